This is an optimization exercise on Yosys and OpenROAD, whose aim is small area, not a production implementation. Where RTL was checked, it was by simulation tests only, not by an equivalence proof against the original. Runs are listed by start time; runs that overlapped did not see each other's results, and the first one shown may already differ from the original design. The series may have gaps, and a smaller design here may also do less where the tests do not look. Only the layout flow was run in runs 1, 2 and 5; the RTL was not checked for function there. Power is estimated from default activity; no workload was simulated.

$ cat flow/design.v
package tsf_pkg;
	localparam int unsigned ADC_W    = 12;
	localparam int unsigned PRESS_W  = 13;
	localparam int unsigned TIME_W   = 32;
	localparam int unsigned IVAL_W   = 8;
	localparam int unsigned CFG_IDX_W  = 2;
	localparam int unsigned CFG_DATA_W = 13;
	localparam logic [ADC_W-1:0] FULL_SCALE = 12'd4095;
	localparam logic [CFG_IDX_W-1:0] REG_ORIENTATION  = 2'd0;
	localparam logic [CFG_IDX_W-1:0] REG_PRESS_THRESH = 2'd1;
	localparam logic [CFG_IDX_W-1:0] REG_MIN_INTERVAL = 2'd2;
	typedef enum logic [1:0] {
		ORIENT_SWAP_INV_X = 2'd0,
		ORIENT_IDENTITY   = 2'd1,
		ORIENT_SWAP_INV_Y = 2'd2,
		ORIENT_INV_BOTH   = 2'd3
	} orient_t;
	localparam orient_t            RST_ORIENTATION  = ORIENT_IDENTITY;
	localparam logic [PRESS_W-1:0] RST_PRESS_THRESH = 13'd400;
	localparam logic [IVAL_W-1:0]  RST_MIN_INTERVAL = 8'd3;
	localparam logic [TIME_W-1:0]  RST_LAST_GOOD    = 32'h8000_0000;
	typedef struct packed {
		logic [ADC_W-1:0] first;
		logic [ADC_W-1:0] second;
		logic [ADC_W-1:0] third;
	} axis_set_t;
endpackage
module tsf_pair_lane
(
	input  tsf_pkg::axis_set_t        readings,
	output logic [tsf_pkg::ADC_W-1:0] mean
);
	logic [tsf_pkg::ADC_W-1:0]   d_ab;
	logic [tsf_pkg::ADC_W-1:0]   d_ac;
	logic [tsf_pkg::ADC_W-1:0]   d_bc;
	logic [tsf_pkg::ADC_W-1:0]   op_l;
	logic [tsf_pkg::ADC_W-1:0]   op_r;
	logic [tsf_pkg::ADC_W:0]     pair_sum;
	always_comb begin
		d_ab = (readings.first > readings.second) ? readings.first - readings.second
		                                          : readings.second - readings.first;
		d_ac = (readings.first > readings.third)  ? readings.first - readings.third
		                                          : readings.third - readings.first;
		d_bc = (readings.second > readings.third) ? readings.second - readings.third
		                                          : readings.third - readings.second;
	end
	always_comb begin
		if (d_ab <= d_ac && d_ab <= d_bc) begin
			op_l = readings.first;
			op_r = readings.second;
		end else if (d_ac <= d_bc) begin
			op_l = readings.first;
			op_r = readings.third;
		end else begin
			op_l = readings.second;
			op_r = readings.third;
		end
	end
	assign pair_sum = {1'b0, op_l} + {1'b0, op_r};
	assign mean     = pair_sum[tsf_pkg::ADC_W:1];
endmodule
module tsf_rotate
(
	input  logic [1:0]       orient,
	input  logic [tsf_pkg::ADC_W-1:0] mean_x,
	input  logic [tsf_pkg::ADC_W-1:0] mean_y,
	output logic [tsf_pkg::ADC_W-1:0] rot_x,
	output logic [tsf_pkg::ADC_W-1:0] rot_y
);
	always_comb begin
		unique case (orient)
			tsf_pkg::ORIENT_SWAP_INV_X: begin
				rot_x = tsf_pkg::FULL_SCALE - mean_y;
				rot_y = mean_x;
			end
			tsf_pkg::ORIENT_IDENTITY: begin
				rot_x = mean_x;
				rot_y = mean_y;
			end
			tsf_pkg::ORIENT_SWAP_INV_Y: begin
				rot_x = mean_y;
				rot_y = tsf_pkg::FULL_SCALE - mean_x;
			end
			default: begin
				rot_x = tsf_pkg::FULL_SCALE - mean_x;
				rot_y = tsf_pkg::FULL_SCALE - mean_y;
			end
		endcase
	end
endmodule
module touch_sample_filter
(
	input  logic                  clk,
	input  logic                  arst_n,
	input  logic                  cfg_we,
	input  logic [tsf_pkg::CFG_IDX_W-1:0]  cfg_index,
	input  logic [tsf_pkg::CFG_DATA_W-1:0] cfg_wdata,
	input  logic                  in_valid,
	output logic                  in_ready,
	input  logic [tsf_pkg::TIME_W-1:0]     now_ms,
	input  logic [tsf_pkg::ADC_W-1:0]      press_a,
	input  logic [tsf_pkg::ADC_W-1:0]      press_b,
	input  logic [tsf_pkg::ADC_W-1:0]      x_first,
	input  logic [tsf_pkg::ADC_W-1:0]      x_second,
	input  logic [tsf_pkg::ADC_W-1:0]      x_third,
	input  logic [tsf_pkg::ADC_W-1:0]      y_first,
	input  logic [tsf_pkg::ADC_W-1:0]      y_second,
	input  logic [tsf_pkg::ADC_W-1:0]      y_third,
	output logic                  out_valid,
	input  logic                  out_ready,
	output logic                  sampled,
	output logic                  touched,
	output logic [tsf_pkg::ADC_W-1:0]      pos_x,
	output logic [tsf_pkg::ADC_W-1:0]      pos_y,
	output logic [tsf_pkg::PRESS_W-1:0]    pressure
);
	logic [1:0]           orient_q;
	logic [tsf_pkg::PRESS_W-1:0]   thresh_q;
	logic [tsf_pkg::IVAL_W-1:0]    min_ival_q;
	logic [tsf_pkg::TIME_W-1:0]    last_good_q;
	logic [tsf_pkg::PRESS_W-1:0]   held_press_q;
	logic [tsf_pkg::ADC_W-1:0]     held_x_q;
	logic [tsf_pkg::ADC_W-1:0]     held_y_q;
	logic                 out_valid_q;
	logic                 sampled_q;
	logic                 touched_q;
	logic [tsf_pkg::ADC_W-1:0]     pos_x_q;
	logic [tsf_pkg::ADC_W-1:0]     pos_y_q;
	logic [tsf_pkg::PRESS_W-1:0]   pressure_q;
	logic                 in_fire;
	logic [tsf_pkg::TIME_W-1:0]    elapsed;
	logic                 pass;
	logic [tsf_pkg::PRESS_W-1:0]   z_val;
	logic                 light;
	tsf_pkg::axis_set_t            set_x;
	tsf_pkg::axis_set_t            set_y;
	logic [tsf_pkg::ADC_W-1:0]     mean_x;
	logic [tsf_pkg::ADC_W-1:0]     mean_y;
	logic [tsf_pkg::ADC_W-1:0]     rot_x;
	logic [tsf_pkg::ADC_W-1:0]     rot_y;
	logic [tsf_pkg::PRESS_W-1:0]   nxt_press;
	logic [tsf_pkg::ADC_W-1:0]     nxt_x;
	logic [tsf_pkg::ADC_W-1:0]     nxt_y;
	logic [tsf_pkg::TIME_W-1:0]    nxt_last;
	always_ff @(posedge clk or negedge arst_n) begin
		if (!arst_n) begin
			orient_q   <= tsf_pkg::RST_ORIENTATION;
			thresh_q   <= tsf_pkg::RST_PRESS_THRESH;
			min_ival_q <= tsf_pkg::RST_MIN_INTERVAL;
		end else if (cfg_we) begin
			unique case (cfg_index)
				tsf_pkg::REG_ORIENTATION:  orient_q   <= cfg_wdata[1:0];
				tsf_pkg::REG_PRESS_THRESH: thresh_q   <= cfg_wdata[tsf_pkg::PRESS_W-1:0];
				tsf_pkg::REG_MIN_INTERVAL: min_ival_q <= cfg_wdata[tsf_pkg::IVAL_W-1:0];
				default: ;
			endcase
		end
	end
	assign in_ready = !out_valid_q || out_ready;
	assign in_fire  = in_valid && in_ready;
	assign elapsed = now_ms - last_good_q;
	assign pass    = elapsed >= {{(tsf_pkg::TIME_W-tsf_pkg::IVAL_W){1'b0}}, min_ival_q};
	assign z_val   = {1'b0, press_a} + {1'b0, tsf_pkg::FULL_SCALE} - {1'b0, press_b};
	assign light   = z_val < thresh_q;
	assign set_x = {x_first, x_second, x_third};
	assign set_y = {y_first, y_second, y_third};
	tsf_pair_lane u_lane_x (
		.readings (set_x),
		.mean     (mean_x)
	);
	tsf_pair_lane u_lane_y (
		.readings (set_y),
		.mean     (mean_y)
	);
	tsf_rotate u_rotate (
		.orient (orient_q),
		.mean_x (mean_x),
		.mean_y (mean_y),
		.rot_x  (rot_x),
		.rot_y  (rot_y)
	);
	always_comb begin
		nxt_press = held_press_q;
		nxt_x     = held_x_q;
		nxt_y     = held_y_q;
		nxt_last  = last_good_q;
		if (pass) begin
			if (light) begin
				nxt_press = '0;
			end else begin
				nxt_press = z_val;
				nxt_x     = rot_x;
				nxt_y     = rot_y;
				nxt_last  = now_ms;
			end
		end
	end
	always_ff @(posedge clk or negedge arst_n) begin
		if (!arst_n) begin
			last_good_q  <= tsf_pkg::RST_LAST_GOOD;
			held_press_q <= '0;
			held_x_q     <= '0;
			held_y_q     <= '0;
		end else if (in_fire) begin
			last_good_q  <= nxt_last;
			held_press_q <= nxt_press;
			held_x_q     <= nxt_x;
			held_y_q     <= nxt_y;
		end
	end
	always_ff @(posedge clk or negedge arst_n) begin
		if (!arst_n) begin
			out_valid_q <= 1'b0;
		end else if (in_fire) begin
			out_valid_q <= 1'b1;
		end else if (out_ready) begin
			out_valid_q <= 1'b0;
		end
	end
	always_ff @(posedge clk) begin
		if (in_fire) begin
			sampled_q  <= pass;
			touched_q  <= nxt_press >= thresh_q;
			pos_x_q    <= nxt_x;
			pos_y_q    <= nxt_y;
			pressure_q <= nxt_press;
		end
	end
	assign out_valid = out_valid_q;
	assign sampled   = sampled_q;
	assign touched   = touched_q;
	assign pos_x     = pos_x_q;
	assign pos_y     = pos_y_q;
	assign pressure  = pressure_q;
endmodule
$ cat flow/run.sh
#!/bin/bash
# synth_recipe.tcl (not shown) runs the flow's synth.tcl, then flattens the netlist and writes it again
# the make line also repeats each setting of config.mk as NAME=value (left out here)
make -C /OpenROAD-flow-scripts/flow DESIGN_CONFIG=/design/flow/config.mk WORK_HOME=/design/flow/orfs CLKGATE_MAP_FILE= SYNTH_SCRIPT=/design/flow/synth_recipe.tcl finish
$ cat flow/config.mk
export PLATFORM = sky130hd
export DESIGN_NAME = touch_sample_filter
export DESIGN_NICKNAME = touch_sample_filter
export VERILOG_FILES = /design/flow/design.v
export SDC_FILE = /design/flow/constraint.sdc
export NUM_CORES = 4
export LEC_CHECK = 0
export CAP_MARGIN = 20
export CORE_MARGIN = 2
export CORE_UTILIZATION = 40
export SLEW_MARGIN = 20
$ cat flow/constraint.sdc
create_clock -name core_clock -period 12.0 [get_ports {clk}]
set_input_delay 2.4000 -clock core_clock [delete_from_list [all_inputs] [get_ports {clk}]]
set_output_delay 2.4000 -clock core_clock [all_outputs]
set_load 0.01 [all_outputs]
==> metrics.md, run 1 <==
| Metric | Value |
|---|---|
| Row Count | `77` |
| Status | `finished clean` |
| Chip height | `approximately 210 µm` |
| Final wirelength | `just over 50,000 µm` |
| Syn nets | `2,564` |
| Max Slew Vio Count | `0` |
| Core Box Area | `roughly 44,000 µm²` |
| Portion of netlist area occupied by mux cells | `9.98%` |
| First-pass GRT wire length | `between 80,000 and 90,000 µm` |
| Setup CP Type | `in2reg` |
| Area leader, netlist | `ha_1` |
| Share of post-route cells with drive strength above 1 | `around 6.4%` |
| Slowest cell on crit path | `clkdlybuf4s50_1` |
| Relative slew margins | `36.0%` |
| Post-synthesis simple-gate area fraction | `12.5%` |
| Worst hold-check path type | `reg2reg` |
| Crit share post-route | `between 90 and 100%` |
| Setup TNS Final | `0 ns` |
| Most common cell type on the critical path | `a21oi_1` |
| Worst reg2reg path depth | `30` |
| Max Cap Viol | `0` |
| Seq cells post-synth | `132` |
| Power per cell area | `about 230 nW/µm²` |
| Hold path start | `held_y_q[2]` |
| Max Fanout on Critical Path | `23` |
| Starting Density | `between 40% and 50%` |
| Crit path time final | `between 10 and 15 ns` |
| FF-to-FF Start | `last_good_q[1]` |
| Xor and xnor fraction of the mapped netlist area | `~7%` |
| Hold_buf cts | `0` |
| Predominant post-synthesis flop cell | `dfrtp_1` |
| Top cells by area, synth | `ha_1, dfrtp_1, edfxtp_1, a21oi_1, inv_1` |
| Hold depth | `1` |
| Initial DRC Count | `945` |
| Routed vias | `roughly 16,000` |
| Mapped Cells | `about 2,100` |
| RR Endpoint | `touched_q` |
| Worst-Margin Slew | `about 0.96 ns` |
| Dpl hpwl | `42,900 µm` |
| FF-to-FF setup slack | `5.04 ns` |
| YS warnings | `3` |
| Gr ovfl total | `0` |
| Initial antenna violation count | `0` |
| Clock-pin slew on the worst setup and hold paths | `0.07 ns` |
| Number of buffers added for setup after CTS | `0` |
| Leak | `0.00966 µW` |
| Post-CTS sizing | `0` |
| Clock network latency to the later pin of the worst-skew pair | `around 0.44 ns` |
| Place WS | `about 0.57 ns` |
| TritonCTS buffer count | `17` |
| IO Pins | `189` |
| Cell Area, Synth | `between 15,000 and 20,000 µm²` |
| Final setup vio count | `0` |
| EDFF count, synth | `39` |
| Seq/Total Area, Yosys | `19.8%` |
| Slowest stage delay, CP | `~0.66 ns` |
| Hold WS | `just under 0.5 ns` |
| FFs w/ async S/R, synth | `between 70% and 80%` |
| Final Hold Violating Endpoints | `0` |
| Area Growth Syn to Fin | `16.9%` |
| Clk Tree Root Cell | `clkbuf_16` |
| CTS tree | `done` |
| GP Congestion | `between 0.9 and 1` |
| Compound-cell area share of the yosys netlist | `approximately a fifth` |
| Total Routing Usage GR | `around 22%` |
| DRC | `0` |
| Req. time, crit path | `around 12 ns` |
| # fillers | `~4,300` |
| RSZ-0062 raised after global routing | `no` |
| Nets@finish | `between 2,000 and 3,000` |
| Worst Setup End Kind | `flip-flop` |
| Mean post-synth cell area | `8.46 µm²` |
| Die area | `roughly 46,000 µm²` |
| Fmax | `0.0893 GHz` |
| Final WS setup | `slightly above 0.8 ns` |
| Arrival @ worst endpoint | `11.38 ns` |
| Clock Tree Buf Depth | `2` |
| Largest family of logic cells by synthesized area | `adder cells` |
| WL/cell | `about 18 µm` |
| Largest net degree at the start of global routing | `89` |
| Vias in the first global route | `approximately 15,000` |
| Via-to-Cell Ratio | `5.43` |
| Yosys top cell area share | `a little over a fifth` |
| Synth top cells by count | `ha_1, inv_1, a21oi_1` |
| Port bufs | `approximately 190` |
| Startpoint class of the critical path | `input port` |
| Count leader, synth | `ha_1` |
| Worst Hold End | `held_y_q[2]` |
| Clk_skew | `around 0.014 ns` |
| H-tree depth | `4` |
| CTS Sinks | `132` |
| Netlist cell types | `86` |
| DRT antenna net count | `0` |
| Adder-cell share of the synthesized area | `between 20% and 30%` |
| Drt pass-1 iters | `6` |
| Peak VDD IR | `0.000138 V` |
| Die width | `214 µm` |
[cell type report]
class	count	area [µm²]	area share, %
Sequential cell	132	3510	16.9
Antenna cell	1	2.50	0.0121
Inverter	223	837	4.04
Clock buffer	18	429	2.07
Multi-Input combinational cell	1676	13100	63.1
Tap cell	592	741	3.58
Timing Repair Buffer	201	1980	9.55
Clock inverter	14	144	0.695
[cell families (layout without fill, tap and decap cells)]
| logic type | count (synthesis) | in the layout |
|---|---|---|
| adder cells (fa/ha/maj) | 322 | 322 |
| other | 0 | 1 |
| flip-flops | 132 | 132 |
| XOR/XNOR | 140 | 140 |
| AO/OA/AOI/OAI | 595 | 595 |
| multiplexers | 160 | 160 |
| AND/OR/NAND/NOR | 459 | 459 |
| buffers and inverters | 286 | 456 |
[metrics by stage]
stage	instances	area, µm²	total power [µW]	util [%]
2_1_floorplan	2094	17700	3350	-
4_1_cts	2856	20700	4790	47.1
3_3_place_gp	2824	20100	4190	45.8
5_1_grt	2856	20700	5230	47.1
6_report	2857	20700	4770	47.1
3_5_place_dp	2824	20100	4230	45.8
[worst max-delay path by stage]
stage                          start           to  slack [ns]  depth (start not counted)
after floorplan           y_first[0]  pos_x_q[11]        1.92                         40
after global placement    x_first[0]  pos_y_q[11]        0.64                         37
after detailed placement  x_first[0]  pos_y_q[11]        0.57                         37
after CTS                 x_first[0]  pos_y_q[11]        1.01                         37
after global routing      x_third[1]  pos_x_q[11]        0.35                         36
final                     x_first[0]  pos_y_q[11]        0.81                         37
[worst max-delay path: cells and delay by family]
kind                     cells  cell delay (ns)
XOR/XNOR                     2             0.50
adder cells (fa/ha/maj)      4             1.28
AND/OR/NAND/NOR              3             0.36
AO/OA/AOI/OAI               21             4.90
buffers and inverters        4             1.14
multiplexers                 3             0.79
[state kept, by name, indices dropped and copies added (netlist names)]
signal and count:
pos_y_q 12, thresh_q 13, out_valid_q 1, held_y_q 12, orient_q 2, pressure_q 13, held_press_q 13, sampled_q 1
held_x_q 12, last_good_q 32, pos_x_q 12, min_ival_q 8, touched_q 1
[layout by cell type, fill, tap and decap left out, types with 10 or more instances in the layout]
cell and count:
edfxtp_1 39, xnor2_1 94, nor2b_1 31, mux2_1 31, nor2_1 89, mux2i_1 57, nor3_1 30, mux2_4 10
o21a_1 11, a21o_1 73, mux2_2 62, nand4_1 39, o21ai_0 148, dfrtp_1 86, nand2b_1 24, xor2_1 46
o21bai_1 33, a21oi_1 177, o21ai_1 26, a31oi_1 15, and3_1 11, fa_1 16, nand2_1 170, inv_1 222
nand3_1 25, o31ai_1 10, o211ai_1 14, ha_1 306, a211oi_1 13, clkbuf_16 17, a21boi_0 10, clkdlybuf4s50_1 187
buf_4 14
[per-layer routing]
layer / share of wire [%] / vias up / track usage, %
li1: - / 7773 / -
met1: 48 / 7357 / 30.2
met2: 46 / 340 / 37.2
met3: 4.1 / 40 / 3.18
met4: 1.4 / 0 / 4.49
met5: 0 / - / 0
[where the power goes]
| part | internal (µW) | total [µW] | switching (µW) |
|---|---|---|---|
| logic | 1530 | 3480 | 1950 |
| clock network | 292 | 521 | 229 |
| registers | 692 | 773 | 80.4 |
| total | 2510 | 4770 | 2260 |
==> inputs of run 2 (changes only) <==
--- a/flow/design.v
+++ b/flow/design.v
@@ -115,5 +115,5 @@
 	output logic [tsf_pkg::PRESS_W-1:0]    pressure
 );
-	logic [1:0]           orient_q;
+	logic [1:0]                    orient_q;
 	logic [tsf_pkg::PRESS_W-1:0]   thresh_q;
 	logic [tsf_pkg::IVAL_W-1:0]    min_ival_q;
@@ -122,25 +122,16 @@
 	logic [tsf_pkg::ADC_W-1:0]     held_x_q;
 	logic [tsf_pkg::ADC_W-1:0]     held_y_q;
-	logic                 out_valid_q;
-	logic                 sampled_q;
-	logic                 touched_q;
-	logic [tsf_pkg::ADC_W-1:0]     pos_x_q;
-	logic [tsf_pkg::ADC_W-1:0]     pos_y_q;
-	logic [tsf_pkg::PRESS_W-1:0]   pressure_q;
-	logic                 in_fire;
-	logic [tsf_pkg::TIME_W-1:0]    elapsed;
-	logic                 pass;
+	logic                          out_valid_q;
+	logic                          sampled_q;
+	logic                          touched_q;
+	logic                          in_fire;
+	logic                          pass;
 	logic [tsf_pkg::PRESS_W-1:0]   z_val;
-	logic                 light;
-	tsf_pkg::axis_set_t            set_x;
-	tsf_pkg::axis_set_t            set_y;
+	logic                          light;
+	logic                          held_touch;
 	logic [tsf_pkg::ADC_W-1:0]     mean_x;
 	logic [tsf_pkg::ADC_W-1:0]     mean_y;
 	logic [tsf_pkg::ADC_W-1:0]     rot_x;
 	logic [tsf_pkg::ADC_W-1:0]     rot_y;
-	logic [tsf_pkg::PRESS_W-1:0]   nxt_press;
-	logic [tsf_pkg::ADC_W-1:0]     nxt_x;
-	logic [tsf_pkg::ADC_W-1:0]     nxt_y;
-	logic [tsf_pkg::TIME_W-1:0]    nxt_last;
 	always_ff @(posedge clk or negedge arst_n) begin
 		if (!arst_n) begin
@@ -159,16 +150,14 @@
 	assign in_ready = !out_valid_q || out_ready;
 	assign in_fire  = in_valid && in_ready;
-	assign elapsed = now_ms - last_good_q;
-	assign pass    = elapsed >= {{(tsf_pkg::TIME_W-tsf_pkg::IVAL_W){1'b0}}, min_ival_q};
-	assign z_val   = {1'b0, press_a} + {1'b0, tsf_pkg::FULL_SCALE} - {1'b0, press_b};
-	assign light   = z_val < thresh_q;
-	assign set_x = {x_first, x_second, x_third};
-	assign set_y = {y_first, y_second, y_third};
+	assign pass       = (now_ms - last_good_q) >= {{(tsf_pkg::TIME_W-tsf_pkg::IVAL_W){1'b0}}, min_ival_q};
+	assign z_val      = {1'b0, press_a} + {1'b0, ~press_b};
+	assign light      = z_val < thresh_q;
+	assign held_touch = held_press_q >= thresh_q;
 	tsf_pair_lane u_lane_x (
-		.readings (set_x),
+		.readings ({x_first, x_second, x_third}),
 		.mean     (mean_x)
 	);
 	tsf_pair_lane u_lane_y (
-		.readings (set_y),
+		.readings ({y_first, y_second, y_third}),
 		.mean     (mean_y)
 	);
@@ -180,31 +169,20 @@
 		.rot_y  (rot_y)
 	);
-	always_comb begin
-		nxt_press = held_press_q;
-		nxt_x     = held_x_q;
-		nxt_y     = held_y_q;
-		nxt_last  = last_good_q;
-		if (pass) begin
-			if (light) begin
-				nxt_press = '0;
-			end else begin
-				nxt_press = z_val;
-				nxt_x     = rot_x;
-				nxt_y     = rot_y;
-				nxt_last  = now_ms;
-			end
-		end
-	end
-	always_ff @(posedge clk or negedge arst_n) begin
-		if (!arst_n) begin
-			last_good_q  <= tsf_pkg::RST_LAST_GOOD;
+	always_ff @(posedge clk or negedge arst_n) begin
+		if (!arst_n) begin
 			held_press_q <= '0;
-			held_x_q     <= '0;
-			held_y_q     <= '0;
-		end else if (in_fire) begin
-			last_good_q  <= nxt_last;
-			held_press_q <= nxt_press;
-			held_x_q     <= nxt_x;
-			held_y_q     <= nxt_y;
+		end else if (in_fire && pass) begin
+			held_press_q <= light ? '0 : z_val;
+		end
+	end
+	always_ff @(posedge clk or negedge arst_n) begin
+		if (!arst_n) begin
+			last_good_q <= tsf_pkg::RST_LAST_GOOD;
+			held_x_q    <= '0;
+			held_y_q    <= '0;
+		end else if (in_fire && pass && !light) begin
+			last_good_q <= now_ms;
+			held_x_q    <= rot_x;
+			held_y_q    <= rot_y;
 		end
 	end
@@ -220,9 +198,6 @@
 	always_ff @(posedge clk) begin
 		if (in_fire) begin
-			sampled_q  <= pass;
-			touched_q  <= nxt_press >= thresh_q;
-			pos_x_q    <= nxt_x;
-			pos_y_q    <= nxt_y;
-			pressure_q <= nxt_press;
+			sampled_q <= pass;
+			touched_q <= pass ? !light : held_touch;
 		end
 	end
@@ -230,6 +205,6 @@
 	assign sampled   = sampled_q;
 	assign touched   = touched_q;
-	assign pos_x     = pos_x_q;
-	assign pos_y     = pos_y_q;
-	assign pressure  = pressure_q;
+	assign pos_x     = held_x_q;
+	assign pos_y     = held_y_q;
+	assign pressure  = held_press_q;
 endmodule
==> flow/flow/run.sh (new file) <==
#!/bin/bash
# Standard layout, with the port buffers made from the smallest buffer cell.
set -o pipefail
export BUFFER_PORTS_ARGS="-buffer_cell sky130_fd_sc_hd__buf_1"
bash standard.sh > standard.log 2>&1
==> flow/standard.sh (new file) <==
#!/bin/bash
# synth_recipe.tcl (not shown) runs the flow's synth.tcl, then flattens the netlist and writes it again
# the make line also repeats each setting of config.mk as NAME=value (left out here)
make -C /OpenROAD-flow-scripts/flow DESIGN_CONFIG=/design/flow/config.mk WORK_HOME=/design/flow/orfs CLKGATE_MAP_FILE= SYNTH_SCRIPT=/design/flow/synth_recipe.tcl "${@:-finish}"
removed: flow/run.sh
==> run 2 against run 1 <==
Core utilization is 3.0 points lower. Sequential share of layout area fell by 3.6 points. Clock skew rose by 0.0028 ns. Maximum frequency rose by 0.32%. Combinational power fell by 8.6%. Die area shrank 7.3%. Critical endpoint is now held_y_q[11]. Wire length down 6.4%. Critical path depth up 3. Still clean. Via count is 5.4% lower.
==> metrics.md, run 2 <==
| Metric | Value |
|---|---|
| Drt pass-1 iters | `6 (unchanged)` |
| Gr ovfl total | `0 (unchanged)` |
| Startpoint class of the critical path | `input port (unchanged)` |
| Post-Place Cell Area | `17,600 µm² (was 20,100 µm²)` |
| Clock Tree Buf Depth | `2 (unchanged)` |
| Via-to-Cell Ratio | `5.50 (was 5.43)` |
| GP Congestion | `0.945 (was 0.929)` |
| Worst Setup End Kind | `flip-flop (unchanged)` |
| Share of post-route cells with drive strength above 1 | `7.77% (was 6.45%)` |
| Seq cells post-synth | `95 (was 132)` |
| Synth top cells by count | `ha_1, inv_1, a21oi_1 (unchanged)` |
| Relative slew margins | `23.8% (was 36.0%)` |
| Netlist cell types | `81 (was 86)` |
| Yosys top cell area share | `23.3% (was 21.6%)` |
| Dpl hpwl | `41,000 µm (was 42,900 µm)` |
| Worst reg2reg path depth | `22 (was 30)` |
| Crit path launch | `y_second[0] (was x_first[0])` |
| Arrival @ worst endpoint | `11.42 ns (was 11.38 ns)` |
| Biggest regs | `last_good_q x32, held_press_q x13, thresh_q x13` |
| Clk_skew | `0.0165 ns (was 0.0136 ns)` |
| Most common cell after layout, fill and taps aside | `ha_1 (unchanged)` |
| Antenna Cells | `0 (was 1)` |
| IO Pins | `189 (unchanged)` |
| Core Box Area | `40,600 µm² (was 43,900 µm²)` |
| Design Area, Final | `17,900 µm² (was 20,700 µm²)` |
| CTS tree | `done (unchanged)` |
| Crit path time final | `11.16 ns (was 11.19 ns)` |
| Final setup vio count | `0 (unchanged)` |
| Slowest stage delay, CP | `0.59 ns (was 0.66 ns)` |
| Worst-Margin Slew | `1.13 ns (was 0.957 ns)` |
| Final Hold Violating Endpoints | `0 (unchanged)` |
| Status | `finished clean (unchanged)` |
| YS warnings | `3 (unchanged)` |
| RR Endpoint | `held_x_q[11] (was touched_q)` |
| Area leader, netlist | `ha_1 (unchanged)` |
| Routed vias | `14,700 (was 15,500)` |
| Port bufs | `188 (unchanged)` |
| Logic pwr share | `78.6% (was 72.9%)` |
| P_int | `1990 µW (was 2510 µW)` |
| First-pass GRT wire length | `76,300 µm (was 82,100 µm)` |
| Final wirelength | `48,200 µm (was 51,500 µm)` |
| Max Fanout on Critical Path | `23 (unchanged)` |
| RSZ-0062 raised after global routing | `no (unchanged)` |
| Dpl cells | `2,651 (was 2,824)` |
| Predominant post-synthesis flop cell | `dfrtp_1 (unchanged)` |
| Max Slew Vio Count | `0 (unchanged)` |
| Mean post-synth cell area | `8.32 µm² (was 8.46 µm²)` |
| Worst hold-check path type | `reg2reg (unchanged)` |
| CP Capture Point | `held_y_q[11] (was pos_y_q[11])` |
| Non-filler cells, final | `2,668 (was 2,857)` |
| Total Routing Usage GR | `22.7% (was 22.1%)` |
| DRC | `0 (unchanged)` |
| FF-to-FF setup slack | `5.53 ns (was 5.04 ns)` |
| Seq/Total Area, Yosys | `14.6% (was 19.8%)` |
| Max Cap Viol | `0 (unchanged)` |
| Req. time, crit path | `12.27 ns (was 12.19 ns)` |
| Leak | `0.00893 µW (was 0.00966 µW)` |
| Nets@finish | `2,601 (was 2,721)` |
| Top reg by flops | `last_good_q (unchanged)` |
| Die area | `42,700 µm² (was 46,000 µm²)` |
| TritonCTS buffer count | `9 (was 17)` |
| Final core occ | `44.1% (was 47.1%)` |
| Setup TNS Final | `0 ns (unchanged)` |
| EDFF count, synth | `2 (was 39)` |
| Starting Density | `40.4% (was 40.3%)` |
| Power per cell area | `225 nW/µm² (was 231 nW/µm²)` |
| Cell Area, Synth | `16,400 µm² (was 17,700 µm²)` |
| Top cells by area, synth | `ha_1, dfrtp_1, inv_1, a21oi_1, mux2_2 (was ha_1, dfrtp_1, edfxtp_1, a21oi_1, inv_1)` |
| Chip height | `207 µm (was 214 µm)` |
| Clock network latency to the later pin of the worst-skew pair | `0.39 ns (was 0.44 ns)` |
| FF-to-FF Start | `last_good_q[0] (was last_good_q[1])` |
| Count leader, synth | `ha_1 (unchanged)` |
| Sw Share | `50.7% (was 47.3%)` |
| Area Growth Syn to Fin | `9.24% (was 16.9%)` |
| NetSw | `2050 µW (was 2260 µW)` |
| Clk network pwr share | `7.9% (was 10.9%)` |
| CTS Sinks | `95 (was 132)` |
| Largest register FFs | `32 (unchanged)` |
| Most frequent cells in the layout | `ha_1, inv_1, buf_1 (was ha_1, inv_1, clkdlybuf4s50_1)` |
| Clock-pin slew on the worst setup and hold paths | `0.08 ns (was 0.07 ns)` |
| Seq pwr share | `13.6% (was 16.2%)` |
| Largest net degree at the start of global routing | `79 (was 89)` |
| Crit share post-route | `93.0% (was 93.3%)` |
| Fmax | `0.0896 GHz (was 0.0893 GHz)` |
| Die width | `207 µm (was 214 µm)` |
| Slowest cell on crit path | `a2111oi_0 (was clkdlybuf4s50_1)` |
| Most common cell type on the critical path | `a21oi_1 (unchanged)` |
| Syn nets | `2,442 (was 2,564)` |
| WL/cell | `18.1 µm (was 18.0 µm)` |
| FFs w/ async S/R, synth | `97.9% (was 70.5%)` |
| Initial antenna violation count | `2 (was 0)` |
| Vias in the first global route | `14,400 (was 15,200)` |
| Mapped Cells | `1,972 (was 2,094)` |
| Setup CP Type | `in2reg (unchanged)` |
| Clk Tree Root Cell | `clkbuf_16 (unchanged)` |
| H-tree depth | `3 (was 4)` |
| Row Count | `74 (was 77)` |
| Peak VDD IR | `0.000233 V (was 0.000138 V)` |
| Number of buffers added for setup after CTS | `0 (unchanged)` |
| Initial DRC Count | `944 (was 945)` |
| DRT antenna net count | `0 (unchanged)` |
## run 2: changes by cell type after synthesis, moves of 8 or more
cell and change:
mux2_4 +30, o21ai_1 -23, a21oi_1 -9, o21ai_0 -25
nand2_1 -35, nor2_1 -8, mux2_1 -31, edfxtp_1 -37
nand3_1 +9, a21o_1 +24, xnor2_1 -12
## run 2: cell families (layout without fill, tap and decap cells)
group | after synthesis | after routing | share of synthesized area, %
muxes | 163 | 163 | 11.7
and+or+nand+nor | 414 | 414 | 12.3
AOI/OAI and AO/OA | 573 | 573 | 22.5
xor gates and xnor gates | 125 | 125 | 6.67
DFF | 95 | 95 | 14.6
buffers and inverters | 280 | 444 | 7.01
adders and majority gates | 322 | 322 | 25.3
## run 2: per-stage QoR
step | total power, µW | hold slack (ns) | setup slack, ns
2_1_floorplan | 2930 | 0.479 | 2.07
5_1_grt | 4480 | 0.521 | 0.0731
4_1_cts | 4050 | 0.512 | 0.789
3_3_place_gp | 3640 | 0.487 | 0.566
6_report | 4040 | 0.508 | 0.843
3_5_place_dp | 3700 | 0.490 | 0.404
## run 2: what timing repair did
item	4_1_cts	5_1_grt
setup endpoints to repair	0	4
resized for setup	0	1
hold buffers	0	0
## run 2: metal layers
layer	vias to the layer above	track usage, %	routed length [µm]
met4	4	7.91	1650
met5	-	0	17
met1	6824	29.9	22100
met3	92	3.19	2440
li1	7351	-	-
met2	396	37.6	22000
## run 2: final cells by class
cell class                      count  area (µm²)
Multi-Input combinational cell   1597       12900
Inverter                          228         856
Clock buffer                        9         225
Tap cell                          532         666
Timing Repair Buffer              200         803
Sequential cell                    95        2400
Clock inverter                      7         109
Fill cell                        4088       22700
## run 2: worst max-delay path, delay by kind of cell
| family | cells | cell delay, ns |
|---|---|---|
| multiplexers | 2 | 0.71 |
| AND/OR/NAND/NOR | 2 | 0.72 |
| AO/OA/AOI/OAI | 26 | 5.21 |
| buffers and inverters | 4 | 0.64 |
| adder cells (fa/ha/maj) | 4 | 1.33 |
| XOR/XNOR | 2 | 0.39 |
## run 2: power groups by stage
| stage | Combinational [µW] | Clock [µW] | Sequential [µW] |
|---|---|---|---|
| after floorplan | 2380 | 0 | 543 |
| after global placement | 3090 | 0 | 549 |
| after detailed placement | 3140 | 0 | 553 |
| after CTS | 3170 | 334 | 549 |
| after global routing | 3570 | 343 | 563 |
| final | 3180 | 318 | 548 |
## run 2: worst min-delay path by stage
stage	from	end	slack, ns	depth (start not counted)
2_1_floorplan	last_good_q[23]	last_good_q[23]	0.48	1
5_1_grt	last_good_q[18]	last_good_q[18]	0.52	1
3_3_place_gp	last_good_q[25]	last_good_q[25]	0.49	1
4_1_cts	last_good_q[24]	last_good_q[24]	0.51	1
6_report	last_good_q[24]	last_good_q[24]	0.51	1
3_5_place_dp	held_x_q[4]	held_x_q[4]	0.49	1
==> inputs of run 3 (changes only) <==
--- a/flow/design.v
+++ b/flow/design.v
@@ -26,4 +26,30 @@
 	} axis_set_t;
 endpackage
+module tsf_add #(parameter int W = 12) (
+	input  logic [W-1:0] x,
+	input  logic [W-1:0] y,
+	output logic [W:0]   s
+);
+	logic [W:0] c;
+	assign c[0] = 1'b0;
+	for (genvar i = 0; i < W; i++) begin : g_bit
+		assign s[i]   = x[i] ^ y[i] ^ c[i];
+		assign c[i+1] = (x[i] & y[i]) | ((x[i] ^ y[i]) & c[i]);
+	end
+	assign s[W] = c[W];
+endmodule
+module tsf_cmp #(parameter int W = 12) (
+	input  logic [W-1:0] x,
+	input  logic [W-1:0] y,
+	input  logic         cin,
+	output logic         ge
+);
+	logic [W:0] c;
+	assign c[0] = cin;
+	for (genvar i = 0; i < W; i++) begin : g_bit
+		assign c[i+1] = (x[i] & ~y[i]) | (~(x[i] ^ y[i]) & c[i]);
+	end
+	assign ge = c[W];
+endmodule
 module tsf_pair_lane
 (
@@ -31,32 +57,37 @@
 	output logic [tsf_pkg::ADC_W-1:0] mean
 );
-	logic [tsf_pkg::ADC_W-1:0]   d_ab;
-	logic [tsf_pkg::ADC_W-1:0]   d_ac;
-	logic [tsf_pkg::ADC_W-1:0]   d_bc;
-	logic [tsf_pkg::ADC_W-1:0]   op_l;
-	logic [tsf_pkg::ADC_W-1:0]   op_r;
-	logic [tsf_pkg::ADC_W:0]     pair_sum;
+	logic [11:0] a, b, c;
+	logic [12:0] s_ab, s_ac, s_bc;
+	logic        g_ab, g_ac, g_bc;
+	logic        med_a, med_b;
+	logic        k_a, k_b, k_c;
+	logic        sel_ab, sel_ac;
+	assign a = readings.first;
+	assign b = readings.second;
+	assign c = readings.third;
+	tsf_add u_s_ab (.x(a), .y(b), .s(s_ab));
+	tsf_add u_s_ac (.x(a), .y(c), .s(s_ac));
+	tsf_add u_s_bc (.x(b), .y(c), .s(s_bc));
+	tsf_cmp u_g_ab (.x(a), .y(b), .cin(1'b0), .ge(g_ab));
+	tsf_cmp u_g_ac (.x(a), .y(c), .cin(1'b0), .ge(g_ac));
+	tsf_cmp u_g_bc (.x(b), .y(c), .cin(1'b0), .ge(g_bc));
+	assign med_a = g_ab ^ g_ac;
+	assign med_b = !g_ab ^ g_bc;
+	tsf_cmp u_k_a (.x(s_bc[12:1]), .y(a), .cin(g_ab | s_bc[0]), .ge(k_a));
+	tsf_cmp u_k_b (.x(s_ac[12:1]), .y(b), .cin(!g_ab | s_ac[0]), .ge(k_b));
+	tsf_cmp u_k_c (.x(s_ab[12:1]), .y(c), .cin(!g_ac | s_ab[0]), .ge(k_c));
 	always_comb begin
-		d_ab = (readings.first > readings.second) ? readings.first - readings.second
-		                                          : readings.second - readings.first;
-		d_ac = (readings.first > readings.third)  ? readings.first - readings.third
-		                                          : readings.third - readings.first;
-		d_bc = (readings.second > readings.third) ? readings.second - readings.third
-		                                          : readings.third - readings.second;
-	end
-	always_comb begin
-		if (d_ab <= d_ac && d_ab <= d_bc) begin
-			op_l = readings.first;
-			op_r = readings.second;
-		end else if (d_ac <= d_bc) begin
-			op_l = readings.first;
-			op_r = readings.third;
+		if (med_a) begin
+			sel_ab = k_a ^ !g_ab;
+			sel_ac = !sel_ab;
+		end else if (med_b) begin
+			sel_ab = k_b ^ g_ab;
+			sel_ac = 1'b0;
 		end else begin
-			op_l = readings.second;
-			op_r = readings.third;
-		end
-	end
-	assign pair_sum = {1'b0, op_l} + {1'b0, op_r};
-	assign mean     = pair_sum[tsf_pkg::ADC_W:1];
+			sel_ab = 1'b0;
+			sel_ac = k_c ^ g_ac;
+		end
+	end
+	assign mean = sel_ab ? s_ab[12:1] : sel_ac ? s_ac[12:1] : s_bc[12:1];
 endmodule
 module tsf_rotate
@@ -129,4 +160,5 @@
 	logic [tsf_pkg::PRESS_W-1:0]   z_val;
 	logic                          light;
+	logic                          nlight;
 	logic                          held_touch;
 	logic [tsf_pkg::ADC_W-1:0]     mean_x;
@@ -150,8 +182,20 @@
 	assign in_ready = !out_valid_q || out_ready;
 	assign in_fire  = in_valid && in_ready;
-	assign pass       = (now_ms - last_good_q) >= {{(tsf_pkg::TIME_W-tsf_pkg::IVAL_W){1'b0}}, min_ival_q};
-	assign z_val      = {1'b0, press_a} + {1'b0, ~press_b};
-	assign light      = z_val < thresh_q;
-	assign held_touch = held_press_q >= thresh_q;
+	logic [tsf_pkg::TIME_W:0]      el_b;
+	logic [tsf_pkg::TIME_W-1:0]    elapsed;
+	logic                          el_hi_zero;
+	logic                          el_lo_ge;
+	assign el_b[0] = 1'b0;
+	for (genvar i = 0; i < tsf_pkg::TIME_W; i++) begin : g_elapsed
+		assign elapsed[i] = now_ms[i] ^ last_good_q[i] ^ el_b[i];
+		assign el_b[i+1]  = (~now_ms[i] & last_good_q[i]) | (~(now_ms[i] ^ last_good_q[i]) & el_b[i]);
+	end
+	assign el_hi_zero = ~|elapsed[tsf_pkg::TIME_W-1:tsf_pkg::IVAL_W];
+	tsf_cmp #(tsf_pkg::IVAL_W) u_ival (.x(elapsed[tsf_pkg::IVAL_W-1:0]), .y(min_ival_q), .cin(1'b1), .ge(el_lo_ge));
+	assign pass = !el_hi_zero || el_lo_ge;
+	tsf_add u_z (.x(press_a), .y(~press_b), .s(z_val));
+	tsf_cmp #(tsf_pkg::PRESS_W) u_light (.x(z_val), .y(thresh_q), .cin(1'b1), .ge(nlight));
+	assign light = !nlight;
+	tsf_cmp #(tsf_pkg::PRESS_W) u_touch (.x(held_press_q), .y(thresh_q), .cin(1'b1), .ge(held_touch));
 	tsf_pair_lane u_lane_x (
 		.readings ({x_first, x_second, x_third}),
==> flow/flow/run.sh (replaced) <==
#!/bin/bash
# Standard layout (standard.sh), with two changes:
#  - synthesis maps the combinational logic with an area-oriented ABC script
#    and without adder extraction (flow/synth_recipe_area.tcl);
#  - the port buffers use the smallest buffer cell.
set -euo pipefail
W=$PWD
export MY_ABC_SCRIPT=$W/flow/abc_area.script
export BUFFER_PORTS_ARGS="-buffer_cell sky130_fd_sc_hd__buf_1"
sed "s#SYNTH_SCRIPT=[^ ]*synth_recipe.tcl#SYNTH_SCRIPT=$W/flow/synth_recipe_area.tcl#" standard.sh > my_standard.sh
grep -q "synth_recipe_area.tcl" my_standard.sh
bash my_standard.sh > standard.log 2>&1
==> flow/flow/abc_area.script (new file) <==
&get -n
&st
&dch
&nf -R 1000
&put
topo
==> flow/flow/synth_recipe_area.tcl (new file) <==
# The standard flow's synthesis script (synth_recipe.tcl) with two changes to the
# combinational mapping only: no full/half adder extraction, and an
# area-oriented ABC script. Registers are inferred and mapped exactly as in
# the standard synthesis.
proc synth {args} { yosys synth -nofsm -noshare {*}$args }
proc extract_fa {args} { puts "extract_fa skipped" }
proc abc {args} {
  set i [lsearch -exact $args -script]
  if { $i >= 0 } { lset args [expr {$i + 1}] $::env(MY_ABC_SCRIPT) }
  yosys abc {*}$args
}
source $::env(SCRIPTS_DIR)/synth.tcl
# left out here: clear keep_hierarchy, flatten, clean up, hide names made inside functions, write 1_2_yosys.v
==> run 3 against run 2 <==
Wire length shrank 53%. Sequential power is 4.9% lower. Die area down 41%. Total power fell by 59%. Maximum frequency is 0.65% higher. Combinational power shrank 72%. Synthesized cell count is 44% lower. First-iteration DRC count fell by 73%. Worst hold slack lost 0.029 ns. Clock skew is 0.010 ns lower. Critical path type unchanged. Largest cell class unchanged.
==> metrics.md, run 3 <==
| Metric | Value |
|---|---|
| Status | `finished clean (unchanged)` |
| Antenna Cells | `0 (unchanged)` |
| Largest net degree at the start of global routing | `54 (was 79)` |
| Fmax | `0.0902 GHz (was 0.0896 GHz)` |
| TritonCTS buffer count | `9 (unchanged)` |
| H-tree depth | `3 (unchanged)` |
| Mapped Cells | `1,107 (was 1,972)` |
| Row Count | `56 (was 74)` |
| Seq cells post-synth | `95 (unchanged)` |
| FF-to-FF setup slack | `2.68 ns (was 5.53 ns)` |
| Chip height | `158 µm (was 207 µm)` |
| Starting Density | `40.5% (was 40.4%)` |
| Synth top cells by count | `xnor2_1, maj3_1, o21ai_0 (was ha_1, inv_1, a21oi_1)` |
| Nets@finish | `1,463 (was 2,601)` |
| Dpl hpwl | `18,600 µm (was 41,000 µm)` |
| Gr ovfl total | `0 (unchanged)` |
| Port bufs | `188 (unchanged)` |
| Power per cell area | `153 nW/µm² (was 225 nW/µm²)` |
| Final Hold Violating Endpoints | `0 (unchanged)` |
| Predominant post-synthesis flop cell | `dfrtp_1 (unchanged)` |
| Max Fanout on Critical Path | `47 (was 23)` |
| RSZ-0062 raised after global routing | `no (unchanged)` |
| Top cells by area, synth | `dfrtp_1, maj3_1, xnor2_1, xor2_1, o21ai_0 (was ha_1, dfrtp_1, inv_1, a21oi_1, mux2_2)` |
| Die area | `25,000 µm² (was 42,700 µm²)` |
| Final setup vio count | `0 (unchanged)` |
| Via-to-Cell Ratio | `5.02 (was 5.50)` |
| Crit path time final | `11.08 ns (was 11.16 ns)` |
| Syn nets | `1,255 (was 2,442)` |
| Crit share post-route | `92.4% (was 93.0%)` |
| Post-CTS sizing | `0 (unchanged)` |
| Yosys top cell area share | `22.7% (was 23.3%)` |
| Area leader, netlist | `dfrtp_1 (was ha_1)` |
| Worst Setup End Kind | `flip-flop (unchanged)` |
| Routed vias | `8,231 (was 14,700)` |
| Startpoint class of the critical path | `input port (unchanged)` |
| Initial DRC Count | `251 (was 944)` |
| Netlist cell types | `47 (was 81)` |
| Slowest stage delay, CP | `0.41 ns (was 0.59 ns)` |
| YS warnings | `3 (unchanged)` |
| Clk Tree Root Cell | `clkbuf_16 (unchanged)` |
| Req. time, crit path | `12.23 ns (was 12.27 ns)` |
| Arrival @ worst endpoint | `11.31 ns (was 11.42 ns)` |
| Seq. cell area | `2400 µm² (unchanged)` |
| Relative slew margins | `50.4% (was 23.8%)` |
| FFs w/ async S/R, synth | `97.9% (unchanged)` |
| Slowest cell on crit path | `maj3_1 (was a2111oi_0)` |
| Setup CP Type | `in2reg (unchanged)` |
| Max Cap Viol | `0 (unchanged)` |
| Clock-pin slew on the worst setup and hold paths | `0.06 ns (was 0.08 ns)` |
| Count leader, synth | `xnor2_1 (was ha_1)` |
| Mean post-synth cell area | `8.57 µm² (was 8.32 µm²)` |
| Seq/Total Area, Yosys | `25.3% (was 14.6%)` |
| IO Pins | `189 (unchanged)` |
| Top reg by flops | `last_good_q (unchanged)` |
| CTS Sinks | `95 (unchanged)` |
| Vias in the first global route | `7,634 (was 14,400)` |
| Area Growth Syn to Fin | `15.4% (was 9.24%)` |
| Drt pass-1 iters | `4 (was 6)` |
| Biggest regs | `last_good_q x32, held_press_q x13, thresh_q x13 (unchanged)` |
| Worst-Margin Slew | `0.742 ns (was 1.13 ns)` |
| Clock Tree Buf Depth | `2 (unchanged)` |
| Clock network latency to the later pin of the worst-skew pair | `0.34 ns (was 0.39 ns)` |
| Max Slew Vio Count | `0 (unchanged)` |
| Clk_skew | `0.00626 ns (was 0.0165 ns)` |
| Most frequent cells in the layout | `buf_1, xnor2_1, maj3_1 (was ha_1, inv_1, buf_1)` |
| Largest register FFs | `32 (unchanged)` |
| Setup TNS Final | `0 ns (unchanged)` |
| WL/cell | `13.9 µm (was 18.1 µm)` |
| EDFF count, synth | `2 (unchanged)` |
| Tot Pwr | `1680 µW (was 4040 µW)` |
| Most common cell after layout, fill and taps aside | `buf_1 (was ha_1)` |
| Worst hold-check path type | `reg2reg (unchanged)` |
| Initial antenna violation count | `1 (was 2)` |
| Number of buffers added for setup after CTS | `0 (unchanged)` |
| Multi-input gate area | `6790 µm² (was 12,900 µm²)` |
| CTS tree | `done (unchanged)` |
| # fillers | `2,402 (was 4,088)` |
| Hold_buf cts | `0 (unchanged)` |
| Total Routing Usage GR | `18.0% (was 22.7%)` |
| Leak | `0.00387 µW (was 0.00893 µW)` |
| Final wirelength | `22,800 µm (was 48,200 µm)` |
| Die width | `158 µm (was 207 µm)` |
| Core Box Area | `23,400 µm² (was 40,600 µm²)` |
| GP Congestion | `0.836 (was 0.945)` |
| DRT antenna net count | `0 (unchanged)` |
| DRC | `0 (unchanged)` |
| Cell Area, Synth | `9490 µm² (was 16,400 µm²)` |
| Peak VDD IR | `0.0000718 V (was 0.000233 V)` |
| First-pass GRT wire length | `36,600 µm (was 76,300 µm)` |
| Share of post-route cells with drive strength above 1 | `2.35% (was 7.77%)` |
## run 3: cell types whose count changed after synthesis, moves of 47 or more
cell      change
clkinv_1     +82
xnor2_1      +65
inv_1       -227
nor2_1       -55
a21oi_1     -122
mux2_1       +47
mux2_2       -65
ha_1        -306
maj3_1      +140
a21o_1       -89
## run 3: worst paths after layout
path	startpoint	to	cells after the start
min	held_y_q[2]	held_y_q[2]	2
max in group asynchronous	arst_n	held_y_q[8]	2
min in group asynchronous	arst_n	last_good_q[23]	1
min reg2reg	held_y_q[2]	held_y_q[2]	2
max	now_ms[1]	last_good_q[17]	45
max reg2reg	last_good_q[1]	last_good_q[17]	44
## run 3: cell type report
cell class	count	share of cell area [%]
Clock buffer	14	2.32
Clock inverter	2	0.0915
Multi-Input combinational cell	930	62.1
Tap cell	319	3.65
Inverter	83	2.85
Sequential cell	95	21.9
Timing Repair Buffer	196	7.15
## run 3: cell families (layout without fill, tap and decap cells)
group	after synthesis	count (layout)	share of synthesized area, %
AO/OA/AOI/OAI	261	261	16.1
XOR/XNOR	226	226	20.9
adder cells (fa/ha/maj)	140	140	14.8
buffers and inverters	83	295	3.28
flip-flops	95	95	25.3
multiplexers	80	80	9.06
AND/OR/NAND/NOR	222	223	10.6
## run 3: power by group
part	switching [µW]	internal, µW
sequential	85.5	436
clock	118	146
combinational	495	395
## run 3: worst max-delay path, delay by kind of cell
| kind | cells | cell delay (ns) |
|---|---|---|
| AO/OA/AOI/OAI | 27 | 4.46 |
| adder cells (fa/ha/maj) | 5 | 2.00 |
| AND/OR/NAND/NOR | 8 | 1.33 |
| buffers and inverters | 3 | 0.54 |
| multiplexers | 1 | 0.34 |
| XOR/XNOR | 1 | 0.22 |
## run 3: layer usage
| metal | GRT usage [%] | wire [µm] |
|---|---|---|
| met1 | 23.5 | 10700 |
| met2 | 30.0 | 10400 |
| met3 | 4.49 | 1300 |
| met4 | 4.46 | 440 |
| met5 | 0 | 13 |
## run 3: stage by stage
stage / instance area (µm²) / instances / utilization (%) / hold WS (ns) / setup slack, ns
floorplan: 9490 / 1107 / - / 0.466 / 0.0892
global placement: 10700 / 1622 / 45.6 / 0.462 / 0.747
detailed placement: 10700 / 1622 / 45.6 / 0.470 / 0.454
CTS: 10900 / 1638 / 46.7 / 0.485 / 0.797
global route: 10900 / 1639 / 46.8 / 0.509 / 0.0124
finish: 10900 / 1639 / 46.8 / 0.479 / 0.915
==> inputs of run 4 (changes only) <==
==> flow/flow/synth_recipe_area.tcl (replaced) <==
# The standard flow's synthesis script (synth_recipe.tcl) with changes to the
# combinational mapping only: full/half adders are extracted only inside the
# tsf_add adder module (kept as its own module until the final flatten), and
# ABC uses an area-oriented script. Registers are inferred and mapped exactly
# as in the standard synthesis.
set ::my_first_synth 1
proc synth {args} {
  if { $::my_first_synth } {
    set ::my_first_synth 0
    yosys setattr -mod -set keep_hierarchy 1 tsf_add
  }
  yosys synth -nofsm -noshare {*}$args
}
proc extract_fa {args} { yosys extract_fa {*}$args tsf_add }
proc abc {args} {
  set i [lsearch -exact $args -script]
  if { $i >= 0 } { lset args [expr {$i + 1}] $::env(MY_ABC_SCRIPT) }
  yosys abc {*}$args
}
source $::env(SCRIPTS_DIR)/synth.tcl
# left out here: clear keep_hierarchy, flatten, clean up, hide names made inside functions, write 1_2_yosys.v
--- a/flow/config.mk
+++ b/flow/config.mk
@@ -9,3 +9,5 @@
 export CORE_MARGIN = 2
 export CORE_UTILIZATION = 40
+export CTS_BUF_LIST = sky130_fd_sc_hd__clkbuf_4 sky130_fd_sc_hd__clkbuf_8
+export CTS_CLUSTER_SIZE = 10
 export SLEW_MARGIN = 20
==> run 4 against run 3 <==
Still clean. First-iteration DRC count rose by 14%. Combinational power shrank 1%. Worst setup slack better by 0.11 ns. Count of clock-buffer cells in the layout down 4. Wire length fell by 0.14%. Maximum frequency grew 0.96%. Final cell count decreased by 9.0%. Flip-flop and latch count stayed put.
==> metrics.md, run 4 <==
| Metric | Value |
|---|---|
| Most common cell type on the critical path | `o21ai_0` |
| Clock Tree Buf Depth | `2 (unchanged)` |
| Vias in the first global route | `7,617 (was 7,634)` |
| Total Routing Usage GR | `19.0% (was 18.0%)` |
| Crit. path cell count | `41 (was 45)` |
| Mean post-synth cell area | `9.34 µm² (was 8.57 µm²)` |
| Max Fanout on Critical Path | `62 (was 47)` |
| Hold path start | `held_y_q[1] (was held_y_q[2])` |
| Clk Tree Root Cell | `clkbuf_8 (was clkbuf_16)` |
| GRT busiest layer | `met2 (unchanged)` |
| Met2 usage in global routing | `33.0% (was 30.0%)` |
| Synth top cells by count | `clkinv_1, maj3_1, o21ai_0 (was xnor2_1, maj3_1, o21ai_0)` |
| Seq cells post-synth | `95 (unchanged)` |
| RR Endpoint | `held_y_q[7] (was last_good_q[17])` |
| Fmax | `0.0911 GHz (was 0.0902 GHz)` |
| Drt pass-1 iters | `4 (unchanged)` |
| Netlist cell types | `47 (unchanged)` |
| Sw Share | `43.7% (was 41.7%)` |
| Biggest regs | `last_good_q x32, held_press_q x13, thresh_q x13 (unchanged)` |
| Slowest stage delay, CP | `0.48 ns (was 0.41 ns)` |
| Top reg by flops | `last_good_q (unchanged)` |
| Peak VDD IR | `0.0000595 V (was 0.0000718 V)` |
| Clk network pwr share | `14.2% (was 15.7%)` |
| Met1 Usage GRT | `24.7% (was 23.5%)` |
| Req. time, crit path | `12.25 ns (was 12.23 ns)` |
| Worst Setup End Kind | `flip-flop (unchanged)` |
| Most frequent cells in the layout | `buf_1, clkinv_1, maj3_1 (was buf_1, xnor2_1, maj3_1)` |
| Arrival @ worst endpoint | `11.23 ns (was 11.31 ns)` |
| Worst hold-check path type | `reg2reg (unchanged)` |
| DRT antenna net count | `0 (unchanged)` |
| Most common cell after layout, fill and taps aside | `buf_1 (unchanged)` |
| FF-to-FF setup slack | `2.75 ns (was 2.68 ns)` |
| # fillers | `2,251 (was 2,402)` |
| Initial DRC Count | `287 (was 251)` |
| CP Capture Point | `held_y_q[7] (was last_good_q[17])` |
| GP Congestion | `0.883 (was 0.836)` |
| H-tree depth | `3 (unchanged)` |
| Antenna Cells | `0 (unchanged)` |
| Final Hold Violating Endpoints | `0 (unchanged)` |
| Startpoint class of the critical path | `input port (unchanged)` |
| NetSw | `716 µW (was 698 µW)` |
| Routed vias | `7,622 (was 8,231)` |
| Mapped Cells | `994 (was 1,107)` |
| Clock network latency to the later pin of the worst-skew pair | `0.38 ns (was 0.34 ns)` |
| Share of post-route cells with drive strength above 1 | `2.98% (was 2.35%)` |
| CTS tree | `done (unchanged)` |
| P_int | `921 µW (was 977 µW)` |
| Seq/Total Area, Yosys | `25.8% (was 25.3%)` |
| Logic pwr share | `53.6% (was 53.1%)` |
| Area leader, netlist | `dfrtp_1 (unchanged)` |
| Largest net degree at the start of global routing | `79 (was 54)` |
| Final WS setup | `1.02 ns (was 0.915 ns)` |
| Final wirelength | `22,800 µm (about the same)` |
| Crit path buf inv count | `2 (was 3)` |
| Top cells by area, synth | `dfrtp_1, fa_1, maj3_1, clkinv_1, mux2_1 (was dfrtp_1, maj3_1, xnor2_1, xor2_1, o21ai_0)` |
| Seq pwr share | `32.2% (was 31.1%)` |
| Crit path max-delay family | `compound AO/OA/AOI/OAI gates (unchanged)` |
| Slowest cell on crit path | `a2111o_1 (was maj3_1)` |
| Via-to-Cell Ratio | `5.11 (was 5.02)` |
| Final setup vio count | `0 (unchanged)` |
| FFs w/ async S/R, synth | `97.9% (unchanged)` |
| DRC | `0 (unchanged)` |
| Die area | `24,400 µm² (was 25,000 µm²)` |
| Initial antenna violation count | `0 (was 1)` |
| Leak | `0.00387 µW (about the same)` |
| Place WS | `0.256 ns (was 0.454 ns)` |
| Crit path time final | `10.98 ns (was 11.08 ns)` |
| Count leader, synth | `clkinv_1 (was xnor2_1)` |
| Nets@finish | `1,434 (was 1,463)` |
| Crit path launch | `now_ms[1] (unchanged)` |
| Gr ovfl total | `0 (unchanged)` |
| Clk_skew | `0.0154 ns (was 0.00626 ns)` |
| Predominant post-synthesis flop cell | `dfrtp_1 (unchanged)` |
| TritonCTS buffer count | `9 (unchanged)` |
| EDFF count, synth | `2 (unchanged)` |
| Relative slew margins | `49.6% (was 50.4%)` |
| Clock-pin slew on the worst setup and hold paths | `0.10 ns (was 0.06 ns)` |
| Core Box Area | `22,700 µm² (was 23,400 µm²)` |
| Final core occ | `46.9% (was 46.8%)` |
| Met3 GRT Util | `3.30% (was 4.49%)` |
| Die width | `156 µm (was 158 µm)` |
| WL/cell | `15.3 µm (was 13.9 µm)` |
| Max Slew Vio Count | `0 (unchanged)` |
| CTS Sinks | `95 (unchanged)` |
| Setup CP Type | `in2reg (unchanged)` |
| Worst-Margin Slew | `0.756 ns (was 0.742 ns)` |
| Setup TNS Final | `0 ns (unchanged)` |
| Crit share post-route | `91.5% (was 92.4%)` |
| Largest register FFs | `32 (unchanged)` |
| RSZ-0062 raised after global routing | `no (unchanged)` |
| Syn nets | `1,226 (was 1,255)` |
| YS warnings | `3 (unchanged)` |
| Starting Density | `40.9% (was 40.5%)` |
| Status | `finished clean (unchanged)` |
| Row Count | `55 (was 56)` |
| Number of buffers added for setup after CTS | `0 (unchanged)` |
| Port bufs | `188 (unchanged)` |
| First-pass GRT wire length | `37,200 µm (was 36,600 µm)` |
| Max Cap Viol | `0 (unchanged)` |
| Area Growth Syn to Fin | `14.8% (was 15.4%)` |
| Chip height | `156 µm (was 158 µm)` |
| Dpl hpwl | `18,700 µm (was 18,600 µm)` |
| Yosys top cell area share | `23.2% (was 22.7%)` |
| FF-to-FF Start | `last_good_q[1] (unchanged)` |
| IO Pins | `189 (unchanged)` |
| Cell Area, Synth | `9280 µm² (was 9490 µm²)` |
| Worst reg2reg path depth | `40 (was 44)` |
| Power per cell area | `154 nW/µm² (was 153 nW/µm²)` |
## run 4: cell count changes in the layout (fill, tap and decap cells not counted), sizes merged, moves of 5 or more
cell    delta
xor2      -38
mux2i     -20
and2       -5
a21oi      -7
xnor2    -116
clkinv    +93
o211ai    +13
o21ai     -39
ha         +7
fa        +77
a22oi     -17
nand2     -49
nand3b     -5
maj3      -13
## run 4: timing repair
item                                    CTS  global route
resized for setup                         0             1
endpoints found under the hold margin     0             0
hold buffers                              0             0
endpoints found under the setup margin    0            52
## run 4: per-layer routing
metal  routed length, µm  vias to the layer above
met3                1040                       28
met5                   0                        -
li1                    -                     3824
met2               11000                      171
met4                 520                        0
met1               10200                     3599
## run 4: cell type report
type | count | area, µm² | share of cell area (%)
flip-flops and latches | 95 | 2400 | 22.5
repair buffers | 196 | 786 | 7.38
inverters | 176 | 661 | 6.20
well taps | 285 | 357 | 3.35
multi-input cells | 724 | 6240 | 58.6
clock inverters | 6 | 77.6 | 0.728
clock buffers | 10 | 138 | 1.29
## run 4: worst min-delay path by stage
stage / end / slack (ns) / depth (start not counted)
after floorplan: min_ival_q[2] / 0.47 / 1
after global placement: held_y_q[0] / 0.46 / 2
after detailed placement: held_y_q[4] / 0.47 / 2
after CTS: held_y_q[4] / 0.49 / 2
after global routing: held_y_q[0] / 0.51 / 2
final: held_y_q[1] / 0.49 / 2
## run 4: worst min-delay path, stage by stage, from the launching register on
cell,delay [ns]
dfrtp_1,0.35
nand2_1,0.04
o21ai_0,0.06
## run 4: power by group through the flow
stage               combinational, µW  clock (µW)  sequential (µW)
floorplan                         608           0              539
global placement                  868           0              530
detailed placement                884           0              532
CTS                               886         241              528
global route                      996         253              544
finish                            877         232              527
## run 4: modules after synthesis, one instance, submodules excluded
module	cells inside	times used	area, µm²
touch_sample_filter	875	1	7520
tsf_add	17	7	251
## run 4: cells by family after synthesis
kind of cell | after synthesis | synth area share, %
AOI/OAI and AO/OA | 211 | 13.6
xor gates and xnor gates | 72 | 6.80
adders and majority gates | 211 | 31.3
buffers and inverters | 176 | 7.12
DFF | 95 | 25.8
muxes | 57 | 6.74
and+or+nand+nor | 172 | 8.66
## run 4: per-stage QoR
step | cell area, µm² | total power, µW | std cells | hold WS, ns
finish | 10700 | 1640 | 1492 | 0.486
global route | 10700 | 1790 | 1492 | 0.508
CTS | 10600 | 1660 | 1491 | 0.491
detailed placement | 10400 | 1420 | 1475 | 0.469
global placement | 10400 | 1400 | 1475 | 0.464
floorplan | 9280 | 1150 | 994 | 0.468
==> inputs of run 5 (changes only) <==
--- a/flow/design.v
+++ b/flow/design.v
@@ -160,6 +160,4 @@
 	logic [tsf_pkg::PRESS_W-1:0]   z_val;
 	logic                          light;
-	logic                          nlight;
-	logic                          held_touch;
 	logic [tsf_pkg::ADC_W-1:0]     mean_x;
 	logic [tsf_pkg::ADC_W-1:0]     mean_y;
@@ -182,20 +180,29 @@
 	assign in_ready = !out_valid_q || out_ready;
 	assign in_fire  = in_valid && in_ready;
-	logic [tsf_pkg::TIME_W:0]      el_b;
-	logic [tsf_pkg::TIME_W-1:0]    elapsed;
-	logic                          el_hi_zero;
-	logic                          el_lo_ge;
+	localparam int unsigned LO = tsf_pkg::IVAL_W;
+	localparam int unsigned HI = tsf_pkg::TIME_W;
+	logic [LO:0]     el_b;
+	logic [LO-1:0]   el_lo;
+	logic [HI-1:LO]  el_zbit;
+	logic            el_hi_zero;
+	logic            el_lo_ge;
 	assign el_b[0] = 1'b0;
-	for (genvar i = 0; i < tsf_pkg::TIME_W; i++) begin : g_elapsed
-		assign elapsed[i] = now_ms[i] ^ last_good_q[i] ^ el_b[i];
-		assign el_b[i+1]  = (~now_ms[i] & last_good_q[i]) | (~(now_ms[i] ^ last_good_q[i]) & el_b[i]);
-	end
-	assign el_hi_zero = ~|elapsed[tsf_pkg::TIME_W-1:tsf_pkg::IVAL_W];
-	tsf_cmp #(tsf_pkg::IVAL_W) u_ival (.x(elapsed[tsf_pkg::IVAL_W-1:0]), .y(min_ival_q), .cin(1'b1), .ge(el_lo_ge));
+	for (genvar i = 0; i < LO; i++) begin : g_el_lo
+		assign el_lo[i]  = now_ms[i] ^ last_good_q[i] ^ el_b[i];
+		assign el_b[i+1] = (~now_ms[i] & last_good_q[i]) | (~(now_ms[i] ^ last_good_q[i]) & el_b[i]);
+	end
+	assign el_zbit[LO] = ~(now_ms[LO] ^ last_good_q[LO] ^ el_b[LO]);
+	for (genvar i = LO + 1; i < HI; i++) begin : g_el_hi
+		assign el_zbit[i] = (now_ms[i] ^ last_good_q[i]) ^ (now_ms[i-1] | ~last_good_q[i-1]);
+	end
+	assign el_hi_zero = &el_zbit;
+	tsf_cmp #(LO) u_ival (.x(el_lo), .y(min_ival_q), .cin(1'b1), .ge(el_lo_ge));
 	assign pass = !el_hi_zero || el_lo_ge;
+	logic [tsf_pkg::PRESS_W-1:0]   cmp_press;
+	logic                          press_ge;
 	tsf_add u_z (.x(press_a), .y(~press_b), .s(z_val));
-	tsf_cmp #(tsf_pkg::PRESS_W) u_light (.x(z_val), .y(thresh_q), .cin(1'b1), .ge(nlight));
-	assign light = !nlight;
-	tsf_cmp #(tsf_pkg::PRESS_W) u_touch (.x(held_press_q), .y(thresh_q), .cin(1'b1), .ge(held_touch));
+	assign cmp_press = pass ? z_val : held_press_q;
+	tsf_cmp #(tsf_pkg::PRESS_W) u_thresh (.x(cmp_press), .y(thresh_q), .cin(1'b1), .ge(press_ge));
+	assign light = !press_ge;
 	tsf_pair_lane u_lane_x (
 		.readings ({x_first, x_second, x_third}),
@@ -243,5 +250,5 @@
 		if (in_fire) begin
 			sampled_q <= pass;
-			touched_q <= pass ? !light : held_touch;
+			touched_q <= press_ge;
 		end
 	end
==> flow/flow/run.sh (replaced) <==
#!/bin/bash
# Standard layout (standard.sh), with these changes:
#  - synthesis maps the combinational logic with an area-oriented ABC script
#    and extracts full adders only inside the adder module
#    (flow/synth_recipe_area.tcl); registers are inferred exactly as in the
#    standard synthesis;
#  - the port buffers use the smallest buffer cell;
#  - clock tree: small clock buffers, small sink clusters, no dummy loads.
set -euo pipefail
W=$PWD
export MY_ABC_SCRIPT=$W/flow/abc_area.script
export BUFFER_PORTS_ARGS="-buffer_cell sky130_fd_sc_hd__buf_1"
export CTS_ARGS="-sink_clustering_enable -repair_clock_nets -dont_use_dummy_load -buf_list {sky130_fd_sc_hd__clkbuf_4 sky130_fd_sc_hd__clkbuf_8} -sink_clustering_size 10"
sed "s#SYNTH_SCRIPT=[^ ]*synth_recipe.tcl#SYNTH_SCRIPT=$W/flow/synth_recipe_area.tcl#" standard.sh > my_standard.sh
grep -q "synth_recipe_area.tcl" my_standard.sh
bash my_standard.sh > standard.log 2>&1
==> flow/flow/abc_area.script (replaced) <==
strash
dc2
&get -n
&st
&dch
&nf -R 1000
&put
topo
--- a/flow/config.mk
+++ b/flow/config.mk
@@ -9,5 +9,3 @@
 export CORE_MARGIN = 2
 export CORE_UTILIZATION = 40
-export CTS_BUF_LIST = sky130_fd_sc_hd__clkbuf_4 sky130_fd_sc_hd__clkbuf_8
-export CTS_CLUSTER_SIZE = 10
 export SLEW_MARGIN = 20
==> run 5 against run 4 <==
Sequential power decreased by 2%. Register-to-register slack improved by 1.7 ns. Global-route usage increased by 1.3 points. Worst hold slack got worse by 0.015 ns. Core utilization decreased by 0.38 points. Die area decreased by 3.7%. Critical path depth decreased by 8. Critical endpoint is now held_x_q[10]. Highest routed layer unchanged.
==> metrics.md, run 5 <==
| Metric | Value |
|---|---|
| Area leader, netlist | `dfrtp_1 (unchanged)` |
| Netlist cell types | `42 (was 47)` |
| Req. time, crit path | `12.30 ns (was 12.25 ns)` |
| CTS Sinks | `95 (unchanged)` |
| Starting Density | `40.8% (was 40.9%)` |
| Leak | `0.00377 µW (was 0.00387 µW)` |
| Crit path buf inv count | `4 (was 2)` |
| # fillers | `2,215 (was 2,251)` |
| RSZ-0062 raised after global routing | `no (unchanged)` |
| FFs w/ async S/R, synth | `97.9% (unchanged)` |
| Status | `finished clean (unchanged)` |
| Share of post-route cells with drive strength above 1 | `2.16% (was 2.98%)` |
| Hold WS | `0.471 ns (was 0.486 ns)` |
| Most common cell after layout, fill and taps aside | `buf_1 (unchanged)` |
| Hold path start | `held_x_q[10] (was held_y_q[1])` |
| Crit path max-delay family | `compound AO/OA/AOI/OAI gates (unchanged)` |
| Seq/Total Area, Yosys | `26.8% (was 25.8%)` |
| CTS tree | `done (unchanged)` |
| Initial DRC Count | `519 (was 287)` |
| Top cells by area, synth | `dfrtp_1, fa_1, clkinv_1, mux2_1, o22ai_1 (was dfrtp_1, fa_1, maj3_1, clkinv_1, mux2_1)` |
| Worst hold-check path type | `reg2reg (unchanged)` |
| TritonCTS buffer count | `9 (unchanged)` |
| First-pass GRT wire length | `39,000 µm (was 37,200 µm)` |
| Tot Pwr | `1530 µW (was 1640 µW)` |
| Number of buffers added for setup after CTS | `0 (unchanged)` |
| Row Count | `54 (was 55)` |
| Via-to-Cell Ratio | `5.42 (was 5.11)` |
| Vias in the first global route | `7,830 (was 7,617)` |
| Clock-pin slew on the worst setup and hold paths | `0.07 ns (was 0.10 ns)` |
| Multi-input gate area | `5930 µm² (was 6240 µm²)` |
| Max Cap Viol | `0 (unchanged)` |
| Dpl cells | `1,472 (was 1,475)` |
| Clock Tree Buf Depth | `2 (unchanged)` |
| Max Fanout on Critical Path | `61 (was 62)` |
| Hold_buf cts | `0 (unchanged)` |
| RR Endpoint | `held_x_q[10] (was held_y_q[7])` |
| Met1 Usage GRT | `27.2% (was 24.7%)` |
| Arrival @ worst endpoint | `9.55 ns (was 11.23 ns)` |
| FF-to-FF Start | `last_good_q[1] (unchanged)` |
| Seq cells post-synth | `95 (unchanged)` |
| Synth top cells by count | `clkinv_1, o21ai_0, dfrtp_1 (was clkinv_1, maj3_1, o21ai_0)` |
| Peak VDD IR | `0.0000636 V (was 0.0000595 V)` |
| Relative slew margins | `48.1% (was 49.6%)` |
| Worst-Margin Slew | `0.779 ns (was 0.756 ns)` |
| Hold depth | `2 (unchanged)` |
| Most common cell type on the critical path | `o21ai_0 (unchanged)` |
| Syn nets | `1,229 (was 1,226)` |
| Total Routing Usage GR | `20.3% (was 19.0%)` |
| Met3 GRT Util | `2.41% (was 3.30%)` |
| DRT antenna net count | `0 (unchanged)` |
| Clock network latency to the later pin of the worst-skew pair | `0.37 ns (was 0.38 ns)` |
| EDFF count, synth | `2 (unchanged)` |
| Worst reg2reg path depth | `32 (was 40)` |
| Die area | `23,500 µm² (was 24,400 µm²)` |
| Slowest stage delay, CP | `0.74 ns (was 0.48 ns)` |
| Mean post-synth cell area | `8.96 µm² (was 9.34 µm²)` |
| Fmax | `0.108 GHz (was 0.0911 GHz)` |
| Setup CP Type | `in2reg (unchanged)` |
| Cell Area, Synth | `8930 µm² (was 9280 µm²)` |
| Non-filler cells, final | `1,481 (was 1,492)` |
| Final Hold Violating Endpoints | `0 (unchanged)` |
| Nets@finish | `1,435 (was 1,434)` |
| Dpl hpwl | `19,500 µm (was 18,700 µm)` |
| Mapped Cells | `997 (was 994)` |
| Yosys top cell area share | `24.1% (was 23.2%)` |
| Core Box Area | `21,900 µm² (was 22,700 µm²)` |
| Initial antenna violation count | `0 (unchanged)` |
| Crit share post-route | `77.1% (was 91.5%)` |
| H-tree depth | `3 (unchanged)` |
| Slowest cell on crit path | `clkinv_1 (was a2111o_1)` |
| Clk Tree Root Cell | `clkbuf_8 (unchanged)` |
| Power per cell area | `151 nW/µm² (was 154 nW/µm²)` |
| Area Growth Syn to Fin | `14.1% (was 14.8%)` |
| WL/cell | `16.1 µm (was 15.3 µm)` |
| Worst Hold End | `held_x_q[10] (was held_y_q[1])` |
| Chip height | `153 µm (was 156 µm)` |
| Predominant post-synthesis flop cell | `dfrtp_1 (unchanged)` |
| Clk_skew | `0.0163 ns (was 0.0154 ns)` |
| Met2 usage in global routing | `33.4% (was 33.0%)` |
| Top reg by flops | `last_good_q (unchanged)` |
| Startpoint class of the critical path | `input port (unchanged)` |
| Biggest regs | `last_good_q x32, held_press_q x13, thresh_q x13 (unchanged)` |
| Largest register FFs | `32 (unchanged)` |
| Final wirelength | `23,800 µm (was 22,800 µm)` |
| Setup TNS Final | `0 ns (unchanged)` |
| Max Slew Vio Count | `0 (unchanged)` |
| Largest net degree at the start of global routing | `62 (was 79)` |
| IO Pins | `189 (unchanged)` |
| YS warnings | `3 (unchanged)` |
| Seq. cell area | `2400 µm² (unchanged)` |
| DRC | `0 (unchanged)` |
| GP Congestion | `0.968 (was 0.883)` |
| Routed vias | `8,029 (was 7,622)` |
| Count leader, synth | `clkinv_1 (unchanged)` |
| Worst Setup End Kind | `flip-flop (unchanged)` |
| Port bufs | `188 (unchanged)` |
| Most frequent cells in the layout | `buf_1, clkinv_1, o21ai_0 (was buf_1, clkinv_1, maj3_1)` |
| FF-to-FF setup slack | `4.46 ns (was 2.75 ns)` |
| Post-CTS sizing | `0 (unchanged)` |
| Crit path time final | `9.25 ns (was 10.98 ns)` |
| Gr ovfl total | `0 (unchanged)` |
| GRT busiest layer | `met2 (unchanged)` |
| Drt pass-1 iters | `6 (was 4)` |
| Antenna Cells | `0 (unchanged)` |
| Final setup vio count | `0 (unchanged)` |
| Die width | `153 µm (was 156 µm)` |
| Crit path launch | `now_ms[1] (unchanged)` |
[run 5: changes by cell type after synthesis, moves of 12 or more]
cell and delta:
a221oi_1 +18, nor2_1 +12, maj3_1 -99, mux2i_1 +17, o221ai_1 +13, o22ai_1 +51, a21oi_1 +40, xor2_1 -29
o211ai_1 -14
[run 5: power by group]
| part | switching [µW] | internal (µW) |
|---|---|---|
| combinational | 493 | 353 |
| clock | 103 | 67.4 |
| sequential | 78.6 | 438 |
[run 5: worst max-delay path by stage]
stage / endpoint / slack [ns] / cells past startpoint
4_1_cts: held_x_q[10] / 2.76 / 33
3_5_place_dp: held_x_q[10] / 2.41 / 33
5_1_grt: held_x_q[10] / 2.09 / 33
3_3_place_gp: held_y_q[0] / 2.50 / 27
2_1_floorplan: last_good_q[11] / 1.82 / 21
6_report: held_x_q[10] / 2.75 / 33
[run 5: stage by stage]
step | setup WS [ns] | instance area, µm² | utilization (%)
3_5_place_dp | 2.41 | 10100 | 46.0
2_1_floorplan | 1.82 | 8930 | -
6_report | 2.75 | 10200 | 46.5
5_1_grt | 2.09 | 10200 | 46.5
4_1_cts | 2.76 | 10200 | 46.5
3_3_place_gp | 2.50 | 10100 | 46.0
[run 5: routing by layer]
| metal | share of wire [%] | vias to the layer above |
|---|---|---|
| met2 | 47 | 230 |
| li1 | - | 3967 |
| met4 | 3.7 | 0 |
| met5 | 0 | - |
| met3 | 4.6 | 47 |
| met1 | 45 | 3785 |
[run 5: worst register-to-register path: cells and delay by family (launching register included)]
family,cells,cell delay (ns)
flip-flops,1,0.41
buffers and inverters,3,1.42
adder cells (fa/ha/maj),2,0.77
multiplexers,1,0.29
AND/OR/NAND/NOR,8,1.76
AO/OA/AOI/OAI,17,2.68
XOR/XNOR,1,0.16
[run 5: layout make-up]
type	instances	area share [%]
clock buffer	9	1.22
tap	280	3.44
multi-input combinational	736	58.2
timing repair buffer	195	7.48
inverter	166	6.12
sequential	95	23.5
[run 5: cell families after synthesis]
family | count (synthesis) | synth area share (%)
compound gates | 333 | 23.0
mux | 72 | 8.66
fa+ha+maj | 112 | 21.4
xor+xnor | 46 | 4.51
flops | 95 | 26.8
simple gates | 173 | 8.60
buf+inv | 166 | 6.98
[run 5: modules after synthesis, one instance, submodules excluded]
module               copies in the design  cells  flip-flops and latches
touch_sample_filter                     1    878                      95
tsf_add                                 7     17                       0
==> inputs of run 6 (changes only) <==
--- a/flow/design.v
+++ b/flow/design.v
@@ -59,8 +59,6 @@
 	logic [11:0] a, b, c;
 	logic [12:0] s_ab, s_ac, s_bc;
-	logic        g_ab, g_ac, g_bc;
-	logic        med_a, med_b;
-	logic        k_a, k_b, k_c;
-	logic        sel_ab, sel_ac;
+	logic        lt_a, lt_b, lt_c, gt_a, gt_b, gt_c;
+	logic        n_a, n_b, n_c, twos, sel_ab, sel_ac;
 	assign a = readings.first;
 	assign b = readings.second;
@@ -69,24 +67,17 @@
 	tsf_add u_s_ac (.x(a), .y(c), .s(s_ac));
 	tsf_add u_s_bc (.x(b), .y(c), .s(s_bc));
-	tsf_cmp u_g_ab (.x(a), .y(b), .cin(1'b0), .ge(g_ab));
-	tsf_cmp u_g_ac (.x(a), .y(c), .cin(1'b0), .ge(g_ac));
-	tsf_cmp u_g_bc (.x(b), .y(c), .cin(1'b0), .ge(g_bc));
-	assign med_a = g_ab ^ g_ac;
-	assign med_b = !g_ab ^ g_bc;
-	tsf_cmp u_k_a (.x(s_bc[12:1]), .y(a), .cin(g_ab | s_bc[0]), .ge(k_a));
-	tsf_cmp u_k_b (.x(s_ac[12:1]), .y(b), .cin(!g_ab | s_ac[0]), .ge(k_b));
-	tsf_cmp u_k_c (.x(s_ab[12:1]), .y(c), .cin(!g_ac | s_ab[0]), .ge(k_c));
-	always_comb begin
-		if (med_a) begin
-			sel_ab = k_a ^ !g_ab;
-			sel_ac = !sel_ab;
-		end else if (med_b) begin
-			sel_ab = k_b ^ g_ab;
-			sel_ac = 1'b0;
-		end else begin
-			sel_ab = 1'b0;
-			sel_ac = k_c ^ g_ac;
-		end
-	end
+	tsf_cmp u_gt_a (.x(a), .y(s_bc[12:1]), .cin(1'b0), .ge(gt_a));
+	tsf_cmp u_lt_a (.x(s_bc[12:1]), .y(a), .cin(s_bc[0]), .ge(lt_a));
+	tsf_cmp u_gt_b (.x(b), .y(s_ac[12:1]), .cin(1'b0), .ge(gt_b));
+	tsf_cmp u_lt_b (.x(s_ac[12:1]), .y(b), .cin(s_ac[0]), .ge(lt_b));
+	tsf_cmp u_gt_c (.x(c), .y(s_ab[12:1]), .cin(1'b0), .ge(gt_c));
+	tsf_cmp u_lt_c (.x(s_ab[12:1]), .y(c), .cin(s_ab[0]), .ge(lt_c));
+	assign n_a  = !lt_a && !gt_a;
+	assign n_b  = !lt_b && !gt_b;
+	assign n_c  = !lt_c && !gt_c;
+	assign twos = (lt_a && lt_b) || (lt_a && lt_c) || (lt_b && lt_c) ||
+	              (gt_a && gt_b) || (gt_a && gt_c) || (gt_b && gt_c);
+	assign sel_ab = (lt_a && lt_b) || (gt_a && gt_b) || (!twos && (n_a || n_b));
+	assign sel_ac = (lt_a && lt_c) || (gt_a && gt_c) || (!twos && n_c);
 	assign mean = sel_ab ? s_ab[12:1] : sel_ac ? s_ac[12:1] : s_bc[12:1];
 endmodule
==> run 6 against run 5 <==
Clock skew grew 0.010 ns. Flip-flop and latch count unchanged. Count of clock-buffer cells in the layout unchanged. Combinational power is 1% higher. Wire length decreased by 9.6%. Worst hold slack gained 0.0052 ns. Worst setup slack worse by 0.78 ns. Via count shrank 8.7%.
==> metrics.md, run 6 <==
| Metric | Value |
|---|---|
| Worst hold-check path type | `reg2reg (unchanged)` |
| Xor and xnor fraction of the mapped netlist area | `4.80% (was 4.51%)` |
| DRT antenna net count | `0 (unchanged)` |
| Hold path start | `held_y_q[3] (was held_x_q[10])` |
| Seq/Total Area, Yosys | `28.6% (was 26.8%)` |
| Yosys top cell area share | `25.7% (was 24.1%)` |
| Row Count | `52 (was 54)` |
| Relative slew margins | `37.4% (was 48.1%)` |
| Antenna Cells | `0 (unchanged)` |
| Initial antenna violation count | `0 (unchanged)` |
| Mean post-synth cell area | `9.16 µm² (was 8.96 µm²)` |
| Max Cap Viol | `0 (unchanged)` |
| Starting Density | `41.1% (was 40.8%)` |
| Worst Setup End Kind | `flip-flop (unchanged)` |
| Clk Tree Root Cell | `clkbuf_8 (unchanged)` |
| Biggest regs | `last_good_q x32, held_press_q x13, thresh_q x13 (unchanged)` |
| Tot Pwr | `1550 µW (was 1530 µW)` |
| WL/cell | `15.5 µm (was 16.1 µm)` |
| Initial DRC Count | `377 (was 519)` |
| RR Endpoint | `held_y_q[6] (was held_x_q[10])` |
| Most frequent cells in the layout | `buf_1, clkinv_1, dfrtp_1 (was buf_1, clkinv_1, o21ai_0)` |
| Total Routing Usage GR | `19.9% (was 20.3%)` |
| Final wirelength | `21,500 µm (was 23,800 µm)` |
| YS warnings | `2 (was 3)` |
| RSZ-0062 raised after global routing | `no (unchanged)` |
| Number of buffers added for setup after CTS | `0 (unchanged)` |
| Max Fanout on Critical Path | `19 (was 61)` |
| CTS tree | `done (unchanged)` |
| Largest net degree at the start of global routing | `60 (was 62)` |
| Seq. cell area | `2400 µm² (unchanged)` |
| Mapped Cells | `916 (was 997)` |
| Largest register FFs | `32 (unchanged)` |
| Crit share post-route | `83.6% (was 77.1%)` |
| Leak | `0.00367 µW (was 0.00377 µW)` |
| DRC | `0 (unchanged)` |
| CTS Sinks | `95 (unchanged)` |
| Clock network latency to the later pin of the worst-skew pair | `0.37 ns (about the same)` |
| Setup CP Type | `in2reg (unchanged)` |
| Portion of netlist area occupied by mux cells | `9.07% (was 8.66%)` |
| Peak VDD IR | `0.0000548 V (was 0.0000636 V)` |
| Dpl hpwl | `17,900 µm (was 19,500 µm)` |
| Most common cell type on the critical path | `fa_1 (was o21ai_0)` |
| Slowest cell on crit path | `o311a_1 (was clkinv_1)` |
| Nets@finish | `1,351 (was 1,435)` |
| Netlist cell types | `46 (was 42)` |
| Count leader, synth | `clkinv_1 (unchanged)` |
| Fmax | `0.0997 GHz (was 0.108 GHz)` |
| FF-to-FF Start | `last_good_q[1] (unchanged)` |
| Post-synthesis simple-gate area fraction | `11.4% (was 8.60%)` |
| Routed vias | `7,327 (was 8,029)` |
| Final setup vio count | `0 (unchanged)` |
| Top cells by area, synth | `dfrtp_1, fa_1, clkinv_1, mux2_1, o21ai_0 (was dfrtp_1, fa_1, clkinv_1, mux2_1, o22ai_1)` |
| Final core occ | `47.0% (was 46.5%)` |
| Area leader, netlist | `dfrtp_1 (unchanged)` |
| Port bufs | `188 (unchanged)` |
| Seq cells post-synth | `95 (unchanged)` |
| # fillers | `2,076 (was 2,215)` |
| H-tree depth | `3 (unchanged)` |
| Hold_buf cts | `0 (unchanged)` |
| Largest family of logic cells by synthesized area | `adder cells (was compound AO/OA/AOI/OAI gates)` |
| Place WS | `1.65 ns (was 2.41 ns)` |
| Slowest stage delay, CP | `0.60 ns (was 0.74 ns)` |
| Final Hold Violating Endpoints | `0 (unchanged)` |
| Core Box Area | `20,400 µm² (was 21,900 µm²)` |
| Predominant post-synthesis flop cell | `dfrtp_1 (unchanged)` |
| Worst reg2reg path depth | `27 (was 32)` |
| Multi-input gate area | `5430 µm² (was 5930 µm²)` |
| Post-CTS sizing | `0 (unchanged)` |
| Die width | `149 µm (was 153 µm)` |
| Crit path max-delay family | `adder cells (was compound AO/OA/AOI/OAI gates)` |
| EDFF count, synth | `2 (unchanged)` |
| Most common cell after layout, fill and taps aside | `buf_1 (unchanged)` |
| Area Growth Syn to Fin | `14.5% (was 14.1%)` |
| Share of post-route cells with drive strength above 1 | `1.97% (was 2.16%)` |
| Setup TNS Final | `0 ns (unchanged)` |
| Vias in the first global route | `7,072 (was 7,830)` |
| Clk_skew | `0.0265 ns (was 0.0163 ns)` |
| First-pass GRT wire length | `34,900 µm (was 39,000 µm)` |
| GP Congestion | `0.933 (was 0.968)` |
| Arrival @ worst endpoint | `10.24 ns (was 9.55 ns)` |
| Top reg by flops | `last_good_q (unchanged)` |
| Clock-pin slew on the worst setup and hold paths | `0.07 ns (about the same)` |
| Clock Tree Buf Depth | `2 (unchanged)` |
| Via-to-Cell Ratio | `5.28 (was 5.42)` |
| Compound-cell area share of the yosys netlist | `19.4% (was 23.0%)` |
| Startpoint class of the critical path | `input port (unchanged)` |
| FFs w/ async S/R, synth | `97.9% (unchanged)` |
| FF-to-FF setup slack | `5.25 ns (was 4.46 ns)` |
| Req. time, crit path | `12.21 ns (was 12.30 ns)` |
| Drt pass-1 iters | `5 (was 6)` |
| Chip height | `149 µm (was 153 µm)` |
| Hold depth | `2 (unchanged)` |
| Worst Hold End | `held_y_q[3] (was held_x_q[10])` |
| Cell Area, Synth | `8390 µm² (was 8930 µm²)` |
| Non-filler cells, final | `1,387 (was 1,481)` |
| Dpl cells | `1,378 (was 1,472)` |
| Gr ovfl total | `0 (unchanged)` |
| Crit path time final | `10.03 ns (was 9.25 ns)` |
| Max Slew Vio Count | `0 (unchanged)` |
| Final WS setup | `1.97 ns (was 2.75 ns)` |
| Crit path buf inv count | `4 (unchanged)` |
| Worst-Margin Slew | `0.935 ns (was 0.779 ns)` |
| Die area | `22,100 µm² (was 23,500 µm²)` |
| TritonCTS buffer count | `9 (unchanged)` |
| Syn nets | `1,148 (was 1,229)` |
| Power per cell area | `161 nW/µm² (was 151 nW/µm²)` |
| Synth top cells by count | `clkinv_1, dfrtp_1, nand2_1 (was clkinv_1, o21ai_0, dfrtp_1)` |
| Adder-cell share of the synthesized area | `20.0% (was 21.4%)` |
| IO Pins | `189 (unchanged)` |
| Status | `finished clean (unchanged)` |
[run 6: per-layer routing]
metal | wire length [µm] | global-route usage, % | up-vias
met2 | 10400 | 33.4 | 214
met5 | 0 | 0 | -
met3 | 1300 | 4.16 | 34
li1 | - | - | 3586
met1 | 9340 | 25.8 | 3493
met4 | 441 | 6.24 | 0
[run 6: Yosys stat by module, one instance, submodules excluded]
module,copies in the design,flip-flops and latches,cells,area [µm²]
touch_sample_filter,1,95,797,6630
tsf_add,7,0,17,251
[run 6: cells by family (layout without fill, tap and decap cells)]
logic type | count (synthesis) | after routing
muxes | 71 | 71
adders and majority gates | 89 | 89
AOI/OAI and AO/OA | 256 | 256
DFF | 95 | 95
buffers and inverters | 152 | 353
xor gates and xnor gates | 46 | 46
and+or+nand+nor | 207 | 207
[run 6: tightest hold or removal path: cells and delay by family, from the launching register on]
family           cells  cell delay, ns
flip-flops           1            0.34
AO/OA/AOI/OAI        1            0.06
AND/OR/NAND/NOR      1            0.04
[run 6: worst max path at each step]
| stage | startpoint | end | slack [ns] | cells past startpoint |
|---|---|---|---|---|
| detailed placement | x_second[0] | held_y_q[11] | 1.65 | 30 |
| global route | x_second[0] | held_y_q[11] | 1.39 | 30 |
| global placement | x_third[0] | held_y_q[11] | 1.82 | 30 |
| finish | x_second[0] | held_y_q[11] | 1.97 | 30 |
| CTS | x_second[0] | held_y_q[11] | 2.04 | 30 |
| floorplan | press_b[0] | last_good_q[11] | 1.82 | 23 |
[run 6: area by class of cell]
class | count | area share, %
clock buffers | 9 | 1.29
inverters | 152 | 5.94
multi-input cells | 669 | 56.6
flip-flops and latches | 95 | 25.0
well taps | 270 | 3.52
repair buffers | 192 | 7.70
[run 6: through the flow]
stage          cell area, µm²  hold slack (ns)
2_1_floorplan            8390            0.458
3_3_place_gp             9480            0.462
3_5_place_dp             9480            0.469
4_1_cts                  9600            0.486
5_1_grt                  9600            0.502
6_report                 9600            0.476
[run 6: where the power goes]
group / internal, µW / total, µW / switching [µW]
Clock: 67.5 / 171 / 103
Sequential: 438 / 517 / 79.5
Combinational: 356 / 858 / 502
==> inputs of run 7 (changes only) <==
--- a/flow/design.v
+++ b/flow/design.v
@@ -55,10 +55,15 @@
 (
 	input  tsf_pkg::axis_set_t        readings,
-	output logic [tsf_pkg::ADC_W-1:0] mean
+	output logic [tsf_pkg::ADC_W-1:0] m_ab,
+	output logic [tsf_pkg::ADC_W-1:0] m_ac,
+	output logic [tsf_pkg::ADC_W-1:0] m_bc,
+	output logic                      sel_ab,
+	output logic                      sel_ac,
+	output logic                      sel_bc
 );
 	logic [11:0] a, b, c;
 	logic [12:0] s_ab, s_ac, s_bc;
 	logic        lt_a, lt_b, lt_c, gt_a, gt_b, gt_c;
-	logic        n_a, n_b, n_c, twos, sel_ab, sel_ac;
+	logic        n_a, n_b, n_c, twos;
 	assign a = readings.first;
 	assign b = readings.second;
@@ -80,34 +85,8 @@
 	assign sel_ab = (lt_a && lt_b) || (gt_a && gt_b) || (!twos && (n_a || n_b));
 	assign sel_ac = (lt_a && lt_c) || (gt_a && gt_c) || (!twos && n_c);
-	assign mean = sel_ab ? s_ab[12:1] : sel_ac ? s_ac[12:1] : s_bc[12:1];
-endmodule
-module tsf_rotate
-(
-	input  logic [1:0]       orient,
-	input  logic [tsf_pkg::ADC_W-1:0] mean_x,
-	input  logic [tsf_pkg::ADC_W-1:0] mean_y,
-	output logic [tsf_pkg::ADC_W-1:0] rot_x,
-	output logic [tsf_pkg::ADC_W-1:0] rot_y
-);
-	always_comb begin
-		unique case (orient)
-			tsf_pkg::ORIENT_SWAP_INV_X: begin
-				rot_x = tsf_pkg::FULL_SCALE - mean_y;
-				rot_y = mean_x;
-			end
-			tsf_pkg::ORIENT_IDENTITY: begin
-				rot_x = mean_x;
-				rot_y = mean_y;
-			end
-			tsf_pkg::ORIENT_SWAP_INV_Y: begin
-				rot_x = mean_y;
-				rot_y = tsf_pkg::FULL_SCALE - mean_x;
-			end
-			default: begin
-				rot_x = tsf_pkg::FULL_SCALE - mean_x;
-				rot_y = tsf_pkg::FULL_SCALE - mean_y;
-			end
-		endcase
-	end
+	assign sel_bc = (lt_b && lt_c) || (gt_b && gt_c);
+	assign m_ab = s_ab[12:1];
+	assign m_ac = s_ac[12:1];
+	assign m_bc = s_bc[12:1];
 endmodule
 module touch_sample_filter
@@ -151,6 +130,4 @@
 	logic [tsf_pkg::PRESS_W-1:0]   z_val;
 	logic                          light;
-	logic [tsf_pkg::ADC_W-1:0]     mean_x;
-	logic [tsf_pkg::ADC_W-1:0]     mean_y;
 	logic [tsf_pkg::ADC_W-1:0]     rot_x;
 	logic [tsf_pkg::ADC_W-1:0]     rot_y;
@@ -196,19 +173,46 @@
 	tsf_cmp #(tsf_pkg::PRESS_W) u_thresh (.x(cmp_press), .y(thresh_q), .cin(1'b1), .ge(press_ge));
 	assign light = !press_ge;
+	logic [tsf_pkg::ADC_W-1:0]     mx_ab, mx_ac, mx_bc, my_ab, my_ac, my_bc;
+	logic                          sx_ab, sx_ac, sx_bc, sy_ab, sy_ac, sy_bc;
 	tsf_pair_lane u_lane_x (
 		.readings ({x_first, x_second, x_third}),
-		.mean     (mean_x)
+		.m_ab     (mx_ab),
+		.m_ac     (mx_ac),
+		.m_bc     (mx_bc),
+		.sel_ab   (sx_ab),
+		.sel_ac   (sx_ac),
+		.sel_bc   (sx_bc)
 	);
 	tsf_pair_lane u_lane_y (
 		.readings ({y_first, y_second, y_third}),
-		.mean     (mean_y)
+		.m_ab     (my_ab),
+		.m_ac     (my_ac),
+		.m_bc     (my_bc),
+		.sel_ab   (sy_ab),
+		.sel_ac   (sy_ac),
+		.sel_bc   (sy_bc)
 	);
-	tsf_rotate u_rotate (
-		.orient (orient_q),
-		.mean_x (mean_x),
-		.mean_y (mean_y),
-		.rot_x  (rot_x),
-		.rot_y  (rot_y)
-	);
+	logic swap, inv_x, inv_y;
+	assign swap  = !orient_q[0];
+	assign inv_x = orient_q[0] ~^ orient_q[1];
+	assign inv_y = orient_q[1];
+	logic ld_xy;
+	assign ld_xy = in_fire && pass && !light;
+	assign rot_x = {tsf_pkg::ADC_W{inv_x && ld_xy}} ^
+		(({tsf_pkg::ADC_W{sx_ab && !swap && ld_xy}} & mx_ab) |
+		 ({tsf_pkg::ADC_W{sx_ac && !swap && ld_xy}} & mx_ac) |
+		 ({tsf_pkg::ADC_W{sx_bc && !swap && ld_xy}} & mx_bc) |
+		 ({tsf_pkg::ADC_W{sy_ab &&  swap && ld_xy}} & my_ab) |
+		 ({tsf_pkg::ADC_W{sy_ac &&  swap && ld_xy}} & my_ac) |
+		 ({tsf_pkg::ADC_W{sy_bc &&  swap && ld_xy}} & my_bc) |
+		 ({tsf_pkg::ADC_W{!ld_xy}} & held_x_q));
+	assign rot_y = {tsf_pkg::ADC_W{inv_y && ld_xy}} ^
+		(({tsf_pkg::ADC_W{sy_ab && !swap && ld_xy}} & my_ab) |
+		 ({tsf_pkg::ADC_W{sy_ac && !swap && ld_xy}} & my_ac) |
+		 ({tsf_pkg::ADC_W{sy_bc && !swap && ld_xy}} & my_bc) |
+		 ({tsf_pkg::ADC_W{sx_ab &&  swap && ld_xy}} & mx_ab) |
+		 ({tsf_pkg::ADC_W{sx_ac &&  swap && ld_xy}} & mx_ac) |
+		 ({tsf_pkg::ADC_W{sx_bc &&  swap && ld_xy}} & mx_bc) |
+		 ({tsf_pkg::ADC_W{!ld_xy}} & held_y_q));
 	always_ff @(posedge clk or negedge arst_n) begin
 		if (!arst_n) begin
@@ -221,8 +225,13 @@
 		if (!arst_n) begin
 			last_good_q <= tsf_pkg::RST_LAST_GOOD;
+		end else if (ld_xy) begin
+			last_good_q <= now_ms;
+		end
+	end
+	always_ff @(posedge clk or negedge arst_n) begin
+		if (!arst_n) begin
 			held_x_q    <= '0;
 			held_y_q    <= '0;
-		end else if (in_fire && pass && !light) begin
-			last_good_q <= now_ms;
+		end else begin
 			held_x_q    <= rot_x;
 			held_y_q    <= rot_y;
==> run 7 against run 6 <==
Still clean on timing, DRC and antenna. Count of clock-buffer cells in the layout stayed put. Flip-flop and latch count stayed put. Via count is 2.5% higher. Sequential share of layout area is 0.20 points higher. Maximum frequency is 3.1% higher. Worst setup slack better by 0.30 ns. Critical path type unchanged. Largest cell class unchanged.
==> metrics.md, run 7 <==
| Metric | Value |
|---|---|
| Status | `finished clean (unchanged)` |
| First-pass GRT wire length | `38,200 µm (was 34,900 µm)` |
| Max Slew Vio Count | `0 (unchanged)` |
| Share of post-route cells with drive strength above 1 | `2.47% (was 1.97%)` |
| TritonCTS buffer count | `9 (unchanged)` |
| Area leader, netlist | `dfrtp_1 (unchanged)` |
| Seq/Total Area, Yosys | `28.9% (was 28.6%)` |
| Slowest cell on crit path | `nor2_1 (was o311a_1)` |
| Die width | `148 µm (was 149 µm)` |
| Hold depth | `1 (was 2)` |
| Max Fanout on Critical Path | `65 (was 19)` |
| Port bufs | `188 (unchanged)` |
| Clock network latency to the later pin of the worst-skew pair | `0.39 ns (was 0.37 ns)` |
| Drt pass-1 iters | `10 (was 5)` |
| GP Congestion | `0.907 (was 0.933)` |
| Worst Setup End Kind | `flip-flop (unchanged)` |
| Die area | `21,900 µm² (was 22,100 µm²)` |
| Peak VDD IR | `0.0000755 V (was 0.0000548 V)` |
| YS warnings | `1 (was 2)` |
| Worst reg2reg path depth | `30 (was 27)` |
| H-tree depth | `3 (unchanged)` |
| CTS Sinks | `95 (unchanged)` |
| Top reg by flops | `last_good_q (unchanged)` |
| IO Pins | `189 (unchanged)` |
| Synth top cells by count | `clkinv_1, dfrtp_1, fa_1 (was clkinv_1, dfrtp_1, nand2_1)` |
| DRT antenna net count | `0 (unchanged)` |
| Worst-Margin Slew | `1.10 ns (was 0.935 ns)` |
| Dpl hpwl | `19,400 µm (was 17,900 µm)` |
| Largest net degree at the start of global routing | `66 (was 60)` |
| Arrival @ worst endpoint | `9.95 ns (was 10.24 ns)` |
| Initial DRC Count | `920 (was 377)` |
| Starting Density | `40.8% (was 41.1%)` |
| Crit share post-route | `81.1% (was 83.6%)` |
| Crit path max-delay family | `adder cells (unchanged)` |
| Number of buffers added for setup after CTS | `0 (unchanged)` |
| Clock Tree Buf Depth | `2 (unchanged)` |
| Clk_skew | `0.0326 ns (was 0.0265 ns)` |
| Mean post-synth cell area | `9.78 µm² (was 9.16 µm²)` |
| Final wirelength | `24,400 µm (was 21,500 µm)` |
| Gr ovfl total | `0 (unchanged)` |
| Non-filler cells, final | `1,324 (was 1,387)` |
| Req. time, crit path | `12.22 ns (was 12.21 ns)` |
| Area Growth Syn to Fin | `15.0% (was 14.5%)` |
| Hold_buf cts | `0 (unchanged)` |
| Netlist cell types | `45 (was 46)` |
| Row Count | `52 (unchanged)` |
| Final core occ | `46.9% (was 47.0%)` |
| Yosys top cell area share | `26.0% (was 25.7%)` |
| Place WS | `1.88 ns (was 1.65 ns)` |
| Final Hold Violating Endpoints | `0 (unchanged)` |
| Clk Tree Root Cell | `clkbuf_8 (unchanged)` |
| DRC | `0 (unchanged)` |
| Routed vias | `7,507 (was 7,327)` |
| Most common cell type on the critical path | `fa_1 (unchanged)` |
| EDFF count, synth | `2 (unchanged)` |
| Final setup vio count | `0 (unchanged)` |
| Final WS setup | `2.27 ns (was 1.97 ns)` |
| RSZ-0062 raised after global routing | `no (unchanged)` |
| Setup CP Type | `in2reg (unchanged)` |
| Predominant post-synthesis flop cell | `dfrtp_1 (unchanged)` |
| Cell Area, Synth | `8280 µm² (was 8390 µm²)` |
| Seq cells post-synth | `95 (unchanged)` |
| FFs w/ async S/R, synth | `97.9% (unchanged)` |
| Top cells by area, synth | `dfrtp_1, fa_1, clkinv_1, mux2_1, a222oi_1 (was dfrtp_1, fa_1, clkinv_1, mux2_1, o21ai_0)` |
| Design Area, Final | `9530 µm² (was 9600 µm²)` |
| Fmax | `0.103 GHz (was 0.0997 GHz)` |
| Biggest regs | `last_good_q x32, held_press_q x13, thresh_q x13 (unchanged)` |
| Mapped Cells | `847 (was 916)` |
| WL/cell | `18.4 µm (was 15.5 µm)` |
| Post-Place Cell Area | `9400 µm² (was 9480 µm²)` |
| Core Box Area | `20,300 µm² (was 20,400 µm²)` |
| Clock-pin slew on the worst setup and hold paths | `0.08 ns (was 0.07 ns)` |
| Worst hold-check path type | `reg2reg (unchanged)` |
| Power per cell area | `161 nW/µm² (about the same)` |
| Count leader, synth | `clkinv_1 (unchanged)` |
| Initial antenna violation count | `3 (was 0)` |
| Post-CTS sizing | `0 (unchanged)` |
| Vias in the first global route | `7,151 (was 7,072)` |
| Most common cell after layout, fill and taps aside | `buf_1 (unchanged)` |
| Most frequent cells in the layout | `buf_1, clkinv_1, dfrtp_1 (unchanged)` |
| Via-to-Cell Ratio | `5.67 (was 5.28)` |
| Dpl cells | `1,313 (was 1,378)` |
| Total Routing Usage GR | `22.4% (was 19.9%)` |
| Chip height | `148 µm (was 149 µm)` |
| Crit. path cell count | `28 (was 30)` |
| CTS tree | `done (unchanged)` |
| Crit path time final | `9.73 ns (was 10.03 ns)` |
| Setup TNS Final | `0 ns (unchanged)` |
| Crit path buf inv count | `5 (was 4)` |
| Syn nets | `1,079 (was 1,148)` |
| Relative slew margins | `26.2% (was 37.4%)` |
| Max Cap Viol | `0 (unchanged)` |
| Slowest stage delay, CP | `0.89 ns (was 0.60 ns)` |
| Leak | `0.00356 µW (was 0.00367 µW)` |
| Largest register FFs | `32 (unchanged)` |
| Startpoint class of the critical path | `input port (unchanged)` |
| Nets@finish | `1,286 (was 1,351)` |
[run 7: cell count changes in the layout (fill, tap and decap cells not counted), moves of 19 or more]
cell / before / now
nand3_1: 2 / 27
nand2_1: 83 / 45
nor2_1: 60 / 41
a22oi_1: 20 / 41
o21ai_0: 68 / 26
a222oi_1: 10 / 42
a21oi_1: 60 / 29
[run 7: worst paths after layout]
kind	from	to	slack [ns]
max reg2reg	last_good_q[1]	held_y_q[10]	4.28
min reg2reg	min_ival_q[4]	min_ival_q[4]	0.50
min	min_ival_q[4]	min_ival_q[4]	0.50
min in group asynchronous	arst_n	last_good_q[12]	2.00
max	press_b[0]	held_y_q[10]	2.27
max in group asynchronous	arst_n	held_y_q[10]	8.77
[run 7: logic make-up (layout without fill, tap and decap cells)]
logic type                 count (synthesis)  in the layout  synth area share, %
xor gates and xnor gates                  45             45                 4.76
DFF                                       95             95                 28.9
other                                      0              2                    0
and+or+nand+nor                          183            183                 10.9
buffers and inverters                    140            345                 6.34
AOI/OAI and AO/OA                        237            237                 21.2
adders and majority gates                 90             90                 20.4
muxes                                     57             57                 7.49
[run 7: final cells by class]
| class | count | area (µm²) |
|---|---|---|
| multi-input cells | 612 | 5370 |
| well taps | 270 | 338 |
| fillers | 2041 | 10800 |
| inverters | 140 | 526 |
| clock buffers | 9 | 124 |
| flip-flops and latches | 95 | 2400 |
| repair buffers | 196 | 769 |
| diodes | 2 | 5.00 |
[run 7: report_power, final]
part | total, µW | internal, µW | leakage [µW] | switching, µW
clock | 181 | 67.7 | 0.0000647 | 114
sequential | 537 | 447 | 0.00112 | 90.0
combinational | 811 | 356 | 0.00238 | 455
[run 7: metrics by stage]
stage	hold slack, ns	power (µW)
2_1_floorplan	0.458	1100
4_1_cts	0.506	1540
3_3_place_gp	0.478	1340
6_report	0.498	1530
3_5_place_dp	0.483	1350
5_1_grt	0.525	1660
[run 7: per-module statistics from Yosys, one instance, submodules excluded]
module,cells inside,flip-flops and latches
tsf_add,17,0
touch_sample_filter,728,95
[run 7: per-layer routing]
layer	track usage [%]	vias to the layer above	wire length, µm
li1	-	3537	-
met2	34.3	366	11100
met4	5.33	2	479
met1	33.0	3566	10900
met5	0	-	11
met3	4.04	36	1910
==> inputs of run 8 (changes only) <==
--- a/flow/config.mk
+++ b/flow/config.mk
@@ -6,6 +6,7 @@
 export NUM_CORES = 4
 export LEC_CHECK = 0
-export CAP_MARGIN = 20
+export CAP_MARGIN = 0
 export CORE_MARGIN = 2
-export CORE_UTILIZATION = 40
-export SLEW_MARGIN = 20
+export CORE_UTILIZATION = 55
+export GPL_TIMING_DRIVEN = 0
+export SLEW_MARGIN = 0
==> run 8 against run 7 <==
Register-to-register slack got worse by 1.4 ns. Clock skew increased by 0.0068 ns. Critical endpoint is now held_x_q[8]. Core utilization increased by 17 points. First-iteration DRC count decreased by 2.7%. Total power decreased by 0.67%.
==> metrics.md, run 8 <==
| Metric | Value |
|---|---|
| Status | `finished clean (unchanged)` |
| Biggest regs | `last_good_q x32, held_press_q x13, thresh_q x13 (unchanged)` |
| Slowest cell on crit path | `nor2_4 (was nor2_1)` |
| Post-CTS sizing | `0 (unchanged)` |
| CTS tree | `done (unchanged)` |
| Setup TNS Final | `0 ns (unchanged)` |
| WL/cell | `18.4 µm (about the same)` |
| Most common cell type on the critical path | `fa_1 (unchanged)` |
| Setup CP Type | `in2reg (unchanged)` |
| Nets@finish | `1,281 (was 1,286)` |
| Slowest stage delay, CP | `0.76 ns (was 0.89 ns)` |
| Count leader, synth | `clkinv_1 (unchanged)` |
| RSZ-0062 raised after global routing | `no (unchanged)` |
| Final Hold Violating Endpoints | `0 (unchanged)` |
| Netlist cell types | `45 (unchanged)` |
| Seq/Total Area, Yosys | `28.9% (unchanged)` |
| Routed vias | `7,470 (was 7,507)` |
| Fmax | `0.0895 GHz (was 0.103 GHz)` |
| Die area | `16,100 µm² (was 21,900 µm²)` |
| DRT antenna net count | `0 (unchanged)` |
| Port bufs | `188 (unchanged)` |
| Row Count | `44 (was 52)` |
| Clock Tree Buf Depth | `2 (unchanged)` |
| Worst hold-check path type | `reg2reg (unchanged)` |
| Most common cell after layout, fill and taps aside | `buf_1 (unchanged)` |
| FFs w/ async S/R, synth | `97.9% (unchanged)` |
| H-tree depth | `3 (unchanged)` |
| Leak | `0.00355 µW (was 0.00356 µW)` |
| Gr ovfl total | `0 (unchanged)` |
| Largest net degree at the start of global routing | `36 (was 66)` |
| Arrival @ worst endpoint | `11.38 ns (was 9.95 ns)` |
| First-pass GRT wire length | `35,900 µm (was 38,200 µm)` |
| Predominant post-synthesis flop cell | `dfrtp_1 (unchanged)` |
| Share of post-route cells with drive strength above 1 | `2.39% (was 2.47%)` |
| Seq cells post-synth | `95 (unchanged)` |
| Via-to-Cell Ratio | `6.07 (was 5.67)` |
| Req. time, crit path | `12.21 ns (was 12.22 ns)` |
| Top cells by area, synth | `dfrtp_1, fa_1, clkinv_1, mux2_1, a222oi_1 (unchanged)` |
| Top reg by flops | `last_good_q (unchanged)` |
| Antenna Cells | `0 (was 2)` |
| Worst-Margin Slew | `1.03 ns (was 1.10 ns)` |
| Max Slew Vio Count | `0 (unchanged)` |
| DRC | `0 (unchanged)` |
| P_int | `870 µW (was 871 µW)` |
| Seq. cell area | `2400 µm² (unchanged)` |
| EDFF count, synth | `2 (unchanged)` |
| Area Growth Syn to Fin | `13.9% (was 15.0%)` |
| Crit path buf inv count | `6 (was 5)` |
| Final wirelength | `22,600 µm (was 24,400 µm)` |
| Peak VDD IR | `0.0000861 V (was 0.0000755 V)` |
| Core Box Area | `14,600 µm² (was 20,300 µm²)` |
| Seq pwr share | `35.3% (was 35.1%)` |
| Hold_buf cts | `0 (unchanged)` |
| NetSw | `650 µW (was 659 µW)` |
| Clk Tree Root Cell | `clkbuf_8 (unchanged)` |
| Startpoint class of the critical path | `input port (unchanged)` |
| Clock network latency to the later pin of the worst-skew pair | `0.38 ns (was 0.39 ns)` |
| Tot Pwr | `1520 µW (was 1530 µW)` |
| Total Routing Usage GR | `28.3% (was 22.4%)` |
| Mean post-synth cell area | `9.78 µm² (unchanged)` |
| IO Pins | `189 (unchanged)` |
| Clk network pwr share | `11.2% (was 11.8%)` |
| Crit share post-route | `93.1% (was 81.1%)` |
| GP Congestion | `0.940 (was 0.907)` |
| CTS Sinks | `95 (unchanged)` |
| Max Cap Viol | `0 (unchanged)` |
| Worst Setup End Kind | `flip-flop (unchanged)` |
| Number of buffers added for setup after CTS | `0 (unchanged)` |
| Chip height | `127 µm (was 148 µm)` |
| Logic pwr share | `53.5% (was 53.1%)` |
| Initial antenna violation count | `0 (was 3)` |
| Power per cell area | `161 nW/µm² (about the same)` |
| Yosys top cell area share | `26.0% (unchanged)` |
| YS warnings | `1 (unchanged)` |
| Clock-pin slew on the worst setup and hold paths | `0.08 ns (about the same)` |
| Crit path max-delay family | `adder cells (unchanged)` |
| Syn nets | `1,079 (unchanged)` |
| Largest register FFs | `32 (unchanged)` |
| # fillers | `1,326 (was 2,041)` |
| Synth top cells by count | `clkinv_1, dfrtp_1, fa_1 (unchanged)` |
| Relative slew margins | `31.0% (was 26.2%)` |
| Crit path time final | `11.17 ns (was 9.73 ns)` |
| Clk_skew | `0.0394 ns (was 0.0326 ns)` |
| Area leader, netlist | `dfrtp_1 (unchanged)` |
| Final setup vio count | `0 (unchanged)` |
| Vias in the first global route | `7,069 (was 7,151)` |
| Max Fanout on Critical Path | `35 (was 65)` |
| Drt pass-1 iters | `9 (was 10)` |
| Most frequent cells in the layout | `buf_1, clkinv_1, dfrtp_1 (unchanged)` |
| Die width | `127 µm (was 148 µm)` |
| Cell Area, Synth | `8280 µm² (unchanged)` |
| TritonCTS buffer count | `9 (unchanged)` |
| Multi-input gate area | `5390 µm² (was 5370 µm²)` |
| Starting Density | `56.6% (was 40.8%)` |
| Initial DRC Count | `895 (was 920)` |
| Sw Share | `42.8% (was 43.1%)` |
| Dpl hpwl | `18,100 µm (was 19,400 µm)` |
| Mapped Cells | `847 (unchanged)` |
==> run 8: changes by cell type in the layout (fill, tap and decap cells not counted) <==
cell      before  now
buf_4          8    0
o21ai_2        0    1
nor3_2         0    3
buf_12         0    3
buf_2          0    1
clkbuf_4       1    0
diode_2        2    0
nor3_1        11    8
o21ai_1        1    0
==> run 8: kinds of logic after synthesis <==
logic type	count (synthesis)	synth area share, %
AO/OA/AOI/OAI	237	21.2
XOR/XNOR	45	4.76
adder cells (fa/ha/maj)	90	20.4
buffers and inverters	140	6.34
flip-flops	95	28.9
multiplexers	57	7.49
AND/OR/NAND/NOR	183	10.9
==> run 8: stage by stage <==
step                worst slack, ns  std cells  hold WS, ns  area (µm²)  utilization (%)
finish                        0.829       1231        0.498        9430             64.4
global route                  0.402       1231        0.522        9430             64.4
CTS                           0.737       1231        0.499        9420             64.3
detailed placement            0.331       1222        0.482        9300             63.5
global placement              -1.75       1219        0.474        9220             63.0
floorplan                     0.683        847        0.458        8290                -
==> run 8: layer usage <==
| layer | up-vias | routed length (µm) | GRT usage [%] |
|---|---|---|---|
| li1 | 3529 | - | - |
| met1 | 3553 | 10000 | 41.1 |
| met2 | 352 | 10400 | 45.0 |
| met3 | 36 | 1820 | 3.37 |
| met4 | 0 | 449 | 8.92 |
| met5 | - | 0 | 0 |
==> run 8: final timing paths <==
kind | from | to | slack (ns) | cells past startpoint
min reg2reg | thresh_q[0] | thresh_q[0] | 0.50 | 1
min | thresh_q[0] | thresh_q[0] | 0.50 | 1
max | press_b[0] | held_x_q[8] | 0.83 | 29
max reg2reg | last_good_q[1] | held_x_q[8] | 2.88 | 31
min in group asynchronous | arst_n | last_good_q[28] | 2.11 | 1
max in group asynchronous | arst_n | thresh_q[8] | 8.89 | 3
==> run 8: final cells by class <==
cell class                      count  share of cell area, %
Multi-Input combinational cell    612                   57.1
Tap cell                          184                   2.44
Sequential cell                    95                   25.4
Inverter                          140                   5.57
Timing Repair Buffer              191                   8.13
Clock buffer                        9                   1.31
==> run 8: per-module statistics from Yosys (local to each module, per instance) <==
module	flip-flops and latches	cells inside
touch_sample_filter	95	728
tsf_add	0	17
==> run 8: power groups by stage <==
| stage | Sequential [µW] | Combinational, µW | Clock [µW] |
|---|---|---|---|
| 3_3_place_gp | 535 | 788 | 0 |
| 4_1_cts | 534 | 807 | 176 |
| 5_1_grt | 550 | 902 | 186 |
| 3_5_place_dp | 540 | 802 | 0 |
| 6_report | 536 | 812 | 171 |
| 2_1_floorplan | 544 | 558 | 0 |
==> inputs of run 9 (changes only) <==
--- a/flow/design.v
+++ b/flow/design.v
@@ -199,19 +199,16 @@
 	logic ld_xy;
 	assign ld_xy = in_fire && pass && !light;
+	logic [tsf_pkg::ADC_W-1:0] mean_x, mean_y;
+	assign mean_x = ({tsf_pkg::ADC_W{sx_ab}} & mx_ab) | ({tsf_pkg::ADC_W{sx_ac}} & mx_ac) |
+	                ({tsf_pkg::ADC_W{sx_bc}} & mx_bc);
+	assign mean_y = ({tsf_pkg::ADC_W{sy_ab}} & my_ab) | ({tsf_pkg::ADC_W{sy_ac}} & my_ac) |
+	                ({tsf_pkg::ADC_W{sy_bc}} & my_bc);
 	assign rot_x = {tsf_pkg::ADC_W{inv_x && ld_xy}} ^
-		(({tsf_pkg::ADC_W{sx_ab && !swap && ld_xy}} & mx_ab) |
-		 ({tsf_pkg::ADC_W{sx_ac && !swap && ld_xy}} & mx_ac) |
-		 ({tsf_pkg::ADC_W{sx_bc && !swap && ld_xy}} & mx_bc) |
-		 ({tsf_pkg::ADC_W{sy_ab &&  swap && ld_xy}} & my_ab) |
-		 ({tsf_pkg::ADC_W{sy_ac &&  swap && ld_xy}} & my_ac) |
-		 ({tsf_pkg::ADC_W{sy_bc &&  swap && ld_xy}} & my_bc) |
+		(({tsf_pkg::ADC_W{!swap && ld_xy}} & mean_x) |
+		 ({tsf_pkg::ADC_W{ swap && ld_xy}} & mean_y) |
 		 ({tsf_pkg::ADC_W{!ld_xy}} & held_x_q));
 	assign rot_y = {tsf_pkg::ADC_W{inv_y && ld_xy}} ^
-		(({tsf_pkg::ADC_W{sy_ab && !swap && ld_xy}} & my_ab) |
-		 ({tsf_pkg::ADC_W{sy_ac && !swap && ld_xy}} & my_ac) |
-		 ({tsf_pkg::ADC_W{sy_bc && !swap && ld_xy}} & my_bc) |
-		 ({tsf_pkg::ADC_W{sx_ab &&  swap && ld_xy}} & mx_ab) |
-		 ({tsf_pkg::ADC_W{sx_ac &&  swap && ld_xy}} & mx_ac) |
-		 ({tsf_pkg::ADC_W{sx_bc &&  swap && ld_xy}} & mx_bc) |
+		(({tsf_pkg::ADC_W{!swap && ld_xy}} & mean_y) |
+		 ({tsf_pkg::ADC_W{ swap && ld_xy}} & mean_x) |
 		 ({tsf_pkg::ADC_W{!ld_xy}} & held_y_q));
 	always_ff @(posedge clk or negedge arst_n) begin
==> flow/flow/abc_area.script (replaced) <==
strash
balance
dc2
&get -n
&st
&dch
&nf -R 1000
&put
topo
--- a/flow/config.mk
+++ b/flow/config.mk
@@ -6,7 +6,6 @@
 export NUM_CORES = 4
 export LEC_CHECK = 0
-export CAP_MARGIN = 0
+export CAP_MARGIN = 20
 export CORE_MARGIN = 2
-export CORE_UTILIZATION = 55
-export GPL_TIMING_DRIVEN = 0
-export SLEW_MARGIN = 0
+export CORE_UTILIZATION = 40
+export SLEW_MARGIN = 20
==> run 9 against run 8 <==
Flip-flop and latch count did not move. Largest power group unchanged. Synthesized area fell by 3.3%. Worst hold slack lost 0.026 ns. Critical endpoint is now held_x_q[1]. Maximum frequency up 9.0%. Still clean. Global-route usage is 7.1 points lower.
==> metrics.md, run 9 <==
| Metric | Value |
|---|---|
| Gr ovfl total | `0 (unchanged)` |
| Fmax | `0.0976 GHz (was 0.0895 GHz)` |
| FFs w/ async S/R, synth | `97.9% (unchanged)` |
| RSZ-0062 raised after global routing | `no (unchanged)` |
| Crit path time final | `10.25 ns (was 11.17 ns)` |
| Clock Tree Buf Depth | `2 (unchanged)` |
| Dpl hpwl | `17,900 µm (was 18,100 µm)` |
| CP Capture Point | `held_x_q[1] (was held_x_q[8])` |
| WL/cell | `17.0 µm (was 18.4 µm)` |
| Synth top cells by count | `clkinv_1, nand2_1, dfrtp_1 (was clkinv_1, dfrtp_1, fa_1)` |
| DRT antenna net count | `0 (unchanged)` |
| Antenna Cells | `0 (unchanged)` |
| Share of post-route cells with drive strength above 1 | `2.49% (was 2.39%)` |
| Drt pass-1 iters | `9 (unchanged)` |
| Top cells by area, synth | `dfrtp_1, fa_1, clkinv_1, nand2_1, a222oi_1 (was dfrtp_1, fa_1, clkinv_1, mux2_1, a222oi_1)` |
| First-pass GRT wire length | `36,300 µm (was 35,900 µm)` |
| Most frequent cells in the layout | `buf_1, clkinv_1, nand2_1 (was buf_1, clkinv_1, dfrtp_1)` |
| Mean post-synth cell area | `9.51 µm² (was 9.78 µm²)` |
| Req. time, crit path | `12.20 ns (was 12.21 ns)` |
| Clock network latency to the later pin of the worst-skew pair | `0.38 ns (about the same)` |
| Crit. path cell count | `29 (unchanged)` |
| Post-CTS sizing | `0 (unchanged)` |
| EDFF count, synth | `2 (unchanged)` |
| Crit path buf inv count | `5 (was 6)` |
| Most common cell type on the critical path | `fa_1 (unchanged)` |
| Final wirelength | `22,300 µm (was 22,600 µm)` |
| Die area | `21,200 µm² (was 16,100 µm²)` |
| Startpoint class of the critical path | `input port (unchanged)` |
| Area leader, netlist | `dfrtp_1 (unchanged)` |
| Top reg by flops | `last_good_q (unchanged)` |
| Crit share post-route | `85.4% (was 93.1%)` |
| Netlist cell types | `39 (was 45)` |
| Total Routing Usage GR | `21.2% (was 28.3%)` |
| Max Cap Viol | `0 (unchanged)` |
| Via-to-Cell Ratio | `5.50 (was 6.07)` |
| Area Growth Syn to Fin | `15.3% (was 13.9%)` |
| Max Fanout on Critical Path | `13 (was 35)` |
| Worst Setup End Kind | `flip-flop (unchanged)` |
| FF-to-FF setup slack | `4.42 ns (was 2.88 ns)` |
| Post-Place Cell Area | `9110 µm² (was 9300 µm²)` |
| Yosys top cell area share | `26.9% (was 26.0%)` |
| Clk_skew | `0.0438 ns (was 0.0394 ns)` |
| Worst reg2reg path depth | `33 (was 31)` |
| Arrival @ worst endpoint | `10.45 ns (was 11.38 ns)` |
| Nets@finish | `1,279 (was 1,281)` |
| Row Count | `51 (was 44)` |
| Die width | `146 µm (was 127 µm)` |
| Starting Density | `40.9% (was 56.6%)` |
| Seq cells post-synth | `95 (unchanged)` |
| Core Box Area | `19,600 µm² (was 14,600 µm²)` |
| Most common cell after layout, fill and taps aside | `buf_1 (unchanged)` |
| Cell Area, Synth | `8010 µm² (was 8280 µm²)` |
| Mapped Cells | `842 (was 847)` |
| Initial DRC Count | `584 (was 895)` |
| FF-to-FF Start | `last_good_q[1] (unchanged)` |
| Port bufs | `188 (unchanged)` |
| Place WS | `1.50 ns (was 0.331 ns)` |
| Routed vias | `7,205 (was 7,470)` |
| Largest net degree at the start of global routing | `81 (was 36)` |
| Hold_buf cts | `0 (unchanged)` |
| RR Endpoint | `held_x_q[1] (was held_x_q[8])` |
| Syn nets | `1,074 (was 1,079)` |
| # fillers | `1,927 (was 1,326)` |
| Crit path launch | `x_second[0] (was press_b[0])` |
| Setup TNS Final | `0 ns (unchanged)` |
| Leak | `0.00347 µW (was 0.00355 µW)` |
| Final Hold Violating Endpoints | `0 (unchanged)` |
| Setup CP Type | `in2reg (unchanged)` |
| Design Area, Final | `9240 µm² (was 9430 µm²)` |
| Status | `finished clean (unchanged)` |
| CTS Sinks | `95 (unchanged)` |
| Final WS setup | `1.75 ns (was 0.829 ns)` |
| Power per cell area | `160 nW/µm² (was 161 nW/µm²)` |
| Crit path max-delay family | `adder cells (unchanged)` |
| Clk Tree Root Cell | `clkbuf_8 (unchanged)` |
| GP Congestion | `0.978 (was 0.940)` |
| YS warnings | `1 (unchanged)` |
| Initial antenna violation count | `0 (unchanged)` |
| Max Slew Vio Count | `0 (unchanged)` |
| Peak VDD IR | `0.000110 V (was 0.0000861 V)` |
| Predominant post-synthesis flop cell | `dfrtp_1 (unchanged)` |
| Relative slew margins | `27.2% (was 31.0%)` |
| Clock-pin slew on the worst setup and hold paths | `0.10 ns (was 0.08 ns)` |
| Worst-Margin Slew | `1.07 ns (was 1.03 ns)` |
| Chip height | `146 µm (was 127 µm)` |
| Vias in the first global route | `7,189 (was 7,069)` |
| Slowest cell on crit path | `a222oi_1 (was nor2_4)` |
| Number of buffers added for setup after CTS | `0 (unchanged)` |
| Final core occ | `47.2% (was 64.4%)` |
| Count leader, synth | `clkinv_1 (unchanged)` |
| H-tree depth | `3 (unchanged)` |
| TritonCTS buffer count | `9 (unchanged)` |
| DRC | `0 (unchanged)` |
| Largest register FFs | `32 (unchanged)` |
| Final setup vio count | `0 (unchanged)` |
| IO Pins | `189 (unchanged)` |
| Biggest regs | `last_good_q x32, held_press_q x13, thresh_q x13 (unchanged)` |
| Slowest stage delay, CP | `0.68 ns (was 0.76 ns)` |
| Worst hold-check path type | `reg2reg (unchanged)` |
| CTS tree | `done (unchanged)` |
| Seq/Total Area, Yosys | `29.9% (was 28.9%)` |
-- run 9: cell count changes after synthesis, sizes merged, moves of 5 or more --
cell    change
a21oi      +17
nand3      -18
o221ai      +5
nand2      +46
a22oi      -19
o22ai       +9
a222oi     -10
mux2       -17
-- run 9: layout make-up --
class / instances / area [µm²] / area share, %
inverter: 138 / 518 / 5.61
multi-input combinational: 609 / 5110 / 55.3
clock buffer: 9 / 124 / 1.34
tap: 265 / 332 / 3.59
timing repair buffer: 194 / 758 / 8.21
sequential: 95 / 2400 / 25.9
-- run 9: worst min-delay path by stage --
stage | start | endpoint | slack (ns) | cells past startpoint
floorplan | last_good_q[31] | last_good_q[31] | 0.45 | 2
global placement | last_good_q[31] | last_good_q[31] | 0.45 | 2
detailed placement | last_good_q[31] | last_good_q[31] | 0.46 | 2
CTS | last_good_q[31] | last_good_q[31] | 0.48 | 2
global route | last_good_q[31] | last_good_q[31] | 0.51 | 2
finish | last_good_q[31] | last_good_q[31] | 0.47 | 2
-- run 9: worst reg2reg max path: cells and delay by family (launching register included) --
family	cells	cell delay, ns
simple gates	9	1.44
xor+xnor	2	0.42
compound gates	12	1.62
buf+inv	4	0.68
flops	1	0.41
mux	1	1.06
fa+ha+maj	5	1.79
-- run 9: stage by stage --
step | instances | total power (µW) | hold slack [ns]
finish | 1310 | 1480 | 0.472
global route | 1310 | 1620 | 0.508
CTS | 1310 | 1490 | 0.475
detailed placement | 1301 | 1310 | 0.459
global placement | 1301 | 1310 | 0.453
floorplan | 842 | 1060 | 0.446
-- run 9: cells by family after synthesis --
family                     after synthesis  synth area share [%]
AOI/OAI and AO/OA                      240                  21.3
xor gates and xnor gates                44                  4.81
adders and majority gates               91                  21.2
buffers and inverters                  138                  6.47
DFF                                     95                  29.9
muxes                                   42                  5.61
and+or+nand+nor                        192                  10.7
-- run 9: per-module statistics from Yosys, one instance, submodules excluded --
module | cells | area [µm²] | times used | flip-flops and latches
touch_sample_filter | 723 | 6250 | 1 | 95
tsf_add | 17 | 251 | 7 | 0
-- run 9: where the power goes --
| group | total [µW] | switching (µW) | internal (µW) |
|---|---|---|---|
| logic | 789 | 464 | 325 |
| clock network | 170 | 102 | 67.5 |
| registers | 523 | 83.3 | 440 |
-- run 9: per-layer routing --
| metal | share of wire, % | track usage [%] |
|---|---|---|
| met3 | 6.1 | 3.57 |
| met5 | 0 | 0 |
| met1 | 44 | 28.4 |
| met4 | 2.3 | 6.27 |
| met2 | 47 | 35.5 |
==> inputs of run 10 (changes only) <==
--- a/flow/design.v
+++ b/flow/design.v
@@ -146,4 +146,12 @@
 		end
 	end
+	logic fresh_q;
+	always_ff @(posedge clk or negedge arst_n) begin
+		if (!arst_n) begin
+			fresh_q <= 1'b1;
+		end else begin
+			fresh_q <= 1'b0;
+		end
+	end
 	assign in_ready = !out_valid_q || out_ready;
 	assign in_fire  = in_valid && in_ready;
@@ -170,5 +178,7 @@
 	logic                          press_ge;
 	tsf_add u_z (.x(press_a), .y(~press_b), .s(z_val));
-	assign cmp_press = pass ? z_val : held_press_q;
+	logic [tsf_pkg::PRESS_W-1:0]   held_press_now;
+	assign held_press_now = fresh_q ? '0 : held_press_q;
+	assign cmp_press = pass ? z_val : held_press_now;
 	tsf_cmp #(tsf_pkg::PRESS_W) u_thresh (.x(cmp_press), .y(thresh_q), .cin(1'b1), .ge(press_ge));
 	assign light = !press_ge;
@@ -207,14 +217,14 @@
 		(({tsf_pkg::ADC_W{!swap && ld_xy}} & mean_x) |
 		 ({tsf_pkg::ADC_W{ swap && ld_xy}} & mean_y) |
-		 ({tsf_pkg::ADC_W{!ld_xy}} & held_x_q));
+		 ({tsf_pkg::ADC_W{!ld_xy && !fresh_q}} & held_x_q));
 	assign rot_y = {tsf_pkg::ADC_W{inv_y && ld_xy}} ^
 		(({tsf_pkg::ADC_W{!swap && ld_xy}} & mean_y) |
 		 ({tsf_pkg::ADC_W{ swap && ld_xy}} & mean_x) |
-		 ({tsf_pkg::ADC_W{!ld_xy}} & held_y_q));
-	always_ff @(posedge clk or negedge arst_n) begin
-		if (!arst_n) begin
-			held_press_q <= '0;
-		end else if (in_fire && pass) begin
+		 ({tsf_pkg::ADC_W{!ld_xy && !fresh_q}} & held_y_q));
+	always_ff @(posedge clk) begin
+		if (in_fire && pass) begin
 			held_press_q <= light ? '0 : z_val;
+		end else begin
+			held_press_q <= held_press_now;
 		end
 	end
@@ -226,12 +236,7 @@
 		end
 	end
-	always_ff @(posedge clk or negedge arst_n) begin
-		if (!arst_n) begin
-			held_x_q    <= '0;
-			held_y_q    <= '0;
-		end else begin
-			held_x_q    <= rot_x;
-			held_y_q    <= rot_y;
-		end
+	always_ff @(posedge clk) begin
+		held_x_q <= rot_x;
+		held_y_q <= rot_y;
 	end
 	always_ff @(posedge clk or negedge arst_n) begin
==> flow/flow/run.sh (replaced) <==
#!/bin/bash
# Standard layout (standard.sh), with these changes:
#  - synthesis (flow/synth_recipe_area.tcl) maps the combinational logic for
#    area: adders extracted only in the adder module, and the best of the
#    flow/abc_*.script ABC scripts; registers are inferred exactly as in the
#    standard synthesis;
#  - the port buffers use the smallest buffer cell;
#  - clock tree: small clock buffers, small sink clusters, no dummy loads.
# Each tool's log is in orfs/logs/; make's output is in standard.log.
set -euo pipefail
W=$PWD
export MY_ABC_DIR=$W/flow
export BUFFER_PORTS_ARGS="-buffer_cell sky130_fd_sc_hd__buf_1"
export CTS_ARGS="-sink_clustering_enable -repair_clock_nets -dont_use_dummy_load -buf_list {sky130_fd_sc_hd__clkbuf_4 sky130_fd_sc_hd__clkbuf_8} -sink_clustering_size 10"
sed "s#SYNTH_SCRIPT=[^ ]*synth_recipe.tcl#SYNTH_SCRIPT=$W/flow/synth_recipe_area.tcl#" standard.sh > my_standard.sh
grep -q "synth_recipe_area.tcl" my_standard.sh
bash my_standard.sh > standard.log 2>&1
==> flow/flow/abc_01.script (new file) <==
&get -n
&st
&dch
&nf -R 1000
&put
topo
==> flow/flow/abc_02.script (new file) <==
&get -n
&st
&dch -f
&nf -R 1000
&put
topo
==> flow/flow/abc_03.script (new file) <==
&get -n
&st
&dc2
&dch
&nf -R 1000
&put
topo
==> flow/flow/abc_04.script (new file) <==
strash
dc2
&get -n
&st
&dch
&nf -R 1000
&put
topo
==> flow/flow/abc_05.script (new file) <==
strash
dc2
&get -n
&st
&dch -f
&nf -R 1000
&put
topo
==> flow/flow/abc_06.script (new file) <==
strash
dc2
&get -n
&st
&dc2
&dch
&nf -R 1000
&put
topo
==> flow/flow/abc_07.script (new file) <==
strash
balance
dc2
&get -n
&st
&dch
&nf -R 1000
&put
topo
==> flow/flow/abc_08.script (new file) <==
strash
balance
dc2
&get -n
&st
&dch -f
&nf -R 1000
&put
topo
==> flow/flow/abc_09.script (new file) <==
strash
balance
dc2
&get -n
&st
&dc2
&dch
&nf -R 1000
&put
topo
==> flow/flow/abc_10.script (new file) <==
strash
balance
rewrite
refactor
balance
&get -n
&st
&dch
&nf -R 1000
&put
topo
==> flow/flow/abc_11.script (new file) <==
strash
balance
rewrite
refactor
balance
&get -n
&st
&dch -f
&nf -R 1000
&put
topo
==> flow/flow/abc_12.script (new file) <==
strash
balance
rewrite
refactor
balance
&get -n
&st
&dc2
&dch
&nf -R 1000
&put
topo
==> flow/flow/abc_13.script (new file) <==
strash
dc2
balance
dc2
&get -n
&st
&dch
&nf -R 1000
&put
topo
==> flow/flow/abc_14.script (new file) <==
&get -n
&st
&dc2
&dch -f
&nf -R 1000
&put
topo
==> flow/flow/synth_recipe_area.tcl (replaced) <==
# The standard flow's synthesis script (synth_recipe.tcl) with changes to the
# combinational mapping only:
#  - full/half adders are extracted only inside the tsf_add adder module,
#    which is kept as its own module until the final flatten;
#  - ABC maps for area: each flow/abc_*.script is tried on the same netlist
#    and the mapping with the smallest cell area is kept.
# Registers are inferred and mapped exactly as in the standard synthesis.
set ::my_first_synth 1
proc synth {args} {
  if { $::my_first_synth } {
    set ::my_first_synth 0
    yosys setattr -mod -set keep_hierarchy 1 tsf_add
  }
  yosys synth -nofsm -noshare {*}$args
}
proc extract_fa {args} { yosys extract_fa {*}$args tsf_add }
proc abc {args} {
  set i [lsearch -exact $args -script]
  set libs {}
  foreach lib $::env(LIB_FILES) { lappend libs -liberty $lib }
  yosys design -save my_pre_abc
  set best_area ""
  set best_scr ""
  foreach scr [lsort [glob $::env(MY_ABC_DIR)/abc_*.script]] {
    yosys design -load my_pre_abc
    lset args [expr {$i + 1}] $scr
    yosys abc {*}$args
    yosys tee -q -o $::env(RESULTS_DIR)/my_abc_stat.txt stat -top $::env(DESIGN_NAME) {*}$libs
    set fp [open $::env(RESULTS_DIR)/my_abc_stat.txt r]
    set txt [read $fp]
    close $fp
    set area ""
    regexp {Chip area for top module '[^']*': ([0-9.]+)} $txt -> area
    puts "my_abc: $scr area $area"
    if { $area != "" && ($best_area == "" || $area < $best_area) } {
      set best_area $area
      set best_scr $scr
      yosys design -save my_best_abc
    }
  }
  puts "my_abc: best $best_scr area $best_area"
  yosys design -load my_best_abc
}
source $::env(SCRIPTS_DIR)/synth.tcl
# left out here: clear keep_hierarchy, flatten, clean up, hide names made inside functions, write 1_2_yosys.v
removed: flow/flow/abc_area.script
==> run 10 against run 9 <==
Worst hold slack gained 0.0062 ns. Non-clock buffer count up 2. Core utilization is 0.064 points lower. Via count shrank 1.5%. Register-to-register slack better by 0.50 ns. Clock power barely moved. Critical path depth down 2. Worst setup slack better by 0.32 ns. Final area down 0.79%. Count of clock-buffer cells in the layout unchanged. Maximum frequency rose by 3.3%. Critical endpoint is now held_x_q[1]. Largest cell class unchanged. Largest power group unchanged.
==> metrics.md, run 10 <==
| Metric | Value |
|---|---|
| Status | `finished clean (unchanged)` |
| H-tree depth | `3 (unchanged)` |
| Design Area, Final | `9170 µm² (was 9240 µm²)` |
| Relative slew margins | `28.6% (was 27.2%)` |
| Max Fanout on Critical Path | `13 (unchanged)` |
| Antenna Cells | `0 (unchanged)` |
| Crit path max-delay family | `adder cells (unchanged)` |
| EDFF count, synth | `2 (unchanged)` |
| Post-CTS sizing | `0 (unchanged)` |
| DRC | `0 (unchanged)` |
| Crit path buf inv count | `5 (unchanged)` |
| Largest register FFs | `32 (unchanged)` |
| CTS Sinks | `96 (was 95)` |
| Cell Area, Synth | `7930 µm² (was 8010 µm²)` |
| IO Pins | `189 (unchanged)` |
| Startpoint class of the critical path | `input port (unchanged)` |
| FFs w/ async S/R, synth | `59.4% (was 97.9%)` |
| Slowest stage delay, CP | `0.86 ns (was 0.68 ns)` |
| Initial antenna violation count | `0 (unchanged)` |
| RSZ-0062 raised after global routing | `no (unchanged)` |
| GP Congestion | `0.894 (was 0.978)` |
| Final wirelength | `21,700 µm (was 22,300 µm)` |
| CTS tree | `done (unchanged)` |
| Non-filler cells, final | `1,336 (was 1,310)` |
| Top cells by area, synth | `fa_1, dfrtp_1, dfxtp_1, clkinv_1, nand2_1 (was dfrtp_1, fa_1, clkinv_1, nand2_1, a222oi_1)` |
| Gr ovfl total | `0 (unchanged)` |
| Core Box Area | `19,500 µm² (was 19,600 µm²)` |
| Area Growth Syn to Fin | `15.6% (was 15.3%)` |
| Crit path time final | `9.92 ns (was 10.25 ns)` |
| Starting Density | `40.8% (was 40.9%)` |
| WL/cell | `16.2 µm (was 17.0 µm)` |
| Max Cap Viol | `0 (unchanged)` |
| Leak | `0.00333 µW (was 0.00347 µW)` |
| Row Count | `51 (unchanged)` |
| YS warnings | `1 (unchanged)` |
| Dpl hpwl | `17,400 µm (was 17,900 µm)` |
| Drt pass-1 iters | `6 (was 9)` |
| Arrival @ worst endpoint | `10.14 ns (was 10.45 ns)` |
| Yosys top cell area share | `19.4% (was 26.9%)` |
| Post-Place Cell Area | `9040 µm² (was 9110 µm²)` |
| Dpl cells | `1,327 (was 1,301)` |
| TritonCTS buffer count | `9 (unchanged)` |
| Die width | `145 µm (was 146 µm)` |
| Via-to-Cell Ratio | `5.31 (was 5.50)` |
| Netlist cell types | `47 (was 39)` |
| Req. time, crit path | `12.21 ns (was 12.20 ns)` |
| Nets@finish | `1,305 (was 1,279)` |
| # fillers | `1,973 (was 1,927)` |
| Most frequent cells in the layout | `buf_1, clkinv_1, nand2_1 (unchanged)` |
| Max Slew Vio Count | `0 (unchanged)` |
| Vias in the first global route | `7,044 (was 7,189)` |
| Seq. cell area | `2240 µm² (was 2400 µm²)` |
| Area leader, netlist | `fa_1 (was dfrtp_1)` |
| Seq cells post-synth | `96 (was 95)` |
| Mean post-synth cell area | `9.16 µm² (was 9.51 µm²)` |
| Crit share post-route | `82.7% (was 85.4%)` |
| Die area | `21,000 µm² (was 21,200 µm²)` |
| Clk Tree Root Cell | `clkbuf_8 (unchanged)` |
| Worst Setup End Kind | `flip-flop (unchanged)` |
| Final setup vio count | `0 (unchanged)` |
| Clock-pin slew on the worst setup and hold paths | `0.08 ns (was 0.10 ns)` |
| Total Routing Usage GR | `21.2% (about the same)` |
| Initial DRC Count | `446 (was 584)` |
| Share of post-route cells with drive strength above 1 | `2.71% (was 2.49%)` |
| Most common cell type on the critical path | `fa_1 (unchanged)` |
| Setup CP Type | `in2reg (unchanged)` |
| Worst hold-check path type | `reg2reg (unchanged)` |
| Predominant post-synthesis flop cell | `dfrtp_1 (unchanged)` |
| Peak VDD IR | `0.0000954 V (was 0.000110 V)` |
| Fmax | `0.101 GHz (was 0.0976 GHz)` |
| Synth top cells by count | `clkinv_1, nand2_1, fa_1 (was clkinv_1, nand2_1, dfrtp_1)` |
| Power per cell area | `156 nW/µm² (was 160 nW/µm²)` |
| Clock Tree Buf Depth | `2 (unchanged)` |
| Count leader, synth | `clkinv_1 (unchanged)` |
| First-pass GRT wire length | `34,900 µm (was 36,300 µm)` |
| Setup TNS Final | `0 ns (unchanged)` |
| Slowest cell on crit path | `o31ai_2 (was a222oi_1)` |
| Routed vias | `7,099 (was 7,205)` |
| Biggest regs | `last_good_q x32, held_press_q x13, thresh_q x13 (unchanged)` |
| Number of buffers added for setup after CTS | `0 (unchanged)` |
| Worst-Margin Slew | `1.05 ns (was 1.07 ns)` |
| Final Hold Violating Endpoints | `0 (unchanged)` |
| Mapped Cells | `866 (was 842)` |
| Seq/Total Area, Yosys | `28.2% (was 29.9%)` |
| Top reg by flops | `last_good_q (unchanged)` |
| Largest net degree at the start of global routing | `58 (was 81)` |
| DRT antenna net count | `0 (unchanged)` |
| Port bufs | `188 (unchanged)` |
| Multi-input gate area | `5170 µm² (was 5110 µm²)` |
| Most common cell after layout, fill and taps aside | `buf_1 (unchanged)` |
| Clk_skew | `0.0348 ns (was 0.0438 ns)` |
| Clock network latency to the later pin of the worst-skew pair | `0.38 ns (about the same)` |
| Syn nets | `1,098 (was 1,074)` |
| Hold_buf cts | `0 (unchanged)` |
| Chip height | `145 µm (was 146 µm)` |
-- run 10: changes by cell type after synthesis, sizes merged, moves of 7 or more --
cell   change
nor2      -12
nor2b      +8
dfxtp     +37
nand2      +7
o22ai      +9
dfrtp     -37
a21oi     +10
xor2       +8
o21ai     +12
-- run 10: per-stage QoR --
step	util [%]	hold WS [ns]	power, µW	setup WS (ns)
global placement	46.5	0.457	1250	1.86
CTS	47.1	0.485	1440	2.08
detailed placement	46.5	0.471	1260	1.70
finish	47.1	0.478	1430	2.08
global route	47.1	0.494	1560	1.65
floorplan	-	0.446	1020	1.21
-- run 10: worst register-to-register path, delay by kind of cell, from the launching register on --
family | cells | cell delay, ns
muxes | 1 | 0.49
adders and majority gates | 1 | 0.22
buffers and inverters | 5 | 1.20
and+or+nand+nor | 6 | 1.34
AOI/OAI and AO/OA | 17 | 2.59
xor gates and xnor gates | 3 | 0.70
DFF | 1 | 0.40
-- run 10: report_power, final --
group	total, µW	switching [µW]	internal [µW]
combinational	759	447	312
clock	170	102	67.5
sequential	502	67.8	434
-- run 10: cells by family after synthesis --
group,share of synthesized area (%)
multiplexers,5.03
AND/OR/NAND/NOR,10.4
buffers and inverters,6.81
adder cells (fa/ha/maj),21.3
flip-flops,28.2
AO/OA/AOI/OAI,22.7
XOR/XNOR,5.52
other,0.0473
-- run 10: per-layer routing --
metal / wire (µm) / part of all wire, % / global-route usage (%) / vias up
li1: - / - / - / 3493
met1: 9550 / 44 / 28.1 / 3345
met2: 10200 / 47 / 35.3 / 241
met3: 1630 / 7.5 / 4.80 / 20
met4: 329 / 1.5 / 4.96 / 0
met5: 0 / 0 / 0 / -
-- run 10: modules after synthesis (local to each module, per instance) --
module,times used,cells
touch_sample_filter,1,747
tsf_add,7,17
-- run 10: layout make-up --
cell class,count,share of cell area [%]
clock buffer,9,1.35
inverter,144,5.90
timing repair buffer,196,8.37
tap,265,3.62
sequential,96,24.4
multi-input combinational,626,56.4
-- run 10: final timing paths --
kind                       depth (start not counted)         endpoint       startpoint  slack (ns)
max                                               27      held_x_q[1]      y_second[0]        2.08
min                                                2  last_good_q[31]  last_good_q[31]        0.48
max reg2reg                                       33      held_x_q[8]   last_good_q[1]        4.92
min reg2reg                                        2  last_good_q[31]  last_good_q[31]        0.48
max in group asynchronous                          2    min_ival_q[3]           arst_n        9.31
min in group asynchronous                          2  last_good_q[13]           arst_n        2.16
==> inputs of run 11 (changes only) <==
--- a/flow/flow/run.sh
+++ b/flow/flow/run.sh
@@ -12,5 +12,5 @@
 export MY_ABC_DIR=$W/flow
 export BUFFER_PORTS_ARGS="-buffer_cell sky130_fd_sc_hd__buf_1"
-export CTS_ARGS="-sink_clustering_enable -repair_clock_nets -dont_use_dummy_load -buf_list {sky130_fd_sc_hd__clkbuf_4 sky130_fd_sc_hd__clkbuf_8} -sink_clustering_size 10"
+export CTS_ARGS="-sink_clustering_enable -repair_clock_nets -dont_use_dummy_load -buf_list {sky130_fd_sc_hd__clkbuf_16} -sink_clustering_size 30 -sink_clustering_max_diameter 200"
 sed "s#SYNTH_SCRIPT=[^ ]*synth_recipe.tcl#SYNTH_SCRIPT=$W/flow/synth_recipe_area.tcl#" standard.sh > my_standard.sh
 grep -q "synth_recipe_area.tcl" my_standard.sh
==> run 11 against run 10 <==
Still clean. Maximum frequency fell by 0.35%. Register-to-register slack improved by 0.02 ns. Clock power rose by 44%. Critical path type unchanged. Critical endpoint is now held_y_q[1].
==> metrics.md, run 11 <==
| Metric | Value |
|---|---|
| Status | `finished clean (unchanged)` |
| Starting Density | `40.8% (unchanged)` |
| Clock Tree Buf Depth | `2 (unchanged)` |
| Number of buffers added for setup after CTS | `0 (unchanged)` |
| IO Pins | `189 (unchanged)` |
| Chip height | `145 µm (unchanged)` |
| Mean post-synth cell area | `9.16 µm² (unchanged)` |
| Yosys top cell area share | `19.4% (unchanged)` |
| Worst hold-check path type | `reg2reg (unchanged)` |
| Share of post-route cells with drive strength above 1 | `2.71% (unchanged)` |
| WL/cell | `16.3 µm (was 16.2 µm)` |
| Seq/Total Area, Yosys | `28.2% (unchanged)` |
| RSZ-0062 raised after global routing | `no (unchanged)` |
| Clock-pin slew on the worst setup and hold paths | `0.06 ns (was 0.08 ns)` |
| Crit share post-route | `83.0% (was 82.7%)` |
| Most frequent cells in the layout | `buf_1, clkinv_1, nand2_1 (unchanged)` |
| Die width | `145 µm (unchanged)` |
| Req. time, crit path | `12.19 ns (was 12.21 ns)` |
| FFs w/ async S/R, synth | `59.4% (unchanged)` |
| Clk_skew | `0.0189 ns (was 0.0348 ns)` |
| YS warnings | `1 (unchanged)` |
| Port bufs | `188 (unchanged)` |
| Place WS | `1.70 ns (unchanged)` |
| Predominant post-synthesis flop cell | `dfrtp_1 (unchanged)` |
| Initial DRC Count | `479 (was 446)` |
| Fmax | `0.100 GHz (was 0.101 GHz)` |
| Synth top cells by count | `clkinv_1, nand2_1, fa_1 (unchanged)` |
| DRT antenna net count | `0 (unchanged)` |
| Initial antenna violation count | `0 (unchanged)` |
| Post-CTS sizing | `0 (unchanged)` |
| Vias in the first global route | `7,090 (was 7,044)` |
| Leak | `0.00338 µW (was 0.00333 µW)` |
| Cell Area, Synth | `7930 µm² (unchanged)` |
| Peak VDD IR | `0.000108 V (was 0.0000954 V)` |
| Final wirelength | `21,800 µm (was 21,700 µm)` |
| Most common cell after layout, fill and taps aside | `buf_1 (unchanged)` |
| Max Fanout on Critical Path | `13 (unchanged)` |
| Largest register FFs | `32 (unchanged)` |
| Power per cell area | `162 nW/µm² (was 156 nW/µm²)` |
| Crit path launch | `y_second[0] (unchanged)` |
| Final setup vio count | `0 (unchanged)` |
| Via-to-Cell Ratio | `5.33 (was 5.31)` |
| Tot Pwr | `1500 µW (was 1430 µW)` |
| Max Slew Vio Count | `0 (unchanged)` |
| Worst Setup End Kind | `flip-flop (unchanged)` |
| Setup TNS Final | `0 ns (unchanged)` |
| Clock network latency to the later pin of the worst-skew pair | `0.35 ns (was 0.38 ns)` |
| Total Routing Usage GR | `21.2% (about the same)` |
| EDFF count, synth | `2 (unchanged)` |
| Worst-Margin Slew | `1.05 ns (about the same)` |
| Nets@finish | `1,305 (unchanged)` |
| Antenna Cells | `0 (unchanged)` |
| Count leader, synth | `clkinv_1 (unchanged)` |
| CTS Sinks | `96 (unchanged)` |
| Biggest regs | `last_good_q x32, held_press_q x13, thresh_q x13 (unchanged)` |
| Clk Tree Root Cell | `clkbuf_16 (was clkbuf_8)` |
| Final Hold Violating Endpoints | `0 (unchanged)` |
| Post-Place Cell Area | `9040 µm² (unchanged)` |
| GP Congestion | `0.894 (unchanged)` |
| Mapped Cells | `866 (unchanged)` |
| Drt pass-1 iters | `6 (unchanged)` |
| CTS tree | `done (unchanged)` |
| Gr ovfl total | `0 (unchanged)` |
| Die area | `21,000 µm² (unchanged)` |
| Netlist cell types | `47 (unchanged)` |
| Hold path start | `last_good_q[31] (unchanged)` |
| Final core occ | `47.6% (was 47.1%)` |
| DRC | `0 (unchanged)` |
| First-pass GRT wire length | `34,900 µm (about the same)` |
| Design Area, Final | `9270 µm² (was 9170 µm²)` |
| Top reg by flops | `last_good_q (unchanged)` |
| FF-to-FF Start | `last_good_q[1] (unchanged)` |
| Crit path time final | `9.96 ns (was 9.92 ns)` |
| Startpoint class of the critical path | `input port (unchanged)` |
| Final WS setup | `2.04 ns (was 2.08 ns)` |
| Largest net degree at the start of global routing | `58 (unchanged)` |
| Relative slew margins | `28.6% (about the same)` |
| Area Growth Syn to Fin | `16.9% (was 15.6%)` |
| Routed vias | `7,122 (was 7,099)` |
| Setup CP Type | `in2reg (unchanged)` |
| Max Cap Viol | `0 (unchanged)` |
| Syn nets | `1,098 (unchanged)` |
| Arrival @ worst endpoint | `10.15 ns (was 10.14 ns)` |
| Area leader, netlist | `fa_1 (unchanged)` |
| Top cells by area, synth | `fa_1, dfrtp_1, dfxtp_1, clkinv_1, nand2_1 (unchanged)` |
| Row Count | `51 (unchanged)` |
| Dpl hpwl | `17,400 µm (unchanged)` |
| H-tree depth | `3 (unchanged)` |
| Core Box Area | `19,500 µm² (unchanged)` |
| TritonCTS buffer count | `9 (unchanged)` |
| Seq cells post-synth | `96 (unchanged)` |
| Hold_buf cts | `0 (unchanged)` |
-- run 11: cell count changes in the layout (fill, tap and decap cells not counted) --
cell / change
clkbuf_16: +9
clkbuf_8: -9
-- run 11: report_power, final --
group | leakage, µW | switching (µW) | internal [µW] | total (µW)
logic | 0.00228 | 446 | 312 | 758
clock network | 0.000111 | 112 | 132 | 244
registers | 0.000990 | 67.8 | 435 | 503
-- run 11: kinds of logic after synthesis --
logic type      share of synthesized area [%]
other cells                            0.0473
mux                                      5.03
fa+ha+maj                                21.3
xor+xnor                                 5.52
compound gates                           22.7
flops                                    28.2
simple gates                             10.4
buf+inv                                  6.81
-- run 11: final cells by class --
type                    instances  area [µm²]
well taps                     265         332
repair buffers                196         767
inverters                     144         541
flip-flops and latches         96        2240
clock buffers                   9         225
fillers                      1949       10200
multi-input cells             626        5170
-- run 11: path summary, 6_finish.rpt --
kind                                   end  slack (ns)  cells past startpoint
setup / recovery               held_y_q[1]        2.04                     27
hold / removal             last_good_q[31]        0.48                      2
setup reg to reg               held_x_q[8]        4.94                     33
hold reg to reg            last_good_q[31]        0.48                      2
max in group asynchronous    min_ival_q[3]        9.31                      2
min in group asynchronous  last_good_q[13]        2.19                      2
-- run 11: per-module statistics from Yosys (local to each module, per instance) --
module	times used	area [µm²]
touch_sample_filter	1	6170
tsf_add	7	251
-- run 11: layer usage --
metal | part of all wire (%) | vias up | track usage [%]
met5 | 0 | - | 0
met4 | 1.7 | 0 | 5.47
met2 | 47 | 242 | 35.3
li1 | - | 3504 | -
met1 | 44 | 3357 | 28.0
met3 | 7.0 | 19 | 4.90
-- run 11: per-stage QoR --
| stage | hold WS, ns | std cells |
|---|---|---|
| 2_1_floorplan | 0.446 | 866 |
| 3_3_place_gp | 0.457 | 1327 |
| 3_5_place_dp | 0.471 | 1327 |
| 4_1_cts | 0.482 | 1336 |
| 5_1_grt | 0.491 | 1336 |
| 6_report | 0.479 | 1336 |
-- run 11: critical path, cell delays in order --
cell	delay (ns)
buf_1	0.13
ha_1	0.24
fa_1	0.42
fa_1	0.41
fa_1	0.41
fa_1	0.42
fa_1	0.40
fa_1	0.39
fa_1	0.40
fa_1	0.40
fa_1	0.40
fa_1	0.39
clkinv_1	0.07
fa_1	0.41
clkinv_1	0.08
clkinv_1	0.07
o22ai_1	0.20
o22ai_1	0.11
a21oi_1	0.19
or2_0	0.19
o22ai_1	0.09
buf_4	0.20
o31ai_2	0.88
a222oi_1	0.37
o22ai_1	0.26
a21oi_1	0.08
xor2_1	0.14
==> inputs of run 12 (changes only) <==
--- a/flow/flow/run.sh
+++ b/flow/flow/run.sh
@@ -12,5 +12,5 @@
 export MY_ABC_DIR=$W/flow
 export BUFFER_PORTS_ARGS="-buffer_cell sky130_fd_sc_hd__buf_1"
-export CTS_ARGS="-sink_clustering_enable -repair_clock_nets -dont_use_dummy_load -buf_list {sky130_fd_sc_hd__clkbuf_16} -sink_clustering_size 30 -sink_clustering_max_diameter 200"
+export CTS_ARGS="-sink_clustering_enable -repair_clock_nets -dont_use_dummy_load -buf_list {sky130_fd_sc_hd__clkbuf_8} -sink_clustering_size 20 -sink_clustering_max_diameter 100"
 sed "s#SYNTH_SCRIPT=[^ ]*synth_recipe.tcl#SYNTH_SCRIPT=$W/flow/synth_recipe_area.tcl#" standard.sh > my_standard.sh
 grep -q "synth_recipe_area.tcl" my_standard.sh
==> run 12 against run 11 <==
Wire length decreased by 0.27%. Count of clock-buffer cells in the layout unchanged. Total power decreased by 4.9%. Core utilization decreased by 0.52 points. Worst setup slack improved by 0.034 ns. Largest cell class unchanged. Sequential power about the same. Final cell count unchanged.
==> metrics.md, run 12 <==
| Metric | Value |
|---|---|
| Top reg by flops | `last_good_q (unchanged)` |
| Seq/Total Area, Yosys | `28.2% (unchanged)` |
| Final setup vio count | `0 (unchanged)` |
| Gr ovfl total | `0 (unchanged)` |
| Nets@finish | `1,305 (unchanged)` |
| Die width | `145 µm (unchanged)` |
| Clock network latency to the later pin of the worst-skew pair | `0.38 ns (was 0.35 ns)` |
| Dpl hpwl | `17,400 µm (unchanged)` |
| Post-CTS sizing | `0 (unchanged)` |
| Relative slew margins | `28.6% (about the same)` |
| EDFF count, synth | `2 (unchanged)` |
| Yosys top cell area share | `19.4% (unchanged)` |
| Core Box Area | `19,500 µm² (unchanged)` |
| RSZ-0062 raised after global routing | `no (unchanged)` |
| Clock Tree Buf Depth | `2 (unchanged)` |
| First-pass GRT wire length | `34,900 µm (about the same)` |
| Max Slew Vio Count | `0 (unchanged)` |
| DRT antenna net count | `0 (unchanged)` |
| Crit share post-route | `82.7% (was 83.0%)` |
| IO Pins | `189 (unchanged)` |
| Crit path time final | `9.92 ns (was 9.96 ns)` |
| Power per cell area | `156 nW/µm² (was 162 nW/µm²)` |
| Leak | `0.00333 µW (was 0.00338 µW)` |
| Startpoint class of the critical path | `input port (unchanged)` |
| Peak VDD IR | `0.0000954 V (was 0.000108 V)` |
| Syn nets | `1,098 (unchanged)` |
| Setup CP Type | `in2reg (unchanged)` |
| Largest net degree at the start of global routing | `58 (unchanged)` |
| Area Growth Syn to Fin | `15.6% (was 16.9%)` |
| Req. time, crit path | `12.21 ns (was 12.19 ns)` |
| Hold_buf cts | `0 (unchanged)` |
| Fmax | `0.101 GHz (was 0.100 GHz)` |
| Max Cap Viol | `0 (unchanged)` |
| YS warnings | `1 (unchanged)` |
| Worst-Margin Slew | `1.05 ns (about the same)` |
| Biggest regs | `last_good_q x32, held_press_q x13, thresh_q x13 (unchanged)` |
| Total Routing Usage GR | `21.2% (about the same)` |
| Drt pass-1 iters | `6 (unchanged)` |
| Status | `finished clean (unchanged)` |
| TritonCTS buffer count | `9 (unchanged)` |
| Max Fanout on Critical Path | `13 (unchanged)` |
| Clock-pin slew on the worst setup and hold paths | `0.08 ns (was 0.06 ns)` |
| Predominant post-synthesis flop cell | `dfrtp_1 (unchanged)` |
| Worst Setup End Kind | `flip-flop (unchanged)` |
| Arrival @ worst endpoint | `10.14 ns (was 10.15 ns)` |
| Area leader, netlist | `fa_1 (unchanged)` |
| Worst hold-check path type | `reg2reg (unchanged)` |
| Final wirelength | `21,700 µm (was 21,800 µm)` |
| Setup TNS Final | `0 ns (unchanged)` |
| Mean post-synth cell area | `9.16 µm² (unchanged)` |
| Share of post-route cells with drive strength above 1 | `2.71% (unchanged)` |
| Most common cell after layout, fill and taps aside | `buf_1 (unchanged)` |
| Number of buffers added for setup after CTS | `0 (unchanged)` |
| Netlist cell types | `47 (unchanged)` |
| Starting Density | `40.8% (unchanged)` |
| Via-to-Cell Ratio | `5.31 (was 5.33)` |
| Top cells by area, synth | `fa_1, dfrtp_1, dfxtp_1, clkinv_1, nand2_1 (unchanged)` |
| Vias in the first global route | `7,044 (was 7,090)` |
| Mapped Cells | `866 (unchanged)` |
| Cell Area, Synth | `7930 µm² (unchanged)` |
| Non-filler cells, final | `1,336 (unchanged)` |
| Routed vias | `7,099 (was 7,122)` |
| Clk_skew | `0.0348 ns (was 0.0189 ns)` |
| Synth top cells by count | `clkinv_1, nand2_1, fa_1 (unchanged)` |
| H-tree depth | `3 (unchanged)` |
| Count leader, synth | `clkinv_1 (unchanged)` |
| FFs w/ async S/R, synth | `59.4% (unchanged)` |
| CTS Sinks | `96 (unchanged)` |
| Initial DRC Count | `446 (was 479)` |
| Final Hold Violating Endpoints | `0 (unchanged)` |
| Largest register FFs | `32 (unchanged)` |
| WL/cell | `16.2 µm (was 16.3 µm)` |
| CTS tree | `done (unchanged)` |
| GP Congestion | `0.894 (unchanged)` |
| Row Count | `51 (unchanged)` |
| Antenna Cells | `0 (unchanged)` |
| Dpl cells | `1,327 (unchanged)` |
| Clk Tree Root Cell | `clkbuf_8 (was clkbuf_16)` |
| Chip height | `145 µm (unchanged)` |
| Most frequent cells in the layout | `buf_1, clkinv_1, nand2_1 (unchanged)` |
| Port bufs | `188 (unchanged)` |
| Die area | `21,000 µm² (unchanged)` |
| DRC | `0 (unchanged)` |
| Initial antenna violation count | `0 (unchanged)` |
| Seq cells post-synth | `96 (unchanged)` |
run 12: cell counts after synthesis:
Identical to the previous run, type by type.
run 12: where the power goes:
part / internal [µW] / total, µW / switching [µW]
registers: 434 / 502 / 67.8
logic: 312 / 759 / 447
clock network: 67.5 / 170 / 102
total: 814 / 1430 / 617
run 12: modules after synthesis, one instance, submodules excluded:
module	cells inside	area, µm²
touch_sample_filter	747	6170
tsf_add	17	251
run 12: worst paths after layout:
| kind | from | to | slack [ns] | cells after the start |
|---|---|---|---|---|
| hold reg to reg | last_good_q[31] | last_good_q[31] | 0.48 | 2 |
| hold / removal | last_good_q[31] | last_good_q[31] | 0.48 | 2 |
| min in group asynchronous | arst_n | last_good_q[13] | 2.16 | 2 |
| setup / recovery | y_second[0] | held_x_q[1] | 2.08 | 27 |
| setup reg to reg | last_good_q[1] | held_x_q[8] | 4.92 | 33 |
| max in group asynchronous | arst_n | min_ival_q[3] | 9.31 | 2 |
run 12: per-stage QoR:
stage	utilization [%]	hold slack (ns)	worst slack [ns]	cell area, µm²	total power (µW)
after global placement	46.5	0.457	1.86	9040	1250
after CTS	47.1	0.485	2.08	9170	1440
after detailed placement	46.5	0.471	1.70	9040	1260
after floorplan	-	0.446	1.21	7930	1020
final	47.1	0.478	2.08	9170	1430
after global routing	47.1	0.494	1.65	9170	1560
run 12: metal layers:
layer / global-route usage, % / part of all wire [%]
met5: 0 / 0
met4: 4.96 / 1.5
met3: 4.80 / 7.5
met2: 35.3 / 47
met1: 28.1 / 44
run 12: cells by family (layout without fill, tap and decap cells):
| kind of cell | count (synthesis) | in the layout | share of synthesized area [%] |
|---|---|---|---|
| AO/OA/AOI/OAI | 264 | 264 | 22.7 |
| XOR/XNOR | 50 | 50 | 5.52 |
| adder cells (fa/ha/maj) | 90 | 90 | 21.3 |
| buffers and inverters | 144 | 349 | 6.81 |
| flip-flops | 96 | 96 | 28.2 |
| multiplexers | 37 | 37 | 5.03 |
| other | 1 | 1 | 0.0473 |
| AND/OR/NAND/NOR | 184 | 184 | 10.4 |
run 12: layout make-up:
type                    instances  area, µm²
flip-flops and latches         96       2240
clock buffers                   9        124
well taps                     265        332
fillers                      1973      10300
inverters                     144        541
repair buffers                196        767
multi-input cells             626       5170
run 12: worst max-delay path: stages:
cell	delay, ns
buf_1	0.13
ha_1	0.24
fa_1	0.42
fa_1	0.41
fa_1	0.42
fa_1	0.42
fa_1	0.40
fa_1	0.39
fa_1	0.40
fa_1	0.40
fa_1	0.40
fa_1	0.39
clkinv_1	0.07
fa_1	0.41
clkinv_1	0.08
clkinv_1	0.07
o22ai_1	0.20
o22ai_1	0.11
a21oi_1	0.19
or2_0	0.19
o22ai_1	0.09
buf_4	0.20
o31ai_2	0.86
a222oi_1	0.37
o22ai_1	0.26
a21oi_1	0.09
xnor2_1	0.13
==> inputs of run 13 (changes only) <==
==> flow/flow/run.sh (replaced) <==
#!/bin/bash
# Standard layout (standard.sh), with these changes:
#  - synthesis (flow/synth_recipe_area.tcl) maps the combinational logic for
#    area: adders extracted only in the adder module, and the best of a set
#    of area-oriented ABC scripts; registers are inferred exactly as in the
#    standard synthesis;
#  - the port buffers use the smallest buffer cell;
#  - clock tree: small clock buffers, small sink clusters, no dummy loads.
# Each tool's log is in orfs/logs/; make's output is in standard.log.
set -euo pipefail
W=$PWD
export BUFFER_PORTS_ARGS="-buffer_cell sky130_fd_sc_hd__buf_1"
export CTS_ARGS="-sink_clustering_enable -repair_clock_nets -dont_use_dummy_load -buf_list {sky130_fd_sc_hd__clkbuf_4 sky130_fd_sc_hd__clkbuf_8} -sink_clustering_size 10"
sed "s#SYNTH_SCRIPT=[^ ]*synth_recipe.tcl#SYNTH_SCRIPT=$W/flow/synth_recipe_area.tcl#" standard.sh > my_standard.sh
grep -q "synth_recipe_area.tcl" my_standard.sh
bash my_standard.sh > standard.log 2>&1
==> flow/flow/synth_recipe_area.tcl (replaced) <==
# The standard flow's synthesis script (synth_recipe.tcl) with changes to the
# combinational mapping only:
#  - full/half adders are extracted only inside the tsf_add adder module,
#    which is kept as its own module until the final flatten;
#  - ABC maps for area: a set of area-oriented scripts (written to the
#    results folder) is tried on the same netlist and the mapping with the
#    smallest cell area is kept.
# Registers are inferred and mapped exactly as in the standard synthesis.
set ::my_first_synth 1
proc synth {args} {
  if { $::my_first_synth } {
    set ::my_first_synth 0
    yosys setattr -mod -set keep_hierarchy 1 tsf_add
  }
  yosys synth -nofsm -noshare {*}$args
}
proc extract_fa {args} { yosys extract_fa {*}$args tsf_add }
# ABC scripts tried: every combination of these pre-passes, choice passes
# and mapping passes
set ::my_abc_pre {
  {strash; balance; dc2}
  {strash; dc2}
  {strash; balance; dc2; balance; dc2}
  {strash; balance; drw; dc2}
  {strash; balance; dc2; dch}
  {}
  {strash; dc2; balance; dc2}
  {strash; balance; rewrite; refactor; balance}
}
set ::my_abc_mid {{&dch} {&dch -f} {&dc2; &dch} {&dch -r}}
set ::my_abc_map {{&nf -R 1000} {&nf -R 1000 -p} {&nf -R 2000 -F 20}}

proc abc {args} {
  set i [lsearch -exact $args -script]
  set libs {}
  foreach lib $::env(LIB_FILES) { lappend libs -liberty $lib }
  yosys design -save my_pre_abc
  set best_area ""
  set best_scr ""
  set n 0
  foreach pre $::my_abc_pre {
    foreach mid $::my_abc_mid {
      foreach map $::my_abc_map {
        incr n
        set scr [format "%s/my_abc_%03d.script" $::env(RESULTS_DIR) $n]
        set fp [open $scr w]
        foreach cmd [concat [split $pre ";"] {{&get -n} {&st}} [split $mid ";"] [list $map] {{&put} {topo}}] {
          set cmd [string trim $cmd]
          if { $cmd != "" } { puts $fp $cmd }
        }
        close $fp
        yosys design -load my_pre_abc
        lset args [expr {$i + 1}] $scr
        yosys abc {*}$args
        yosys tee -q -o $::env(RESULTS_DIR)/my_abc_stat.txt stat -top $::env(DESIGN_NAME) {*}$libs
        set fp [open $::env(RESULTS_DIR)/my_abc_stat.txt r]
        set txt [read $fp]
        close $fp
        set area ""
        regexp {Chip area for top module '[^']*': ([0-9.]+)} $txt -> area
        puts "my_abc: $scr area $area"
        if { $area != "" && ($best_area == "" || $area < $best_area) } {
          set best_area $area
          set best_scr $scr
          yosys design -save my_best_abc
        }
      }
    }
  }
  puts "my_abc: best $best_scr area $best_area"
  yosys design -load my_best_abc
}

source $::env(SCRIPTS_DIR)/synth.tcl
# left out here: clear keep_hierarchy, flatten, clean up, hide names made inside functions, write 1_2_yosys.v
removed: flow/flow/abc_01.script
removed: flow/flow/abc_02.script
removed: flow/flow/abc_03.script
removed: flow/flow/abc_04.script
removed: flow/flow/abc_05.script
removed: flow/flow/abc_06.script
removed: flow/flow/abc_07.script
removed: flow/flow/abc_08.script
removed: flow/flow/abc_09.script
removed: flow/flow/abc_10.script
removed: flow/flow/abc_11.script
removed: flow/flow/abc_12.script
removed: flow/flow/abc_13.script
removed: flow/flow/abc_14.script
==> run 13 against run 12 <==
Still clean. Via count rose by 0.59%. Clock skew increased by 0.011 ns. Count of clock-buffer cells in the layout unchanged. Flip-flop and latch count unchanged. Global-route usage shrank 0.18 points. Total power decreased by 0.30%. Maximum frequency is 2.7% higher. First-iteration DRC count fell by 2.0%. Clock power grew 2%. Non-clock buffer count unchanged. Critical path type unchanged. Largest cell class unchanged.
==> metrics.md, run 13 <==
| Metric | Value |
|---|---|
| Status | `finished clean (unchanged)` |
| Max Slew Vio Count | `0 (unchanged)` |
| Port bufs | `188 (unchanged)` |
| Setup TNS Final | `0 ns (unchanged)` |
| Initial DRC Count | `437 (was 446)` |
| Share of post-route cells with drive strength above 1 | `2.75% (was 2.71%)` |
| Final setup vio count | `0 (unchanged)` |
| Top reg by flops | `last_good_q (unchanged)` |
| Cell Area, Synth | `7920 µm² (was 7930 µm²)` |
| Netlist cell types | `47 (unchanged)` |
| P_int | `814 µW (about the same)` |
| Final Hold Violating Endpoints | `0 (unchanged)` |
| DRT antenna net count | `0 (unchanged)` |
| Count leader, synth | `clkinv_1 (unchanged)` |
| Max Fanout on Critical Path | `12 (was 13)` |
| Clk Tree Root Cell | `clkbuf_8 (unchanged)` |
| Chip height | `145 µm (about the same)` |
| Req. time, crit path | `12.28 ns (was 12.21 ns)` |
| Clk_skew | `0.0462 ns (was 0.0348 ns)` |
| YS warnings | `1 (unchanged)` |
| DRC | `0 (unchanged)` |
| Row Count | `51 (unchanged)` |
| Total Routing Usage GR | `21.0% (was 21.2%)` |
| Arrival @ worst endpoint | `9.94 ns (was 10.14 ns)` |
| Die area | `20,900 µm² (was 21,000 µm²)` |
| Xor and xnor fraction of the mapped netlist area | `5.75% (was 5.52%)` |
| CTS Sinks | `96 (unchanged)` |
| Antenna Cells | `0 (unchanged)` |
| Relative slew margins | `27.7% (was 28.6%)` |
| RSZ-0062 raised after global routing | `no (unchanged)` |
| NetSw | `613 µW (was 617 µW)` |
| Power per cell area | `156 nW/µm² (about the same)` |
| Clock network latency to the later pin of the worst-skew pair | `0.39 ns (was 0.38 ns)` |
| Gr ovfl total | `0 (unchanged)` |
| First-pass GRT wire length | `34,600 µm (was 34,900 µm)` |
| Syn nets | `1,082 (was 1,098)` |
| CP Capture Point | `held_y_q[11] (was held_x_q[1])` |
| Clock-pin slew on the worst setup and hold paths | `0.09 ns (was 0.08 ns)` |
| Max Cap Viol | `0 (unchanged)` |
| Logic pwr share | `52.2% (was 53.1%)` |
| FF-to-FF Start | `last_good_q[1] (unchanged)` |
| RR Endpoint | `held_x_q[8] (unchanged)` |
| Dpl hpwl | `17,700 µm (was 17,400 µm)` |
| Worst Setup End Kind | `flip-flop (unchanged)` |
| Starting Density | `40.7% (was 40.8%)` |
| Vias in the first global route | `7,080 (was 7,044)` |
| Final wirelength | `21,800 µm (was 21,700 µm)` |
| Nets@finish | `1,289 (was 1,305)` |
| Hold WS | `0.470 ns (was 0.478 ns)` |
| Largest register FFs | `32 (unchanged)` |
| Adder-cell share of the synthesized area | `22.1% (was 21.3%)` |
| Clock Tree Buf Depth | `2 (unchanged)` |
| Post-synthesis simple-gate area fraction | `9.63% (was 10.4%)` |
| CTS tree | `done (unchanged)` |
| Worst reg2reg path depth | `30 (was 33)` |
| Worst-Margin Slew | `1.06 ns (was 1.05 ns)` |
| Seq/Total Area, Yosys | `28.3% (was 28.2%)` |
| WL/cell | `16.5 µm (was 16.2 µm)` |
| Crit path time final | `9.66 ns (was 9.92 ns)` |
| Number of buffers added for setup after CTS | `0 (unchanged)` |
| Synth top cells by count | `clkinv_1, nand2_1, fa_1 (unchanged)` |
| EDFF count, synth | `2 (unchanged)` |
| Worst hold-check path type | `reg2reg (unchanged)` |
| Crit path launch | `y_second[0] (unchanged)` |
| Routed vias | `7,141 (was 7,099)` |
| Drt pass-1 iters | `7 (was 6)` |
| Mean post-synth cell area | `9.31 µm² (was 9.16 µm²)` |
| GP Congestion | `0.891 (was 0.894)` |
| Most common cell after layout, fill and taps aside | `buf_1 (unchanged)` |
| Leak | `0.00328 µW (was 0.00333 µW)` |
| Post-CTS sizing | `0 (unchanged)` |
| Largest net degree at the start of global routing | `58 (unchanged)` |
| Die width | `145 µm (about the same)` |
| Hold_buf cts | `0 (unchanged)` |
| Seq cells post-synth | `96 (unchanged)` |
| Via-to-Cell Ratio | `5.41 (was 5.31)` |
| Mapped Cells | `850 (was 866)` |
| Clk network pwr share | `12.2% (was 11.8%)` |
| Core Box Area | `19,500 µm² (unchanged)` |
| Most frequent cells in the layout | `buf_1, clkinv_1, nand2_1 (unchanged)` |
| Sw Share | `43.0% (was 43.1%)` |
| Predominant post-synthesis flop cell | `dfrtp_1 (unchanged)` |
| Top cells by area, synth | `fa_1, dfrtp_1, dfxtp_1, clkinv_1, a222oi_1 (was fa_1, dfrtp_1, dfxtp_1, clkinv_1, nand2_1)` |
| Seq pwr share | `35.6% (was 35.1%)` |
| H-tree depth | `3 (unchanged)` |
| Crit share post-route | `80.5% (was 82.7%)` |
| # fillers | `1,943 (was 1,973)` |
| Area leader, netlist | `fa_1 (unchanged)` |
| Initial antenna violation count | `0 (unchanged)` |
| Largest family of logic cells by synthesized area | `compound AO/OA/AOI/OAI gates (unchanged)` |
| Area Growth Syn to Fin | `15.6% (about the same)` |
| IO Pins | `189 (unchanged)` |
| TritonCTS buffer count | `9 (unchanged)` |
| Peak VDD IR | `0.000122 V (was 0.0000954 V)` |
| Yosys top cell area share | `19.5% (was 19.4%)` |
| FF-to-FF setup slack | `4.19 ns (was 4.92 ns)` |
| Biggest regs | `last_good_q x32, held_press_q x13, thresh_q x13 (unchanged)` |
| Fmax | `0.104 GHz (was 0.101 GHz)` |
| Setup CP Type | `in2reg (unchanged)` |
| Startpoint class of the critical path | `input port (unchanged)` |
| FFs w/ async S/R, synth | `59.4% (unchanged)` |
| Compound-cell area share of the yosys netlist | `22.3% (was 22.7%)` |
| Portion of netlist area occupied by mux cells | `5.17% (was 5.03%)` |
-- run 13: metal layers --
metal	track usage, %	routed length [µm]
met3	4.54	1660
met4	4.19	327
met1	27.6	9670
met2	35.9	10200
met5	0	0
-- run 13: worst min-delay path by stage --
stage,startpoint,cells after the start,slack (ns),end
final,last_good_q[31],2,0.47,last_good_q[31]
after detailed placement,last_good_q[31],2,0.46,last_good_q[31]
after global placement,last_good_q[31],2,0.45,last_good_q[31]
after global routing,last_good_q[31],2,0.49,last_good_q[31]
after CTS,last_good_q[31],2,0.47,last_good_q[31]
after floorplan,last_good_q[31],2,0.45,last_good_q[31]
-- run 13: through the flow --
step | total power (µW) | utilization, % | instances | setup WS (ns) | area (µm²)
after floorplan | 1020 | - | 850 | 0.292 | 7920
after global placement | 1240 | 46.4 | 1311 | 2.21 | 9030
after detailed placement | 1260 | 46.4 | 1311 | 2.11 | 9030
after CTS | 1440 | 47.0 | 1320 | 2.48 | 9150
after global routing | 1550 | 47.0 | 1320 | 1.84 | 9150
final | 1430 | 47.0 | 1320 | 2.34 | 9150
-- run 13: logic make-up (layout without fill, tap and decap cells) --
group                      after synthesis  after routing
AOI/OAI and AO/OA                      256            256
xor gates and xnor gates                52             52
adders and majority gates               96             96
buffers and inverters                  142            347
DFF                                     96             96
muxes                                   38             38
other                                    1              1
and+or+nand+nor                        169            169
-- run 13: worst max-delay path: stages --
cell and delay, ns:
buf_1 0.13, ha_1 0.23, fa_1 0.39, fa_1 0.39
fa_1 0.39, fa_1 0.38, fa_1 0.38, fa_1 0.39
fa_1 0.39, fa_1 0.39, fa_1 0.40, fa_1 0.39
clkinv_1 0.07, fa_1 0.41, clkinv_1 0.08, clkinv_1 0.08
o22ai_1 0.19, o22ai_1 0.11, a21oi_1 0.26, nor2_1 0.09
or3_1 0.36, o31ai_1 0.09, o21bai_1 0.36, a222oi_1 0.68
o22ai_1 0.18, a21oi_1 0.19, xor2_1 0.15
-- run 13: modules after synthesis (local to each module, per instance) --
module,cells inside,copies in the design
touch_sample_filter,731,1
tsf_add,17,7
-- run 13: final cells by class --
| type | count | area [µm²] | area share [%] |
|---|---|---|---|
| Clock buffer | 9 | 124 | 1.35 |
| Sequential cell | 96 | 2240 | 24.4 |
| Timing Repair Buffer | 196 | 767 | 8.38 |
| Inverter | 142 | 533 | 5.82 |
| Multi-Input combinational cell | 612 | 5160 | 56.4 |
| Tap cell | 265 | 332 | 3.62 |
-- run 13: power by group through the flow --
stage               combinational [µW]  clock [µW]  sequential, µW
floorplan                          501           0             518
global placement                   732           0             512
detailed placement                 743           0             513
CTS                                747         183             507
global route                       836         193             520
finish                             744         174             508
==> inputs of run 14 (changes only) <==
--- a/flow/config.mk
+++ b/flow/config.mk
@@ -8,4 +8,4 @@
 export CAP_MARGIN = 20
 export CORE_MARGIN = 2
-export CORE_UTILIZATION = 40
+export CORE_UTILIZATION = 30
 export SLEW_MARGIN = 20
==> run 14 against run 13 <==
Flip-flop and latch count unchanged. Count of clock-buffer cells in the layout stayed put. Critical endpoint is now held_x_q[7]. Worst hold slack gained 0.0042 ns. Global-route usage down 3.6 points. Synthesized area did not move. Via count increased by 1.1%.
==> metrics.md, run 14 <==
| Metric | Value |
|---|---|
| TritonCTS buffer count | `9 (unchanged)` |
| Final wirelength | `23,900 µm (was 21,800 µm)` |
| Most frequent cells in the layout | `buf_1, clkinv_1, nand2_1 (unchanged)` |
| FFs w/ async S/R, synth | `59.4% (unchanged)` |
| Die area | `27,700 µm² (was 20,900 µm²)` |
| Number of buffers added for setup after CTS | `0 (unchanged)` |
| Crit share post-route | `82.5% (was 80.5%)` |
| Crit path buf inv count | `5 (was 4)` |
| CTS Sinks | `96 (unchanged)` |
| Post-Place Cell Area | `9120 µm² (was 9030 µm²)` |
| Relative slew margins | `32.7% (was 27.7%)` |
| Cell Area, Synth | `7920 µm² (unchanged)` |
| First-pass GRT wire length | `38,600 µm (was 34,600 µm)` |
| Drt pass-1 iters | `10 (was 7)` |
| Starting Density | `30.5% (was 40.7%)` |
| Max Slew Vio Count | `0 (unchanged)` |
| Slowest stage delay, CP | `0.72 ns (was 0.68 ns)` |
| Top reg by flops | `last_good_q (unchanged)` |
| Crit path max-delay family | `adder cells (unchanged)` |
| Core Box Area | `26,000 µm² (was 19,500 µm²)` |
| DRC | `0 (unchanged)` |
| Req. time, crit path | `12.30 ns (was 12.28 ns)` |
| Syn nets | `1,082 (unchanged)` |
| Share of post-route cells with drive strength above 1 | `2.84% (was 2.75%)` |
| Slowest cell on crit path | `a222oi_1 (unchanged)` |
| CTS tree | `done (unchanged)` |
| Synth top cells by count | `clkinv_1, nand2_1, fa_1 (unchanged)` |
| Via-to-Cell Ratio | `5.19 (was 5.41)` |
| Portion of netlist area occupied by mux cells | `5.17% (unchanged)` |
| FF-to-FF setup slack | `4.28 ns (was 4.19 ns)` |
| Final Hold Violating Endpoints | `0 (unchanged)` |
| Final setup vio count | `0 (unchanged)` |
| GP Congestion | `0.929 (was 0.891)` |
| Most common cell type on the critical path | `fa_1 (unchanged)` |
| Clock network latency to the later pin of the worst-skew pair | `0.40 ns (was 0.39 ns)` |
| Die width | `166 µm (was 145 µm)` |
| Post-synthesis simple-gate area fraction | `9.63% (unchanged)` |
| H-tree depth | `3 (unchanged)` |
| Mapped Cells | `850 (unchanged)` |
| Area Growth Syn to Fin | `16.8% (was 15.6%)` |
| Nets@finish | `1,290 (was 1,289)` |
| Max Fanout on Critical Path | `13 (was 12)` |
| Biggest regs | `last_good_q x32, held_press_q x13, thresh_q x13 (unchanged)` |
| Vias in the first global route | `7,319 (was 7,080)` |
| Setup TNS Final | `0 ns (unchanged)` |
| Status | `finished clean (unchanged)` |
| Post-CTS sizing | `0 (unchanged)` |
| Largest register FFs | `32 (unchanged)` |
| Worst reg2reg path depth | `29 (was 30)` |
| Yosys top cell area share | `19.5% (unchanged)` |
| Leak | `0.00329 µW (was 0.00328 µW)` |
| Mean post-synth cell area | `9.31 µm² (unchanged)` |
| Area leader, netlist | `fa_1 (unchanged)` |
| Gr ovfl total | `0 (unchanged)` |
| Dpl hpwl | `19,700 µm (was 17,700 µm)` |
| # fillers | `2,731 (was 1,943)` |
| Netlist cell types | `47 (unchanged)` |
| Total Routing Usage GR | `17.4% (was 21.0%)` |
| Crit. path cell count | `28 (was 27)` |
| RSZ-0062 raised after global routing | `no (unchanged)` |
| Power per cell area | `156 nW/µm² (about the same)` |
| IO Pins | `189 (unchanged)` |
| Seq cells post-synth | `96 (unchanged)` |
| Initial antenna violation count | `0 (unchanged)` |
| Startpoint class of the critical path | `input port (unchanged)` |
| Largest net degree at the start of global routing | `58 (unchanged)` |
| Port bufs | `188 (unchanged)` |
| Setup CP Type | `in2reg (unchanged)` |
| Seq/Total Area, Yosys | `28.3% (unchanged)` |
| Clock Tree Buf Depth | `2 (unchanged)` |
| Design Area, Final | `9250 µm² (was 9150 µm²)` |
| Row Count | `59 (was 51)` |
| Largest family of logic cells by synthesized area | `compound AO/OA/AOI/OAI gates (unchanged)` |
| Predominant post-synthesis flop cell | `dfrtp_1 (unchanged)` |
| DRT antenna net count | `0 (unchanged)` |
| Clk Tree Root Cell | `clkbuf_8 (unchanged)` |
| Initial DRC Count | `640 (was 437)` |
| Worst-Margin Slew | `1.01 ns (was 1.06 ns)` |
| Count leader, synth | `clkinv_1 (unchanged)` |
| Max Cap Viol | `0 (unchanged)` |
| Hold depth | `2 (unchanged)` |
| Arrival @ worst endpoint | `10.20 ns (was 9.94 ns)` |
| Compound-cell area share of the yosys netlist | `22.3% (unchanged)` |
| Crit path time final | `9.90 ns (was 9.66 ns)` |
| Fmax | `0.101 GHz (was 0.104 GHz)` |
| Xor and xnor fraction of the mapped netlist area | `5.75% (unchanged)` |
| Seq. cell area | `2240 µm² (unchanged)` |
| Clk_skew | `0.0448 ns (was 0.0462 ns)` |
| Peak VDD IR | `0.000110 V (was 0.000122 V)` |
| Multi-input gate area | `5160 µm² (about the same)` |
| Worst Setup End Kind | `flip-flop (unchanged)` |
| Top cells by area, synth | `fa_1, dfrtp_1, dfxtp_1, clkinv_1, a222oi_1 (unchanged)` |
| YS warnings | `1 (unchanged)` |
| Clock-pin slew on the worst setup and hold paths | `0.12 ns (was 0.09 ns)` |
| Most common cell after layout, fill and taps aside | `buf_1 (unchanged)` |
| Hold_buf cts | `0 (unchanged)` |
| Routed vias | `7,223 (was 7,141)` |
| WL/cell | `17.2 µm (was 16.5 µm)` |
| EDFF count, synth | `2 (unchanged)` |
| Adder-cell share of the synthesized area | `22.1% (unchanged)` |
| Chip height | `166 µm (was 145 µm)` |
| Worst hold-check path type | `reg2reg (unchanged)` |
| Antenna Cells | `0 (unchanged)` |
run 14: layer usage:
metal / share of wire (%) / track usage (%)
met5: 0 / 0
met4: 1.8 / 4.50
met3: 7.2 / 3.56
met2: 49 / 30.0
met1: 42 / 22.3
run 14: path summary, 6_finish.rpt:
check | startpoint | end
setup / recovery | y_second[0] | held_x_q[7]
setup reg to reg | last_good_q[1] | held_x_q[6]
hold / removal | last_good_q[31] | last_good_q[31]
min in group asynchronous | arst_n | last_good_q[16]
max in group asynchronous | arst_n | thresh_q[11]
hold reg to reg | last_good_q[31] | last_good_q[31]
run 14: area by class of cell:
cell class              count  area share [%]
clock buffers               9            1.34
inverters                 142            5.76
multi-input cells         612            55.8
flip-flops and latches     96            24.2
well taps                 335            4.53
repair buffers            197            8.38
run 14: per-module statistics from Yosys, one instance, submodules excluded:
module | times used | cells
touch_sample_filter | 1 | 731
tsf_add | 7 | 17
run 14: report_power, final:
group	total, µW	switching, µW	internal, µW
combinational	752	439	313
clock	175	108	67.6
sequential	512	78.2	434
total	1440	625	815
run 14: tightest hold or removal path, stage by stage (launching register included):
cell	delay, ns
dfstp_2	0.39
nand2_1	0.05
nand2_1	0.05
run 14: kinds of logic (layout without fill, tap and decap cells):
logic type      after synthesis  in the layout
simple gates                169            169
fa+ha+maj                    96             96
flops                        96             96
compound gates              256            256
buf+inv                     142            348
xor+xnor                     52             52
other cells                   1              1
mux                          38             38
run 14: stage by stage:
stage	power (µW)	hold slack (ns)	std cells	util (%)	setup slack, ns
after global placement	1260	0.453	1381	35.1	1.77
final	1440	0.474	1391	35.6	2.10
after CTS	1460	0.476	1391	35.6	2.10
after global routing	1570	0.528	1391	35.6	1.66
after detailed placement	1270	0.457	1382	35.1	1.73
after floorplan	1020	0.446	850	-	0.292
==> inputs of run 15 (changes only) <==
--- a/flow/flow/run.sh
+++ b/flow/flow/run.sh
@@ -11,5 +11,5 @@
 W=$PWD
 export BUFFER_PORTS_ARGS="-buffer_cell sky130_fd_sc_hd__buf_1"
-export CTS_ARGS="-sink_clustering_enable -repair_clock_nets -dont_use_dummy_load -buf_list {sky130_fd_sc_hd__clkbuf_4 sky130_fd_sc_hd__clkbuf_8} -sink_clustering_size 10"
+export CTS_ARGS="-sink_clustering_enable -repair_clock_nets -dont_use_dummy_load -buf_list {sky130_fd_sc_hd__clkbuf_8}"
 sed "s#SYNTH_SCRIPT=[^ ]*synth_recipe.tcl#SYNTH_SCRIPT=$W/flow/synth_recipe_area.tcl#" standard.sh > my_standard.sh
 grep -q "synth_recipe_area.tcl" my_standard.sh
--- a/flow/config.mk
+++ b/flow/config.mk
@@ -8,4 +8,4 @@
 export CAP_MARGIN = 20
 export CORE_MARGIN = 2
-export CORE_UTILIZATION = 30
+export CORE_UTILIZATION = 40
 export SLEW_MARGIN = 20
==> run 15 against run 14 <==
Synthesized cell count is the same. Register-to-register slack worse by 0.09 ns. Largest cell class unchanged. Flip-flop and latch count is the same. Global-route usage is 3.6 points higher. Sequential share of layout area grew 0.25 points. Final area decreased by 1.0%. Count of clock-buffer cells in the layout did not move. First-iteration DRC count fell by 32%. Sequential power shrank 0.8%. Critical endpoint is now held_y_q[11].
==> metrics.md, run 15 <==
| Metric | Value |
|---|---|
| Clk_skew | `0.0462 ns (was 0.0448 ns)` |
| Largest register FFs | `32 (unchanged)` |
| Final wirelength | `21,800 µm (was 23,900 µm)` |
| Crit path time final | `9.66 ns (was 9.90 ns)` |
| Crit path launch | `y_second[0] (unchanged)` |
| Netlist cell types | `47 (unchanged)` |
| Multi-input gate area | `5160 µm² (about the same)` |
| Crit share post-route | `80.5% (was 82.5%)` |
| Starting Density | `40.7% (was 30.5%)` |
| FF-to-FF Start | `last_good_q[1] (unchanged)` |
| Seq. cell area | `2240 µm² (unchanged)` |
| Gr ovfl total | `0 (unchanged)` |
| Vias in the first global route | `7,080 (was 7,319)` |
| Seq/Total Area, Yosys | `28.3% (unchanged)` |
| Routed vias | `7,141 (was 7,223)` |
| Hold_buf cts | `0 (unchanged)` |
| Via-to-Cell Ratio | `5.41 (was 5.19)` |
| Fmax | `0.104 GHz (was 0.101 GHz)` |
| Setup CP Type | `in2reg (unchanged)` |
| Seq pwr share | `35.6% (about the same)` |
| Clk network pwr share | `12.2% (about the same)` |
| Worst reg2reg path depth | `30 (was 29)` |
| Clock network latency to the later pin of the worst-skew pair | `0.39 ns (was 0.40 ns)` |
| Clk Tree Root Cell | `clkbuf_8 (unchanged)` |
| Startpoint class of the critical path | `input port (unchanged)` |
| Largest net degree at the start of global routing | `58 (unchanged)` |
| Biggest regs | `last_good_q x32, held_press_q x13, thresh_q x13 (unchanged)` |
| # fillers | `1,943 (was 2,731)` |
| Setup TNS Final | `0 ns (unchanged)` |
| Area leader, netlist | `fa_1 (unchanged)` |
| CP Capture Point | `held_y_q[11] (was held_x_q[7])` |
| GP Congestion | `0.891 (was 0.929)` |
| Final setup vio count | `0 (unchanged)` |
| Chip height | `145 µm (was 166 µm)` |
| EDFF count, synth | `2 (unchanged)` |
| Most frequent cells in the layout | `buf_1, clkinv_1, nand2_1 (unchanged)` |
| Logic pwr share | `52.2% (about the same)` |
| P_int | `814 µW (was 815 µW)` |
| Dpl hpwl | `17,700 µm (was 19,700 µm)` |
| Row Count | `51 (was 59)` |
| Port bufs | `188 (unchanged)` |
| DRC | `0 (unchanged)` |
| Yosys top cell area share | `19.5% (unchanged)` |
| FFs w/ async S/R, synth | `59.4% (unchanged)` |
| Arrival @ worst endpoint | `9.94 ns (was 10.20 ns)` |
| First-pass GRT wire length | `34,600 µm (was 38,600 µm)` |
| Initial DRC Count | `437 (was 640)` |
| YS warnings | `1 (unchanged)` |
| Die width | `145 µm (was 166 µm)` |
| Count leader, synth | `clkinv_1 (unchanged)` |
| DRT antenna net count | `0 (unchanged)` |
| Crit. path cell count | `27 (was 28)` |
| Nets@finish | `1,289 (was 1,290)` |
| Slowest cell on crit path | `a222oi_1 (unchanged)` |
| Seq cells post-synth | `96 (unchanged)` |
| CTS Sinks | `96 (unchanged)` |
| Antenna Cells | `0 (unchanged)` |
| Max Cap Viol | `0 (unchanged)` |
| Crit path buf inv count | `4 (was 5)` |
| Req. time, crit path | `12.28 ns (was 12.30 ns)` |
| Predominant post-synthesis flop cell | `dfrtp_1 (unchanged)` |
| Core Box Area | `19,500 µm² (was 26,000 µm²)` |
| Slowest stage delay, CP | `0.68 ns (was 0.72 ns)` |
| Final Hold Violating Endpoints | `0 (unchanged)` |
| Number of buffers added for setup after CTS | `0 (unchanged)` |
| Crit path max-delay family | `adder cells (unchanged)` |
| Worst Setup End Kind | `flip-flop (unchanged)` |
| Mean post-synth cell area | `9.31 µm² (unchanged)` |
| Top cells by area, synth | `fa_1, dfrtp_1, dfxtp_1, clkinv_1, a222oi_1 (unchanged)` |
| Clock Tree Buf Depth | `2 (unchanged)` |
| NetSw | `613 µW (was 625 µW)` |
| Cell Area, Synth | `7920 µm² (unchanged)` |
| Synth top cells by count | `clkinv_1, nand2_1, fa_1 (unchanged)` |
| FF-to-FF setup slack | `4.19 ns (was 4.28 ns)` |
| Most common cell after layout, fill and taps aside | `buf_1 (unchanged)` |
| Power per cell area | `156 nW/µm² (about the same)` |
| H-tree depth | `3 (unchanged)` |
| TritonCTS buffer count | `9 (unchanged)` |
| Post-CTS sizing | `0 (unchanged)` |
| Sw Share | `43.0% (was 43.4%)` |
| Worst-Margin Slew | `1.06 ns (was 1.01 ns)` |
| Drt pass-1 iters | `7 (was 10)` |
| Initial antenna violation count | `0 (unchanged)` |
| Top reg by flops | `last_good_q (unchanged)` |
| Leak | `0.00328 µW (was 0.00329 µW)` |
| Peak VDD IR | `0.000122 V (was 0.000110 V)` |
| Die area | `20,900 µm² (was 27,700 µm²)` |
| IO Pins | `189 (unchanged)` |
| Clock-pin slew on the worst setup and hold paths | `0.09 ns (was 0.12 ns)` |
| WL/cell | `16.5 µm (was 17.2 µm)` |
| Post-Place Cell Area | `9030 µm² (was 9120 µm²)` |
| RSZ-0062 raised after global routing | `no (unchanged)` |
| Relative slew margins | `27.7% (was 32.7%)` |
| Total Routing Usage GR | `21.0% (was 17.4%)` |
| Mapped Cells | `850 (unchanged)` |
| Design Area, Final | `9150 µm² (was 9250 µm²)` |
| Max Slew Vio Count | `0 (unchanged)` |
| Syn nets | `1,082 (unchanged)` |
| Max Fanout on Critical Path | `12 (was 13)` |
| Share of post-route cells with drive strength above 1 | `2.75% (was 2.84%)` |
| Worst hold-check path type | `reg2reg (unchanged)` |
| CTS tree | `done (unchanged)` |
| Most common cell type on the critical path | `fa_1 (unchanged)` |
| Area Growth Syn to Fin | `15.6% (was 16.8%)` |
| RR Endpoint | `held_x_q[8] (was held_x_q[6])` |
| Status | `finished clean (unchanged)` |
==> run 15: area by class of cell <==
class	count	area share, %
Timing Repair Buffer	196	8.38
Tap cell	265	3.62
Sequential cell	96	24.4
Clock buffer	9	1.35
Inverter	142	5.82
Multi-Input combinational cell	612	56.4
==> run 15: cell families after synthesis <==
kind of cell,Yosys count,share of synthesized area [%]
flip-flops,96,28.3
XOR/XNOR,52,5.75
multiplexers,38,5.17
AND/OR/NAND/NOR,169,9.63
other,1,0.0474
buffers and inverters,142,6.73
adder cells (fa/ha/maj),96,22.1
AO/OA/AOI/OAI,256,22.3
==> run 15: worst min path at each step <==
| stage | from | end | slack [ns] | cells past startpoint |
|---|---|---|---|---|
| after floorplan | last_good_q[31] | last_good_q[31] | 0.45 | 2 |
| final | last_good_q[31] | last_good_q[31] | 0.47 | 2 |
| after global placement | last_good_q[31] | last_good_q[31] | 0.45 | 2 |
| after CTS | last_good_q[31] | last_good_q[31] | 0.47 | 2 |
| after global routing | last_good_q[31] | last_good_q[31] | 0.49 | 2 |
| after detailed placement | last_good_q[31] | last_good_q[31] | 0.46 | 2 |
==> run 15: power groups by stage <==
stage               clock network, µW  registers, µW  logic [µW]
floorplan                           0            518         501
global placement                    0            512         732
detailed placement                  0            513         743
CTS                               183            507         747
global route                      193            520         836
finish                            174            508         744
==> run 15: worst reg2reg max path: cells and delay by family, from the launching register on <==
kind | cells | cell delay (ns)
flops | 1 | 0.42
simple gates | 4 | 0.91
xor+xnor | 3 | 0.56
compound gates | 11 | 1.32
mux | 2 | 1.17
buf+inv | 3 | 0.48
fa+ha+maj | 7 | 2.76
==> run 15: metrics by stage <==
stage / instances / hold slack [ns] / total power (µW) / utilization, % / setup WS [ns]
2_1_floorplan: 850 / 0.446 / 1020 / - / 0.292
3_3_place_gp: 1311 / 0.454 / 1240 / 46.4 / 2.21
3_5_place_dp: 1311 / 0.457 / 1260 / 46.4 / 2.11
4_1_cts: 1320 / 0.472 / 1440 / 47.0 / 2.48
5_1_grt: 1320 / 0.491 / 1550 / 47.0 / 1.84
6_report: 1320 / 0.470 / 1430 / 47.0 / 2.34
==> run 15: layer usage <==
layer | vias to the layer above | global-route usage (%) | wire length, µm
met3 | 23 | 4.54 | 1660
li1 | 3462 | - | -
met1 | 3395 | 27.6 | 9670
met2 | 261 | 35.9 | 10200
met5 | - | 0 | 0
met4 | 0 | 4.19 | 327
==> run 15: Yosys stat by module, one instance, submodules excluded <==
module               flops+latches  copies in the design
tsf_add                          0                     7
touch_sample_filter             96                     1
==> inputs of run 16 (changes only) <==
--- a/flow/flow/run.sh
+++ b/flow/flow/run.sh
@@ -11,5 +11,5 @@
 W=$PWD
 export BUFFER_PORTS_ARGS="-buffer_cell sky130_fd_sc_hd__buf_1"
-export CTS_ARGS="-sink_clustering_enable -repair_clock_nets -dont_use_dummy_load -buf_list {sky130_fd_sc_hd__clkbuf_8}"
+export CTS_ARGS="-sink_clustering_enable -repair_clock_nets -dont_use_dummy_load -buf_list {sky130_fd_sc_hd__clkbuf_8} -sink_clustering_size 8 -sink_clustering_max_diameter 30"
 sed "s#SYNTH_SCRIPT=[^ ]*synth_recipe.tcl#SYNTH_SCRIPT=$W/flow/synth_recipe_area.tcl#" standard.sh > my_standard.sh
 grep -q "synth_recipe_area.tcl" my_standard.sh
==> run 16 against run 15 <==
Still clean. Flip-flop and latch count unchanged. Count of clock-buffer cells in the layout unchanged. Register-to-register slack about the same. Non-clock buffer count unchanged. Clock power about the same. Die area unchanged. Critical endpoint unchanged. Largest power group unchanged.
==> metrics.md, run 16 <==
| Metric | Value |
|---|---|
| Logic pwr share | `52.2% (about the same)` |
| TritonCTS buffer count | `9 (unchanged)` |
| IO Pins | `189 (unchanged)` |
| Port bufs | `188 (unchanged)` |
| Final setup vio count | `0 (unchanged)` |
| YS warnings | `1 (unchanged)` |
| Clk Tree Root Cell | `clkbuf_8 (unchanged)` |
| Syn nets | `1,082 (unchanged)` |
| Top reg by flops | `last_good_q (unchanged)` |
| Initial DRC Count | `437 (unchanged)` |
| Arrival @ worst endpoint | `9.94 ns (about the same)` |
| Post-CTS sizing | `0 (unchanged)` |
| Status | `finished clean (unchanged)` |
| Final wirelength | `21,800 µm (unchanged)` |
| Largest net degree at the start of global routing | `58 (unchanged)` |
| Worst-Margin Slew | `1.06 ns (unchanged)` |
| Worst hold-check path type | `reg2reg (unchanged)` |
| Clock-pin slew on the worst setup and hold paths | `0.09 ns (about the same)` |
| Sw Share | `43.0% (unchanged)` |
| WL/cell | `16.5 µm (unchanged)` |
| Slowest cell on crit path | `a222oi_1 (unchanged)` |
| Total Routing Usage GR | `21.0% (unchanged)` |
| Startpoint class of the critical path | `input port (unchanged)` |
| Seq cells post-synth | `96 (unchanged)` |
| Routed vias | `7,141 (unchanged)` |
| Most frequent cells in the layout | `buf_1, clkinv_1, nand2_1 (unchanged)` |
| DRT antenna net count | `0 (unchanged)` |
| Slowest stage delay, CP | `0.68 ns (about the same)` |
| Design Area, Final | `9150 µm² (unchanged)` |
| Final Hold Violating Endpoints | `0 (unchanged)` |
| GP Congestion | `0.891 (unchanged)` |
| Crit path time final | `9.66 ns (unchanged)` |
| Most common cell after layout, fill and taps aside | `buf_1 (unchanged)` |
| Number of buffers added for setup after CTS | `0 (unchanged)` |
| Hold_buf cts | `0 (unchanged)` |
| Max Fanout on Critical Path | `12 (unchanged)` |
| Largest register FFs | `32 (unchanged)` |
| RSZ-0062 raised after global routing | `no (unchanged)` |
| Starting Density | `40.7% (unchanged)` |
| CTS Sinks | `96 (unchanged)` |
| Netlist cell types | `47 (unchanged)` |
| Clock network latency to the later pin of the worst-skew pair | `0.39 ns (about the same)` |
| FFs w/ async S/R, synth | `59.4% (unchanged)` |
| Crit share post-route | `80.5% (unchanged)` |
| Predominant post-synthesis flop cell | `dfrtp_1 (unchanged)` |
| Core Box Area | `19,500 µm² (unchanged)` |
| Row Count | `51 (unchanged)` |
| Post-Place Cell Area | `9030 µm² (unchanged)` |
| Seq pwr share | `35.6% (about the same)` |
| Biggest regs | `last_good_q x32, held_press_q x13, thresh_q x13 (unchanged)` |
| Area leader, netlist | `fa_1 (unchanged)` |
| Vias in the first global route | `7,080 (unchanged)` |
| Synth top cells by count | `clkinv_1, nand2_1, fa_1 (unchanged)` |
| Fmax | `0.104 GHz (unchanged)` |
| Share of post-route cells with drive strength above 1 | `2.75% (unchanged)` |
| Setup TNS Final | `0 ns (unchanged)` |
| Req. time, crit path | `12.28 ns (about the same)` |
| NetSw | `613 µW (unchanged)` |
| Leak | `0.00328 µW (unchanged)` |
| Peak VDD IR | `0.000122 V (unchanged)` |
| Clk_skew | `0.0462 ns (unchanged)` |
| Drt pass-1 iters | `7 (unchanged)` |
| Max Cap Viol | `0 (unchanged)` |
| Most common cell type on the critical path | `fa_1 (unchanged)` |
| Worst Setup End Kind | `flip-flop (unchanged)` |
| Area Growth Syn to Fin | `15.6% (unchanged)` |
| Hold WS | `0.470 ns (unchanged)` |
| Count leader, synth | `clkinv_1 (unchanged)` |
| Antenna Cells | `0 (unchanged)` |
| Initial antenna violation count | `0 (unchanged)` |
| EDFF count, synth | `2 (unchanged)` |
| Yosys top cell area share | `19.5% (unchanged)` |
| H-tree depth | `3 (unchanged)` |
| Power per cell area | `156 nW/µm² (unchanged)` |
| Seq/Total Area, Yosys | `28.3% (unchanged)` |
| Die area | `20,900 µm² (unchanged)` |
| Mean post-synth cell area | `9.31 µm² (unchanged)` |
| Via-to-Cell Ratio | `5.41 (unchanged)` |
| P_int | `814 µW (unchanged)` |
| First-pass GRT wire length | `34,600 µm (unchanged)` |
| Dpl hpwl | `17,700 µm (unchanged)` |
| Mapped Cells | `850 (unchanged)` |
| Setup CP Type | `in2reg (unchanged)` |
| Relative slew margins | `27.7% (unchanged)` |
| Die width | `145 µm (unchanged)` |
| Top cells by area, synth | `fa_1, dfrtp_1, dfxtp_1, clkinv_1, a222oi_1 (unchanged)` |
| Clk network pwr share | `12.2% (about the same)` |
| Clock Tree Buf Depth | `2 (unchanged)` |
| DRC | `0 (unchanged)` |
| Final core occ | `47.0% (unchanged)` |
| Gr ovfl total | `0 (unchanged)` |
| Nets@finish | `1,289 (unchanged)` |
| CTS tree | `done (unchanged)` |
| Cell Area, Synth | `7920 µm² (unchanged)` |
| Max Slew Vio Count | `0 (unchanged)` |
| Chip height | `145 µm (unchanged)` |
==> run 16: modules after synthesis (local to each module, per instance) <==
module	flops+latches	cells	area (µm²)	times used
touch_sample_filter	96	731	6150	1
tsf_add	0	17	251	7
==> run 16: power groups by stage <==
stage / combinational, µW / clock [µW] / sequential (µW)
CTS: 747 / 183 / 507
global route: 836 / 193 / 520
floorplan: 501 / 0 / 518
detailed placement: 743 / 0 / 513
finish: 744 / 174 / 508
global placement: 732 / 0 / 512
==> run 16: path summary, 6_finish.rpt <==
kind	start	end	cells after the start	slack (ns)
max in group asynchronous	arst_n	thresh_q[0]	2	9.29
hold reg to reg	last_good_q[31]	last_good_q[31]	2	0.47
setup / recovery	y_second[0]	held_y_q[11]	27	2.34
hold / removal	last_good_q[31]	last_good_q[31]	2	0.47
min in group asynchronous	arst_n	last_good_q[21]	2	2.15
setup reg to reg	last_good_q[1]	held_x_q[8]	30	4.19
==> run 16: kinds of logic after synthesis <==
logic type               count (synthesis)  share of synthesized area, %
AO/OA/AOI/OAI                          256                          22.3
AND/OR/NAND/NOR                        169                          9.63
buffers and inverters                  142                          6.73
adder cells (fa/ha/maj)                 96                          22.1
flip-flops                              96                          28.3
XOR/XNOR                                52                          5.75
multiplexers                            38                          5.17
other                                    1                        0.0474
==> run 16: cell type report <==
| cell class | count | area (µm²) |
|---|---|---|
| clock buffer | 9 | 124 |
| fill | 1943 | 10300 |
| inverter | 142 | 533 |
| multi-input combinational | 612 | 5160 |
| sequential | 96 | 2240 |
| tap | 265 | 332 |
| timing repair buffer | 196 | 767 |
==> run 16: stage by stage <==
step / instances / setup WS, ns / power, µW
floorplan: 850 / 0.292 / 1020
global placement: 1311 / 2.21 / 1240
detailed placement: 1311 / 2.11 / 1260
CTS: 1320 / 2.48 / 1440
global route: 1320 / 1.84 / 1550
finish: 1320 / 2.34 / 1430
==> run 16: per-layer routing <==
metal | up-vias | part of all wire [%] | routed length (µm) | global-route usage, %
li1 | 3462 | - | - | -
met1 | 3395 | 44 | 9670 | 27.6
met2 | 261 | 47 | 10200 | 35.9
met3 | 23 | 7.6 | 1660 | 4.54
met4 | 0 | 1.5 | 327 | 4.19
met5 | - | 0 | 0 | 0
==> run 16: critical path, delay by kind of cell <==
family                   cells  cell delay [ns]
AO/OA/AOI/OAI                8             2.06
adder cells (fa/ha/maj)     12             4.53
buffers and inverters        4             0.36
AND/OR/NAND/NOR              2             0.45
XOR/XNOR                     1             0.15
==> inputs of run 17 (changes only) <==
--- a/flow/design.v
+++ b/flow/design.v
@@ -132,18 +132,4 @@
 	logic [tsf_pkg::ADC_W-1:0]     rot_x;
 	logic [tsf_pkg::ADC_W-1:0]     rot_y;
-	always_ff @(posedge clk or negedge arst_n) begin
-		if (!arst_n) begin
-			orient_q   <= tsf_pkg::RST_ORIENTATION;
-			thresh_q   <= tsf_pkg::RST_PRESS_THRESH;
-			min_ival_q <= tsf_pkg::RST_MIN_INTERVAL;
-		end else if (cfg_we) begin
-			unique case (cfg_index)
-				tsf_pkg::REG_ORIENTATION:  orient_q   <= cfg_wdata[1:0];
-				tsf_pkg::REG_PRESS_THRESH: thresh_q   <= cfg_wdata[tsf_pkg::PRESS_W-1:0];
-				tsf_pkg::REG_MIN_INTERVAL: min_ival_q <= cfg_wdata[tsf_pkg::IVAL_W-1:0];
-				default: ;
-			endcase
-		end
-	end
 	logic fresh_q;
 	always_ff @(posedge clk or negedge arst_n) begin
@@ -152,4 +138,23 @@
 		end else begin
 			fresh_q <= 1'b0;
+		end
+	end
+	logic [1:0]                    orient_r;
+	logic [tsf_pkg::PRESS_W-1:0]   thresh_r;
+	logic [tsf_pkg::IVAL_W-1:0]    min_ival_r;
+	assign orient_q   = fresh_q ? tsf_pkg::RST_ORIENTATION  : orient_r;
+	assign thresh_q   = fresh_q ? tsf_pkg::RST_PRESS_THRESH : thresh_r;
+	assign min_ival_q = fresh_q ? tsf_pkg::RST_MIN_INTERVAL : min_ival_r;
+	always_ff @(posedge clk) begin
+		orient_r   <= orient_q;
+		thresh_r   <= thresh_q;
+		min_ival_r <= min_ival_q;
+		if (cfg_we) begin
+			unique case (cfg_index)
+				tsf_pkg::REG_ORIENTATION:  orient_r   <= cfg_wdata[1:0];
+				tsf_pkg::REG_PRESS_THRESH: thresh_r   <= cfg_wdata[tsf_pkg::PRESS_W-1:0];
+				tsf_pkg::REG_MIN_INTERVAL: min_ival_r <= cfg_wdata[tsf_pkg::IVAL_W-1:0];
+				default: ;
+			endcase
 		end
 	end
--- a/flow/flow/run.sh
+++ b/flow/flow/run.sh
@@ -11,5 +11,5 @@
 W=$PWD
 export BUFFER_PORTS_ARGS="-buffer_cell sky130_fd_sc_hd__buf_1"
-export CTS_ARGS="-sink_clustering_enable -repair_clock_nets -dont_use_dummy_load -buf_list {sky130_fd_sc_hd__clkbuf_8} -sink_clustering_size 8 -sink_clustering_max_diameter 30"
+export CTS_ARGS="-sink_clustering_enable -repair_clock_nets -dont_use_dummy_load -buf_list {sky130_fd_sc_hd__clkbuf_4 sky130_fd_sc_hd__clkbuf_8} -sink_clustering_size 10"
 sed "s#SYNTH_SCRIPT=[^ ]*synth_recipe.tcl#SYNTH_SCRIPT=$W/flow/synth_recipe_area.tcl#" standard.sh > my_standard.sh
 grep -q "synth_recipe_area.tcl" my_standard.sh
==> run 17 against run 16 <==
Clock skew is 0.0042 ns lower. Die area is 0.41% lower. Register-to-register slack better by 0.72 ns. Global-route usage is 0.11 points lower. Largest cell class unchanged.
==> metrics.md, run 17 <==
| Metric | Value |
|---|---|
| Total Routing Usage GR | `20.9% (was 21.0%)` |
| Antenna Cells | `0 (unchanged)` |
| Initial antenna violation count | `0 (unchanged)` |
| Relative slew margins | `36.0% (was 27.7%)` |
| Routed vias | `7,336 (was 7,141)` |
| Port bufs | `188 (unchanged)` |
| Max Cap Viol | `0 (unchanged)` |
| Setup TNS Final | `0 ns (unchanged)` |
| Row Count | `51 (unchanged)` |
| Vias in the first global route | `6,931 (was 7,080)` |
| Tot Pwr | `1200 µW (was 1430 µW)` |
| Mean post-synth cell area | `8.77 µm² (was 9.31 µm²)` |
| Area leader, netlist | `fa_1 (unchanged)` |
| Synth top cells by count | `clkinv_1, a21oi_1, fa_1 (was clkinv_1, nand2_1, fa_1)` |
| Starting Density | `40.6% (was 40.7%)` |
| Clk_skew | `0.0420 ns (was 0.0462 ns)` |
| Hold path start | `min_ival_r[2] (was last_good_q[31])` |
| Arrival @ worst endpoint | `10.29 ns (was 9.94 ns)` |
| CTS Sinks | `96 (unchanged)` |
| Clock-pin slew on the worst setup and hold paths | `0.07 ns (was 0.09 ns)` |
| FFs w/ async S/R, synth | `35.4% (was 59.4%)` |
| Final wirelength | `21,700 µm (was 21,800 µm)` |
| Non-filler cells, final | `1,368 (was 1,320)` |
| RSZ-0062 raised after global routing | `no (unchanged)` |
| Dpl cells | `1,359 (was 1,311)` |
| FF-to-FF Start | `fresh_q (was last_good_q[1])` |
| Fmax | `0.0992 GHz (was 0.104 GHz)` |
| Final Hold Violating Endpoints | `0 (unchanged)` |
| Drt pass-1 iters | `6 (was 7)` |
| Largest net degree at the start of global routing | `60 (was 58)` |
| DRC | `0 (unchanged)` |
| YS warnings | `1 (unchanged)` |
| Initial DRC Count | `530 (was 437)` |
| Worst reg2reg path depth | `28 (was 30)` |
| Top cells by area, synth | `fa_1, dfxtp_1, dfrtp_1, clkinv_1, a21oi_1 (was fa_1, dfrtp_1, dfxtp_1, clkinv_1, a222oi_1)` |
| Gr ovfl total | `0 (unchanged)` |
| Chip height | `144 µm (was 145 µm)` |
| Seq cells post-synth | `96 (unchanged)` |
| Crit path time final | `10.08 ns (was 9.66 ns)` |
| Worst Hold End | `min_ival_r[2] (was last_good_q[31])` |
| Largest family of logic cells by synthesized area | `compound AO/OA/AOI/OAI gates (unchanged)` |
| Crit share post-route | `84.0% (was 80.5%)` |
| Area Growth Syn to Fin | `15.7% (was 15.6%)` |
| Setup CP Type | `in2reg (unchanged)` |
| TritonCTS buffer count | `9 (unchanged)` |
| Top reg by flops | `last_good_q (unchanged)` |
| Xor and xnor fraction of the mapped netlist area | `5.78% (was 5.75%)` |
| Post-CTS sizing | `0 (unchanged)` |
| Count leader, synth | `clkinv_1 (unchanged)` |
| Mapped Cells | `899 (was 850)` |
| Final setup vio count | `0 (unchanged)` |
| Compound-cell area share of the yosys netlist | `25.4% (was 22.3%)` |
| Worst-Margin Slew | `0.960 ns (was 1.06 ns)` |
| Design Area, Final | `9120 µm² (was 9150 µm²)` |
| Largest register FFs | `32 (unchanged)` |
| Die width | `144 µm (was 145 µm)` |
| Req. time, crit path | `12.21 ns (was 12.28 ns)` |
| GP Congestion | `0.957 (was 0.891)` |
| Most common cell after layout, fill and taps aside | `buf_1 (unchanged)` |
| FF-to-FF setup slack | `4.91 ns (was 4.19 ns)` |
| Clock network latency to the later pin of the worst-skew pair | `0.38 ns (was 0.39 ns)` |
| Max Fanout on Critical Path | `13 (was 12)` |
| Share of post-route cells with drive strength above 1 | `1.99% (was 2.75%)` |
| WL met1 | `9220 µm (was 9670 µm)` |
| Multi-input gate area | `5170 µm² (was 5160 µm²)` |
| Power per cell area | `131 nW/µm² (was 156 nW/µm²)` |
| EDFF count, synth | `2 (unchanged)` |
| Startpoint class of the critical path | `input port (unchanged)` |
| Met2 Wirelength | `10,600 µm (was 10,200 µm)` |
| # fillers | `2,019 (was 1,943)` |
| Leak | `0.00320 µW (was 0.00328 µW)` |
| RR Endpoint | `held_x_q[10] (was held_x_q[8])` |
| Core Box Area | `19,400 µm² (was 19,500 µm²)` |
| Netlist cell types | `42 (was 47)` |
| Top routing layer in use | `met4 (unchanged)` |
| Hold depth | `2 (unchanged)` |
| H-tree depth | `3 (unchanged)` |
| Yosys top cell area share | `19.6% (was 19.5%)` |
| Hold_buf cts | `0 (unchanged)` |
| Predominant post-synthesis flop cell | `dfxtp_1 (was dfrtp_1)` |
| Peak VDD IR | `0.0000814 V (was 0.000122 V)` |
| Syn nets | `1,131 (was 1,082)` |
| Number of buffers added for setup after CTS | `0 (unchanged)` |
| WL/cell | `15.9 µm (was 16.5 µm)` |
| Max Slew Vio Count | `0 (unchanged)` |
| First-pass GRT wire length | `34,100 µm (was 34,600 µm)` |
| Post-synthesis simple-gate area fraction | `9.76% (was 9.63%)` |
| Dpl hpwl | `17,600 µm (was 17,700 µm)` |
| Seq. cell area | `2110 µm² (was 2240 µm²)` |
| Most frequent cells in the layout | `buf_1, clkinv_1, a21oi_1 (was buf_1, clkinv_1, nand2_1)` |
| Die area | `20,800 µm² (was 20,900 µm²)` |
| Nets@finish | `1,337 (was 1,289)` |
| Clk Tree Root Cell | `clkbuf_8 (unchanged)` |
| IO Pins | `189 (unchanged)` |
| DRT antenna net count | `0 (unchanged)` |
| CTS tree | `done (unchanged)` |
| Biggest regs | `last_good_q x32, held_press_q x13, thresh_r x13 (was last_good_q x32, held_press_q x13, thresh_q x13)` |
| Met3 Routed Length | `1490 µm (was 1660 µm)` |
| Cell Area, Synth | `7880 µm² (was 7920 µm²)` |
| Worst hold-check path type | `reg2reg (unchanged)` |
| Via-to-Cell Ratio | `5.36 (was 5.41)` |
| Worst Setup End Kind | `flip-flop (unchanged)` |
| Portion of netlist area occupied by mux cells | `2.71% (was 5.17%)` |
| Status | `finished clean (unchanged)` |
| Seq/Total Area, Yosys | `26.8% (was 28.3%)` |
| Post-Place Cell Area | `8980 µm² (was 9030 µm²)` |
| Clock Tree Buf Depth | `2 (unchanged)` |
| Adder-cell share of the synthesized area | `21.7% (was 22.1%)` |
==> run 17: changes by cell type in the layout (fill, tap and decap cells not counted), moves of 14 or more <==
cell	delta
a21oi_1	+38
dfxtp_1	+23
nand2_1	-23
nor2_1	+23
clkinv_1	+21
dfrtp_1	-17
mux2i_1	-14
==> run 17: logic make-up after synthesis <==
| family | Yosys count |
|---|---|
| muxes | 19 |
| DFF | 96 |
| buffers and inverters | 163 |
| adders and majority gates | 92 |
| xor gates and xnor gates | 52 |
| and+or+nand+nor | 172 |
| other | 1 |
| AOI/OAI and AO/OA | 304 |
==> run 17: worst max-delay path by stage <==
stage                      from      endpoint  slack [ns]  cells after the start
floorplan            press_b[0]  held_x_q[11]        2.02                     25
global placement    x_second[0]  held_y_q[10]        1.66                     28
detailed placement  x_second[0]  held_y_q[10]        1.49                     28
CTS                 x_second[0]  held_y_q[10]        1.87                     28
global route        x_second[0]   held_y_q[3]        1.41                     27
finish              x_second[0]   held_y_q[9]        1.92                     28
==> run 17: layout make-up <==
| class | count | area share, % |
|---|---|---|
| Timing Repair Buffer | 195 | 8.33 |
| Tap cell | 265 | 3.64 |
| Inverter | 163 | 6.71 |
| Clock buffer | 9 | 1.36 |
| Sequential cell | 96 | 23.2 |
| Multi-Input combinational cell | 640 | 56.8 |
==> run 17: report_power, final <==
| part | leakage, µW | switching (µW) | internal (µW) |
|---|---|---|---|
| Sequential | 0.000901 | 42.8 | 387 |
| Combinational | 0.00223 | 356 | 238 |
| Clock | 0.0000647 | 105 | 67.6 |
| Total | 0.00320 | 504 | 692 |
==> run 17: routing by layer <==
metal	GRT usage [%]	up-vias
li1	-	3619
met1	26.5	3422
met2	36.4	262
met3	4.14	33
met4	5.47	0
met5	0	-
==> run 17: per-module statistics from Yosys, one instance, submodules excluded <==
module | flip-flops and latches | cell area (µm²) | cells | copies in the design
tsf_add | 0 | 251 | 17 | 7
touch_sample_filter | 96 | 6120 | 780 | 1
==> run 17: critical path, cell delays in order <==
cell and delay, ns:
buf_1 0.12, ha_1 0.22, fa_1 0.37, fa_1 0.39, fa_1 0.39, fa_1 0.40, fa_1 0.39, fa_1 0.38
fa_1 0.38, fa_1 0.39, fa_1 0.39, fa_1 0.37, clkinv_1 0.06, fa_1 0.41, clkinv_1 0.07, clkinv_1 0.07
o22ai_1 0.21, o22ai_1 0.12, a21oi_1 0.17, or2_0 0.23, nand2_1 0.12, o22ai_1 0.74, o21ai_1 0.49, a222oi_1 0.44
nor2_1 0.10, a21oi_1 0.16, o21ai_0 0.14, xnor2_1 0.16
==> run 17: metrics by stage <==
| stage | utilization (%) | worst slack [ns] | hold slack, ns |
|---|---|---|---|
| after floorplan | - | 2.02 | 0.451 |
| after global placement | 46.3 | 1.66 | 0.468 |
| after detailed placement | 46.3 | 1.49 | 0.471 |
| after CTS | 46.9 | 1.87 | 0.484 |
| after global routing | 47.0 | 1.41 | 0.502 |
| final | 47.0 | 1.92 | 0.481 |
==> inputs of run 18 (changes only) <==
--- a/flow/design.v
+++ b/flow/design.v
@@ -161,4 +161,6 @@
 	assign in_ready = !out_valid_q || out_ready;
 	assign in_fire  = in_valid && in_ready;
+	logic [tsf_pkg::TIME_W-1:0]    last_good;
+	assign last_good = fresh_q ? tsf_pkg::RST_LAST_GOOD : last_good_q;
 	localparam int unsigned LO = tsf_pkg::IVAL_W;
 	localparam int unsigned HI = tsf_pkg::TIME_W;
@@ -170,10 +172,10 @@
 	assign el_b[0] = 1'b0;
 	for (genvar i = 0; i < LO; i++) begin : g_el_lo
-		assign el_lo[i]  = now_ms[i] ^ last_good_q[i] ^ el_b[i];
-		assign el_b[i+1] = (~now_ms[i] & last_good_q[i]) | (~(now_ms[i] ^ last_good_q[i]) & el_b[i]);
-	end
-	assign el_zbit[LO] = ~(now_ms[LO] ^ last_good_q[LO] ^ el_b[LO]);
+		assign el_lo[i]  = now_ms[i] ^ last_good[i] ^ el_b[i];
+		assign el_b[i+1] = (~now_ms[i] & last_good[i]) | (~(now_ms[i] ^ last_good[i]) & el_b[i]);
+	end
+	assign el_zbit[LO] = ~(now_ms[LO] ^ last_good[LO] ^ el_b[LO]);
 	for (genvar i = LO + 1; i < HI; i++) begin : g_el_hi
-		assign el_zbit[i] = (now_ms[i] ^ last_good_q[i]) ^ (now_ms[i-1] | ~last_good_q[i-1]);
+		assign el_zbit[i] = (now_ms[i] ^ last_good[i]) ^ (now_ms[i-1] | ~last_good[i-1]);
 	end
 	assign el_hi_zero = &el_zbit;
@@ -234,10 +236,6 @@
 		end
 	end
-	always_ff @(posedge clk or negedge arst_n) begin
-		if (!arst_n) begin
-			last_good_q <= tsf_pkg::RST_LAST_GOOD;
-		end else if (ld_xy) begin
-			last_good_q <= now_ms;
-		end
+	always_ff @(posedge clk) begin
+		last_good_q <= ld_xy ? now_ms : last_good;
 	end
 	always_ff @(posedge clk) begin
==> run 18 against run 17 <==
Worst setup slack worse by 0.13 ns. Register-to-register slack worse by 1.6 ns. Worst hold slack worse by 0.013 ns. Highest routed layer unchanged. Still clean. Synthesized cell count up 2.2%. Final cell count grew 1.4%. Critical path type unchanged. Critical endpoint is now held_y_q[6].
==> metrics.md, run 18 <==
| Metric | Value |
|---|---|
| Status | `finished clean (unchanged)` |
| H-tree depth | `3 (unchanged)` |
| Clock-pin slew on the worst setup and hold paths | `0.07 ns (about the same)` |
| Relative slew margins | `29.3% (was 36.0%)` |
| Slowest stage delay, CP | `0.76 ns (was 0.74 ns)` |
| Antenna Cells | `0 (unchanged)` |
| DRC | `0 (unchanged)` |
| Crit share post-route | `85.1% (was 84.0%)` |
| Area leader, netlist | `dfxtp_1 (was fa_1)` |
| Clock network latency to the later pin of the worst-skew pair | `0.38 ns (about the same)` |
| Fmax | `0.0979 GHz (was 0.0992 GHz)` |
| Setup CP Type | `in2reg (unchanged)` |
| EDFF count, synth | `2 (unchanged)` |
| Adder-cell share of the synthesized area | `22.3% (was 21.7%)` |
| Place WS | `1.46 ns (was 1.49 ns)` |
| Mean post-synth cell area | `8.54 µm² (was 8.77 µm²)` |
| Startpoint class of the critical path | `input port (unchanged)` |
| Routed vias | `7,522 (was 7,336)` |
| Die width | `144 µm (about the same)` |
| Clk Tree Root Cell | `clkbuf_8 (unchanged)` |
| Max Slew Vio Count | `0 (unchanged)` |
| Area Growth Syn to Fin | `15.5% (was 15.7%)` |
| Nets@finish | `1,356 (was 1,337)` |
| Dpl hpwl | `18,200 µm (was 17,600 µm)` |
| Setup TNS Final | `0 ns (unchanged)` |
| RSZ-0062 raised after global routing | `no (unchanged)` |
| Max Fanout on Critical Path | `13 (unchanged)` |
| Netlist cell types | `44 (was 42)` |
| Hold_buf cts | `0 (unchanged)` |
| Predominant post-synthesis flop cell | `dfxtp_1 (unchanged)` |
| Final WS setup | `1.79 ns (was 1.92 ns)` |
| Hold WS | `0.468 ns (was 0.481 ns)` |
| Dpl cells | `1,378 (was 1,359)` |
| Die area | `20,800 µm² (about the same)` |
| CTS tree | `done (unchanged)` |
| Leak | `0.00314 µW (was 0.00320 µW)` |
| FFs w/ async S/R, synth | `2.08% (was 35.4%)` |
| Most common cell after layout, fill and taps aside | `buf_1 (unchanged)` |
| CTS Sinks | `96 (unchanged)` |
| # fillers | `1,986 (was 2,019)` |
| Total Routing Usage GR | `21.7% (was 20.9%)` |
| Share of post-route cells with drive strength above 1 | `1.69% (was 1.99%)` |
| Seq cells post-synth | `96 (unchanged)` |
| Non-filler cells, final | `1,387 (was 1,368)` |
| Most common cell type on the critical path | `fa_1 (unchanged)` |
| Portion of netlist area occupied by mux cells | `1.56% (was 2.71%)` |
| Final setup vio count | `0 (unchanged)` |
| Top cells by area, synth | `dfxtp_1, fa_1, clkinv_1, xnor2_1, a21oi_1 (was fa_1, dfxtp_1, dfrtp_1, clkinv_1, a21oi_1)` |
| First-pass GRT wire length | `35,000 µm (was 34,100 µm)` |
| Crit path buf inv count | `4 (unchanged)` |
| Cell Area, Synth | `7850 µm² (was 7880 µm²)` |
| Via-to-Cell Ratio | `5.42 (was 5.36)` |
| Largest net degree at the start of global routing | `79 (was 60)` |
| Compound-cell area share of the yosys netlist | `23.4% (was 25.4%)` |
| Biggest regs | `last_good_q x32, held_press_q x13, thresh_r x13 (unchanged)` |
| Starting Density | `40.6% (about the same)` |
| Req. time, crit path | `12.23 ns (was 12.21 ns)` |
| Largest family of logic cells by synthesized area | `compound AO/OA/AOI/OAI gates (unchanged)` |
| WL/cell | `16.4 µm (was 15.9 µm)` |
| Synth top cells by count | `clkinv_1, dfxtp_1, nor2_1 (was clkinv_1, a21oi_1, fa_1)` |
| Worst Setup End Kind | `flip-flop (unchanged)` |
| Arrival @ worst endpoint | `10.44 ns (was 10.29 ns)` |
| DRT antenna net count | `0 (unchanged)` |
| Xor and xnor fraction of the mapped netlist area | `9.04% (was 5.78%)` |
| Count leader, synth | `clkinv_1 (unchanged)` |
| Worst hold-check path type | `reg2reg (unchanged)` |
| IO Pins | `189 (unchanged)` |
| Initial DRC Count | `671 (was 530)` |
| Vias in the first global route | `7,110 (was 6,931)` |
| Clk_skew | `0.0482 ns (was 0.0420 ns)` |
| Crit path max-delay family | `adder cells (unchanged)` |
| Core Box Area | `19,300 µm² (was 19,400 µm²)` |
| Chip height | `144 µm (about the same)` |
| YS warnings | `1 (unchanged)` |
| Most frequent cells in the layout | `buf_1, clkinv_1, dfxtp_1 (was buf_1, clkinv_1, a21oi_1)` |
| Tot Pwr | `1160 µW (was 1200 µW)` |
| Worst-Margin Slew | `1.06 ns (was 0.960 ns)` |
| Final Hold Violating Endpoints | `0 (unchanged)` |
| Syn nets | `1,151 (was 1,131)` |
| Yosys top cell area share | `23.5% (was 19.6%)` |
| Post-synthesis simple-gate area fraction | `11.8% (was 9.76%)` |
| Post-CTS sizing | `0 (unchanged)` |
| Port bufs | `188 (unchanged)` |
| Peak VDD IR | `0.0000994 V (was 0.0000814 V)` |
| Largest register FFs | `32 (unchanged)` |
| Top reg by flops | `last_good_q (unchanged)` |
| Gr ovfl total | `0 (unchanged)` |
| Max Cap Viol | `0 (unchanged)` |
| Drt pass-1 iters | `8 (was 6)` |
| Power per cell area | `128 nW/µm² (was 131 nW/µm²)` |
| Mapped Cells | `919 (was 899)` |
| Number of buffers added for setup after CTS | `0 (unchanged)` |
| Row Count | `51 (unchanged)` |
| Seq/Total Area, Yosys | `24.9% (was 26.8%)` |
| GP Congestion | `0.993 (was 0.957)` |
| Initial antenna violation count | `0 (unchanged)` |
| Crit path time final | `10.21 ns (was 10.08 ns)` |
| Final wirelength | `22,800 µm (was 21,700 µm)` |
| TritonCTS buffer count | `9 (unchanged)` |
| Slowest cell on crit path | `o22ai_1 (unchanged)` |
| Clock Tree Buf Depth | `2 (unchanged)` |
[run 18: cell type report]
cell class	count	area, µm²	area share [%]
Timing Repair Buffer	194	751	8.28
Sequential cell	96	1950	21.5
Inverter	147	552	6.09
Clock buffer	9	124	1.37
Multi-Input combinational cell	676	5360	59.1
Tap cell	265	332	3.66
[run 18: path summary, 6_finish.rpt]
kind	from	end	slack, ns	cells past startpoint
min reg2reg	thresh_r[0]	thresh_r[0]	0.47	2
max reg2reg	fresh_q	held_x_q[10]	3.28	32
max	x_second[0]	held_y_q[6]	1.79	28
min	thresh_r[0]	thresh_r[0]	0.47	2
min in group asynchronous	arst_n	out_valid_q	1.80	1
max in group asynchronous	arst_n	fresh_q	9.99	1
[run 18: metrics by stage]
step,area (µm²),utilization (%)
floorplan,7850,-
global placement,8940,46.3
detailed placement,8940,46.3
CTS,9070,46.9
global route,9070,46.9
finish,9070,46.9
[run 18: tightest hold or removal path, cell delays in order, from the launching register on]
cell and delay, ns:
dfxtp_1 0.31, nand2_1 0.06, a21oi_1 0.06
[run 18: cells by family (layout without fill, tap and decap cells)]
kind of cell               after synthesis  after routing
DFF                                     96             96
AOI/OAI and AO/OA                      272            272
other                                    1              1
adders and majority gates               96             96
xor gates and xnor gates                81             81
muxes                                   11             11
and+or+nand+nor                        215            215
buffers and inverters                  147            350
[run 18: metal layers]
layer	vias to the layer above	wire, µm	global-route usage (%)
met2	276	11200	38.8
met1	3559	9740	27.2
li1	3655	-	-
met3	32	1320	3.54
met5	-	0	0
met4	0	476	5.47
[run 18: power breakdown]
part           internal [µW]  switching [µW]
clock                   67.7             107
combinational            226             343
sequential               380            36.6
total                    674             486
[run 18: per-module statistics from Yosys, one instance, submodules excluded]
module	flip-flops and latches	cells inside	cell area (µm²)
touch_sample_filter	96	800	6090
tsf_add	0	17	251

[afterwards: timing with drivers on the ports]
The flow's constraints put no driver on any port. The routed layouts listed below were extracted and timed again, unchanged, in two steps.
Step 1 sets driving cells, clkbuf_16 on the clock port and buf_2 on the other inputs (assumed; they add their load-dependent delay and slew).
Step 2 also shifts input and output timing later by t, the mid clock arrival at the registers, as if the neighbouring blocks saw the same clock.
Slacks: no drivers / after step 1 / after step 2; pairs: no drivers / after step 1.
| run | t, ns | setup slack, ns | slew at the worst register clock pin (ns) |
|---|---|---|---|
| run 1 | 0.479 | 0.807 / 0.832 / 0.353 | 0.07 / 0.07 |
| run 2 | 0.418 | 0.843 / 0.862 / 0.443 | 0.09 / 0.09 |
| run 3 | 0.381 | 0.915 / 0.898 / 0.517 | 0.06 / 0.06 |
| run 4 | 0.411 | 1.021 / 1.022 / 0.611 | 0.11 / 0.11 |
| run 5 | 0.396 | 2.753 / 2.729 / 2.333 | 0.09 / 0.09 |
| run 6 | 0.393 | 1.972 / 1.989 / 1.596 | 0.09 / 0.09 |
| run 7 | 0.411 | 2.269 / 2.273 / 1.862 | 0.11 / 0.11 |
| run 8 | 0.403 | 0.829 / 0.843 / 0.440 | 0.11 / 0.11 |
| run 9 | 0.400 | 1.753 / 1.772 / 1.372 | 0.11 / 0.11 |
| run 10 | 0.399 | 2.078 / 2.096 / 1.697 | 0.11 / 0.11 |
| run 11 | 0.381 | 2.043 / 2.067 / 1.687 | 0.07 / 0.07 |
| run 12 | 0.399 | 2.078 / 2.096 / 1.697 | 0.11 / 0.11 |
| run 13 | 0.398 | 2.339 / 2.354 / 1.956 | 0.12 / 0.12 |
| run 14 | 0.413 | 2.097 / 2.113 / 1.700 | 0.12 / 0.12 |
| run 15 | 0.398 | 2.339 / 2.354 / 1.956 | 0.12 / 0.12 |
| run 16 | 0.398 | 2.339 / 2.354 / 1.956 | 0.12 / 0.12 |
| run 17 | 0.397 | 1.916 / 1.933 / 1.536 | 0.12 / 0.12 |
| run 18 | 0.396 | 1.789 / 1.806 / 1.410 | 0.12 / 0.12 |
After both steps every run listed still meets setup and hold. The setup slack of run 1, which loses most, moves by +0.025 ns with the drivers and by -0.454 ns with both steps.
